Background: an optimization exercise with open tools, aiming at small area, a short achievable clock period and few clock cycles. Do not read the settings as production practice. Where RTL was checked, it was by simulation tests only, not by an equivalence proof against the original. Order is by start time. A run may have started before the one above it ended, and the first run may already hold edits. Some runs may be left out. An edit can pass the tests and still lose a function that they never use. The RTL of runs 2, 4 to 7 and 12 was laid out without a check of its function.

===== design/flow/config.mk =====
export PLATFORM = sky130hd
export DESIGN_NAME = tensor_axis_permute_addresses_top
export DESIGN_NICKNAME = tensor_axis_permute_addresses_top
export VERILOG_FILES = /design/flow/design.v
export SDC_FILE = /design/flow/constraint.sdc
export NUM_CORES = 4
export LEC_CHECK = 0
export CAP_MARGIN = 20
export CORE_MARGIN = 2
export CORE_UTILIZATION = 40
export PLACE_DENSITY = 0.6
export SLEW_MARGIN = 20

===== design/flow/constraint.sdc =====
create_clock -name core_clock -period 7.0 [get_ports {clock}]
set_input_delay 1.4000 -clock core_clock [delete_from_list [all_inputs] [get_ports {clock}]]
set_output_delay 1.4000 -clock core_clock [all_outputs]
set_load 0.01 [all_outputs]

===== design/flow/design.v =====
module tensor_axis_permute_addresses_top #(
   parameter int RANK_LIMIT = 4,
   parameter int AXIS_BITS  = 8,
   parameter int VALUE_BITS = 32
) (
   input  logic        clock,
   input  logic        reset,
   input  logic        req_valid,
   output logic        req_ready,
   input  logic [31:0] req_element_value,
   output logic        rsp_valid,
   input  logic        rsp_ready,
   output logic [31:0] rsp_dest_address,
   output logic [31:0] rsp_moved_value,
   output logic        rsp_final_element,
   input  logic        csr_valid,
   output logic        csr_ready,
   input  logic [1:0]  csr_index,
   input  logic [31:0] csr_data
);
   localparam int VALUE_WIDTH       = 32;
   localparam int ADDR_WIDTH        = 32;
   localparam int RANK_WIDTH        = 3;
   localparam int SIZES_WIDTH       = 32;
   localparam int ORDER_WIDTH       = 8;
   localparam int ORDER_FIELD_WIDTH = 2;
   localparam int HW_AXES           = 4;
   localparam logic [1:0] CSR_TENSOR_RANK = 2'd0;
   localparam logic [1:0] CSR_AXIS_SIZES  = 2'd1;
   localparam logic [1:0] CSR_AXIS_ORDER  = 2'd2;
   localparam logic [RANK_WIDTH-1:0]  RANK_RESET  = 3'd1;
   localparam logic [SIZES_WIDTH-1:0] SIZES_RESET = 32'd0;
   localparam logic [ORDER_WIDTH-1:0] ORDER_RESET = 8'd228;
   localparam int ADDR_W   = ADDR_WIDTH;
   localparam int VAL_W    = VALUE_WIDTH;
   localparam int DSIZE_W  = AXIS_BITS + 1;
   localparam int SP_W     = ADDR_W + DSIZE_W;
   localparam int TP_W     = ADDR_W + AXIS_BITS;
   localparam int SETTLE_W = $clog2(RANK_LIMIT + 1);
   localparam logic [VAL_W-1:0] VALUE_MASK =
      (VALUE_BITS >= VAL_W) ? {VAL_W{1'b1}} : VAL_W'((64'd1 << VALUE_BITS) - 64'd1);
   logic [RANK_WIDTH-1:0]  rank_ff;
   logic [SIZES_WIDTH-1:0] sizes_ff;
   logic [ORDER_WIDTH-1:0] order_ff;
   logic [SETTLE_W-1:0]    settle_ff;
   logic [3:0] rank_ext;
   logic [3:0] arank;
   logic [RANK_LIMIT-1:0][AXIS_BITS-1:0] coord_ff;
   logic [RANK_LIMIT-1:0][AXIS_BITS-1:0] coord_in;
   logic [RANK_LIMIT-1:0][AXIS_BITS-1:0] smo;
   logic [RANK_LIMIT-1:0][ORDER_FIELD_WIDTH-1:0] order_src;
   logic [RANK_LIMIT-1:0][DSIZE_W-1:0]   dsize;
   logic [RANK_LIMIT-1:0][ADDR_W-1:0]    stride_ff;
   logic [RANK_LIMIT-1:0][ADDR_W-1:0]    stride_in;
   logic [RANK_LIMIT-1:0][AXIS_BITS-1:0] dcoord_in;
   logic [RANK_LIMIT-1:0]                top_axis;
   logic [RANK_LIMIT-1:0]                in_use;
   logic                                 last_in;
   logic                                 carry;
   logic                 s1_valid_ff;
   logic [VAL_W-1:0]     s1_value_ff;
   logic [RANK_LIMIT-1:0][AXIS_BITS-1:0] s1_dcoord_ff;
   logic                 s1_last_ff;
   logic                 s2_valid_ff;
   logic [VAL_W-1:0]     s2_value_ff;
   logic [RANK_LIMIT-1:0][ADDR_W-1:0] s2_term_ff;
   logic [RANK_LIMIT-1:0][ADDR_W-1:0] s2_term_in;
   logic                 s2_last_ff;
   logic                 rsp_valid_ff;
   logic [ADDR_W-1:0]    rsp_addr_ff;
   logic [ADDR_W-1:0]    rsp_addr_in;
   logic [VAL_W-1:0]     rsp_value_ff;
   logic                 rsp_last_ff;
   logic s3_ready, s2_ready, s1_ready;
   logic out_load, s2_load, req_fire, csr_fire;
   assign s3_ready = !rsp_valid_ff || rsp_ready;
   assign out_load = s2_valid_ff && s3_ready;
   assign s2_ready = !s2_valid_ff || s3_ready;
   assign s2_load  = s1_valid_ff && s2_ready;
   assign s1_ready = !s1_valid_ff || s2_ready;
   assign req_ready = s1_ready && (settle_ff == '0);
   assign req_fire  = req_valid && req_ready;
   assign csr_ready = 1'b1;
   assign csr_fire  = csr_valid && csr_ready;
   assign rsp_valid         = rsp_valid_ff;
   assign rsp_dest_address  = rsp_addr_ff;
   assign rsp_moved_value   = rsp_value_ff;
   assign rsp_final_element = rsp_last_ff;
   always_comb begin
      rank_ext = {1'b0, rank_ff};
      if (rank_ext == 4'd0) begin
         arank = 4'd1;
      end else if (rank_ext > 4'(RANK_LIMIT)) begin
         arank = 4'(RANK_LIMIT);
      end else begin
         arank = rank_ext;
      end
   end
   for (genvar a = 0; a < RANK_LIMIT; a++) begin : g_field
      if (a < HW_AXES && a * AXIS_BITS < SIZES_WIDTH) begin : g_size
         assign smo[a] = AXIS_BITS'(sizes_ff >> (a * AXIS_BITS));
      end else begin : g_size_none
         assign smo[a] = '0;
      end
      if (a < HW_AXES) begin : g_order
         assign order_src[a] = order_ff[a*ORDER_FIELD_WIDTH +: ORDER_FIELD_WIDTH];
      end else begin : g_order_none
         assign order_src[a] = '0;
      end
   end
   always_comb begin
      for (int j = 0; j < RANK_LIMIT; j++) begin
         dsize[j]     = DSIZE_W'(1);
         dcoord_in[j] = '0;
         if (4'(j) < arank && {2'b00, order_src[j]} < arank) begin
            for (int i = 0; i < RANK_LIMIT; i++) begin
               if (int'(order_src[j]) == i) begin
                  dsize[j]     = DSIZE_W'(smo[i]) + DSIZE_W'(1);
                  dcoord_in[j] = coord_ff[i];
               end
            end
         end
      end
   end
   for (genvar j = 0; j < RANK_LIMIT; j++) begin : g_stride
      if (j == RANK_LIMIT - 1) begin : g_last
         assign stride_in[j] = ADDR_W'(1);
      end else begin : g_mul
         assign stride_in[j] = ADDR_W'(SP_W'(stride_ff[j+1]) * SP_W'(dsize[j+1]));
      end
   end
   always_comb begin
      last_in  = 1'b1;
      carry    = 1'b1;
      coord_in = coord_ff;
      for (int i = 0; i < RANK_LIMIT; i++) begin
         in_use[i]   = 4'(i) < arank;
         top_axis[i] = coord_ff[i] >= smo[i];
         if (in_use[i] && !top_axis[i]) begin
            last_in = 1'b0;
         end
      end
      for (int i = RANK_LIMIT - 1; i >= 0; i--) begin
         if (in_use[i]) begin
            if (carry) begin
               coord_in[i] = top_axis[i] ? '0 : coord_ff[i] + AXIS_BITS'(1);
            end
            carry = carry && top_axis[i];
         end
      end
      if (last_in) begin
         coord_in = '0;
      end
   end
   always_comb begin
      for (int j = 0; j < RANK_LIMIT; j++) begin
         s2_term_in[j] = ADDR_W'(TP_W'(s1_dcoord_ff[j]) * TP_W'(stride_ff[j]));
      end
   end
   always_comb begin
      rsp_addr_in = '0;
      for (int j = 0; j < RANK_LIMIT; j++) begin
         rsp_addr_in = rsp_addr_in + s2_term_ff[j];
      end
   end
   always_ff @(posedge clock) begin
      if (reset) begin
         rank_ff      <= RANK_RESET;
         sizes_ff     <= SIZES_RESET;
         order_ff     <= ORDER_RESET;
         settle_ff    <= SETTLE_W'(RANK_LIMIT);
         coord_ff     <= '0;
         s1_valid_ff  <= 1'b0;
         s2_valid_ff  <= 1'b0;
         rsp_valid_ff <= 1'b0;
      end else begin
         if (csr_fire) begin
            settle_ff <= SETTLE_W'(RANK_LIMIT);
            case (csr_index)
               CSR_TENSOR_RANK: rank_ff  <= csr_data[RANK_WIDTH-1:0];
               CSR_AXIS_SIZES:  sizes_ff <= csr_data[SIZES_WIDTH-1:0];
               CSR_AXIS_ORDER:  order_ff <= csr_data[ORDER_WIDTH-1:0];
               default: begin
               end
            endcase
         end else if (settle_ff != '0) begin
            settle_ff <= settle_ff - SETTLE_W'(1);
         end
         if (req_fire) begin
            coord_ff <= coord_in;
         end
         if (s1_ready) begin
            s1_valid_ff <= req_fire;
         end
         if (s2_ready) begin
            s2_valid_ff <= s1_valid_ff;
         end
         if (out_load) begin
            rsp_valid_ff <= 1'b1;
         end else if (rsp_ready) begin
            rsp_valid_ff <= 1'b0;
         end
      end
   end
   always_ff @(posedge clock) begin
      stride_ff <= stride_in;
      if (req_fire) begin
         s1_value_ff  <= req_element_value & VALUE_MASK;
         s1_dcoord_ff <= dcoord_in;
         s1_last_ff   <= last_in;
      end
      if (s2_load) begin
         s2_value_ff <= s1_value_ff;
         s2_term_ff  <= s2_term_in;
         s2_last_ff  <= s1_last_ff;
      end
      if (out_load) begin
         rsp_addr_ff  <= rsp_addr_in;
         rsp_value_ff <= s2_value_ff;
         rsp_last_ff  <= s2_last_ff;
      end
   end
endmodule

===== design/flow/run.sh =====
#!/bin/bash
# synth_recipe.tcl (not shown) runs the flow's synth.tcl, then flattens the netlist and writes it again
# the make line also repeats each setting of config.mk as NAME=value (left out here)
make -C /OpenROAD-flow-scripts/flow DESIGN_CONFIG=/design/flow/config.mk WORK_HOME=/design/flow/orfs CLKGATE_MAP_FILE= SYNTH_SCRIPT=/design/flow/synth_recipe.tcl finish

==> results of run 1 <==
## final cells by class
class / instances / share of cell area, %
clock buffers: 57 / 2.89
well taps: 1254 / 3.71
clock inverters: 27 / 0.760
inverters: 540 / 4.79
flip-flops and latches: 385 / 24.1
diodes: 1 / 0.00591
repair buffers: 187 / 4.14
multi-input cells: 2687 / 59.6
## registers in the layout, indices dropped and copies added, names as in the netlist
signal and flops:
rsp_value_ff 32, s1_valid_ff 1, rank_ff 3, sizes_ff 32
s1_dcoord_ff 32, order_ff 8, s2_term_ff 85, s2_last_ff 1
s2_value_ff 32, s2_valid_ff 1, rsp_last_ff 1, coord_ff 32
rsp_addr_ff 32, s1_value_ff 32, s1_last_ff 1, settle_ff 3
rsp_valid_ff 1, stride_ff 56
## per-layer routing
metal  vias to the layer above  track usage (%)
met3                       116             3.44
met2                       687             29.5
met5                         -                0
met1                     12900             26.8
li1                      12500                -
met4                         0             4.32
## per-stage QoR
stage | hold WS [ns] | std cells | utilization, %
floorplan | 0.400 | 3737 | -
global placement | 0.400 | 5053 | 43.5
detailed placement | 0.405 | 5053 | 43.5
CTS | 0.418 | 5137 | 45.2
global route | 0.421 | 5137 | 45.2
finish | 0.416 | 5138 | 45.2
## logic make-up (layout without fill, tap and decap cells)
kind of cell | Yosys count | count (layout) | share of synthesized area [%]
xor+xnor | 138 | 138 | 3.19
mux | 73 | 73 | 3.78
fa+ha+maj | 804 | 804 | 36.1
other cells | 1 | 2 | 0.00990
compound gates | 450 | 450 | 7.80
buf+inv | 665 | 811 | 6.61
simple gates | 1221 | 1221 | 15.6
flops | 385 | 385 | 26.9
## how the worst max path moves through the flow
stage | endpoint | start | cells past startpoint
after floorplan | stride_ff[28] | rank_ff[2] | 27
after global placement | stride_ff[28] | sizes_ff[24] | 23
after detailed placement | stride_ff[28] | sizes_ff[24] | 23
after CTS | stride_ff[28] | sizes_ff[24] | 23
after global routing | stride_ff[28] | sizes_ff[0] | 22
final | stride_ff[27] | rank_ff[1] | 23
## synth_stat cells, types with 4 or more instances
| library cell | count |
|---|---|
| inv_1 | 539 |
| nand2_1 | 526 |
| fa_1 | 480 |
| and2_1 | 331 |
| ha_1 | 324 |
| edfxtp_1 | 248 |
| nor2_1 | 143 |
| dfxtp_1 | 137 |
| a21oi_1 | 136 |
| clkbuf_1 | 114 |
| xnor2_1 | 114 |
| o21ai_0 | 80 |
| mux4_2 | 56 |
| a21o_1 | 46 |
| nand3_1 | 45 |
| nor2b_1 | 44 |
| nor3_1 | 35 |
| a31oi_1 | 24 |
| xor2_1 | 24 |
| a211oi_1 | 22 |
| and3_1 | 21 |
| nand2b_1 | 21 |
| o21bai_1 | 17 |
| mux2i_1 | 16 |
| o211ai_1 | 15 |
| o21a_1 | 15 |
| o311ai_0 | 13 |
| nand4_1 | 11 |
| a21boi_0 | 10 |
| or4_1 | 10 |
| o31ai_1 | 9 |
| buf_1 | 7 |
| o41ai_1 | 7 |
| nor4_1 | 6 |
| or3_1 | 6 |
| or2_2 | 5 |
| a311oi_1 | 4 |
| a31o_2 | 4 |
| o22ai_1 | 4 |
## cell usage in the layout (no fill, tap or decap), types with 7 or more instances in the layout
cell type	instances
o41ai_1	7
fa_1	480
o21ai_0	80
inv_1	538
buf_4	49
and2_1	331
a21boi_0	9
a211oi_1	21
and3_1	21
ha_1	324
or4_1	10
nand2_1	526
nor3_1	35
clkbuf_1	8
dfxtp_1	137
a21o_1	46
a31oi_1	24
nand3_1	45
edfxtp_1	248
xor2_1	24
nand2b_1	21
xnor2_1	114
o21a_1	15
mux2i_1	16
o31ai_1	9
nand4_1	11
a21oi_1	136
clkdlybuf4s50_1	136
clkbuf_16	46
o21bai_1	17
o311ai_0	12
mux4_2	56
o211ai_1	15
nor2_1	142
nor2b_1	43
## what timing repair did
item,4_1_cts,5_1_grt
setup endpoints to repair,0,6
gates resized for setup,0,6
setup buffers,0,0
## worst register-to-register path, delay by kind of cell, from the launching register on
kind	cells	cell delay, ns
fa+ha+maj	6	2.65
compound gates	8	1.89
simple gates	4	0.79
flops	1	0.50
buf+inv	4	0.42
xor+xnor	1	0.13
==> results.py, run 1 <==
metrics = {
    "global_route": {
        "grt.total_usage_pct": 18.7,
        "grt_pass1_vias": 27300,
        "antenna_found_initial": 1,
        "grt_overflow": 0,
        "grt_pass1_wl_mm": 147,
        "grt_max_degree": 119,
    },
    "cells_and_area": {
        "fillers": 8944,
        "syn2layout_area_growth_pct": 11.7,
        "nets": 4722,
        "final_area_sq_um": 42300,
        "drive_gt1_share_pct": 5.51,
        "multiInputGateArea_sq_um": 25200,
        "regArea_sq_um": 10200,
    },
    "logic_synthesis": {
        "synth_edf_count": 248,
        "synth_cell_types": 81,
        "synth.avg_cell_area_sq_um": 10.1,
        "synth_area_leaders": "fa_1 (25%), edfxtp_1 (20%), ha_1 (11%)",
        "seq_area_frac_synth_pct": 26.9,
        "synth_ff_type": "edfxtp_1",
        "syn-num-nets": 4612,
        "synth_top_cell_by_area": "fa_1",
        "synth.ff_latch_count": 385,
        "yosysWarnings": 1,
        "synth.top_cell.area_share_pct": 25.4,
        "syn_inst": 3737,
        "synth_area_sq_um": 37900,
        "async_flop_share_pct": 0,
    },
    "routing": {
        "drc": 0,
        "wl_met2_mm": 39.2,
        "routed_wl_mm": 88.7,
        "routed_via_density": 5.09,
        "wl_met3_mm": 5.52,
        "vias": 26100,
        "dr.pass1.iters": 5,
        "wl_met1_mm": 42.1,
        "dr.first_iter.drc_count": 1757,
        "maxUsedRoutingLayer": "met4",
        "antenna_left": 0,
        "wire_per_inst_um": 17.3,
    },
    "worst_setup_path": {
        "reg2reg_depth": 23,
        "crit_buf_inv": 4,
        "worstSetupEndpointType": "register",
        "crit_chain": "nand2_1 -> ha_1 -> o21ai_0 -> a31oi_1 -> buf_4 -> nand2b_1 -> nand2_1 -> fa_1 -> inv_1 -> fa_1 -> inv_1 -> fa_1 -> fa_1 -> inv_1 -> ha_1 -> o21ai_0 -> o21ai_0 -> a311oi_2 -> o311ai_1 -> nand2_1 -> o21ai_0 -> o41ai_1 -> xnor2_1",
        "cp_data_arrival_time_ns": 6.97,
        "crit_family": "adder cells",
        "r2r_end": "stride_ff[27]",
        "crit_path_max_fanout": 17,
        "crit_slowest_cell": "fa_1",
        "worstReg2RegStart": "rank_ff[1]",
        "max_stage_delay_ns": 0.54,
        "crit_path_start_kind": "register",
        "path_class": "reg -> reg",
        "rrSetupSlack_ns": 0.45,
        "required_ns": 7.42,
    },
    "placed_design": {
        "place_ws_ns": 0.245,
        "hpwl_mm": 70.3,
        "gp_congestion": 0.913,
        "portBuffers": 137,
        "place_area_sq_um": 40800,
    },
    "floorplanning": {
        "start_util_pct": 40.5,
        "die_width_um": 312,
        "core_area_sq_um": 93600,
        "ios": 139,
        "rows": 112,
        "die_y_um": 312,
        "die_area_sq_um": 97200,
    },
    "timing": {
        "maxSlewHeadroom_pct": 27.0,
        "max_freq_mhz": 153,
        "skew_ns": 0.0710,
        "setup_violations": 0,
        "slew_viol_final": 0,
        "tightest_slew_ns": 1.09,
        "finalHoldViolCount": 0,
        "worst_slack_ns": 0.447,
        "fin_crit_sh_pct": 93.6,
        "fin_setup_tns_ns": 0,
        "min_period_ns": 6.55,
    },
    "clocking": {
        "cts_buffers": 46,
        "h-tree-depth": 2,
        "clockBufferDepth": 3,
        "cts_tree": "done",
        "path_clk_slew_ns": 0.06,
        "cts_hold_buf": 0,
        "insertion_delay_ns": 0.60,
        "numClockSinks": 385,
        "root_buffer": "clkbuf_16",
    },
    "worst_hold_path": {
        "min_path_cells": 0,
        "hp-start": "s1_value_ff[10]",
        "min_to": "s2_value_ff[10]",
        "hp-class": "reg -> reg",
    },
    "run": {
        "cap_violations": 0,
    },
    "run_status": {
        "status": "complete, no violations",
    },
}
Testbench counts, summed over its fixed seeds: cycles 13,358.
Power of run 1 is not shown: the default activity estimate is doubtful for this run.
==> run 2, diff against run 1 <==
==> design/flow/design.v (replaced) <==
module tensor_axis_permute_addresses_top #(
   parameter int RANK_LIMIT = 4,
   parameter int AXIS_BITS  = 8,
   parameter int VALUE_BITS = 32
) (
   input  logic        clock,
   input  logic        reset,
   input  logic        req_valid,
   output logic        req_ready,
   input  logic [31:0] req_element_value,
   output logic        rsp_valid,
   input  logic        rsp_ready,
   output logic [31:0] rsp_dest_address,
   output logic [31:0] rsp_moved_value,
   output logic        rsp_final_element,
   input  logic        csr_valid,
   output logic        csr_ready,
   input  logic [1:0]  csr_index,
   input  logic [31:0] csr_data
);
   localparam int WB = 25;                  
   localparam logic [1:0] M_INC  = 2'd0;    
   localparam logic [1:0] M_ZERO = 2'd1;    
   localparam logic [1:0] M_NONE = 2'd2;    
   localparam logic [1:0] S_IDLE  = 2'd0;
   localparam logic [1:0] S_PRIME = 2'd1;   
   localparam logic [1:0] S_WC    = 2'd2;   
   localparam logic [1:0] S_PC    = 2'd3;   
   logic [1:0]         rm1;        
   logic [3:0][7:0]    sz;         
   logic [3:0][1:0]    ord;        
   logic [3:0][7:0]    c;          
   logic [3:0]         tp;         
   logic               fx;         
   logic [1:0]         kx;         
   logic [1:0]         nk, nmode;  
   logic [3:0][31:0]   P;
   logic [2:0]         pv;
   logic [3:0][WB-1:0] W;
   logic [3:0]         wv;
   logic [31:0]        PK;         
   logic [31:0]        WK;         
   logic               ov, olast;
   logic [31:0]        oval;
   logic               sv, slast;
   logic [31:0]        sval;
   logic [1:0]         sk, smode;
   logic               rdy;
   logic               r_sload, r_dload, r_dskid;
   logic [1:0]         est, ej;
   logic               eph, efirst;
   logic [1:0]         oj;         
   logic [7:0]         sj;         
   logic               jact;       
   logic [3:0]      in_use, szz, tp_nx, tp_pr;
   logic [3:0][7:0] c_nx, c_inc;
   logic            fx_nx, fx_pr;
   logic [1:0]      kx_nx, kx_pr;
   always_comb begin
      for (int i = 0; i < 4; i++) begin
         in_use[i] = 2'(i) <= rm1;
         szz[i]    = sz[i] == 8'd0;
         c_inc[i]  = c[i] + 8'd1;
         tp_pr[i]  = c[i] >= sz[i];
      end
      c_nx  = c;
      tp_nx = tp;
      if (fx) begin
         c_nx  = '0;
         tp_nx = szz;
      end else begin
         for (int i = 0; i < 4; i++) begin
            if (2'(i) == kx) begin
               c_nx[i]  = c_inc[i];
               tp_nx[i] = c_inc[i] == sz[i];
            end else if (2'(i) > kx && in_use[i]) begin
               c_nx[i]  = 8'd0;
               tp_nx[i] = szz[i];
            end
         end
      end
      fx_nx = 1'b1;
      kx_nx = 2'd0;
      fx_pr = 1'b1;
      kx_pr = 2'd0;
      for (int i = 0; i < 4; i++) begin
         if (in_use[i] && !tp_nx[i]) begin
            fx_nx = 1'b0;
            kx_nx = 2'(i);
         end
         if (in_use[i] && !tp_pr[i]) begin
            fx_pr = 1'b0;
            kx_pr = 2'(i);
         end
      end
   end
   logic [31:0] asum;
   assign asum = PK + WK;
   logic ofree, req_fire, s2o, d2o, oload, skid_w;
   logic [1:0] lmode, lk, kq;
   assign ofree    = !ov || rsp_ready;
   assign req_fire = req_valid && rdy;
   assign s2o      = r_sload && ofree;
   assign d2o      = r_dload && req_valid && ofree;
   assign oload    = s2o || d2o;
   assign skid_w   = req_valid && (r_dskid || (r_dload && !ofree));
   assign lmode    = sv ? smode : nmode;
   assign lk       = sv ? sk : nk;
   assign kq       = sv ? nk : kx;      
   logic [1:0]  psel;
   logic        pz;
   logic [31:0] prd;
   always_comb begin
      psel = 2'd3;
      pz   = 1'b0;
      if (kq != 2'd3) begin
         if (kq >= 2'd2 && pv[2]) psel = 2'd2;
         else if (kq >= 2'd1 && pv[1]) psel = 2'd1;
         else if (pv[0]) psel = 2'd0;
         else pz = 1'b1;
      end
   end
   assign prd = pz ? 32'd0 : P[psel];
   logic [1:0]    wsel;
   logic [WB-1:0] wrd;
   assign wrd = wv[wsel] ? W[wsel] : '0;
   assign csr_ready         = 1'b1;
   assign req_ready         = rdy;
   assign rsp_valid         = ov;
   assign rsp_dest_address  = P[3];
   assign rsp_moved_value   = oval;
   assign rsp_final_element = olast;
   logic [1:0]         rm1_n;
   logic [3:0][7:0]    sz_n;
   logic [3:0][1:0]    ord_n;
   logic [3:0][7:0]    c_n;
   logic [3:0]         tp_n;
   logic               fx_n;
   logic [1:0]         kx_n;
   logic [3:0]         pwe;        
   logic [2:0]         pv_n;
   logic [3:0]         wwe;        
   logic [3:0]         wv_n;
   logic [31:0]        PK_n, WK_n;
   logic               sv_n;
   logic [1:0]         nmode_n, sk_n, smode_n, nk_n;
   logic [1:0]         est_n, ej_n, oj_n;
   logic               eph_n, efirst_n, jact_n;
   logic [7:0]         sj_n;
   logic               busy_n, lok_n, rdy_n;
   logic [1:0]         lk_n;
   always_comb begin
      logic adv, done, wwr;
      logic [1:0] ejm, ojm;
      rm1_n    = rm1;
      sz_n     = sz;
      ord_n    = ord;
      c_n      = c;
      tp_n     = tp;
      fx_n     = fx;
      kx_n     = kx;
      pwe      = 4'b0000;
      pv_n     = pv;
      wwe      = 4'b0000;
      wv_n     = wv;
      PK_n     = PK;
      WK_n     = WK;
      sv_n     = sv;
      nmode_n  = nmode;
      nk_n     = nk;
      sk_n     = sk;
      smode_n  = smode;
      est_n    = est;
      ej_n     = ej;
      oj_n     = oj;
      sj_n     = sj;
      jact_n   = jact;
      eph_n    = eph;
      efirst_n = efirst;
      adv      = 1'b0;
      done     = 1'b0;
      wwr      = 1'b0;
      ejm      = ej - 2'd1;
      ojm      = ord[ejm];
      if (s2o) sv_n = 1'b0;
      if (skid_w) begin
         sv_n    = 1'b1;
         sk_n    = nk;
         smode_n = nmode;
      end
      if (req_fire) begin
         nk_n    = kx;
         nmode_n = fx ? M_ZERO : M_INC;
         c_n     = c_nx;
         tp_n    = tp_nx;
         fx_n    = fx_nx;
         kx_n    = kx_nx;
      end
      lk_n = sv_n ? sk_n : nk_n;
      case (est)
         S_PRIME: wsel = ord[ej];
         S_WC:    wsel = (eph || ej != 2'd0) ? ojm : lk_n;
         S_PC:    wsel = ej;
         default: wsel = kq;
      endcase
      if (oload) begin
         if (lmode == M_ZERO) begin
            pwe[3] = 1'b1;               
            pv_n   = 3'b000;
         end else if (lmode == M_INC) begin
            pwe[3] = 1'b1;
            if (lk != 2'd3) pwe[lk] = 1'b1;
            for (int m = 0; m < 3; m++) begin
               if (2'(m) == lk) pv_n[m] = 1'b1;
               else if (2'(m) > lk) pv_n[m] = 1'b0;
            end
         end
         if (est == S_IDLE) begin
            WK_n = 32'(wrd);
            case (lmode)
               M_ZERO:  PK_n = '0;
               M_INC:   PK_n = (kq >= lk) ? asum : prd;
               default: PK_n = prd;
            endcase
         end
      end
      case (est)
         S_PRIME: begin
            oj_n   = ord[ej];
            sj_n   = sz[ord[ej]];
            jact_n = ord[ej] <= rm1;
            WK_n   = 32'(wrd);                   
            tp_n   = tp_pr;
            fx_n   = fx_pr;
            kx_n   = kx_pr;
            est_n  = S_WC;
         end
         S_WC: begin
            if (!eph) begin
               if (jact) begin
                  wwe[oj] = 1'b1;                
                  wv_n[oj] = 1'b1;
                  wwr     = 1'b1;
                  if (ej == 2'd0) begin
                     done = 1'b1;
                  end else if (efirst) begin
                     PK_n     = 32'(sj) + 32'd1;     
                     efirst_n = 1'b0;
                     adv      = 1'b1;
                  end else begin
                     WK_n = PK << 1;
                     PK_n = sj[0] ? PK << 1 : PK;
                     sj_n = sj >> 1;
                     if ((sj >> 1) == 8'd0) adv = 1'b1;
                     else eph_n = 1'b1;
                  end
               end else begin
                  if (ej == 2'd0) done = 1'b1;
                  else adv = 1'b1;
               end
            end else begin
               if (sj[0]) PK_n = asum;               
               WK_n = WK << 1;
               sj_n = sj >> 1;
               if ((sj >> 1) == 8'd0) begin
                  eph_n = 1'b0;
                  adv   = 1'b1;
               end
            end
            if (adv) begin
               ej_n   = ejm;
               oj_n   = ojm;
               sj_n   = sz[ojm];
               jact_n = ojm <= rm1;
               WK_n   = (wwr && ojm == oj) ? 32'(asum[WB-1:0]) : 32'(wrd);
            end
            if (done) begin
               eph_n = 1'b0;
               PK_n  = '0;
               if (nmode == M_NONE) begin
                  pwe[3] = 1'b1;             
                  pv_n   = 3'b000;
                  est_n  = S_PC;
                  ej_n   = 2'd0;
               end else begin
                  est_n = S_IDLE;
                  WK_n  = (wwr && lk_n == oj) ? 32'(asum[WB-1:0]) : 32'(wrd);
               end
            end
         end
         S_PC: begin
            if (!eph) begin
               WK_n = 32'(wrd);
               sj_n = c[ej];
               if (c[ej] != 8'd0) eph_n = 1'b1;
               else if (ej == rm1) est_n = S_IDLE;
               else ej_n = ej + 2'd1;
            end else begin
               if (sj[0]) begin
                  PK_n   = asum;
                  pwe[3] = 1'b1;
                  if (ej != 2'd3) pwe[ej] = 1'b1;
                  for (int m = 0; m < 3; m++) begin
                     if (2'(m) == ej) pv_n[m] = 1'b1;
                     else if (2'(m) > ej) pv_n[m] = 1'b0;
                  end
               end
               WK_n = WK << 1;
               sj_n = sj >> 1;
               if ((sj >> 1) == 8'd0) begin
                  eph_n = 1'b0;
                  if (ej == rm1) est_n = S_IDLE;
                  else ej_n = ej + 2'd1;
               end
            end
         end
         default: ;
      endcase
      if (csr_valid) begin
         case (csr_index)
            2'd0: rm1_n = (csr_data[2:0] == 3'd0) ? 2'd0 :
                          (csr_data[2:0] > 3'd4) ? 2'd3 : 2'(csr_data[2:0] - 3'd1);
            2'd1: sz_n  = csr_data;
            2'd2: ord_n = csr_data[7:0];
            default: ;
         endcase
         nmode_n  = (c == '0) ? M_ZERO : M_NONE;
         est_n    = S_PRIME;
         ej_n     = rm1_n;
         eph_n    = 1'b0;
         efirst_n = 1'b1;
         wv_n     = 4'b0000;
         PK_n     = 32'd1;
      end
      busy_n = est_n != S_IDLE;
      lok_n  = (nmode_n == M_ZERO) || !busy_n;
      rdy_n  = !sv_n && est_n != S_PRIME && !(busy_n && nmode_n == M_NONE);
   end
   logic p3z;
   assign p3z = (oload && lmode == M_ZERO) || (est == S_WC && nmode == M_NONE);
   always_ff @(posedge clock) begin
      if (reset) begin
         rm1     <= 2'd0;
         sz      <= '0;
         ord     <= {2'd3, 2'd2, 2'd1, 2'd0};
         c       <= '0;
         nk      <= 2'd0;
         nmode   <= M_ZERO;
         pv      <= 3'b000;
         wv      <= 4'b0000;
         ov      <= 1'b0;
         sv      <= 1'b0;
         rdy     <= 1'b0;
         r_sload <= 1'b0;
         r_dload <= 1'b0;
         r_dskid <= 1'b0;
         est     <= S_PRIME;
         ej      <= 2'd0;
         eph     <= 1'b0;
         efirst  <= 1'b1;
         PK      <= 32'd1;
      end else begin
         rm1     <= rm1_n;
         sz      <= sz_n;
         ord     <= ord_n;
         c       <= c_n;
         nk      <= nk_n;
         nmode   <= nmode_n;
         pv      <= pv_n;
         wv      <= wv_n;
         if (ofree) ov <= oload;
         sv      <= sv_n;
         rdy     <= rdy_n;
         r_sload <= sv_n && ((smode_n == M_ZERO) || !busy_n);
         r_dload <= rdy_n && lok_n;
         r_dskid <= rdy_n && !lok_n;
         est     <= est_n;
         ej      <= ej_n;
         eph     <= eph_n;
         efirst  <= efirst_n;
         PK      <= PK_n;
      end
   end
   always_ff @(posedge clock) begin
      for (int m = 0; m < 4; m++) begin
         if (pwe[m]) P[m] <= (m == 3 && p3z) ? 32'd0 : asum;
         if (wwe[m]) W[m] <= asum[WB-1:0];
      end
      tp     <= tp_n;
      fx     <= fx_n;
      kx     <= kx_n;
      WK     <= WK_n;
      oj     <= oj_n;
      sj     <= sj_n;
      jact   <= jact_n;
      sk     <= sk_n;
      smode  <= smode_n;
      if (oload) begin
         oval  <= sv ? sval : req_element_value;
         olast <= sv ? slast : fx;
      end
      if (skid_w) begin
         sval  <= req_element_value;
         slast <= fx;
      end
   end
endmodule
--- a/design/flow/config.mk
+++ b/design/flow/config.mk
@@ -5,8 +5,10 @@
 export SDC_FILE = /design/flow/constraint.sdc
 export NUM_CORES = 4
 export LEC_CHECK = 0
+export ABC_CLOCK_PERIOD_IN_PS = 2800
 export CAP_MARGIN = 20
 export CORE_MARGIN = 2
 export CORE_UTILIZATION = 40
 export PLACE_DENSITY = 0.6
+export SETUP_SLACK_MARGIN = 4.3
 export SLEW_MARGIN = 20
==> run 2 against run 1 <==
- still clean
- sequential cell count is 92 higher
- global-route usage is 12 points higher
- clock skew is 0.036 ns lower
- die area is 28% lower
- final cell count is 21% lower
- worst setup slack better by 3.1 ns
==> results.py, run 2 <==
metrics = {
    "routing": {
        "wire_per_inst_um": 27.1,
        "dr.first_iter.drc_count": 3235,
        "routed_wl_mm": 110,
        "antenna_left": 0,
        "drc": 0,
        "vias": 26000,
        "dr.pass1.iters": 10,
        "routed_via_density": 6.39,
    },
    "logic_synthesis": {
        "synth.avg_cell_area_sq_um": 9.72,
        "synth.ff_latch_count": 477,
        "synth_fa_ha_area_share_pct": 3.92,
        "synth_area_sq_um": 27300,
        "synthMuxAreaShare_pct": 7.67,
        "async_flop_share_pct": 0,
        "synth_xor_area_share_pct": 2.60,
        "synth-simple-area-share_pct": 14.9,
        "synth_comb_area_leader": "compound AO/OA/AOI/OAI gates",
        "synth.top_cell.area_share_pct": 34.3,
        "synth_compound_area_share_pct": 19.8,
        "synth_ff_type": "edfxtp_1",
        "synth_top_cell_by_area": "edfxtp_1",
        "synth_cell_types": 96,
        "syn-num-nets": 2963,
        "seq_area_frac_synth_pct": 46.5,
        "yosysWarnings": 1,
        "synth_top_cells_by_count": "edfxtp_1 (312), nand2_1 (293), a21oi_1 (288)",
        "synth_edf_count": 312,
        "syn_inst": 2808,
        "yosysMostFrequentCell": "edfxtp_1",
        "synth_area_leaders": "edfxtp_1 (34%), dfxtp_1 (12%), a21oi_1 (5.3%)",
    },
    "floorplanning": {
        "core_area_sq_um": 67400,
        "start_util_pct": 40.5,
        "die_area_sq_um": 70300,
        "die_y_um": 265,
        "ios": 139,
        "rows": 95,
        "die_width_um": 265,
    },
    "worst_setup_path": {
        "crit_family": "compound AO/OA/AOI/OAI gates",
        "cp_data_arrival_time_ns": 3.80,
        "worstSetupEndpointType": "register",
        "r2r_end": "P[127]",
        "crit_buf_inv": 1,
        "path_class": "reg -> reg",
        "crit_path_start_kind": "register",
        "max_stage_delay_ns": 0.38,
        "crit_path_max_fanout": 4,
        "cp_common_cell": "a21o_1",
        "rrSetupSlack_ns": 3.57,
        "reg2reg_depth": 11,
        "required_ns": 7.37,
        "crit_slowest_cell": "a221o_1",
        "worstReg2RegStart": "WK[8]",
        "crit_chain": "ha_4 -> a21o_1 -> a21o_1 -> a221o_1 -> o211a_4 -> o32ai_4 -> nand4_1 -> buf_6 -> a211o_4 -> o31ai_4 -> and3b_1",
    },
    "timing": {
        "setup_violations": 0,
        "finalHoldViolCount": 0,
        "tightest_slew_ns": 0.997,
        "fin_crit_sh_pct": 49.1,
        "rsz0062_at_grt": "yes",
        "fin_setup_tns_ns": 0,
        "max_freq_mhz": 291,
        "maxSlewHeadroom_pct": 31.7,
        "min_period_ns": 3.43,
        "slew_viol_final": 0,
        "worst_slack_ns": 3.57,
        "skew_ns": 0.0350,
    },
    "cells_and_area": {
        "reg.largest.list": "P: 128 flops, W: 100 flops",
        "mostFrequentLayoutCells": "edfxtp_1 (312), nand2_1 (273), a21oi_1 (251)",
        "mostFrequentLayoutCell": "edfxtp_1",
        "largest-register": "P",
        "layout.cells.non_filler": 4064,
        "post-route-util_pct": 53.9,
        "largest_reg_flops": 128,
        "nets": 3302,
        "drive_gt1_share_pct": 29.6,
        "syn2layout_area_growth_pct": 33.2,
    },
    "clocking": {
        "numClockSinks": 477,
        "cts_hold_buf": 0,
        "h-tree-depth": 2,
        "root_buffer": "clkbuf_16",
        "path_clk_slew_ns": 0.06,
        "insertion_delay_ns": 0.64,
        "cts_tree": "done",
        "cts_buffers": 55,
        "clockBufferDepth": 3,
    },
    "worst_hold_path": {
        "hp-class": "reg -> reg",
        "min_to": "sk[0]",
        "min_path_cells": 2,
        "hp-start": "sk[0]",
    },
    "global_route": {
        "grt_pass1_vias": 24800,
        "antenna_found_initial": 4,
        "grt_max_degree": 86,
        "grt_overflow": 0,
        "grt_pass1_wl_mm": 161,
        "grt.total_usage_pct": 30.2,
    },
    "placed_design": {
        "gp_congestion": 0.984,
        "place_ws_ns": 1.45,
        "placedCellCount": 3675,
        "portBuffers": 137,
        "hpwl_mm": 68.5,
    },
    "run": {
        "cap_violations": 0,
    },
    "run_status": {
        "status": "complete, no violations",
    },
}
-- run 2: cell count changes in the layout (fill, tap and decap cells not counted), sizes merged, moves of 148 or more --
cell and change:
o21ai +148, fa -479, nand2 -230, a21oi +153, inv -454, ha -241, and2 -301, buf +286
-- run 2: cell type report --
cell class,instances,area [sq um]
Antenna cell,2,5.00
Clock buffer,67,1480
Clock inverter,32,325
Fill cell,5800,31100
Inverter,90,414
Multi-Input combinational cell,2053,15700
Sequential cell,477,12800
Tap cell,873,1090
Timing Repair Buffer,467,4480
Timing Repair inverter,3,26.3
-- run 2: worst min-delay path: cells and delay by family, from the launching register on --
| kind | cells | cell delay (ns) |
|---|---|---|
| flip-flops | 1 | 0.33 |
| AND/OR/NAND/NOR | 2 | 0.11 |
-- run 2: metrics by stage --
stage / area, sq um / hold slack, ns
after global placement: 29700 / 0.453
after CTS: 35100 / 0.475
final: 36300 / 0.494
after floorplan: 27900 / 0.433
after detailed placement: 29800 / 0.457
after global routing: 36300 / 0.513
-- run 2: per-layer routing --
| metal | vias to the layer above | GRT usage, % | wire length (um) |
|---|---|---|---|
| li1 | 11200 | - | - |
| met3 | 453 | 6.74 | 11600 |
| met5 | - | 0 | 18 |
| met1 | 12700 | 38.5 | 41500 |
| met4 | 2 | 16.1 | 7560 |
| met2 | 1584 | 48.1 | 49600 |
-- run 2: worst max-delay path by stage --
stage / startpoint / end / slack, ns / depth (start not counted)
finish: WK[8] / P[127] / 3.57 / 11
global route: rsp_ready / WK[7] / 3.50 / 13
CTS: ej[1] / WK[8] / 3.65 / 12
detailed placement: req_valid / WK[22] / 1.45 / 12
global placement: req_valid / WK[23] / 1.65 / 12
floorplan: rsp_ready / WK[17] / 3.26 / 11
-- run 2: what timing repair did --
| action | 4_1_cts | 5_1_grt |
|---|---|---|
| setup endpoints to repair | 535 | 363 |
| cloned | 22 | 3 |
| pin swaps | 119 | 101 |
| setup buffers | 201 | 62 |
| resized for setup | 518 | 200 |
-- run 2: kinds of logic (layout without fill, tap and decap cells) --
family | count (synthesis) | in the layout
and+or+nand+nor | 882 | 892
muxes | 133 | 133
other | 1 | 3
xor gates and xnor gates | 81 | 81
buffers and inverters | 289 | 659
adders and majority gates | 85 | 85
AOI/OAI and AO/OA | 860 | 861
DFF | 477 | 477
Power of run 2 is not shown: the default activity estimate is doubtful for this run.
==> run 3, diff against run 2 <==
--- a/design/flow/design.v
+++ b/design/flow/design.v
@@ -50,6 +50,7 @@
    logic [1:0]         est, ej;
    logic               eph, efirst;
    logic [1:0]         oj;         
+   logic [1:0]         ojn;        
    logic [7:0]         sj;         
    logic               jact;       
    logic [3:0]      in_use, szz, tp_nx, tp_pr;
@@ -144,14 +145,14 @@
    logic [31:0]        PK_n, WK_n;
    logic               sv_n;
    logic [1:0]         nmode_n, sk_n, smode_n, nk_n;
-   logic [1:0]         est_n, ej_n, oj_n;
+   logic [1:0]         est_n, ej_n, oj_n, ojn_n;
    logic               eph_n, efirst_n, jact_n;
    logic [7:0]         sj_n;
    logic               busy_n, lok_n, rdy_n;
    logic [1:0]         lk_n;
    always_comb begin
       logic adv, done, wwr;
-      logic [1:0] ejm, ojm;
+      logic [1:0] ejm;
       rm1_n    = rm1;
       sz_n     = sz;
       ord_n    = ord;
@@ -173,6 +174,7 @@
       est_n    = est;
       ej_n     = ej;
       oj_n     = oj;
+      ojn_n    = ojn;
       sj_n     = sj;
       jact_n   = jact;
       eph_n    = eph;
@@ -181,7 +183,6 @@
       done     = 1'b0;
       wwr      = 1'b0;
       ejm      = ej - 2'd1;
-      ojm      = ord[ejm];
       if (s2o) sv_n = 1'b0;
       if (skid_w) begin
          sv_n    = 1'b1;
@@ -198,10 +199,9 @@
       end
       lk_n = sv_n ? sk_n : nk_n;
       case (est)
-         S_PRIME: wsel = ord[ej];
-         S_WC:    wsel = (eph || ej != 2'd0) ? ojm : lk_n;
+         S_WC:    wsel = (eph || ej != 2'd0) ? ojn : (nmode == M_ZERO) ? kx : lk;
          S_PC:    wsel = ej;
-         default: wsel = kq;
+         default: wsel = kq;     
       endcase
       if (oload) begin
          if (lmode == M_ZERO) begin
@@ -227,6 +227,7 @@
       case (est)
          S_PRIME: begin
             oj_n   = ord[ej];
+            ojn_n  = ord[ejm];
             sj_n   = sz[ord[ej]];
             jact_n = ord[ej] <= rm1;
             WK_n   = 32'(wrd);                   
@@ -269,10 +270,11 @@
             end
             if (adv) begin
                ej_n   = ejm;
-               oj_n   = ojm;
-               sj_n   = sz[ojm];
-               jact_n = ojm <= rm1;
-               WK_n   = (wwr && ojm == oj) ? 32'(asum[WB-1:0]) : 32'(wrd);
+               oj_n   = ojn;
+               ojn_n  = ord[ej - 2'd2];
+               sj_n   = sz[ojn];
+               jact_n = ojn <= rm1;
+               WK_n   = (wwr && ojn == oj) ? 32'(asum[WB-1:0]) : 32'(wrd);
             end
             if (done) begin
                eph_n = 1'b0;
@@ -284,7 +286,7 @@
                   ej_n   = 2'd0;
                end else begin
                   est_n = S_IDLE;
-                  WK_n  = (wwr && lk_n == oj) ? 32'(asum[WB-1:0]) : 32'(wrd);
+                  WK_n  = (wwr && wsel == oj) ? 32'(asum[WB-1:0]) : 32'(wrd);
                end
             end
          end
@@ -391,6 +393,7 @@
       kx     <= kx_n;
       WK     <= WK_n;
       oj     <= oj_n;
+      ojn    <= ojn_n;
       sj     <= sj_n;
       jact   <= jact_n;
       sk     <= sk_n;
==> run 3 against run 2 <==
- via count down 3.5%
- register-to-register slack better by 0.32 ns
- die area decreased by 0.34%
- largest cell class unchanged
- maximum frequency grew 10%
==> results.py, run 3 <==
metrics = {
    "run_status": {
        "status": "complete, no violations",
    },
    "worst_setup_path": {
        "worstSetupEndpointType": "register",
        "cp_data_arrival_time_ns": 3.49,
        "worstReg2RegStart": "PK[0]",
        "rrSetupSlack_ns": 3.89,
        "required_ns": 7.38,
        "r2r_end": "W[49]",
        "worstSetupStartpoint": "PK[0]",
        "crit_path_start_kind": "register",
        "reg2reg_depth": 15,
        "crit_path_max_fanout": 4,
        "path_class": "reg -> reg",
    },
    "logic_synthesis": {
        "synth_top_cell_by_area": "edfxtp_1",
        "synthMuxAreaShare_pct": 8.61,
        "synth_edf_count": 316,
        "async_flop_share_pct": 0,
        "synth.top_cell.area_share_pct": 34.9,
        "synth_comb_area_leader": "compound AO/OA/AOI/OAI gates",
        "synth_area_sq_um": 27200,
        "yosysMostFrequentCell": "nand2_1",
        "synth-simple-area-share_pct": 14.7,
        "synth_fa_ha_area_share_pct": 3.97,
        "synth_xor_area_share_pct": 2.67,
        "synth_area_leaders": "edfxtp_1 (35%), dfxtp_1 (12%), a21oi_1 (5.5%)",
        "syn-num-nets": 2941,
        "syn_inst": 2786,
        "synth_top_cells_by_count": "nand2_1 (323), edfxtp_1 (316), a21oi_1 (299)",
        "synth_cell_types": 86,
        "synth_compound_area_share_pct": 18.1,
        "synth_ff_type": "edfxtp_1",
        "synth.ff_latch_count": 479,
        "yosysWarnings": 1,
        "seq_area_frac_synth_pct": 46.9,
        "synth.avg_cell_area_sq_um": 9.76,
    },
    "clocking": {
        "numClockSinks": 479,
        "clockBufferDepth": 3,
        "cts_buffers": 53,
        "h-tree-depth": 2,
        "cts_hold_buf": 0,
        "path_clk_slew_ns": 0.07,
        "insertion_delay_ns": 0.63,
        "cts_tree": "done",
        "root_buffer": "clkbuf_16",
    },
    "floorplanning": {
        "die_area_sq_um": 70100,
        "start_util_pct": 40.4,
        "die_width_um": 265,
        "core_area_sq_um": 67300,
        "rows": 95,
        "ios": 139,
        "die_y_um": 265,
    },
    "cells_and_area": {
        "fillers": 5775,
        "syn2layout_area_growth_pct": 34.8,
        "regArea_sq_um": 12900,
        "largest-register": "P",
        "nets": 3287,
        "mostFrequentLayoutCells": "edfxtp_1 (316), nand2_1 (301), a21oi_1 (251)",
        "drive_gt1_share_pct": 31.5,
        "antenna_cells": 0,
        "mostFrequentLayoutCell": "edfxtp_1",
        "largest_reg_flops": 128,
        "multiInputGateArea_sq_um": 15500,
        "reg.largest.list": "P: 128 flops, W: 100 flops",
        "post-route-util_pct": 54.5,
    },
    "timing": {
        "setup_violations": 0,
        "tightest_slew_ns": 0.947,
        "skew_ns": 0.0307,
        "min_period_ns": 3.11,
        "maxSlewHeadroom_pct": 36.9,
        "fin_setup_tns_ns": 0,
        "rsz0062_at_grt": "yes",
        "slew_viol_final": 0,
        "finalHoldViolCount": 0,
        "max_freq_mhz": 321,
        "fin_crit_sh_pct": 44.5,
    },
    "global_route": {
        "grt_max_degree": 72,
        "grt_overflow": 0,
        "grt_pass1_wl_mm": 155,
        "grt_pass1_vias": 24000,
        "antenna_found_initial": 0,
        "grt.total_usage_pct": 29.2,
    },
    "worst_hold_path": {
        "hp-start": "WK[28]",
        "min_path_cells": 2,
        "hp-class": "reg -> reg",
        "min_to": "WK[28]",
    },
    "routing": {
        "dr.pass1.iters": 8,
        "drc": 0,
        "routed_via_density": 6.19,
        "antenna_left": 0,
        "routed_wl_mm": 106,
        "wire_per_inst_um": 26.2,
        "dr.first_iter.drc_count": 2819,
        "vias": 25100,
    },
    "placed_design": {
        "gp_congestion": 1.00,
        "hpwl_mm": 67.1,
        "portBuffers": 137,
    },
    "run": {
        "cap_violations": 0,
    },
}
[run 3: cell count changes after synthesis, sizes merged, moves of 17 or more]
cell    change
clkbuf     -24
nand2      +29
nand3      -25
a211oi     -17
buf        +19
o21ai      -43
mux2i      +45
[run 3: worst max-delay path by stage]
| stage | end | slack, ns |
|---|---|---|
| after detailed placement | WK[3] | 2.64 |
| after floorplan | PK[11] | 4.04 |
| after CTS | P[124] | 3.85 |
| after global placement | PK[9] | 2.65 |
| final | W[49] | 3.89 |
| after global routing | WK[24] | 3.83 |
[run 3: through the flow]
step	hold slack (ns)	setup slack, ns	area (sq um)	instances
after detailed placement	0.483	2.64	29500	3655
after CTS	0.490	3.85	35100	3977
final	0.503	3.89	36700	4050
after global placement	0.468	2.65	29500	3655
after floorplan	0.445	4.04	27700	2786
after global routing	0.517	3.83	36700	4050
[run 3: cell families after synthesis]
kind of cell    after synthesis
mux                         165
buf+inv                     300
xor+xnor                     83
simple gates                879
fa+ha+maj                    86
other cells                   1
flops                       479
compound gates              793
[run 3: area by class of cell]
class                   count  area share [%]
well taps                 873            2.98
repair buffers            481            13.4
flip-flops and latches    479            35.2
inverters                 106            1.18
clock buffers              70            4.08
multi-input cells        2010            42.4
repair inverters            1          0.0205
clock inverters            30           0.734
[run 3: timing repair]
| item | CTS | global route |
|---|---|---|
| gates cloned | 16 | 7 |
| setup endpoints to repair | 572 | 321 |
| setup buffers | 206 | 66 |
| pin swaps | 123 | 124 |
| gates resized for setup | 602 | 245 |
[run 3: worst max-delay path, cell delays in order, from the launching register on]
cell and delay (ns):
dfxtp_4 0.37, ha_4 0.14, inv_2 0.04, fa_2 0.38, nor2b_4 0.15, o2111ai_2 0.16
a21oi_2 0.25, or4_4 0.20, a41oi_4 0.17, o21a_4 0.26, buf_6 0.11, buf_6 0.11
xnor2_4 0.14, buf_12 0.15, buf_4 0.13, buf_6 0.11
[run 3: per-layer routing]
layer	wire length [um]	GRT usage, %
met5	0	0
met2	48800	46.3
met3	9550	5.50
met4	5960	14.8
met1	41800	38.1
Testbench counts for the RTL of run 3, summed over its fixed seeds: cycles 13,044.
Power of run 3 is not shown: the default activity estimate is doubtful for this run.
==> run 4, diff against run 3 <==
--- a/design/flow/design.v
+++ b/design/flow/design.v
@@ -42,11 +42,7 @@
    logic [31:0]        WK;         
    logic               ov, olast;
    logic [31:0]        oval;
-   logic               sv, slast;
-   logic [31:0]        sval;
-   logic [1:0]         sk, smode;
    logic               rdy;
-   logic               r_sload, r_dload, r_dskid;
    logic [1:0]         est, ej;
    logic               eph, efirst;
    logic [1:0]         oj;         
@@ -97,17 +93,14 @@
    end
    logic [31:0] asum;
    assign asum = PK + WK;
-   logic ofree, req_fire, s2o, d2o, oload, skid_w;
+   logic ofree, req_fire, oload;
    logic [1:0] lmode, lk, kq;
    assign ofree    = !ov || rsp_ready;
-   assign req_fire = req_valid && rdy;
-   assign s2o      = r_sload && ofree;
-   assign d2o      = r_dload && req_valid && ofree;
-   assign oload    = s2o || d2o;
-   assign skid_w   = req_valid && (r_dskid || (r_dload && !ofree));
-   assign lmode    = sv ? smode : nmode;
-   assign lk       = sv ? sk : nk;
-   assign kq       = sv ? nk : kx;      
+   assign req_fire = req_valid && rdy && ofree;
+   assign oload    = req_fire;
+   assign lmode    = nmode;
+   assign lk       = nk;
+   assign kq       = kx;                
    logic [1:0]  psel;
    logic        pz;
    logic [31:0] prd;
@@ -126,7 +119,7 @@
    logic [WB-1:0] wrd;
    assign wrd = wv[wsel] ? W[wsel] : '0;
    assign csr_ready         = 1'b1;
-   assign req_ready         = rdy;
+   assign req_ready         = rdy && ofree;
    assign rsp_valid         = ov;
    assign rsp_dest_address  = P[3];
    assign rsp_moved_value   = oval;
@@ -143,13 +136,11 @@
    logic [3:0]         wwe;        
    logic [3:0]         wv_n;
    logic [31:0]        PK_n, WK_n;
-   logic               sv_n;
-   logic [1:0]         nmode_n, sk_n, smode_n, nk_n;
+   logic [1:0]         nmode_n, nk_n;
    logic [1:0]         est_n, ej_n, oj_n, ojn_n;
    logic               eph_n, efirst_n, jact_n;
    logic [7:0]         sj_n;
    logic               busy_n, lok_n, rdy_n;
-   logic [1:0]         lk_n;
    always_comb begin
       logic adv, done, wwr;
       logic [1:0] ejm;
@@ -166,11 +157,8 @@
       wv_n     = wv;
       PK_n     = PK;
       WK_n     = WK;
-      sv_n     = sv;
       nmode_n  = nmode;
       nk_n     = nk;
-      sk_n     = sk;
-      smode_n  = smode;
       est_n    = est;
       ej_n     = ej;
       oj_n     = oj;
@@ -183,12 +171,6 @@
       done     = 1'b0;
       wwr      = 1'b0;
       ejm      = ej - 2'd1;
-      if (s2o) sv_n = 1'b0;
-      if (skid_w) begin
-         sv_n    = 1'b1;
-         sk_n    = nk;
-         smode_n = nmode;
-      end
       if (req_fire) begin
          nk_n    = kx;
          nmode_n = fx ? M_ZERO : M_INC;
@@ -197,7 +179,6 @@
          fx_n    = fx_nx;
          kx_n    = kx_nx;
       end
-      lk_n = sv_n ? sk_n : nk_n;
       case (est)
          S_WC:    wsel = (eph || ej != 2'd0) ? ojn : (nmode == M_ZERO) ? kx : lk;
          S_PC:    wsel = ej;
@@ -336,7 +317,7 @@
       end
       busy_n = est_n != S_IDLE;
       lok_n  = (nmode_n == M_ZERO) || !busy_n;
-      rdy_n  = !sv_n && est_n != S_PRIME && !(busy_n && nmode_n == M_NONE);
+      rdy_n  = lok_n && est_n != S_PRIME;
    end
    logic p3z;
    assign p3z = (oload && lmode == M_ZERO) || (est == S_WC && nmode == M_NONE);
@@ -351,11 +332,7 @@
          pv      <= 3'b000;
          wv      <= 4'b0000;
          ov      <= 1'b0;
-         sv      <= 1'b0;
          rdy     <= 1'b0;
-         r_sload <= 1'b0;
-         r_dload <= 1'b0;
-         r_dskid <= 1'b0;
          est     <= S_PRIME;
          ej      <= 2'd0;
          eph     <= 1'b0;
@@ -371,11 +348,7 @@
          pv      <= pv_n;
          wv      <= wv_n;
          if (ofree) ov <= oload;
-         sv      <= sv_n;
          rdy     <= rdy_n;
-         r_sload <= sv_n && ((smode_n == M_ZERO) || !busy_n);
-         r_dload <= rdy_n && lok_n;
-         r_dskid <= rdy_n && !lok_n;
          est     <= est_n;
          ej      <= ej_n;
          eph     <= eph_n;
@@ -396,15 +369,9 @@
       ojn    <= ojn_n;
       sj     <= sj_n;
       jact   <= jact_n;
-      sk     <= sk_n;
-      smode  <= smode_n;
       if (oload) begin
-         oval  <= sv ? sval : req_element_value;
-         olast <= sv ? slast : fx;
-      end
-      if (skid_w) begin
-         sval  <= req_element_value;
-         slast <= fx;
+         oval  <= req_element_value;
+         olast <= fx;
       end
    end
 endmodule
==> run 4 against run 3 <==
- die area shrank 6.1%
- synthesized cell count shrank 6.6%
- register-to-register slack gained 0.12 ns
- worst setup slack lost 0.16 ns
==> results.py, run 4 <==
metrics = {
    "logic_synthesis": {
        "syn-num-nets": 2758,
        "synth_ff_type": "edfxtp_1",
        "synth_top_cell_by_area": "edfxtp_1",
        "synth_cell_types": 89,
        "synth.avg_cell_area_sq_um": 9.80,
        "synth.top_cell.area_share_pct": 33.0,
        "synth_top_cells_by_count": "edfxtp_1 (280), nand2_1 (232), nor2_1 (232)",
        "synth_edf_count": 280,
        "syn_inst": 2603,
        "async_flop_share_pct": 0,
        "synth_area_leaders": "edfxtp_1 (33%), dfxtp_1 (12%), mux4_2 (4.7%)",
        "yosysMostFrequentCell": "edfxtp_1",
        "synth.ff_latch_count": 437,
        "seq_area_frac_synth_pct": 45.3,
        "synth_area_sq_um": 25500,
        "yosysWarnings": 1,
    },
    "global_route": {
        "antenna_found_initial": 1,
        "grt_pass1_vias": 22800,
        "use_met3_pct": 5.88,
        "use_met1_pct": 35.9,
        "grt_max_degree": 84,
        "use_met2_pct": 45.2,
        "grt.total_usage_pct": 28.4,
        "grt_pass1_wl_mm": 144,
        "grt.busiest_layer": "met2",
        "grt_overflow": 0,
    },
    "routing": {
        "antenna_left": 0,
        "drc": 0,
        "wire_per_inst_um": 26.3,
        "dr.pass1.iters": 6,
        "routed_wl_mm": 100,
        "dr.first_iter.drc_count": 3122,
        "routed_via_density": 6.32,
        "vias": 24000,
    },
    "clocking": {
        "clockBufferDepth": 3,
        "cts_tree": "done",
        "insertion_delay_ns": 0.61,
        "cts_hold_buf": 0,
        "numClockSinks": 437,
        "path_clk_slew_ns": 0.06,
        "cts_buffers": 48,
        "root_buffer": "clkbuf_16",
        "h-tree-depth": 2,
    },
    "placed_design": {
        "place_area_sq_um": 27700,
        "hpwl_mm": 62.0,
        "portBuffers": 137,
        "gp_congestion": 0.948,
    },
    "timing": {
        "skew_ns": 0.0346,
        "finalHoldViolCount": 0,
        "fin_setup_tns_ns": 0,
        "tightest_slew_ns": 1.11,
        "min_period_ns": 3.28,
        "setup_violations": 0,
        "rsz0062_at_grt": "yes",
        "hold_slack_ns": 0.475,
        "max_freq_mhz": 305,
        "fin_crit_sh_pct": 46.8,
        "slew_viol_final": 0,
        "maxSlewHeadroom_pct": 25.9,
    },
    "worst_hold_path": {
        "hp-class": "reg -> reg",
    },
    "cells_and_area": {
        "regArea_sq_um": 11600,
        "syn2layout_area_growth_pct": 35.7,
        "final_area_sq_um": 34600,
        "mostFrequentLayoutCells": "edfxtp_1 (280), nand2_1 (220), nor2_1 (197)",
        "drive_gt1_share_pct": 30.3,
        "reg.largest.list": "P: 128 flops, W: 100 flops",
        "nets": 3070,
        "multiInputGateArea_sq_um": 15300,
        "mostFrequentLayoutCell": "edfxtp_1",
        "largest_reg_flops": 128,
        "fillers": 5499,
        "largest-register": "P",
        "antenna_cells": 0,
    },
    "worst_setup_path": {
        "path_class": "in -> out",
        "crit_slowest_cell": "and2_4",
        "worstSetupEndpointType": "primary output",
        "crit_buf_inv": 2,
        "crit_path_max_fanout": 2,
        "crit_path_start_kind": "primary input",
        "max_stage_delay_ns": 0.15,
        "crit_family": "simple AND/OR/NAND/NOR gates",
        "cp_data_arrival_time_ns": 1.88,
        "crit_chain": "buf_6 -> nand2b_4 -> and2_4 -> buf_6",
        "required_ns": 5.60,
        "cp_common_cell": "buf_6",
    },
    "run_status": {
        "status": "complete, no violations",
    },
    "floorplanning": {
        "rows": 92,
        "die_width_um": 257,
        "start_util_pct": 40.4,
        "die_y_um": 257,
        "core_area_sq_um": 63100,
        "ios": 139,
        "die_area_sq_um": 65800,
    },
    "run": {
        "cap_violations": 0,
    },
}
[run 4: final timing paths]
kind                  start   endpoint  slack (ns)  depth (start not counted)
setup / recovery  rsp_ready  req_ready        3.72                          4
hold / removal        nk[1]      nk[1]        0.48                          2
setup reg to reg     ojn[1]      WK[1]        4.01                          7
hold reg to reg       nk[1]      nk[1]        0.48                          2
[run 4: what timing repair did]
| action | 4_1_cts | 5_1_grt |
|---|---|---|
| pin swaps | 108 | 147 |
| cloned | 19 | 12 |
| setup buffers | 149 | 100 |
| gates resized for setup | 489 | 264 |
| endpoints found under the setup margin | 600 | 359 |
[run 4: cell families (layout without fill, tap and decap cells)]
kind of cell	count (synthesis)	after routing	synth area share [%]
fa+ha+maj	85	85	4.19
compound gates	767	771	19.4
buf+inv	294	631	5.13
xor+xnor	68	68	2.39
mux	162	168	9.09
simple gates	789	792	14.5
other cells	1	1	0.0147
flops	437	437	45.3
[run 4: layout make-up]
class,count,area share [%]
sequential,437,33.7
clock inverter,22,0.839
inverter,101,1.22
timing repair inverter,1,0.0253
tap,846,3.06
multi-input combinational,1885,44.1
clock buffer,66,3.99
timing repair buffer,441,13.1
[run 4: metal layers]
metal  vias to the layer above  wire (um)
met4                         2       5970
met1                     11800      38700
met5                         -         33
met2                      1362      45800
met3                       391       9540
li1                      10400          -
[run 4: tightest hold or removal path, cell delays in order, from the launching register on]
cell,delay (ns)
dfxtp_1,0.32
nand2_1,0.06
a21oi_1,0.05
[run 4: metrics by stage]
| stage | utilization (%) | cells | worst slack, ns |
|---|---|---|---|
| after global placement | 43.9 | 3430 | 1.89 |
| after CTS | 51.6 | 3687 | 3.72 |
| final | 54.9 | 3799 | 3.72 |
| after detailed placement | 43.9 | 3431 | 2.25 |
| after global routing | 54.9 | 3799 | 3.71 |
| after floorplan | - | 2603 | 3.02 |
Power of run 4 is not shown: the default activity estimate is doubtful for this run.
==> run 5, diff against run 4 <==
--- a/design/flow/config.mk
+++ b/design/flow/config.mk
@@ -8,7 +8,8 @@
 export ABC_CLOCK_PERIOD_IN_PS = 2800
 export CAP_MARGIN = 20
 export CORE_MARGIN = 2
-export CORE_UTILIZATION = 40
-export PLACE_DENSITY = 0.6
-export SETUP_SLACK_MARGIN = 4.3
+export CORE_UTILIZATION = 55
+export PLACE_DENSITY = 0.7
+export SETUP_SLACK_MARGIN = 3.7
 export SLEW_MARGIN = 20
+export TNS_END_PERCENT = 10
==> run 5 against run 4 <==
- via count is 6.7% lower
- clock-buffer cell count is 4 lower
- critical path depth up 3
- worst hold slack worse by 0.0040 ns
- register-to-register slack got worse by 0.39 ns
- synthesized cell count unchanged
- final cell count down 12%
- final area decreased by 15%
- sequential share of layout area increased by 5.5 points
- clock skew shrank 0.020 ns
- sequential cell count did not move
- non-clock buffer count decreased by 220
- largest cell class unchanged
- highest routed layer is now met4
==> results.py, run 5 <==
metrics = {
    "global_route": {
        "use_met1_pct": 42.6,
        "grt_pass1_wl_mm": 129,
        "grt.busiest_layer": "met2",
        "use_met3_pct": 6.50,
        "grt.total_usage_pct": 35.1,
        "antenna_found_initial": 1,
        "grt_max_degree": 84,
        "use_met2_pct": 57.7,
        "grt_overflow": 0,
        "grt_pass1_vias": 21900,
    },
    "logic_synthesis": {
        "synth_area_sq_um": 25500,
        "synth_area_leaders": "edfxtp_1 (33%), dfxtp_1 (12%), mux4_2 (4.7%)",
        "synth_top_cells_by_count": "edfxtp_1 (280), nand2_1 (232), nor2_1 (232)",
        "synth_cell_types": 89,
        "synth.avg_cell_area_sq_um": 9.80,
        "async_flop_share_pct": 0,
        "synth_ff_type": "edfxtp_1",
        "syn_inst": 2603,
        "yosysMostFrequentCell": "edfxtp_1",
        "seq_area_frac_synth_pct": 45.3,
        "yosysWarnings": 1,
        "synth_top_cell_by_area": "edfxtp_1",
        "synth.top_cell.area_share_pct": 33.0,
        "synth_edf_count": 280,
        "synth.ff_latch_count": 437,
        "syn-num-nets": 2758,
    },
    "clocking": {
        "path_clk_slew_ns": 0.06,
        "cts_buffers": 48,
        "insertion_delay_ns": 0.60,
        "root_buffer": "clkbuf_16",
        "cts_hold_buf": 0,
        "h-tree-depth": 2,
        "numClockSinks": 437,
        "cts_tree": "done",
        "clockBufferDepth": 3,
    },
    "worst_setup_path": {
        "crit_path_start_kind": "primary input",
        "required_ns": 7.53,
        "rrSetupSlack_ns": 3.62,
        "r2r_end": "sj[4]",
        "crit_path_max_fanout": 9,
        "path_class": "in -> reg",
        "reg2reg_depth": 6,
        "cp_data_arrival_time_ns": 3.94,
        "worstReg2RegStart": "sj[4]",
        "worstSetupEndpointType": "register",
    },
    "cells_and_area": {
        "multiInputGateArea_sq_um": 13100,
        "nets": 2840,
        "largest_reg_flops": 128,
        "post-route-util_pct": 64.7,
        "fillers": 3680,
        "mostFrequentLayoutCell": "edfxtp_1",
        "largest-register": "P",
        "drive_gt1_share_pct": 12.4,
        "reg.largest.list": "P: 128 flops, W: 100 flops",
        "syn2layout_area_growth_pct": 15.7,
        "mostFrequentLayoutCells": "edfxtp_1 (280), nand2_1 (231), a21oi_1 (223)",
        "regArea_sq_um": 11600,
    },
    "timing": {
        "rsz0062_at_grt": "yes",
        "fin_setup_tns_ns": 0,
        "fin_crit_sh_pct": 48.8,
        "min_period_ns": 3.42,
        "skew_ns": 0.0148,
        "finalHoldViolCount": 0,
        "slew_viol_final": 0,
        "maxSlewHeadroom_pct": 31.3,
        "setup_violations": 0,
        "tightest_slew_ns": 1.02,
        "max_freq_mhz": 293,
    },
    "placed_design": {
        "hpwl_mm": 58.4,
        "portBuffers": 137,
        "gp_congestion": 1.03,
    },
    "routing": {
        "antenna_left": 0,
        "dr.first_iter.drc_count": 2920,
        "vias": 22400,
        "routed_wl_mm": 84.9,
        "dr.pass1.iters": 6,
        "routed_via_density": 6.73,
        "wire_per_inst_um": 25.5,
        "drc": 0,
    },
    "worst_hold_path": {
        "min_path_cells": 2,
        "hp-class": "reg -> reg",
        "min_to": "nk[1]",
        "hp-start": "nk[1]",
    },
    "run_status": {
        "status": "complete, no violations",
    },
    "floorplanning": {
        "rows": 78,
        "ios": 139,
        "start_util_pct": 56.0,
        "die_y_um": 219,
        "die_area_sq_um": 48100,
        "core_area_sq_um": 45600,
        "die_width_um": 219,
    },
    "run": {
        "cap_violations": 0,
    },
}
run 5: cell count changes in the layout (fill, tap and decap cells not counted), sizes merged, moves of 5 or more:
cell / previous run / this run
clkdlybuf4s50: 66 / 134
clkbuf: 78 / 62
clkinv: 14 / 19
clkdlybuf4s15: 24 / 0
dlygate4sd2: 32 / 0
buf: 306 / 87
run 5: logic make-up after synthesis:
kind of cell | count (synthesis) | synth area share, %
muxes | 162 | 9.09
and+or+nand+nor | 789 | 14.5
buffers and inverters | 294 | 5.13
DFF | 437 | 45.3
other | 1 | 0.0147
AOI/OAI and AO/OA | 767 | 19.4
xor gates and xnor gates | 68 | 2.39
adders and majority gates | 85 | 4.19
run 5: how the worst max path moves through the flow:
stage,start,to,slack (ns),cells after the start
finish,req_valid,c[5],3.58,7
global route,ej[1],WK[2],3.46,12
CTS,req_valid,PK[11],3.48,6
detailed placement,rsp_ready,P[34],2.26,7
global placement,rsp_ready,P[11],2.32,8
floorplan,rsp_ready,P[100],3.02,5
run 5: repair_timing:
action	4_1_cts	5_1_grt
resized for setup	58	22
setup buffers	30	7
pin swaps	11	4
endpoints found under the setup margin	332	279
gates cloned	4	0
run 5: worst max-delay path, stage by stage:
cell and delay (ns):
clkdlybuf4s50_1 0.65, nand3_4 0.27, buf_4 0.26, nor2_1 0.42, nand2_1 0.32, or4_1 0.47
a21oi_1 0.14
run 5: cell type report:
cell class	count	share of cell area (%)
multi-input combinational	1876	44.4
sequential	437	39.2
timing repair buffer	221	7.14
clock buffer	62	4.46
tap	600	2.54
inverter	101	1.32
clock inverter	28	0.937
antenna	1	0.00848
run 5: through the flow:
| stage | setup slack, ns | hold slack (ns) | area, sq um | cells |
|---|---|---|---|---|
| 3_3_place_gp | 2.32 | 0.462 | 27200 | 3194 |
| 4_1_cts | 3.48 | 0.473 | 29400 | 3318 |
| 3_5_place_dp | 2.26 | 0.465 | 27200 | 3194 |
| 2_1_floorplan | 3.02 | 0.447 | 25600 | 2603 |
| 6_report | 3.58 | 0.471 | 29500 | 3326 |
| 5_1_grt | 3.46 | 0.505 | 29500 | 3325 |
run 5: metal layers:
layer	share of wire (%)	up-vias
met3	9.1	382
li1	-	9940
met5	0	-
met1	37	10700
met2	47	1396
met4	7.3	0
Power of run 5 is not shown: the default activity estimate is doubtful for this run.
==> run 6, diff against run 5 <==
--- a/design/flow/config.mk
+++ b/design/flow/config.mk
@@ -8,8 +8,7 @@
 export ABC_CLOCK_PERIOD_IN_PS = 2800
 export CAP_MARGIN = 20
 export CORE_MARGIN = 2
-export CORE_UTILIZATION = 55
-export PLACE_DENSITY = 0.7
-export SETUP_SLACK_MARGIN = 3.7
+export CORE_UTILIZATION = 40
+export PLACE_DENSITY = 0.6
+export SETUP_SLACK_MARGIN = 3.75
 export SLEW_MARGIN = 20
-export TNS_END_PERCENT = 10
==> run 6 against run 5 <==
- still clean
- worst setup slack better by 0.12 ns
- final cell count grew 8.4%
- die area grew 37%
- non-clock buffer count rose by 31
- final area is 3.5% higher
- first-iteration DRC count decreased by 20%
==> results.py, run 6 <==
metrics = {
    "timing": {
        "finalHoldViolCount": 0,
        "tightest_slew_ns": 1.19,
        "setup_violations": 0,
        "fin_crit_sh_pct": 47.1,
        "max_freq_mhz": 303,
        "slew_viol_final": 0,
        "fin_setup_tns_ns": 0,
        "skew_ns": 0.0247,
        "maxSlewHeadroom_pct": 20.4,
        "rsz0062_at_grt": "yes",
        "min_period_ns": 3.30,
    },
    "placed_design": {
        "place_area_sq_um": 27500,
        "portBuffers": 137,
        "hpwl_mm": 61.5,
        "gp_congestion": 0.986,
        "placedCellCount": 3441,
    },
    "cells_and_area": {
        "mostFrequentLayoutCells": "edfxtp_1 (280), nand2_1 (229), a21oi_1 (221)",
        "nets": 2873,
        "reg.largest.list": "P: 128 flops, W: 100 flops",
        "syn2layout_area_growth_pct": 19.8,
        "largest-register": "P",
        "mostFrequentLayoutCell": "edfxtp_1",
        "largest_reg_flops": 128,
        "fillers": 5872,
        "final_area_sq_um": 30600,
        "layout.cells.non_filler": 3606,
        "drive_gt1_share_pct": 14.9,
    },
    "routing": {
        "wire_per_inst_um": 24.7,
        "vias": 22200,
        "routed_via_density": 6.16,
        "drc": 0,
        "routed_wl_mm": 89.1,
        "dr.pass1.iters": 9,
        "antenna_left": 0,
        "dr.first_iter.drc_count": 2333,
    },
    "clocking": {
        "cts_tree": "done",
        "h-tree-depth": 2,
        "root_buffer": "clkbuf_16",
        "cts_buffers": 49,
        "numClockSinks": 437,
        "clockBufferDepth": 3,
        "insertion_delay_ns": 0.61,
        "path_clk_slew_ns": 0.06,
    },
    "floorplanning": {
        "ios": 139,
        "start_util_pct": 40.4,
        "die_width_um": 257,
        "die_y_um": 257,
        "rows": 92,
        "core_area_sq_um": 63100,
        "die_area_sq_um": 65800,
    },
    "global_route": {
        "grt.total_usage_pct": 26.1,
        "antenna_found_initial": 0,
        "grt_pass1_wl_mm": 133,
        "grt_overflow": 0,
        "grt_pass1_vias": 21500,
        "grt_max_degree": 68,
    },
    "logic_synthesis": {
        "synth_ff_type": "edfxtp_1",
        "syn_inst": 2603,
        "synth_top_cells_by_count": "edfxtp_1 (280), nand2_1 (232), nor2_1 (232)",
        "synth.top_cell.area_share_pct": 33.0,
        "synth_cell_types": 89,
        "yosysMostFrequentCell": "edfxtp_1",
        "synth.ff_latch_count": 437,
        "synth_area_sq_um": 25500,
        "synth_top_cell_by_area": "edfxtp_1",
        "synth_area_leaders": "edfxtp_1 (33%), dfxtp_1 (12%), mux4_2 (4.7%)",
        "async_flop_share_pct": 0,
        "seq_area_frac_synth_pct": 45.3,
        "yosysWarnings": 1,
        "synth.avg_cell_area_sq_um": 9.80,
        "synth_edf_count": 280,
        "syn-num-nets": 2758,
    },
    "worst_setup_path": {
        "cp_data_arrival_time_ns": 1.90,
        "worstSetupEndpointType": "primary output",
        "required_ns": 5.60,
        "crit_path_start_kind": "primary input",
        "max_stage_delay_ns": 0.16,
        "rrSetupSlack_ns": 3.80,
        "crit_path_max_fanout": 3,
        "path_class": "in -> out",
        "crit_chain": "buf_6 -> nand2b_4 -> and2_4 -> buf_6",
        "crit_slowest_cell": "and2_4",
        "cp_common_cell": "buf_6",
    },
    "run": {
        "cap_violations": 0,
    },
    "worst_hold_path": {
        "hp-class": "reg -> reg",
    },
    "run_status": {
        "status": "complete, no violations",
    },
}
-- run 6: path summary, 6_finish.rpt --
| kind | start | to | depth (start not counted) |
|---|---|---|---|
| worst max-delay path | rsp_ready | req_ready | 4 |
| worst max register to register | WK[0] | P[120] | 13 |
| worst min register to register | ord[2] | ord[2] | 1 |
| worst min-delay path | ord[2] | ord[2] | 1 |
-- run 6: per-stage QoR --
step | util (%) | setup WS [ns] | hold WS (ns)
after CTS | 47.1 | 3.70 | 0.485
after global placement | 43.6 | 2.54 | 0.479
after detailed placement | 43.7 | 2.48 | 0.476
after floorplan | - | 3.02 | 0.447
after global routing | 48.4 | 3.68 | 0.528
final | 48.4 | 3.70 | 0.485
-- run 6: repair_timing --
| item | in CTS | in global routing |
|---|---|---|
| resized for setup | 75 | 84 |
| setup buffers | 19 | 43 |
| setup endpoints to repair | 244 | 223 |
| gates cloned | 5 | 5 |
| hold buffers | 0 | 0 |
| pin swaps | 11 | 14 |
-- run 6: kinds of logic (layout without fill, tap and decap cells) --
family                   Yosys count  in the layout  share of synthesized area, %
AO/OA/AOI/OAI                    767            767                          19.4
XOR/XNOR                          68             68                          2.39
adder cells (fa/ha/maj)           85             85                          4.19
buffers and inverters            294            446                          5.13
flip-flops                       437            437                          45.3
multiplexers                     162            166                          9.09
other                              1              2                        0.0147
AND/OR/NAND/NOR                  789            789                          14.5
-- run 6: critical path, delay by kind of cell --
kind,cells,cell delay (ns)
buffers and inverters,2,0.20
AND/OR/NAND/NOR,2,0.29
-- run 6: layout make-up --
| class | instances | area [sq um] | share of cell area, % |
|---|---|---|---|
| antenna | 1 | 2.50 | 0.00819 |
| clock buffer | 66 | 1390 | 4.56 |
| clock inverter | 26 | 236 | 0.774 |
| inverter | 101 | 399 | 1.31 |
| multi-input combinational | 1876 | 13400 | 43.9 |
| sequential | 437 | 11600 | 37.9 |
| tap | 846 | 1060 | 3.46 |
| timing repair buffer | 252 | 2460 | 8.06 |
| timing repair inverter | 1 | 8.76 | 0.0287 |
-- run 6: routing by layer --
metal | GRT usage, % | wire (um) | vias to the layer above
li1 | - | - | 10000
met4 | 12.8 | 4850 | 0
met2 | 42.6 | 41500 | 1176
met5 | 0 | 0 | -
met1 | 33.8 | 35500 | 10700
met3 | 3.88 | 7230 | 286
Power of run 6 is not shown: the default activity estimate is doubtful for this run.
==> run 7, diff against run 6 <==
--- a/design/flow/design.v
+++ b/design/flow/design.v
@@ -136,6 +136,8 @@
    logic [3:0]         wwe;        
    logic [3:0]         wv_n;
    logic [31:0]        PK_n, WK_n;
+   logic               pk_a, pk_r, pk_i, pk_1, pk_p, pk_h;    
+   logic               wk_w, wk_b, wk_p, wk_s;                
    logic [1:0]         nmode_n, nk_n;
    logic [1:0]         est_n, ej_n, oj_n, ojn_n;
    logic               eph_n, efirst_n, jact_n;
@@ -155,8 +157,8 @@
       pv_n     = pv;
       wwe      = 4'b0000;
       wv_n     = wv;
-      PK_n     = PK;
-      WK_n     = WK;
+      pk_a = 1'b0; pk_r = 1'b0; pk_i = 1'b0; pk_1 = 1'b0; pk_p = 1'b0; pk_h = 1'b1;
+      wk_w = 1'b0; wk_b = 1'b0; wk_p = 1'b0; wk_s = 1'b0;
       nmode_n  = nmode;
       nk_n     = nk;
       est_n    = est;
@@ -197,11 +199,12 @@
             end
          end
          if (est == S_IDLE) begin
-            WK_n = 32'(wrd);
+            wk_w = 1'b1;
+            pk_h = 1'b0;
             case (lmode)
-               M_ZERO:  PK_n = '0;
-               M_INC:   PK_n = (kq >= lk) ? asum : prd;
-               default: PK_n = prd;
+               M_ZERO:  ;
+               M_INC:   if (kq >= lk) pk_a = 1'b1; else pk_r = 1'b1;
+               default: pk_r = 1'b1;
             endcase
          end
       end
@@ -211,7 +214,7 @@
             ojn_n  = ord[ejm];
             sj_n   = sz[ord[ej]];
             jact_n = ord[ej] <= rm1;
-            WK_n   = 32'(wrd);                   
+            wk_w   = 1'b1;                       
             tp_n   = tp_pr;
             fx_n   = fx_pr;
             kx_n   = kx_pr;
@@ -226,12 +229,16 @@
                   if (ej == 2'd0) begin
                      done = 1'b1;
                   end else if (efirst) begin
-                     PK_n     = 32'(sj) + 32'd1;     
+                     pk_h     = 1'b0;                 
+                     pk_i     = 1'b1;
                      efirst_n = 1'b0;
                      adv      = 1'b1;
                   end else begin
-                     WK_n = PK << 1;
-                     PK_n = sj[0] ? PK << 1 : PK;
+                     wk_p = 1'b1;
+                     if (sj[0]) begin
+                        pk_h = 1'b0;
+                        pk_p = 1'b1;
+                     end
                      sj_n = sj >> 1;
                      if ((sj >> 1) == 8'd0) adv = 1'b1;
                      else eph_n = 1'b1;
@@ -241,8 +248,11 @@
                   else adv = 1'b1;
                end
             end else begin
-               if (sj[0]) PK_n = asum;               
-               WK_n = WK << 1;
+               if (sj[0]) begin                      
+                  pk_h = 1'b0;
+                  pk_a = 1'b1;
+               end
+               wk_s = 1'b1;
                sj_n = sj >> 1;
                if ((sj >> 1) == 8'd0) begin
                   eph_n = 1'b0;
@@ -255,11 +265,17 @@
                ojn_n  = ord[ej - 2'd2];
                sj_n   = sz[ojn];
                jact_n = ojn <= rm1;
-               WK_n   = (wwr && ojn == oj) ? 32'(asum[WB-1:0]) : 32'(wrd);
+               wk_p   = 1'b0;
+               wk_s   = 1'b0;
+               if (wwr && ojn == oj) wk_b = 1'b1;
+               else wk_w = 1'b1;
             end
             if (done) begin
                eph_n = 1'b0;
-               PK_n  = '0;
+               pk_h  = 1'b0;
+               pk_a  = 1'b0;
+               pk_i  = 1'b0;
+               pk_p  = 1'b0;
                if (nmode == M_NONE) begin
                   pwe[3] = 1'b1;             
                   pv_n   = 3'b000;
@@ -267,20 +283,22 @@
                   ej_n   = 2'd0;
                end else begin
                   est_n = S_IDLE;
-                  WK_n  = (wwr && wsel == oj) ? 32'(asum[WB-1:0]) : 32'(wrd);
+                  if (wwr && wsel == oj) wk_b = 1'b1;
+                  else wk_w = 1'b1;
                end
             end
          end
          S_PC: begin
             if (!eph) begin
-               WK_n = 32'(wrd);
+               wk_w = 1'b1;
                sj_n = c[ej];
                if (c[ej] != 8'd0) eph_n = 1'b1;
                else if (ej == rm1) est_n = S_IDLE;
                else ej_n = ej + 2'd1;
             end else begin
                if (sj[0]) begin
-                  PK_n   = asum;
+                  pk_h   = 1'b0;
+                  pk_a   = 1'b1;
                   pwe[3] = 1'b1;
                   if (ej != 2'd3) pwe[ej] = 1'b1;
                   for (int m = 0; m < 3; m++) begin
@@ -288,7 +306,7 @@
                      else if (2'(m) > ej) pv_n[m] = 1'b0;
                   end
                end
-               WK_n = WK << 1;
+               wk_s = 1'b1;
                sj_n = sj >> 1;
                if ((sj >> 1) == 8'd0) begin
                   eph_n = 1'b0;
@@ -313,8 +331,14 @@
          eph_n    = 1'b0;
          efirst_n = 1'b1;
          wv_n     = 4'b0000;
-         PK_n     = 32'd1;
+         pk_a = 1'b0; pk_r = 1'b0; pk_i = 1'b0; pk_p = 1'b0; pk_h = 1'b0;
+         pk_1 = 1'b1;
       end
+      PK_n = ({32{pk_a}} & asum) | ({32{pk_r}} & prd) | ({32{pk_i}} & (32'(sj) + 32'd1)) |
+             ({32{pk_p}} & (PK << 1)) | ({32{pk_h}} & PK) | 32'(pk_1);
+      WK_n = ({32{wk_b}} & 32'(asum[WB-1:0])) | ({32{wk_w}} & 32'(wrd)) |
+             ({32{wk_p}} & (PK << 1)) | ({32{wk_s}} & (WK << 1)) |
+             ({32{!(wk_b || wk_w || wk_p || wk_s)}} & WK);
       busy_n = est_n != S_IDLE;
       lok_n  = (nmode_n == M_ZERO) || !busy_n;
       rdy_n  = lok_n && est_n != S_PRIME;
==> run 7 against run 6 <==
- sequential cell count rose by 1
- sequential share of layout area up 4.7 points
- critical path depth unchanged
- routed wire length is 23% lower
- die area is 9.7% lower
- worst hold slack worse by 0.022 ns
- area after synthesis fell by 9.8%
- synthesized cell count shrank 20%
- highest routed layer is now met5
==> results.py, run 7 <==
metrics = {
    "run_status": {
        "status": "complete, no violations",
    },
    "floorplanning": {
        "start_util_pct": 40.6,
        "die_y_um": 244,
        "die_width_um": 244,
        "die_area_sq_um": 59400,
        "ios": 139,
        "rows": 87,
        "core_area_sq_um": 56600,
    },
    "timing": {
        "max_freq_mhz": 300,
        "slew_viol_final": 0,
        "fin_crit_sh_pct": 47.7,
        "min_period_ns": 3.34,
        "skew_ns": 0.0212,
        "rsz0062_at_grt": "yes",
        "fin_setup_tns_ns": 0,
        "setup_violations": 0,
        "maxSlewHeadroom_pct": 32.2,
        "finalHoldViolCount": 0,
        "tightest_slew_ns": 1.01,
    },
    "logic_synthesis": {
        "seq_area_frac_synth_pct": 50.4,
        "synth_cell_types": 99,
        "synth_area_leaders": "edfxtp_1 (37%), dfxtp_1 (14%), mux4_2 (4.8%)",
        "synth_xor_area_share_pct": 2.48,
        "synth_ff_type": "edfxtp_1",
        "yosysWarnings": 1,
        "synth_top_cell_by_area": "edfxtp_1",
        "synth_area_sq_um": 23000,
        "synth_comb_area_leader": "compound AO/OA/AOI/OAI gates",
        "synth_fa_ha_area_share_pct": 4.60,
        "yosysMostFrequentCell": "edfxtp_1",
        "synth_top_cells_by_count": "edfxtp_1 (281), nand2_1 (208), dfxtp_1 (157)",
        "synth_edf_count": 281,
        "synth.avg_cell_area_sq_um": 11.0,
        "synth-simple-area-share_pct": 13.8,
        "synth.top_cell.area_share_pct": 36.7,
        "syn_inst": 2087,
        "synthMuxAreaShare_pct": 8.75,
        "synth_compound_area_share_pct": 15.4,
        "syn-num-nets": 2242,
        "synth.ff_latch_count": 438,
        "async_flop_share_pct": 0,
    },
    "worst_hold_path": {
        "hp-class": "reg -> reg",
    },
    "global_route": {
        "grt_pass1_vias": 17200,
        "antenna_found_initial": 1,
        "grt_max_degree": 78,
        "grt_overflow": 0,
        "grt.total_usage_pct": 22.2,
        "grt_pass1_wl_mm": 103,
    },
    "cells_and_area": {
        "drive_gt1_share_pct": 13.6,
        "syn2layout_area_growth_pct": 18.3,
        "mostFrequentLayoutCell": "edfxtp_1",
        "fillers": 5180,
        "largest-register": "P",
        "mostFrequentLayoutCells": "edfxtp_1 (281), nand2_1 (208), dfxtp_1 (154)",
        "nets": 2366,
        "largest_reg_flops": 128,
        "reg.largest.list": "P: 128 flops, W: 100 flops",
    },
    "worst_setup_path": {
        "path_class": "in -> out",
        "required_ns": 5.60,
        "cp_data_arrival_time_ns": 1.94,
        "worstSetupEndpointType": "primary output",
        "crit_path_start_kind": "primary input",
        "crit_path_max_fanout": 3,
        "rrSetupSlack_ns": 3.82,
    },
    "clocking": {
        "cts_hold_buf": 0,
        "clockBufferDepth": 3,
        "insertion_delay_ns": 0.61,
        "cts_buffers": 49,
        "cts_tree": "done",
        "path_clk_slew_ns": 0.06,
        "h-tree-depth": 2,
        "root_buffer": "clkbuf_16",
        "numClockSinks": 438,
    },
    "routing": {
        "dr.pass1.iters": 10,
        "drc": 0,
        "antenna_left": 0,
        "dr.first_iter.drc_count": 1981,
        "routed_via_density": 5.99,
        "wire_per_inst_um": 22.7,
        "vias": 18000,
        "routed_wl_mm": 68.2,
    },
    "placed_design": {
        "hpwl_mm": 44.6,
        "portBuffers": 137,
        "gp_congestion": 0.948,
    },
    "run": {
        "cap_violations": 0,
    },
}
==> run 7: cell types whose count changed after synthesis, moves of 21 or more <==
cell | previous run | this run
a22o_1 | 0 | 21
mux2i_1 | 82 | 38
a211oi_1 | 50 | 13
nand2_1 | 232 | 208
nor2_1 | 232 | 137
nor3_1 | 80 | 31
a21oi_1 | 227 | 140
o21ai_0 | 177 | 80
clkbuf_1 | 122 | 65
nand3_1 | 56 | 79
==> run 7: metrics by stage <==
step | area, sq um | setup WS [ns] | cells | utilization [%] | hold WS [ns]
after floorplan | 23100 | 3.62 | 2087 | - | 0.424
after global placement | 25000 | 2.51 | 2869 | 44.1 | 0.447
after detailed placement | 25000 | 2.36 | 2869 | 44.1 | 0.452
after CTS | 26800 | 3.48 | 2979 | 47.4 | 0.466
after global routing | 27200 | 3.64 | 3006 | 48.1 | 0.504
final | 27200 | 3.66 | 3007 | 48.1 | 0.464
==> run 7: path summary, 6_finish.rpt <==
check / from / endpoint / depth (start not counted)
worst max register to register: PK[2] / P[28] / 9
worst max-delay path: rsp_ready / req_ready / 4
worst min-delay path: wv[2] / wv[2] / 1
worst min register to register: wv[2] / wv[2] / 1
==> run 7: routing by layer <==
layer	GRT usage (%)	share of wire [%]	up-vias
met4	5.49	2.1	2
met2	34.0	44	781
met3	4.63	9.1	115
met1	32.1	45	8939
met5	0	0.019	-
li1	-	-	8168
==> run 7: cells by family (layout without fill, tap and decap cells) <==
group,after synthesis,after routing
multiplexers,122,122
XOR/XNOR,65,65
flip-flops,438,438
AND/OR/NAND/NOR,643,646
buffers and inverters,222,381
AO/OA/AOI/OAI,512,513
adder cells (fa/ha/maj),84,84
other,1,2
==> run 7: timing repair <==
action	in CTS	in global routing
pin swaps	11	11
resized for setup	25	35
gates cloned	3	3
endpoints found under the hold margin	0	0
setup endpoints to repair	208	199
setup buffers	17	24
==> run 7: cell type report <==
cell class	count	area (sq um)	share of cell area, %
antenna	1	2.50	0.00920
clock buffer	68	1380	5.07
clock inverter	22	241	0.887
inverter	80	304	1.12
multi-input combinational	1431	10800	39.5
sequential	438	11600	42.6
tap	756	946	3.48
timing repair buffer	210	1990	7.33
timing repair inverter	1	7.51	0.0276
==> run 7: critical path, cell delays in order <==
cell and delay, ns:
clkbuf_2 0.08, nand2b_4 0.17, and2_4 0.16, buf_6 0.12
Power of run 7 is not shown: the default activity estimate is doubtful for this run.
==> run 8, diff against run 7 <==
--- a/design/flow/design.v
+++ b/design/flow/design.v
@@ -51,13 +51,15 @@
    logic               jact;       
    logic [3:0]      in_use, szz, tp_nx, tp_pr;
    logic [3:0][7:0] c_nx, c_inc;
+   logic [7:0]      cq;
+   assign cq = c[ej];
    logic            fx_nx, fx_pr;
    logic [1:0]      kx_nx, kx_pr;
    always_comb begin
       for (int i = 0; i < 4; i++) begin
          in_use[i] = 2'(i) <= rm1;
-         szz[i]    = sz[i] == 8'd0;
          c_inc[i]  = c[i] + 8'd1;
+         szz[i]    = sz[i] == 8'd0;
          tp_pr[i]  = c[i] >= sz[i];
       end
       c_nx  = c;
@@ -142,6 +144,9 @@
    logic [1:0]         est_n, ej_n, oj_n, ojn_n;
    logic               eph_n, efirst_n, jact_n;
    logic [7:0]         sj_n;
+   logic               sj_z, sj_s, sj_c;    
+   logic [7:0]         szq;                 
+   assign szq = sz[(est == S_PRIME) ? ord[ej] : ojn];
    logic               busy_n, lok_n, rdy_n;
    always_comb begin
       logic adv, done, wwr;
@@ -165,7 +170,7 @@
       ej_n     = ej;
       oj_n     = oj;
       ojn_n    = ojn;
-      sj_n     = sj;
+      sj_z = 1'b0; sj_s = 1'b0; sj_c = 1'b0;
       jact_n   = jact;
       eph_n    = eph;
       efirst_n = efirst;
@@ -212,7 +217,7 @@
          S_PRIME: begin
             oj_n   = ord[ej];
             ojn_n  = ord[ejm];
-            sj_n   = sz[ord[ej]];
+            sj_z   = 1'b1;
             jact_n = ord[ej] <= rm1;
             wk_w   = 1'b1;                       
             tp_n   = tp_pr;
@@ -239,7 +244,7 @@
                         pk_h = 1'b0;
                         pk_p = 1'b1;
                      end
-                     sj_n = sj >> 1;
+                     sj_s = 1'b1;
                      if ((sj >> 1) == 8'd0) adv = 1'b1;
                      else eph_n = 1'b1;
                   end
@@ -253,7 +258,7 @@
                   pk_a = 1'b1;
                end
                wk_s = 1'b1;
-               sj_n = sj >> 1;
+               sj_s = 1'b1;
                if ((sj >> 1) == 8'd0) begin
                   eph_n = 1'b0;
                   adv   = 1'b1;
@@ -263,7 +268,8 @@
                ej_n   = ejm;
                oj_n   = ojn;
                ojn_n  = ord[ej - 2'd2];
-               sj_n   = sz[ojn];
+               sj_s   = 1'b0;
+               sj_z   = 1'b1;
                jact_n = ojn <= rm1;
                wk_p   = 1'b0;
                wk_s   = 1'b0;
@@ -291,7 +297,7 @@
          S_PC: begin
             if (!eph) begin
                wk_w = 1'b1;
-               sj_n = c[ej];
+               sj_c = 1'b1;
                if (c[ej] != 8'd0) eph_n = 1'b1;
                else if (ej == rm1) est_n = S_IDLE;
                else ej_n = ej + 2'd1;
@@ -307,7 +313,7 @@
                   end
                end
                wk_s = 1'b1;
-               sj_n = sj >> 1;
+               sj_s = 1'b1;
                if ((sj >> 1) == 8'd0) begin
                   eph_n = 1'b0;
                   if (ej == rm1) est_n = S_IDLE;
@@ -339,6 +345,8 @@
       WK_n = ({32{wk_b}} & 32'(asum[WB-1:0])) | ({32{wk_w}} & 32'(wrd)) |
              ({32{wk_p}} & (PK << 1)) | ({32{wk_s}} & (WK << 1)) |
              ({32{!(wk_b || wk_w || wk_p || wk_s)}} & WK);
+      sj_n = ({8{sj_z}} & szq) | ({8{sj_s}} & (sj >> 1)) | ({8{sj_c}} & cq) |
+             ({8{!(sj_z || sj_s || sj_c)}} & sj);
       busy_n = est_n != S_IDLE;
       lok_n  = (nmode_n == M_ZERO) || !busy_n;
       rdy_n  = lok_n && est_n != S_PRIME;
==> run 8 against run 7 <==
- still clean on timing, DRC and antenna
- worst hold slack improved by 0.012 ns
- die area fell by 2.3%
- global-route usage fell by 0.71 points
- final cell count fell by 1.6%
- utilization rose by 0.25 points
- synthesized cell count fell by 1.1%
- clock skew rose by 0.0075 ns
- sequential share of layout area rose by 0.39 points
- critical path depth did not move
- first-iteration DRC count fell by 7.1%
- critical path type unchanged
- critical endpoint unchanged
- highest routed layer is now met4
==> results.py, run 8 <==
metrics = {
    "floorplanning": {
        "die_y_um": 241,
        "rows": 86,
        "ios": 139,
        "core_area_sq_um": 55300,
        "die_width_um": 241,
        "start_util_pct": 40.6,
        "die_area_sq_um": 58100,
    },
    "worst_setup_path": {
        "crit_slowest_cell": "and2_4",
        "crit_path_start_kind": "primary input",
        "reg2reg_depth": 12,
        "rrSetupSlack_ns": 3.81,
        "crit_path_max_fanout": 2,
        "worstSetupEndpointType": "primary output",
        "max_stage_delay_ns": 0.14,
        "r2r_end": "WK[12]",
        "required_ns": 5.60,
        "worstReg2RegStart": "est[0]",
        "path_class": "in -> out",
        "crit_chain": "buf_6 -> nand2b_4 -> and2_4 -> buf_6",
        "cp_data_arrival_time_ns": 1.86,
        "cp_common_cell": "buf_6",
    },
    "timing": {
        "min_period_ns": 3.26,
        "skew_ns": 0.0288,
        "rsz0062_at_grt": "yes",
        "slew_viol_final": 0,
        "fin_crit_sh_pct": 46.6,
        "setup_violations": 0,
        "tightest_slew_ns": 1.09,
        "fin_setup_tns_ns": 0,
        "maxSlewHeadroom_pct": 27.6,
        "finalHoldViolCount": 0,
        "max_freq_mhz": 306,
    },
    "logic_synthesis": {
        "synth_edf_count": 272,
        "syn_inst": 2064,
        "synth.avg_cell_area_sq_um": 10.9,
        "synth.top_cell.area_share_pct": 36.3,
        "synth_area_sq_um": 22500,
        "synth_top_cell_by_area": "edfxtp_1",
        "synth.ff_latch_count": 437,
        "yosysWarnings": 1,
        "synth_ff_type": "edfxtp_1",
        "syn-num-nets": 2224,
        "yosysMostFrequentCell": "edfxtp_1",
        "seq_area_frac_synth_pct": 51.0,
        "async_flop_share_pct": 0,
        "synth_top_cells_by_count": "edfxtp_1 (272), nand2_1 (224), dfxtp_1 (165)",
        "synth_cell_types": 84,
        "synth_area_leaders": "edfxtp_1 (36%), dfxtp_1 (15%), mux4_2 (5.0%)",
    },
    "routing": {
        "dr.first_iter.drc_count": 1840,
        "routed_via_density": 5.81,
        "wire_per_inst_um": 21.4,
        "vias": 17200,
        "dr.pass1.iters": 6,
        "routed_wl_mm": 63.3,
        "antenna_left": 0,
        "drc": 0,
    },
    "cells_and_area": {
        "fillers": 4999,
        "antenna_cells": 0,
        "nets": 2332,
        "drive_gt1_share_pct": 13.4,
        "multiInputGateArea_sq_um": 10300,
        "regArea_sq_um": 11500,
        "largest_reg_flops": 128,
        "mostFrequentLayoutCells": "edfxtp_1 (272), nand2_1 (221), dfxtp_1 (159)",
        "mostFrequentLayoutCell": "edfxtp_1",
        "reg.largest.list": "P: 128 flops, W: 100 flops",
        "syn2layout_area_growth_pct": 18.9,
        "largest-register": "P",
    },
    "run_status": {
        "status": "complete, no violations",
    },
    "global_route": {
        "antenna_found_initial": 0,
        "grt_overflow": 0,
        "grt_pass1_wl_mm": 96.9,
        "grt_max_degree": 67,
        "grt_pass1_vias": 16600,
        "grt.total_usage_pct": 21.5,
    },
    "worst_hold_path": {
        "min_path_cells": 1,
        "hp-class": "reg -> reg",
        "hp-start": "wv[2]",
        "min_to": "wv[2]",
    },
    "clocking": {
        "root_buffer": "clkbuf_16",
        "cts_hold_buf": 0,
        "path_clk_slew_ns": 0.06,
        "cts_tree": "done",
        "h-tree-depth": 2,
        "cts_buffers": 47,
        "numClockSinks": 437,
        "clockBufferDepth": 3,
        "insertion_delay_ns": 0.60,
    },
    "placed_design": {
        "hpwl_mm": 41.6,
        "gp_congestion": 0.896,
        "portBuffers": 137,
    },
    "run": {
        "cap_violations": 0,
    },
}
[run 8: cell type report]
cell class	instances	area share, %
clock inverter	25	0.899
clock buffer	63	4.81
inverter	96	1.37
timing repair buffer	211	7.84
tap	748	3.50
multi-input combinational	1379	38.6
sequential	437	43.0
[run 8: worst max path at each step]
stage,start,end
global route,PK[4],P[91]
CTS,rsp_ready,req_ready
detailed placement,req_valid,PK[27]
global placement,req_valid,PK[27]
finish,rsp_ready,req_ready
floorplan,rsp_ready,P[100]
[run 8: timing repair]
action,in CTS,in global routing
endpoints found under the hold margin,0,0
setup endpoints to repair,130,109
gates resized for setup,41,34
pin swaps,8,18
gates cloned,2,3
setup buffers,15,25
[run 8: routing by layer]
metal,up-vias,part of all wire [%],global-route usage [%],wire length [um]
met2,646,46,34.4,29100
met5,-,0,0,0
met4,0,2.5,6.25,1610
met1,8450,44,30.1,27800
met3,113,7.6,3.40,4810
li1,7971,-,-,-
[run 8: per-stage QoR]
stage	hold slack, ns	cell area [sq um]	setup slack [ns]	cells	util [%]
floorplan	0.435	22600	3.10	2064	-
global placement	0.445	24400	2.54	2825	44.2
detailed placement	0.453	24500	2.42	2826	44.2
CTS	0.467	26300	3.74	2931	47.6
global route	0.493	26700	3.72	2959	48.3
finish	0.475	26700	3.74	2959	48.3
[run 8: critical path, delay by kind of cell]
family,cells,cell delay [ns]
and+or+nand+nor,2,0.27
buffers and inverters,2,0.20
[run 8: cells by family (layout without fill, tap and decap cells)]
logic type | after synthesis | count (layout) | synth area share, %
AOI/OAI and AO/OA | 498 | 498 | 15.2
other | 1 | 1 | 0.0167
adders and majority gates | 90 | 90 | 5.03
buffers and inverters | 249 | 395 | 4.85
DFF | 437 | 437 | 51.0
and+or+nand+nor | 602 | 603 | 13.0
xor gates and xnor gates | 67 | 67 | 2.61
muxes | 120 | 120 | 8.30
Testbench counts for the RTL of run 8, summed over its fixed seeds: cycles 13,044.
Power of run 8 is not shown: the default activity estimate is doubtful for this run.
==> run 9, diff against run 8 <==
--- a/design/flow/design.v
+++ b/design/flow/design.v
@@ -43,6 +43,7 @@
    logic               ov, olast;
    logic [31:0]        oval;
    logic               rdy;
+   logic               rdy_e;      
    logic [1:0]         est, ej;
    logic               eph, efirst;
    logic [1:0]         oj;         
@@ -98,7 +99,7 @@
    logic ofree, req_fire, oload;
    logic [1:0] lmode, lk, kq;
    assign ofree    = !ov || rsp_ready;
-   assign req_fire = req_valid && rdy && ofree;
+   assign req_fire = req_valid && req_ready;
    assign oload    = req_fire;
    assign lmode    = nmode;
    assign lk       = nk;
@@ -121,7 +122,7 @@
    logic [WB-1:0] wrd;
    assign wrd = wv[wsel] ? W[wsel] : '0;
    assign csr_ready         = 1'b1;
-   assign req_ready         = rdy && ofree;
+   assign req_ready         = rdy_e || (rdy && rsp_ready);
    assign rsp_valid         = ov;
    assign rsp_dest_address  = P[3];
    assign rsp_moved_value   = oval;
@@ -365,6 +366,7 @@
          wv      <= 4'b0000;
          ov      <= 1'b0;
          rdy     <= 1'b0;
+         rdy_e   <= 1'b0;
          est     <= S_PRIME;
          ej      <= 2'd0;
          eph     <= 1'b0;
@@ -380,6 +382,7 @@
          pv      <= pv_n;
          wv      <= wv_n;
          if (ofree) ov <= oload;
+         rdy_e   <= rdy_n && !(oload || (ov && !rsp_ready));
          rdy     <= rdy_n;
          est     <= est_n;
          ej      <= ej_n;
--- a/design/flow/config.mk
+++ b/design/flow/config.mk
@@ -10,5 +10,5 @@
 export CORE_MARGIN = 2
 export CORE_UTILIZATION = 40
 export PLACE_DENSITY = 0.6
-export SETUP_SLACK_MARGIN = 3.75
+export SETUP_SLACK_MARGIN = 3.8
 export SLEW_MARGIN = 20
==> run 9 against run 8 <==
- still clean on timing, DRC and antenna
- first-iteration DRC count increased by 23%
- critical path depth decreased by 1
- non-clock buffer count rose by 7
==> results.py, run 9 <==
metrics = {
    "run_status": {
        "status": "complete, no violations",
    },
    "timing": {
        "fin_crit_sh_pct": 45.8,
        "skew_ns": 0.0270,
        "rsz0062_at_grt": "yes",
        "slew_viol_final": 0,
        "tightest_slew_ns": 0.972,
        "finalHoldViolCount": 0,
        "maxSlewHeadroom_pct": 34.8,
        "max_freq_mhz": 312,
        "fin_setup_tns_ns": 0,
        "setup_violations": 0,
        "min_period_ns": 3.21,
    },
    "global_route": {
        "use_met3_pct": 3.51,
        "use_met2_pct": 35.8,
        "antenna_found_initial": 2,
        "grt.total_usage_pct": 23.3,
        "grt_pass1_vias": 16900,
        "grt_pass1_wl_mm": 103,
        "use_met1_pct": 34.1,
        "grt_max_degree": 63,
        "grt.busiest_layer": "met2",
        "grt_overflow": 0,
    },
    "worst_setup_path": {
        "path_class": "in -> out",
        "worstReg2RegStart": "PK[0]",
        "cp_data_arrival_time_ns": 1.81,
        "max_stage_delay_ns": 0.20,
        "rrSetupSlack_ns": 3.89,
        "cp_common_cell": "buf_6",
        "reg2reg_depth": 12,
        "crit_path_max_fanout": 2,
        "crit_buf_inv": 2,
        "r2r_end": "P[110]",
        "crit_chain": "buf_6 -> a21o_4 -> buf_6",
        "required_ns": 5.60,
        "crit_path_start_kind": "primary input",
        "worstSetupEndpointType": "primary output",
        "crit_family": "buffers and inverters",
        "crit_slowest_cell": "a21o_4",
    },
    "routing": {
        "routed_via_density": 5.96,
        "routed_wl_mm": 68.3,
        "vias": 17700,
        "antenna_left": 0,
        "dr.pass1.iters": 10,
        "drc": 0,
        "wire_per_inst_um": 23.0,
        "dr.first_iter.drc_count": 2258,
    },
    "floorplanning": {
        "start_util_pct": 40.6,
        "rows": 86,
        "die_y_um": 241,
        "die_width_um": 241,
        "ios": 139,
        "die_area_sq_um": 58200,
        "core_area_sq_um": 55400,
    },
    "logic_synthesis": {
        "synth_area_leaders": "edfxtp_1 (36%), dfxtp_1 (15%), ha_1 (4.9%)",
        "synth_ff_type": "edfxtp_1",
        "synth_top_cells_by_count": "edfxtp_1 (272), nand2_1 (221), dfxtp_1 (166)",
        "seq_area_frac_synth_pct": 51.0,
        "syn-num-nets": 2222,
        "synth.avg_cell_area_sq_um": 10.9,
        "yosysWarnings": 1,
        "synth_top_cell_by_area": "edfxtp_1",
        "synth_area_sq_um": 22500,
        "async_flop_share_pct": 0,
        "synth_edf_count": 272,
        "yosysMostFrequentCell": "edfxtp_1",
        "synth.ff_latch_count": 438,
        "synth_cell_types": 88,
        "syn_inst": 2062,
        "synth.top_cell.area_share_pct": 36.3,
    },
    "worst_hold_path": {
        "min_to": "wv[3]",
        "hp-start": "wv[3]",
        "min_path_cells": 1,
        "hp-class": "reg -> reg",
    },
    "cells_and_area": {
        "layout.cells.non_filler": 2972,
        "largest_reg_flops": 128,
        "reg.largest.list": "P: 128 flops, W: 100 flops",
        "mostFrequentLayoutCells": "edfxtp_1 (272), nand2_1 (220), dfxtp_1 (159)",
        "nets": 2345,
        "syn2layout_area_growth_pct": 19.8,
        "drive_gt1_share_pct": 13.7,
        "final_area_sq_um": 27000,
        "mostFrequentLayoutCell": "edfxtp_1",
        "antenna_cells": 0,
        "largest-register": "P",
    },
    "run": {
        "cap_violations": 0,
    },
    "clocking": {
        "insertion_delay_ns": 0.60,
        "root_buffer": "clkbuf_16",
        "h-tree-depth": 2,
        "cts_tree": "done",
        "numClockSinks": 438,
        "clockBufferDepth": 3,
        "path_clk_slew_ns": 0.06,
        "cts_buffers": 48,
        "cts_hold_buf": 0,
    },
    "placed_design": {
        "portBuffers": 137,
        "place_area_sq_um": 24500,
        "gp_congestion": 0.945,
        "placedCellCount": 2829,
        "hpwl_mm": 44.5,
    },
}
run 9: per-layer routing:
metal	share of wire (%)	routed length, um
met5	0	0
met4	2.8	1900
met3	8.4	5710
met2	44	30300
met1	44	30400
run 9: worst reg2reg max path: cells and delay by family (launching register included):
kind / cells / cell delay [ns]
AOI/OAI and AO/OA: 3 / 0.96
adders and majority gates: 2 / 0.54
and+or+nand+nor: 3 / 0.47
buffers and inverters: 3 / 0.38
DFF: 1 / 0.37
xor gates and xnor gates: 1 / 0.15
run 9: worst max path at each step:
stage	from	to	slack (ns)	cells past startpoint
after floorplan	rsp_ready	P[0]	3.51	6
after global placement	ej[1]	WK[24]	2.19	12
after detailed placement	ej[1]	WK[17]	1.93	12
after CTS	ej[0]	WK[17]	3.79	13
after global routing	ej[0]	WK[17]	3.78	14
final	rsp_ready	req_ready	3.79	3
run 9: repair_timing:
item	4_1_cts	5_1_grt
gates resized for setup	57	43
gates cloned	5	3
endpoints found under the setup margin	312	233
pin swaps	11	20
setup buffers	23	23
run 9: logic make-up after synthesis:
logic type | count (synthesis) | synth area share [%]
and+or+nand+nor | 615 | 13.2
AOI/OAI and AO/OA | 485 | 15.0
DFF | 438 | 51.0
buffers and inverters | 245 | 4.78
muxes | 116 | 8.14
adders and majority gates | 89 | 4.98
xor gates and xnor gates | 73 | 2.84
other | 1 | 0.0167
run 9: stage by stage:
stage	util, %	hold slack, ns	setup slack [ns]
finish	48.7	0.461	3.79
global route	48.7	0.477	3.78
CTS	47.9	0.468	3.79
detailed placement	44.2	0.454	1.93
global placement	44.2	0.448	2.19
floorplan	-	0.424	3.51
run 9: layout make-up:
| cell class | instances | area [sq um] |
|---|---|---|
| Clock buffer | 71 | 1340 |
| Clock inverter | 18 | 161 |
| Fill cell | 5005 | 28400 |
| Inverter | 98 | 394 |
| Multi-Input combinational cell | 1380 | 10400 |
| Sequential cell | 438 | 11500 |
| Tap cell | 748 | 936 |
| Timing Repair Buffer | 218 | 2220 |
| Timing Repair inverter | 1 | 7.51 |
Testbench counts for the RTL of run 9, summed over its fixed seeds: cycles 13,044.
Power of run 9 is not shown: the default activity estimate is doubtful for this run.
==> run 10, diff against run 9 <==
==> design/flow/flow/run.sh (new file) <==
#!/bin/bash
# Standard layout, with plain buffers (instead of delay buffers) on the ports.
cp standard.sh standard.sh.txt 2>/dev/null
export BUFFER_PORTS_ARGS="-buffer_cell sky130_fd_sc_hd__buf_2"
bash standard.sh > standard.log 2>&1
==> design/flow/standard.sh (new file) <==
#!/bin/bash
# synth_recipe.tcl (not shown) runs the flow's synth.tcl, then flattens the netlist and writes it again
# the make line also repeats each setting of config.mk as NAME=value (left out here)
make -C /OpenROAD-flow-scripts/flow DESIGN_CONFIG=/design/flow/config.mk WORK_HOME=/design/flow/orfs CLKGATE_MAP_FILE= SYNTH_SCRIPT=/design/flow/synth_recipe.tcl "${@:-finish}"
--- a/design/flow/config.mk
+++ b/design/flow/config.mk
@@ -8,7 +8,9 @@
 export ABC_CLOCK_PERIOD_IN_PS = 2800
 export CAP_MARGIN = 20
 export CORE_MARGIN = 2
-export CORE_UTILIZATION = 40
-export PLACE_DENSITY = 0.6
+export CORE_UTILIZATION = 55
+export CTS_BUF_LIST = sky130_fd_sc_hd__clkbuf_8
+export CTS_CLUSTER_SIZE = 30
+export PLACE_DENSITY = 0.7
 export SETUP_SLACK_MARGIN = 3.8
 export SLEW_MARGIN = 20
removed: design/flow/run.sh
==> run 10 against run 9 <==
- non-clock buffer count shrank 6
- synthesized cell count stayed put
- maximum frequency fell by 0.96%
- final cell count is 6.0% lower
- sequential cell count unchanged
- worst hold slack improved by 0.013 ns
- critical endpoint unchanged
- highest routed layer unchanged
==> results.py, run 10 <==
metrics = {
    "run_status": {
        "status": "complete, no violations",
    },
    "placed_design": {
        "portBuffers": 137,
        "gp_congestion": 0.959,
        "hpwl_mm": 44.0,
    },
    "logic_synthesis": {
        "async_flop_share_pct": 0,
        "synth_edf_count": 272,
        "syn-num-nets": 2222,
        "yosysWarnings": 1,
        "synth.ff_latch_count": 438,
        "synth.avg_cell_area_sq_um": 10.9,
        "synth_cell_types": 88,
        "synth_top_cells_by_count": "edfxtp_1 (272), nand2_1 (221), dfxtp_1 (166)",
        "synth_area_leaders": "edfxtp_1 (36%), dfxtp_1 (15%), ha_1 (4.9%)",
        "synth_top_cell_by_area": "edfxtp_1",
        "synth_ff_type": "edfxtp_1",
        "syn_inst": 2062,
        "synth.top_cell.area_share_pct": 36.3,
        "yosysMostFrequentCell": "edfxtp_1",
        "seq_area_frac_synth_pct": 51.0,
        "synth_area_sq_um": 22500,
    },
    "worst_setup_path": {
        "rrSetupSlack_ns": 3.87,
        "path_class": "in -> out",
        "worstSetupEndpointType": "primary output",
        "reg2reg_depth": 14,
        "crit_path_start_kind": "primary input",
        "cp_data_arrival_time_ns": 1.84,
        "required_ns": 5.60,
        "r2r_end": "WK[10]",
        "crit_path_max_fanout": 3,
        "worstReg2RegStart": "ej[0]",
    },
    "timing": {
        "min_period_ns": 3.24,
        "slew_viol_final": 0,
        "max_freq_mhz": 309,
        "fin_setup_tns_ns": 0,
        "skew_ns": 0.0311,
        "tightest_slew_ns": 1.14,
        "fin_crit_sh_pct": 46.3,
        "finalHoldViolCount": 0,
        "setup_violations": 0,
        "maxSlewHeadroom_pct": 23.6,
        "rsz0062_at_grt": "yes",
    },
    "cells_and_area": {
        "largest-register": "P",
        "syn2layout_area_growth_pct": 15.4,
        "drive_gt1_share_pct": 20.7,
        "mostFrequentLayoutCell": "edfxtp_1",
        "mostFrequentLayoutCells": "edfxtp_1 (272), nand2_1 (220), dfxtp_1 (161)",
        "largest_reg_flops": 128,
        "antenna_cells": 0,
        "reg.largest.list": "P: 128 flops, W: 100 flops",
        "nets": 2366,
    },
    "floorplanning": {
        "die_width_um": 206,
        "die_y_um": 206,
        "rows": 74,
        "ios": 139,
        "die_area_sq_um": 42600,
        "core_area_sq_um": 40600,
        "start_util_pct": 55.4,
    },
    "routing": {
        "routed_via_density": 6.45,
        "antenna_left": 0,
        "wire_per_inst_um": 23.6,
        "vias": 18000,
        "drc": 0,
        "dr.pass1.iters": 9,
        "routed_wl_mm": 66.0,
        "dr.first_iter.drc_count": 2301,
    },
    "global_route": {
        "grt_max_degree": 60,
        "use_met3_pct": 5.03,
        "grt.busiest_layer": "met2",
        "use_met1_pct": 42.5,
        "grt_overflow": 0,
        "antenna_found_initial": 2,
        "use_met2_pct": 49.2,
        "grt.total_usage_pct": 30.9,
        "grt_pass1_vias": 17100,
        "grt_pass1_wl_mm": 99.8,
    },
    "clocking": {
        "cts_buffers": 72,
        "h-tree-depth": 3,
        "clockBufferDepth": 3,
        "root_buffer": "clkbuf_8",
        "cts_tree": "done",
        "numClockSinks": 438,
        "insertion_delay_ns": 0.64,
        "path_clk_slew_ns": 0.06,
    },
    "worst_hold_path": {
        "min_path_cells": 2,
        "hp-start": "PK[0]",
        "hp-class": "reg -> reg",
        "min_to": "PK[0]",
    },
    "run": {
        "cap_violations": 0,
    },
}
## run 10: cell type report
class	count	area, sq um
clock inverter	43	270
clock buffer	86	1180
inverter	98	384
tap	532	666
timing repair inverter	1	7.51
timing repair buffer	212	1500
multi-input combinational	1383	10500
sequential	438	11500
fill	3221	14700
## run 10: how the worst max path moves through the flow
stage,depth (start not counted),slack [ns],endpoint,startpoint
floorplan,6,3.51,P[0],rsp_ready
global placement,12,2.17,WK[24],ej[1]
detailed placement,12,1.88,WK[20],ej[1]
CTS,3,3.76,req_ready,rsp_ready
global route,13,3.74,WK[20],ej[0]
finish,3,3.76,req_ready,rsp_ready
## run 10: timing repair
| item | in CTS | in global routing |
|---|---|---|
| cloned | 8 | 2 |
| resized for setup | 49 | 32 |
| pin swaps | 13 | 12 |
| hold endpoints to repair | 0 | 0 |
| hold buffers | 0 | 0 |
| setup buffers | 21 | 21 |
| setup endpoints to repair | 258 | 139 |
## run 10: critical path: stages
cell and delay, ns:
buf_6 0.09, a21o_4 0.22, buf_6 0.12
## run 10: logic make-up after synthesis
group,Yosys count,share of synthesized area [%]
mux,116,8.14
flops,438,51.0
fa+ha+maj,89,4.98
buf+inv,245,4.78
xor+xnor,73,2.84
simple gates,615,13.2
compound gates,485,15.0
other cells,1,0.0167
## run 10: metrics by stage
stage | setup WS [ns] | hold WS, ns | utilization (%) | cell area, sq um | cells
final | 3.76 | 0.474 | 63.9 | 26000 | 2793
after global routing | 3.74 | 0.507 | 63.9 | 26000 | 2793
after global placement | 2.17 | 0.449 | 57.9 | 23500 | 2611
after CTS | 3.76 | 0.464 | 63.0 | 25600 | 2770
after floorplan | 3.51 | 0.424 | - | 22600 | 2062
after detailed placement | 1.88 | 0.450 | 57.9 | 23600 | 2612
## run 10: routing by layer
layer | wire length, um | share of wire (%)
met1 | 26900 | 41
met4 | 2390 | 3.6
met2 | 30300 | 46
met3 | 6480 | 9.8
met5 | 0 | 0
Power of run 10 is not shown: the default activity estimate is doubtful for this run.
==> run 11, diff against run 10 <==
==> design/flow/run.sh (new file) <==
#!/bin/bash
# synth_recipe.tcl (not shown) runs the flow's synth.tcl, then flattens the netlist and writes it again
# the make line also repeats each setting of config.mk as NAME=value (left out here)
make -C /OpenROAD-flow-scripts/flow DESIGN_CONFIG=/design/flow/config.mk WORK_HOME=/design/flow/orfs CLKGATE_MAP_FILE= SYNTH_SCRIPT=/design/flow/synth_recipe.tcl finish
removed: design/flow/flow/run.sh
removed: design/flow/standard.sh
==> run 11 against run 10 <==
- still clean on timing, DRC and antenna
- clock skew is 0.0077 ns higher
- critical path depth stayed put
- die area stayed put
- via count is 2.0% lower
- worst setup slack better by 0.038 ns
- sequential cell count stayed put
- register-to-register slack better by 0.02 ns
- final area is 1.4% higher
- clock-buffer cell count is 10 lower
- final cell count is 0.50% lower
- global-route usage is 1.2 points lower
- highest routed layer unchanged
==> results.py, run 11 <==
metrics = {
    "logic_synthesis": {
        "synth_edf_count": 272,
        "seq_area_frac_synth_pct": 51.0,
        "synthMuxAreaShare_pct": 8.14,
        "synth.avg_cell_area_sq_um": 10.9,
        "yosysMostFrequentCell": "edfxtp_1",
        "syn-num-nets": 2222,
        "syn_inst": 2062,
        "async_flop_share_pct": 0,
        "synth_comb_area_leader": "compound AO/OA/AOI/OAI gates",
        "yosysWarnings": 1,
        "synth_ff_type": "edfxtp_1",
        "synth_area_leaders": "edfxtp_1 (36%), dfxtp_1 (15%), ha_1 (4.9%)",
        "synth_compound_area_share_pct": 15.0,
        "synth_xor_area_share_pct": 2.84,
        "synth_top_cell_by_area": "edfxtp_1",
        "synth.ff_latch_count": 438,
        "synth.top_cell.area_share_pct": 36.3,
        "synth-simple-area-share_pct": 13.2,
        "synth_fa_ha_area_share_pct": 4.98,
        "synth_area_sq_um": 22500,
        "synth_top_cells_by_count": "edfxtp_1 (272), nand2_1 (221), dfxtp_1 (166)",
        "synth_cell_types": 88,
    },
    "placed_design": {
        "hpwl_mm": 42.3,
        "portBuffers": 137,
        "place_ws_ns": 2.03,
        "place_area_sq_um": 24200,
        "gp_congestion": 0.988,
    },
    "floorplanning": {
        "rows": 74,
        "ios": 139,
        "core_area_sq_um": 40600,
        "die_width_um": 206,
        "die_area_sq_um": 42600,
        "die_y_um": 206,
        "start_util_pct": 55.4,
    },
    "worst_setup_path": {
        "path_class": "in -> out",
        "required_ns": 5.60,
        "crit_path_start_kind": "primary input",
        "worstSetupEndpointType": "primary output",
        "crit_path_max_fanout": 2,
        "cp_data_arrival_time_ns": 1.80,
    },
    "timing": {
        "maxSlewHeadroom_pct": 23.6,
        "skew_ns": 0.0388,
        "min_period_ns": 3.20,
        "max_freq_mhz": 313,
        "setup_violations": 0,
        "worst_slack_ns": 3.80,
        "hold_slack_ns": 0.473,
        "slew_viol_final": 0,
        "tightest_slew_ns": 1.14,
        "fin_crit_sh_pct": 45.7,
        "rsz0062_at_grt": "yes",
        "finalHoldViolCount": 0,
        "fin_setup_tns_ns": 0,
    },
    "global_route": {
        "grt_pass1_vias": 16700,
        "grt_pass1_wl_mm": 96.2,
        "grt_overflow": 0,
        "grt_max_degree": 67,
        "grt.total_usage_pct": 29.7,
        "antenna_found_initial": 0,
    },
    "clocking": {
        "cts_buffers": 70,
        "h-tree-depth": 3,
        "numClockSinks": 438,
        "clockBufferDepth": 3,
        "insertion_delay_ns": 0.66,
        "cts_tree": "done",
        "root_buffer": "clkbuf_8",
        "path_clk_slew_ns": 0.06,
    },
    "cells_and_area": {
        "nets": 2352,
        "largest_reg_flops": 128,
        "fillers": 3181,
        "reg.largest.list": "P: 128 flops, W: 100 flops",
        "mostFrequentLayoutCell": "edfxtp_1",
        "antenna_cells": 0,
        "largest-register": "P",
        "drive_gt1_share_pct": 13.5,
        "mostFrequentLayoutCells": "edfxtp_1 (272), nand2_1 (220), dfxtp_1 (163)",
        "syn2layout_area_growth_pct": 17.0,
        "final_area_sq_um": 26300,
    },
    "routing": {
        "dr.first_iter.drc_count": 1911,
        "routed_via_density": 6.36,
        "vias": 17700,
        "drc": 0,
        "routed_wl_mm": 63.2,
        "wire_per_inst_um": 22.7,
        "antenna_left": 0,
        "dr.pass1.iters": 9,
    },
    "run": {
        "cap_violations": 0,
    },
    "run_status": {
        "status": "complete, no violations",
    },
    "worst_hold_path": {
        "hp-class": "reg -> reg",
    },
}
run 11: per-stage QoR:
step	instances	util, %
2_1_floorplan	2062	-
3_3_place_gp	2612	59.6
3_5_place_dp	2612	59.6
4_1_cts	2762	64.2
5_1_grt	2779	64.8
6_report	2779	64.8
run 11: layer usage:
layer | share of wire [%] | global-route usage [%] | up-vias | routed length, um
met2 | 45 | 46.2 | 853 | 28300
met1 | 43 | 41.3 | 8638 | 27000
met5 | 0 | 0 | - | 0
met3 | 9.4 | 6.02 | 135 | 5970
met4 | 3.1 | 10.7 | 0 | 1950
li1 | - | - | 8040 | -
run 11: final cells by class:
class	instances	area (sq um)	area share [%]
sequential	438	11500	43.6
multi-input combinational	1380	10400	39.3
timing repair buffer	203	2030	7.71
clock buffer	76	1050	3.97
tap	532	666	2.53
inverter	98	388	1.47
clock inverter	51	352	1.33
timing repair inverter	1	7.51	0.0285
run 11: what timing repair did:
item	CTS	global route
hold buffers	0	0
setup buffers	20	15
pin swaps	12	13
gates cloned	3	2
endpoints found under the setup margin	268	162
resized for setup	59	25
run 11: cell families (layout without fill, tap and decap cells):
family          Yosys count  after routing
buf+inv                 245            429
compound gates          485            486
other cells               1              1
flops                   438            438
fa+ha+maj                89             89
mux                     116            116
xor+xnor                 73             73
simple gates            615            615
run 11: final timing paths:
kind,startpoint,end,slack [ns],cells past startpoint
setup / recovery,rsp_ready,req_ready,3.80,3
hold reg to reg,wv[3],wv[3],0.47,1
setup reg to reg,est[0],WK[15],3.89,13
hold / removal,wv[3],wv[3],0.47,1
run 11: critical path: stages:
cell and delay (ns):
buf_6 0.09, a21o_4 0.19, buf_6 0.11
Power of run 11 is not shown: the default activity estimate is doubtful for this run.
==> run 12, diff against run 11 <==
--- a/design/flow/design.v
+++ b/design/flow/design.v
@@ -36,8 +36,10 @@
    logic [1:0]         nk, nmode;  
    logic [3:0][31:0]   P;
    logic [2:0]         pv;
-   logic [3:0][WB-1:0] W;
-   logic [3:0]         wv;
+   logic [24:0]        es0;        
+   logic [16:0]        es1;
+   logic [8:0]         es2;
+   logic [3:0]         ev;
    logic [31:0]        PK;         
    logic [31:0]        WK;         
    logic               ov, olast;
@@ -120,7 +122,12 @@
    assign prd = pz ? 32'd0 : P[psel];
    logic [1:0]    wsel;
    logic [WB-1:0] wrd;
-   assign wrd = wv[wsel] ? W[wsel] : '0;
+   logic [3:0]    ehit;
+   always_comb begin
+      for (int j = 0; j < 4; j++) ehit[j] = ev[j] && ord[j] == wsel;
+      wrd = ehit[0] ? WB'(es0) : ehit[1] ? WB'(es1) : ehit[2] ? WB'(es2) :
+            ehit[3] ? WB'(1) : '0;
+   end
    assign csr_ready         = 1'b1;
    assign req_ready         = rdy_e || (rdy && rsp_ready);
    assign rsp_valid         = ov;
@@ -136,8 +143,8 @@
    logic [1:0]         kx_n;
    logic [3:0]         pwe;        
    logic [2:0]         pv_n;
-   logic [3:0]         wwe;        
-   logic [3:0]         wv_n;
+   logic [3:0]         ewe;        
+   logic [3:0]         ev_n;
    logic [31:0]        PK_n, WK_n;
    logic               pk_a, pk_r, pk_i, pk_1, pk_p, pk_h;    
    logic               wk_w, wk_b, wk_p, wk_s;                
@@ -161,8 +168,8 @@
       kx_n     = kx;
       pwe      = 4'b0000;
       pv_n     = pv;
-      wwe      = 4'b0000;
-      wv_n     = wv;
+      ewe      = 4'b0000;
+      ev_n     = ev;
       pk_a = 1'b0; pk_r = 1'b0; pk_i = 1'b0; pk_1 = 1'b0; pk_p = 1'b0; pk_h = 1'b1;
       wk_w = 1'b0; wk_b = 1'b0; wk_p = 1'b0; wk_s = 1'b0;
       nmode_n  = nmode;
@@ -229,8 +236,8 @@
          S_WC: begin
             if (!eph) begin
                if (jact) begin
-                  wwe[oj] = 1'b1;                
-                  wv_n[oj] = 1'b1;
+                  ewe[ej] = 1'b1;                
+                  ev_n[ej] = 1'b1;
                   wwr     = 1'b1;
                   if (ej == 2'd0) begin
                      done = 1'b1;
@@ -337,7 +344,7 @@
          ej_n     = rm1_n;
          eph_n    = 1'b0;
          efirst_n = 1'b1;
-         wv_n     = 4'b0000;
+         ev_n     = 4'b0000;
          pk_a = 1'b0; pk_r = 1'b0; pk_i = 1'b0; pk_p = 1'b0; pk_h = 1'b0;
          pk_1 = 1'b1;
       end
@@ -363,7 +370,7 @@
          nk      <= 2'd0;
          nmode   <= M_ZERO;
          pv      <= 3'b000;
-         wv      <= 4'b0000;
+         ev      <= 4'b0000;
          ov      <= 1'b0;
          rdy     <= 1'b0;
          rdy_e   <= 1'b0;
@@ -380,7 +387,7 @@
          nk      <= nk_n;
          nmode   <= nmode_n;
          pv      <= pv_n;
-         wv      <= wv_n;
+         ev      <= ev_n;
          if (ofree) ov <= oload;
          rdy_e   <= rdy_n && !(oload || (ov && !rsp_ready));
          rdy     <= rdy_n;
@@ -394,8 +401,10 @@
    always_ff @(posedge clock) begin
       for (int m = 0; m < 4; m++) begin
          if (pwe[m]) P[m] <= (m == 3 && p3z) ? 32'd0 : asum;
-         if (wwe[m]) W[m] <= asum[WB-1:0];
       end
+      if (ewe[0]) es0 <= asum[24:0];
+      if (ewe[1]) es1 <= asum[16:0];
+      if (ewe[2]) es2 <= asum[8:0];
       tp     <= tp_n;
       fx     <= fx_n;
       kx     <= kx_n;
==> run 12 against run 11 <==
- still clean
- routed wire length decreased by 5.2%
- critical path depth increased by 3
- non-clock buffer count decreased by 35
- global-route usage increased by 0.89 points
- final cell count decreased by 5.2%
- clock-buffer cell count decreased by 10
- largest cell class unchanged
==> results.py, run 12 <==
metrics = {
    "run_status": {
        "status": "complete, no violations",
    },
    "timing": {
        "skew_ns": 0.0472,
        "maxSlewHeadroom_pct": 24.0,
        "setup_violations": 0,
        "finalHoldViolCount": 0,
        "hold_slack_ns": 0.470,
        "min_period_ns": 3.26,
        "fin_crit_sh_pct": 46.6,
        "slew_viol_final": 0,
        "fin_setup_tns_ns": 0,
        "tightest_slew_ns": 1.13,
        "rsz0062_at_grt": "yes",
        "max_freq_mhz": 307,
    },
    "logic_synthesis": {
        "syn-num-nets": 2141,
        "synth_area_leaders": "edfxtp_1 (32%), dfxtp_1 (16%), mux4_2 (5.4%)",
        "synth_edf_count": 223,
        "synth.avg_cell_area_sq_um": 10.5,
        "yosysWarnings": 1,
        "syn_inst": 1980,
        "synth_cell_types": 85,
        "synth.top_cell.area_share_pct": 32.3,
        "yosysMostFrequentCell": "edfxtp_1",
        "synth_top_cell_by_area": "edfxtp_1",
        "synth_area_sq_um": 20700,
        "synth_top_cells_by_count": "edfxtp_1 (223), nand2_1 (199), dfxtp_1 (166)",
        "seq_area_frac_synth_pct": 48.4,
        "async_flop_share_pct": 0,
        "synth.ff_latch_count": 389,
        "synth_ff_type": "edfxtp_1",
    },
    "global_route": {
        "grt_pass1_vias": 16100,
        "grt_overflow": 0,
        "antenna_found_initial": 1,
        "grt_max_degree": 65,
        "grt.total_usage_pct": 30.6,
        "grt_pass1_wl_mm": 92.4,
    },
    "cells_and_area": {
        "antenna_cells": 0,
        "mostFrequentLayoutCells": "edfxtp_1 (223), nand2_1 (196), dfxtp_1 (163)",
        "final_area_sq_um": 23900,
        "syn2layout_area_growth_pct": 15.4,
        "largest-register": "P",
        "nets": 2235,
        "mostFrequentLayoutCell": "edfxtp_1",
        "drive_gt1_share_pct": 11.7,
        "largest_reg_flops": 128,
        "post-route-util_pct": 63.9,
    },
    "worst_hold_path": {
        "hp-class": "reg -> reg",
        "min_path_cells": 1,
        "min_to": "ev[1]",
        "hp-start": "ev[1]",
    },
    "worst_setup_path": {
        "path_class": "in -> reg",
        "r2r_end": "WK[3]",
        "rrSetupSlack_ns": 3.87,
        "required_ns": 7.28,
        "worstSetupEndpointType": "register",
        "cp_data_arrival_time_ns": 3.54,
        "crit_chain": "clkdlybuf4s50_1 -> nand2_2 -> clkinv_8 -> nand2b_1 -> nor2_1 -> a22o_4",
        "crit_slowest_cell": "a22o_4",
        "worstReg2RegStart": "ej[0]",
        "crit_path_start_kind": "primary input",
        "crit_buf_inv": 2,
        "max_stage_delay_ns": 0.57,
        "crit_path_max_fanout": 42,
        "crit_family": "buffers and inverters",
        "reg2reg_depth": 11,
    },
    "routing": {
        "vias": 17000,
        "routed_wl_mm": 59.9,
        "wire_per_inst_um": 22.7,
        "routed_via_density": 6.46,
        "drc": 0,
        "dr.first_iter.drc_count": 2306,
        "dr.pass1.iters": 9,
        "antenna_left": 0,
    },
    "clocking": {
        "cts_tree": "done",
        "root_buffer": "clkbuf_8",
        "h-tree-depth": 2,
        "insertion_delay_ns": 0.69,
        "cts_buffers": 61,
        "clockBufferDepth": 3,
        "cts_hold_buf": 0,
        "path_clk_slew_ns": 0.06,
        "numClockSinks": 389,
    },
    "placed_design": {
        "hpwl_mm": 40.5,
        "portBuffers": 137,
        "place_area_sq_um": 22300,
        "gp_congestion": 0.971,
    },
    "floorplanning": {
        "core_area_sq_um": 37400,
        "ios": 139,
        "die_area_sq_um": 39200,
        "rows": 71,
        "die_width_um": 198,
        "die_y_um": 198,
        "start_util_pct": 55.4,
    },
    "run": {
        "cap_violations": 0,
    },
}
==> run 12: logic make-up (layout without fill, tap and decap cells) <==
logic type / count (synthesis) / count (layout) / synth area share [%]
and+or+nand+nor: 611 / 611 / 14.5
AOI/OAI and AO/OA: 519 / 519 / 17.4
DFF: 389 / 389 / 48.4
buffers and inverters: 231 / 375 / 4.91
adders and majority gates: 91 / 91 / 5.52
xor gates and xnor gates: 69 / 69 / 2.92
muxes: 69 / 69 / 6.39
other: 1 / 1 / 0.0181
==> run 12: cell type report <==
cell class                      count  area (sq um)
Sequential cell                   389         10000
Clock buffer                       66           908
Clock inverter                     47           324
Inverter                           94           365
Tap cell                          511           639
Fill cell                        3036         13500
Multi-Input combinational cell   1360          9990
Timing Repair Buffer              168          1640
==> run 12: timing repair <==
| item | CTS | global route |
|---|---|---|
| setup buffers | 4 | 5 |
| pin swaps | 2 | 7 |
| resized for setup | 44 | 40 |
| endpoints found under the setup margin | 255 | 190 |
==> run 12: routing by layer <==
metal | global-route usage (%) | share of wire (%) | vias up
li1 | - | - | 7685
met1 | 45.1 | 43 | 8259
met2 | 44.9 | 43 | 948
met3 | 7.09 | 12 | 120
met4 | 8.97 | 2.4 | 0
met5 | 0 | 0 | -
==> run 12: worst max-delay path by stage <==
stage / startpoint / end / slack, ns / depth (start not counted)
floorplan: rsp_ready / P[100] / 3.64 / 5
global placement: rsp_ready / P[30] / 2.28 / 7
detailed placement: rsp_ready / P[28] / 2.11 / 7
CTS: rsp_ready / req_ready / 3.77 / 3
global route: req_valid / P[85] / 3.66 / 6
finish: req_valid / P[67] / 3.74 / 6
==> run 12: metrics by stage <==
stage / worst slack (ns) / cells
3_5_place_dp: 2.11 / 2513
4_1_cts: 3.77 / 2630
2_1_floorplan: 3.64 / 1980
3_3_place_gp: 2.28 / 2513
6_report: 3.74 / 2635
5_1_grt: 3.66 / 2635
==> run 12: worst register-to-register path, cell delays in order, from the launching register on <==
cell and delay, ns:
dfxtp_1 0.34, inv_2 0.19, ha_4 0.24, nor2b_4 0.23
nand2_1 0.20, o211ai_4 0.32, xor2_1 0.10, or3_4 0.43
o2bb2ai_2 0.14, buf_6 0.21, a222oi_1 0.42, o211ai_1 0.15
Power of run 12 is not shown: the default activity estimate is doubtful for this run.
==> run 13, diff against run 12 <==
--- a/design/flow/design.v
+++ b/design/flow/design.v
@@ -331,17 +331,17 @@
          end
          default: ;
       endcase
-      if (csr_valid) begin
-         case (csr_index)
+      if (csr_valid || reset) begin
+         if (!reset) case (csr_index)
             2'd0: rm1_n = (csr_data[2:0] == 3'd0) ? 2'd0 :
                           (csr_data[2:0] > 3'd4) ? 2'd3 : 2'(csr_data[2:0] - 3'd1);
             2'd1: sz_n  = csr_data;
             2'd2: ord_n = csr_data[7:0];
             default: ;
          endcase
-         nmode_n  = (c == '0) ? M_ZERO : M_NONE;
+         nmode_n  = (reset || c == '0) ? M_ZERO : M_NONE;
          est_n    = S_PRIME;
-         ej_n     = rm1_n;
+         ej_n     = reset ? 2'd0 : rm1_n;
          eph_n    = 1'b0;
          efirst_n = 1'b1;
          ev_n     = 4'b0000;
@@ -368,37 +368,29 @@
          ord     <= {2'd3, 2'd2, 2'd1, 2'd0};
          c       <= '0;
          nk      <= 2'd0;
-         nmode   <= M_ZERO;
-         pv      <= 3'b000;
-         ev      <= 4'b0000;
          ov      <= 1'b0;
          rdy     <= 1'b0;
          rdy_e   <= 1'b0;
-         est     <= S_PRIME;
-         ej      <= 2'd0;
-         eph     <= 1'b0;
-         efirst  <= 1'b1;
-         PK      <= 32'd1;
       end else begin
          rm1     <= rm1_n;
          sz      <= sz_n;
          ord     <= ord_n;
          c       <= c_n;
          nk      <= nk_n;
-         nmode   <= nmode_n;
-         pv      <= pv_n;
-         ev      <= ev_n;
          if (ofree) ov <= oload;
          rdy_e   <= rdy_n && !(oload || (ov && !rsp_ready));
          rdy     <= rdy_n;
-         est     <= est_n;
-         ej      <= ej_n;
-         eph     <= eph_n;
-         efirst  <= efirst_n;
-         PK      <= PK_n;
       end
    end
    always_ff @(posedge clock) begin
+      nmode  <= nmode_n;
+      pv     <= pv_n;
+      ev     <= ev_n;
+      est    <= est_n;
+      ej     <= ej_n;
+      eph    <= eph_n;
+      efirst <= efirst_n;
+      PK     <= PK_n;
       for (int m = 0; m < 4; m++) begin
          if (pwe[m]) P[m] <= (m == 3 && p3z) ? 32'd0 : asum;
       end
==> run 13 against run 12 <==
- clock skew shrank 0.0088 ns
- largest cell class unchanged
- worst hold slack lost 0.013 ns
- register-to-register slack about the same
- area after synthesis decreased by 1.6%
- critical endpoint is now req_ready
- routed wire length fell by 3.6%
==> results.py, run 13 <==
metrics = {
    "run_status": {
        "status": "complete, no violations",
    },
    "clocking": {
        "cts_tree": "done",
        "path_clk_slew_ns": 0.06,
        "clockBufferDepth": 3,
        "numClockSinks": 390,
        "h-tree-depth": 3,
        "insertion_delay_ns": 0.63,
        "root_buffer": "clkbuf_8",
        "cts_buffers": 67,
    },
    "cells_and_area": {
        "largest_reg_flops": 128,
        "largest-register": "P",
        "final_area_sq_um": 24000,
        "drive_gt1_share_pct": 14.1,
        "antenna_cells": 0,
        "mostFrequentLayoutCell": "edfxtp_1",
        "syn2layout_area_growth_pct": 17.8,
        "mostFrequentLayoutCells": "edfxtp_1 (226), nand2_1 (186), dfxtp_1 (158)",
        "post-route-util_pct": 65.7,
        "fillers": 2919,
        "nets": 2233,
    },
    "placed_design": {
        "portBuffers": 137,
        "place_area_sq_um": 21900,
        "hpwl_mm": 39.2,
        "gp_congestion": 0.966,
    },
    "logic_synthesis": {
        "async_flop_share_pct": 0,
        "synth.top_cell.area_share_pct": 33.3,
        "yosysMostFrequentCell": "edfxtp_1",
        "yosysWarnings": 1,
        "synth.avg_cell_area_sq_um": 10.6,
        "synth-simple-area-share_pct": 13.4,
        "synth_fa_ha_area_share_pct": 5.57,
        "synthMuxAreaShare_pct": 6.29,
        "synth_top_cells_by_count": "edfxtp_1 (226), nand2_1 (189), dfxtp_1 (164)",
        "synth_compound_area_share_pct": 16.7,
        "synth_ff_type": "edfxtp_1",
        "synth_edf_count": 226,
        "seq_area_frac_synth_pct": 49.5,
        "synth_comb_area_leader": "compound AO/OA/AOI/OAI gates",
        "synth_area_leaders": "edfxtp_1 (33%), dfxtp_1 (16%), mux4_2 (5.5%)",
        "syn-num-nets": 2080,
        "synth.ff_latch_count": 390,
        "syn_inst": 1919,
        "synth_cell_types": 85,
        "synth_top_cell_by_area": "edfxtp_1",
        "synth_xor_area_share_pct": 3.48,
        "synth_area_sq_um": 20400,
    },
    "floorplanning": {
        "die_y_um": 196,
        "core_area_sq_um": 36500,
        "rows": 70,
        "ios": 139,
        "die_area_sq_um": 38600,
        "start_util_pct": 55.8,
        "die_width_um": 196,
    },
    "timing": {
        "tightest_slew_ns": 1.11,
        "finalHoldViolCount": 0,
        "fin_setup_tns_ns": 0,
        "fin_crit_sh_pct": 45.5,
        "min_period_ns": 3.18,
        "skew_ns": 0.0383,
        "rsz0062_at_grt": "yes",
        "max_freq_mhz": 314,
        "maxSlewHeadroom_pct": 25.5,
        "slew_viol_final": 0,
        "setup_violations": 0,
    },
    "worst_setup_path": {
        "max_stage_delay_ns": 0.15,
        "crit_buf_inv": 2,
        "worstReg2RegStart": "ej[0]",
        "crit_slowest_cell": "a21o_1",
        "required_ns": 5.60,
        "worstSetupEndpointType": "primary output",
        "crit_chain": "buf_6 -> a21o_1 -> buf_2",
        "crit_family": "buffers and inverters",
        "crit_path_max_fanout": 2,
        "cp_data_arrival_time_ns": 1.78,
        "crit_path_start_kind": "primary input",
        "worstSetupStartpoint": "rsp_ready",
        "path_class": "in -> out",
    },
    "worst_hold_path": {
        "hp-class": "reg -> reg",
        "hp-start": "ev[1]",
    },
    "global_route": {
        "grt_max_degree": 79,
        "grt_pass1_vias": 15400,
        "grt_pass1_wl_mm": 87.6,
        "grt.total_usage_pct": 29.4,
        "grt_overflow": 0,
        "antenna_found_initial": 0,
    },
    "routing": {
        "drc": 0,
        "dr.pass1.iters": 10,
        "wire_per_inst_um": 22.3,
        "routed_via_density": 6.36,
        "routed_wl_mm": 57.7,
        "antenna_left": 0,
        "dr.first_iter.drc_count": 2042,
        "vias": 16500,
    },
    "run": {
        "cap_violations": 0,
    },
}
[run 13: cell count changes in the layout (fill, tap and decap cells not counted), sizes merged, moves of 14 or more]
cell / previous run / this run
xor2: 19 / 33
buf: 34 / 75
a21oi: 146 / 117
inv: 109 / 126
nor2: 120 / 144
o21ai: 89 / 124
and2: 36 / 19
[run 13: cell families after synthesis]
family | after synthesis
adder cells (fa/ha/maj) | 90
XOR/XNOR | 81
multiplexers | 65
flip-flops | 390
other | 1
AND/OR/NAND/NOR | 567
buffers and inverters | 232
AO/OA/AOI/OAI | 493
[run 13: routing by layer]
| layer | GRT usage [%] | routed length, um |
|---|---|---|
| met5 | 0 | 0 |
| met2 | 44.7 | 25300 |
| met3 | 6.72 | 6000 |
| met1 | 42.1 | 25000 |
| met4 | 9.18 | 1350 |
[run 13: repair_timing]
item,CTS,global route
gates cloned,2,1
hold buffers,0,0
gates resized for setup,51,39
setup buffers,16,33
pin swaps,9,19
endpoints found under the setup margin,278,157
[run 13: final cells by class]
| cell class | count | area [sq um] | share of cell area [%] |
|---|---|---|---|
| flip-flops and latches | 390 | 10100 | 42.0 |
| multi-input cells | 1299 | 9640 | 40.2 |
| repair buffers | 210 | 1970 | 8.22 |
| clock buffers | 75 | 1030 | 4.30 |
| well taps | 468 | 586 | 2.44 |
| inverters | 104 | 399 | 1.66 |
| clock inverters | 44 | 287 | 1.19 |
[run 13: final timing paths]
check | slack, ns | to | depth (start not counted)
max reg2reg | 3.88 | rdy_e | 11
min | 0.46 | ev[1] | 1
min reg2reg | 0.46 | ev[1] | 1
max | 3.82 | req_ready | 3
[run 13: through the flow]
| stage | hold WS [ns] | cells | setup WS (ns) |
|---|---|---|---|
| 6_report | 0.457 | 2590 | 3.82 |
| 5_1_grt | 0.467 | 2590 | 3.72 |
| 4_1_cts | 0.462 | 2556 | 3.70 |
| 3_5_place_dp | 0.447 | 2419 | 2.07 |
| 3_3_place_gp | 0.437 | 2419 | 2.21 |
| 2_1_floorplan | 0.418 | 1919 | 3.80 |
Testbench counts for the RTL of run 13, summed over its fixed seeds: cycles 13,044.
Power of run 13 is not shown: the default activity estimate is doubtful for this run.
==> run 14, diff against run 13 <==
--- a/design/flow/design.v
+++ b/design/flow/design.v
@@ -47,6 +47,7 @@
    logic               rdy;
    logic               rdy_e;      
    logic [1:0]         est, ej;
+   logic               ez;         
    logic               eph, efirst;
    logic [1:0]         oj;         
    logic [1:0]         ojn;        
@@ -195,7 +196,7 @@
          kx_n    = kx_nx;
       end
       case (est)
-         S_WC:    wsel = (eph || ej != 2'd0) ? ojn : (nmode == M_ZERO) ? kx : lk;
+         S_WC:    wsel = (eph || !ez) ? ojn : (nmode == M_ZERO) ? kx : lk;
          S_PC:    wsel = ej;
          default: wsel = kq;     
       endcase
@@ -239,7 +240,7 @@
                   ewe[ej] = 1'b1;                
                   ev_n[ej] = 1'b1;
                   wwr     = 1'b1;
-                  if (ej == 2'd0) begin
+                  if (ez) begin
                      done = 1'b1;
                   end else if (efirst) begin
                      pk_h     = 1'b0;                 
@@ -257,7 +258,7 @@
                      else eph_n = 1'b1;
                   end
                end else begin
-                  if (ej == 2'd0) done = 1'b1;
+                  if (ez) done = 1'b1;
                   else adv = 1'b1;
                end
             end else begin
@@ -388,6 +389,7 @@
       ev     <= ev_n;
       est    <= est_n;
       ej     <= ej_n;
+      ez     <= ej_n == 2'd0;
       eph    <= eph_n;
       efirst <= efirst_n;
       PK     <= PK_n;
==> run 14 against run 13 <==
- via count fell by 1.6%
- final cell count fell by 1.7%
- final area fell by 0.79%
==> results.py, run 14 <==
metrics = {
    "global_route": {
        "antenna_found_initial": 0,
        "grt_pass1_wl_mm": 87.9,
        "grt_overflow": 0,
        "grt_pass1_vias": 15600,
        "grt_max_degree": 58,
        "grt.total_usage_pct": 29.2,
    },
    "worst_setup_path": {
        "worstReg2RegStart": "WK[0]",
        "r2r_end": "WK[16]",
        "path_class": "in -> out",
        "required_ns": 5.60,
        "rrSetupSlack_ns": 3.92,
        "worstSetupEndpointType": "primary output",
        "reg2reg_depth": 13,
        "crit_path_max_fanout": 2,
        "cp_data_arrival_time_ns": 1.80,
        "crit_path_start_kind": "primary input",
    },
    "placed_design": {
        "gp_congestion": 0.938,
        "hpwl_mm": 37.4,
        "portBuffers": 137,
        "placedCellCount": 2390,
        "place_area_sq_um": 21800,
    },
    "run_status": {
        "status": "complete, no violations",
    },
    "logic_synthesis": {
        "syn_inst": 1906,
        "synth.ff_latch_count": 390,
        "async_flop_share_pct": 0,
        "synth_top_cells_by_count": "edfxtp_1 (223), dfxtp_1 (167), nand2_1 (163)",
        "syn-num-nets": 2067,
        "synth_top_cell_by_area": "edfxtp_1",
        "synth_cell_types": 84,
        "synth.top_cell.area_share_pct": 32.9,
        "synth.avg_cell_area_sq_um": 10.7,
        "yosysWarnings": 1,
        "synth_area_leaders": "edfxtp_1 (33%), dfxtp_1 (16%), mux4_2 (5.5%)",
        "yosysMostFrequentCell": "edfxtp_1",
        "synth_edf_count": 223,
        "seq_area_frac_synth_pct": 49.3,
        "synth_ff_type": "edfxtp_1",
        "synth_area_sq_um": 20400,
    },
    "cells_and_area": {
        "antenna_cells": 0,
        "mostFrequentLayoutCells": "edfxtp_1 (223), dfxtp_1 (162), nand2_1 (161)",
        "layout.cells.non_filler": 2546,
        "largest_reg_flops": 128,
        "drive_gt1_share_pct": 13.8,
        "mostFrequentLayoutCell": "edfxtp_1",
        "syn2layout_area_growth_pct": 16.9,
        "final_area_sq_um": 23800,
        "post-route-util_pct": 65.2,
        "nets": 2186,
        "largest-register": "P",
    },
    "floorplanning": {
        "die_width_um": 196,
        "ios": 139,
        "start_util_pct": 55.8,
        "rows": 70,
        "core_area_sq_um": 36500,
        "die_area_sq_um": 38600,
        "die_y_um": 196,
    },
    "clocking": {
        "insertion_delay_ns": 0.63,
        "numClockSinks": 390,
        "cts_hold_buf": 0,
        "cts_buffers": 68,
        "root_buffer": "clkbuf_8",
        "clockBufferDepth": 3,
        "h-tree-depth": 3,
        "path_clk_slew_ns": 0.06,
        "cts_tree": "done",
    },
    "timing": {
        "setup_violations": 0,
        "rsz0062_at_grt": "yes",
        "skew_ns": 0.0344,
        "slew_viol_final": 0,
        "fin_setup_tns_ns": 0,
        "finalHoldViolCount": 0,
        "maxSlewHeadroom_pct": 24.8,
        "min_period_ns": 3.20,
        "max_freq_mhz": 313,
        "fin_crit_sh_pct": 45.7,
        "tightest_slew_ns": 1.13,
    },
    "routing": {
        "drc": 0,
        "routed_wl_mm": 56.9,
        "dr.pass1.iters": 10,
        "antenna_left": 0,
        "vias": 16200,
        "wire_per_inst_um": 22.3,
        "routed_via_density": 6.36,
        "dr.first_iter.drc_count": 1896,
    },
    "worst_hold_path": {
        "min_path_cells": 2,
        "hp-class": "reg -> reg",
        "hp-start": "es0[24]",
        "min_to": "WK[24]",
    },
    "run": {
        "cap_violations": 0,
    },
}
## run 14: cell count changes after synthesis, sizes merged, moves of 9 or more
| cell | change |
|---|---|
| and3 | +12 |
| a21oi | +9 |
| o211ai | -9 |
| a22o | -11 |
| a22oi | +14 |
| nor2 | -21 |
| clkbuf | +12 |
| a21o | +19 |
| nand2 | -25 |
| nor3 | -10 |
## run 14: layer usage
metal	GRT usage (%)	vias to the layer above	part of all wire (%)
met2	44.9	821	45
met4	9.65	0	2.6
met3	5.89	107	9.7
met1	41.6	7874	43
met5	0	-	0
li1	-	7401	-
## run 14: metrics by stage
stage / setup WS, ns / hold WS [ns]
after floorplan: 3.10 / 0.435
after global placement: 2.23 / 0.447
after detailed placement: 2.04 / 0.464
after CTS: 3.75 / 0.468
after global routing: 3.74 / 0.490
final: 3.80 / 0.468
## run 14: critical path, stage by stage
cell,delay [ns]
buf_2,0.10
a21o_1,0.16
buf_2,0.14
## run 14: kinds of logic after synthesis
family,Yosys count,synth area share (%)
xor gates and xnor gates,86,3.70
AOI/OAI and AO/OA,520,17.4
and+or+nand+nor,502,12.1
other,1,0.0184
muxes,69,6.49
adders and majority gates,90,5.57
buffers and inverters,248,5.39
DFF,390,49.3
## run 14: final cells by class
cell class / count / area [sq um]
flip-flops and latches: 390 / 10000
well taps: 468 / 586
clock inverters: 47 / 240
repair buffers: 189 / 1850
clock buffers: 76 / 1050
multi-input cells: 1270 / 9640
inverters: 106 / 399
fillers: 2897 / 12700
## run 14: worst max-delay path by stage
stage / endpoint / slack [ns] / from / depth (start not counted)
after floorplan: P[100] / 3.10 / rsp_ready / 4
after global routing: WK[16] / 3.74 / WK[0] / 13
after CTS: WK[16] / 3.75 / est[0] / 13
final: req_ready / 3.80 / rsp_ready / 3
after detailed placement: WK[8] / 2.04 / rsp_ready / 12
after global placement: WK[6] / 2.23 / rsp_ready / 12
## run 14: timing repair
action	4_1_cts	5_1_grt
hold endpoints to repair	0	0
pin swaps	6	11
setup buffers	22	7
gates resized for setup	39	49
cloned	3	1
setup endpoints to repair	233	182
Testbench counts for the RTL of run 14, summed over its fixed seeds: cycles 13,044.
Power of run 14 is not shown: the default activity estimate is doubtful for this run.
==> run 15, diff against run 14 <==
--- a/design/flow/config.mk
+++ b/design/flow/config.mk
@@ -9,8 +9,9 @@
 export CAP_MARGIN = 20
 export CORE_MARGIN = 2
 export CORE_UTILIZATION = 55
-export CTS_BUF_LIST = sky130_fd_sc_hd__clkbuf_8
-export CTS_CLUSTER_SIZE = 30
+export CTS_BUF_LIST = sky130_fd_sc_hd__clkbuf_16
+export CTS_CLUSTER_DIAMETER = 120
+export CTS_CLUSTER_SIZE = 25
 export PLACE_DENSITY = 0.7
 export SETUP_SLACK_MARGIN = 3.8
 export SLEW_MARGIN = 20
==> run 15 against run 14 <==
- sequential share of layout area grew 1.5 points
- register-to-register slack lost 0.14 ns
- maximum frequency fell by 2.0%
- critical path depth grew 11
- area after synthesis unchanged
- via count decreased by 1.9%
- worst setup slack lost 0.066 ns
- clock skew down 0.0062 ns
- clock-buffer cell count is 57 lower
- final cell count fell by 3.8%
==> results.py, run 15 <==
metrics = {
    "worst_setup_path": {
        "crit_path_start_kind": "primary input",
        "worstReg2RegStart": "est[0]",
        "worstSetupStartpoint": "rsp_ready",
        "crit_family": "compound AO/OA/AOI/OAI gates",
        "crit_path_max_fanout": 21,
        "path_class": "in -> reg",
        "worstSetupEndpointType": "register",
        "max_stage_delay_ns": 0.24,
        "cp_data_arrival_time_ns": 3.66,
        "required_ns": 7.40,
        "crit_chain": "buf_2 -> a21o_1 -> buf_4 -> nand2_8 -> clkinv_2 -> buf_12 -> a32o_1 -> o21bai_1 -> o31a_4 -> buf_4 -> nor3b_4 -> buf_4 -> nand2_1 -> o311ai_0",
        "cp_common_cell": "buf_4",
        "crit_buf_inv": 6,
        "crit_slowest_cell": "a32o_1",
    },
    "routing": {
        "drc": 0,
        "routed_wl_mm": 55.3,
        "dr.first_iter.drc_count": 2010,
        "antenna_left": 0,
        "wire_per_inst_um": 22.6,
        "routed_via_density": 6.49,
        "dr.pass1.iters": 8,
        "vias": 15900,
    },
    "clocking": {
        "root_buffer": "clkbuf_16",
        "numClockSinks": 390,
        "path_clk_slew_ns": 0.10,
        "cts_buffers": 19,
        "h-tree-depth": 1,
        "cts_hold_buf": 0,
        "insertion_delay_ns": 0.55,
        "cts_tree": "done",
        "clockBufferDepth": 3,
    },
    "placed_design": {
        "place_ws_ns": 2.04,
        "gp_congestion": 0.938,
        "hpwl_mm": 37.4,
        "portBuffers": 137,
    },
    "cells_and_area": {
        "drive_gt1_share_pct": 9.99,
        "mostFrequentLayoutCell": "edfxtp_1",
        "nets": 2129,
        "fillers": 2961,
        "largest-register": "P",
        "syn2layout_area_growth_pct": 12.8,
        "regArea_sq_um": 10000,
        "mostFrequentLayoutCells": "edfxtp_1 (223), dfxtp_1 (161), nand2_1 (161)",
        "largest_reg_flops": 128,
        "antenna_cells": 0,
        "multiInputGateArea_sq_um": 9610,
    },
    "timing": {
        "slew_viol_final": 0,
        "min_period_ns": 3.26,
        "max_freq_mhz": 306,
        "setup_violations": 0,
        "tightest_slew_ns": 1.12,
        "finalHoldViolCount": 0,
        "fin_setup_tns_ns": 0,
        "fin_crit_sh_pct": 46.6,
        "rsz0062_at_grt": "yes",
        "maxSlewHeadroom_pct": 25.4,
        "skew_ns": 0.0282,
        "worst_slack_ns": 3.74,
    },
    "logic_synthesis": {
        "synth_area_leaders": "edfxtp_1 (33%), dfxtp_1 (16%), mux4_2 (5.5%)",
        "synth_cell_types": 84,
        "syn-num-nets": 2067,
        "synth.ff_latch_count": 390,
        "synth.top_cell.area_share_pct": 32.9,
        "synth_top_cell_by_area": "edfxtp_1",
        "syn_inst": 1906,
        "async_flop_share_pct": 0,
        "yosysMostFrequentCell": "edfxtp_1",
        "synth_ff_type": "edfxtp_1",
        "synth_edf_count": 223,
        "synth.avg_cell_area_sq_um": 10.7,
        "synth_area_sq_um": 20400,
        "yosysWarnings": 1,
        "seq_area_frac_synth_pct": 49.3,
        "synth_top_cells_by_count": "edfxtp_1 (223), dfxtp_1 (167), nand2_1 (163)",
    },
    "global_route": {
        "grt_pass1_wl_mm": 86.0,
        "grt.total_usage_pct": 28.3,
        "antenna_found_initial": 0,
        "grt_overflow": 0,
        "grt_pass1_vias": 15000,
        "grt_max_degree": 58,
    },
    "worst_hold_path": {
        "hp-class": "reg -> reg",
        "hp-start": "es0[24]",
    },
    "run_status": {
        "status": "complete, no violations",
    },
    "run": {
        "cap_violations": 0,
    },
    "floorplanning": {
        "start_util_pct": 55.8,
        "die_area_sq_um": 38600,
        "rows": 70,
        "die_width_um": 196,
        "ios": 139,
        "core_area_sq_um": 36500,
        "die_y_um": 196,
    },
}
## run 15: logic make-up after synthesis
group | share of synthesized area (%)
flops | 49.3
compound gates | 17.4
other cells | 0.0184
xor+xnor | 3.70
buf+inv | 5.39
fa+ha+maj | 5.57
simple gates | 12.1
mux | 6.49
## run 15: path summary, 6_finish.rpt
kind	end	slack, ns	depth (start not counted)
worst min-delay path	WK[24]	0.48	2
worst max-delay path	WK[3]	3.74	14
worst max register to register	WK[3]	3.78	12
worst min register to register	WK[24]	0.48	2
## run 15: layout make-up
type	instances	area share, %
Inverter	106	1.74
Multi-Input combinational cell	1270	41.8
Tap cell	468	2.55
Sequential cell	390	43.7
Timing Repair Buffer	181	7.79
Clock buffer	19	2.07
Clock inverter	15	0.299
## run 15: metrics by stage
| stage | util [%] | cell area, sq um | instances | hold slack (ns) |
|---|---|---|---|---|
| final | 62.9 | 23000 | 2449 | 0.476 |
| after CTS | 62.2 | 22700 | 2440 | 0.482 |
| after global placement | 59.8 | 21800 | 2389 | 0.447 |
| after floorplan | - | 20400 | 1906 | 0.435 |
| after detailed placement | 59.8 | 21800 | 2390 | 0.464 |
| after global routing | 62.9 | 23000 | 2449 | 0.503 |
## run 15: worst reg2reg max path: cells and delay by family (launching register included)
family          cells  cell delay, ns
compound gates      5            1.58
buf+inv             3            0.48
flops               1            0.37
fa+ha+maj           1            0.26
simple gates        2            0.20
xor+xnor            1            0.19
## run 15: layer usage
| layer | wire, um | track usage (%) | vias to the layer above |
|---|---|---|---|
| met1 | 24100 | 41.8 | 7817 |
| li1 | - | - | 7262 |
| met4 | 1300 | 6.85 | 0 |
| met2 | 24800 | 44.0 | 731 |
| met3 | 5120 | 4.38 | 85 |
| met5 | 0 | 0 | - |
## run 15: repair_timing
action	CTS	global route
gates cloned	3	1
gates resized for setup	41	39
pin swaps	5	6
setup buffers	13	8
endpoints found under the setup margin	241	110
Power of run 15 is not shown: the default activity estimate is doubtful for this run.
==> run 16, diff against run 15 <==
--- a/design/flow/config.mk
+++ b/design/flow/config.mk
@@ -9,9 +9,9 @@
 export CAP_MARGIN = 20
 export CORE_MARGIN = 2
 export CORE_UTILIZATION = 55
-export CTS_BUF_LIST = sky130_fd_sc_hd__clkbuf_16
+export CTS_BUF_LIST = sky130_fd_sc_hd__clkbuf_8
 export CTS_CLUSTER_DIAMETER = 120
-export CTS_CLUSTER_SIZE = 25
+export CTS_CLUSTER_SIZE = 16
 export PLACE_DENSITY = 0.7
 export SETUP_SLACK_MARGIN = 3.8
 export SLEW_MARGIN = 20
==> run 16 against run 15 <==
- worst hold slack gained 0.0050 ns
- global-route usage rose by 0.074 points
- final cell count up 0.82%
- via count hardly changed
- highest routed layer unchanged
- final area fell by 0.48%
==> results.py, run 16 <==
metrics = {
    "timing": {
        "fin_crit_sh_pct": 45.8,
        "slew_viol_final": 0,
        "max_freq_mhz": 312,
        "min_period_ns": 3.20,
        "tightest_slew_ns": 1.10,
        "skew_ns": 0.0354,
        "maxSlewHeadroom_pct": 26.4,
        "finalHoldViolCount": 0,
        "fin_setup_tns_ns": 0,
        "worst_slack_ns": 3.80,
        "setup_violations": 0,
        "rsz0062_at_grt": "yes",
    },
    "cells_and_area": {
        "fillers": 2987,
        "regArea_sq_um": 10000,
        "final_area_sq_um": 22900,
        "mostFrequentLayoutCells": "edfxtp_1 (223), dfxtp_1 (162), nand2_1 (161)",
        "syn2layout_area_growth_pct": 12.3,
        "layout.cells.non_filler": 2469,
        "largest_reg_flops": 128,
        "multiInputGateArea_sq_um": 9570,
        "antenna_cells": 0,
        "nets": 2141,
        "drive_gt1_share_pct": 10.4,
        "mostFrequentLayoutCell": "edfxtp_1",
        "largest-register": "P",
    },
    "logic_synthesis": {
        "synth_top_cell_by_area": "edfxtp_1",
        "synth_area_sq_um": 20400,
        "synth_top_cells_by_count": "edfxtp_1 (223), dfxtp_1 (167), nand2_1 (163)",
        "synth_cell_types": 84,
        "synth_ff_type": "edfxtp_1",
        "yosysMostFrequentCell": "edfxtp_1",
        "synth.avg_cell_area_sq_um": 10.7,
        "yosysWarnings": 1,
        "synth_area_leaders": "edfxtp_1 (33%), dfxtp_1 (16%), mux4_2 (5.5%)",
        "async_flop_share_pct": 0,
        "syn_inst": 1906,
        "syn-num-nets": 2067,
        "synth.ff_latch_count": 390,
        "synth.top_cell.area_share_pct": 32.9,
        "synth_edf_count": 223,
        "seq_area_frac_synth_pct": 49.3,
    },
    "global_route": {
        "grt_pass1_vias": 15100,
        "antenna_found_initial": 0,
        "grt_pass1_wl_mm": 86.0,
        "grt.total_usage_pct": 28.4,
        "grt_max_degree": 58,
        "grt_overflow": 0,
    },
    "worst_setup_path": {
        "crit_path_start_kind": "primary input",
        "rrSetupSlack_ns": 3.93,
        "crit_chain": "buf_2 -> a21o_1 -> buf_2",
        "required_ns": 5.60,
        "crit_family": "buffers and inverters",
        "r2r_end": "P[26]",
        "reg2reg_depth": 10,
        "crit_buf_inv": 2,
        "crit_slowest_cell": "a21o_1",
        "max_stage_delay_ns": 0.16,
        "worstSetupEndpointType": "primary output",
        "path_class": "in -> out",
        "cp_common_cell": "buf_2",
        "worstReg2RegStart": "PK[11]",
        "cp_data_arrival_time_ns": 1.80,
        "crit_path_max_fanout": 2,
    },
    "floorplanning": {
        "start_util_pct": 55.8,
        "rows": 70,
        "die_area_sq_um": 38600,
        "core_area_sq_um": 36500,
        "die_width_um": 196,
        "die_y_um": 196,
        "ios": 139,
    },
    "worst_hold_path": {
        "min_path_cells": 2,
        "hp-class": "reg -> reg",
        "hp-start": "es0[24]",
        "min_to": "WK[24]",
    },
    "placed_design": {
        "portBuffers": 137,
        "placedCellCount": 2390,
        "place_ws_ns": 2.04,
        "place_area_sq_um": 21800,
        "gp_congestion": 0.938,
        "hpwl_mm": 37.4,
    },
    "clocking": {
        "cts_buffers": 28,
        "path_clk_slew_ns": 0.11,
        "clockBufferDepth": 3,
        "h-tree-depth": 1,
        "numClockSinks": 390,
        "root_buffer": "clkbuf_8",
        "cts_tree": "done",
        "cts_hold_buf": 0,
        "insertion_delay_ns": 0.66,
    },
    "routing": {
        "vias": 15900,
        "wire_per_inst_um": 22.5,
        "drc": 0,
        "routed_wl_mm": 55.5,
        "dr.pass1.iters": 9,
        "dr.first_iter.drc_count": 1960,
        "routed_via_density": 6.43,
        "antenna_left": 0,
    },
    "run": {
        "cap_violations": 0,
    },
    "run_status": {
        "status": "complete, no violations",
    },
}
## run 16: through the flow
| step | hold slack [ns] | util (%) |
|---|---|---|
| floorplan | 0.435 | - |
| CTS | 0.480 | 61.8 |
| finish | 0.481 | 62.6 |
| detailed placement | 0.464 | 59.8 |
| global placement | 0.447 | 59.8 |
| global route | 0.499 | 62.6 |
## run 16: worst register-to-register path: stages (launching register included)
cell and delay, ns:
dfxtp_1 0.35, ha_1 0.40, a21o_1 0.25, nand3_1 0.10, nand2_1 0.08, or4_1 0.51, a21o_1 0.23, and2_1 0.21
a31oi_1 0.28, xor2_2 0.28, inv_1 0.12
## run 16: worst max-delay path by stage
| stage | cells past startpoint | endpoint | slack [ns] | from |
|---|---|---|---|---|
| after floorplan | 4 | P[100] | 3.10 | rsp_ready |
| after global placement | 12 | WK[6] | 2.23 | rsp_ready |
| after detailed placement | 12 | WK[8] | 2.04 | rsp_ready |
| after CTS | 13 | WK[19] | 3.81 | est[0] |
| after global routing | 3 | req_ready | 3.78 | rsp_ready |
| final | 3 | req_ready | 3.80 | rsp_ready |
## run 16: routing by layer
| layer | track usage [%] | routed length, um |
|---|---|---|
| met2 | 43.9 | 24700 |
| met3 | 5.12 | 5050 |
| met1 | 41.0 | 24300 |
| met5 | 0 | 0 |
| met4 | 8.31 | 1460 |
## run 16: timing repair
action / CTS / global route
endpoints found under the setup margin: 236 / 151
setup buffers: 14 / 11
gates resized for setup: 36 / 39
pin swaps: 5 / 5
gates cloned: 2 / 1
## run 16: final cells by class
type,instances,share of cell area (%)
clock buffers,28,1.69
clock inverters,23,0.432
inverters,106,1.75
multi-input cells,1270,41.9
flip-flops and latches,390,43.9
well taps,468,2.56
repair buffers,184,7.76
## run 16: logic make-up after synthesis
group,count (synthesis),synth area share [%]
XOR/XNOR,86,3.70
AO/OA/AOI/OAI,520,17.4
AND/OR/NAND/NOR,502,12.1
adder cells (fa/ha/maj),90,5.57
other,1,0.0184
buffers and inverters,248,5.39
multiplexers,69,6.49
flip-flops,390,49.3
Power of run 16 is not shown: the default activity estimate is doubtful for this run.
==> run 17, diff against run 16 <==
--- a/design/flow/config.mk
+++ b/design/flow/config.mk
@@ -10,8 +10,8 @@
 export CORE_MARGIN = 2
 export CORE_UTILIZATION = 55
 export CTS_BUF_LIST = sky130_fd_sc_hd__clkbuf_8
-export CTS_CLUSTER_DIAMETER = 120
-export CTS_CLUSTER_SIZE = 16
+export CTS_CLUSTER_DIAMETER = 100
+export CTS_CLUSTER_SIZE = 12
 export PLACE_DENSITY = 0.7
 export SETUP_SLACK_MARGIN = 3.8
 export SLEW_MARGIN = 20
==> run 17 against run 16 <==
- first-iteration DRC count up 4.4%
- non-clock buffer count up 9
- maximum frequency up 0.19%
- synthesized cell count did not move
- sequential share of layout area down 0.65 points
- clock-buffer cell count grew 11
- routed wire length up 0.75%
- still clean
- utilization up 0.94 points
==> results.py, run 17 <==
metrics = {
    "timing": {
        "finalHoldViolCount": 0,
        "fin_crit_sh_pct": 45.7,
        "tightest_slew_ns": 1.12,
        "rsz0062_at_grt": "yes",
        "maxSlewHeadroom_pct": 25.4,
        "max_freq_mhz": 313,
        "skew_ns": 0.0308,
        "fin_setup_tns_ns": 0,
        "slew_viol_final": 0,
        "min_period_ns": 3.20,
        "setup_violations": 0,
    },
    "logic_synthesis": {
        "synth.avg_cell_area_sq_um": 10.7,
        "yosysWarnings": 1,
        "synth_top_cell_by_area": "edfxtp_1",
        "synth_edf_count": 223,
        "synth_area_sq_um": 20400,
        "synth_top_cells_by_count": "edfxtp_1 (223), dfxtp_1 (167), nand2_1 (163)",
        "synth_ff_type": "edfxtp_1",
        "syn_inst": 1906,
        "synth.top_cell.area_share_pct": 32.9,
        "syn-num-nets": 2067,
        "async_flop_share_pct": 0,
        "seq_area_frac_synth_pct": 49.3,
        "synth_cell_types": 84,
        "synth.ff_latch_count": 390,
        "yosysMostFrequentCell": "edfxtp_1",
        "synth_area_leaders": "edfxtp_1 (33%), dfxtp_1 (16%), mux4_2 (5.5%)",
    },
    "placed_design": {
        "gp_congestion": 0.938,
        "hpwl_mm": 37.4,
        "portBuffers": 137,
    },
    "clocking": {
        "clockBufferDepth": 3,
        "cts_hold_buf": 0,
        "insertion_delay_ns": 0.63,
        "path_clk_slew_ns": 0.08,
        "root_buffer": "clkbuf_8",
        "cts_tree": "done",
        "cts_buffers": 38,
        "numClockSinks": 390,
        "h-tree-depth": 2,
    },
    "routing": {
        "wl_met2_mm": 25.1,
        "wl_met3_mm": 5.21,
        "routed_via_density": 6.42,
        "dr.pass1.iters": 8,
        "vias": 16000,
        "drc": 0,
        "dr.first_iter.drc_count": 2046,
        "routed_wl_mm": 55.9,
        "wl_met1_mm": 24.3,
        "maxUsedRoutingLayer": "met4",
        "wire_per_inst_um": 22.4,
        "antenna_left": 0,
    },
    "worst_setup_path": {
        "path_class": "in -> out",
        "rrSetupSlack_ns": 3.87,
        "max_stage_delay_ns": 0.16,
        "crit_buf_inv": 2,
        "reg2reg_depth": 11,
        "crit_path_max_fanout": 2,
        "cp_data_arrival_time_ns": 1.80,
        "crit_path_start_kind": "primary input",
        "worstReg2RegStart": "PK[7]",
        "required_ns": 5.60,
        "r2r_end": "WK[16]",
        "crit_slowest_cell": "a21o_1",
        "cp_common_cell": "buf_2",
        "worstSetupEndpointType": "primary output",
        "crit_chain": "buf_2 -> a21o_1 -> buf_2",
        "crit_family": "buffers and inverters",
    },
    "worst_hold_path": {
        "hp-start": "es0[24]",
        "min_to": "WK[24]",
        "min_path_cells": 2,
        "hp-class": "reg -> reg",
    },
    "floorplanning": {
        "die_width_um": 196,
        "die_y_um": 196,
        "rows": 70,
        "ios": 139,
        "die_area_sq_um": 38600,
        "start_util_pct": 55.8,
        "core_area_sq_um": 36500,
    },
    "global_route": {
        "grt_overflow": 0,
        "grt_pass1_vias": 15200,
        "antenna_found_initial": 0,
        "grt.total_usage_pct": 28.9,
        "grt_pass1_wl_mm": 87.1,
        "grt_max_degree": 58,
    },
    "cells_and_area": {
        "syn2layout_area_growth_pct": 13.9,
        "antenna_cells": 0,
        "mostFrequentLayoutCells": "edfxtp_1 (223), dfxtp_1 (162), nand2_1 (161)",
        "drive_gt1_share_pct": 11.5,
        "mostFrequentLayoutCell": "edfxtp_1",
        "nets": 2160,
        "largest_reg_flops": 128,
        "largest-register": "P",
    },
    "run": {
        "cap_violations": 0,
    },
    "run_status": {
        "status": "complete, no violations",
    },
}
-- run 17: cell counts after synthesis --
No cell type changed its count.
-- run 17: worst max-delay path by stage --
stage	slack, ns	to	cells after the start	start
after floorplan	3.10	P[100]	4	rsp_ready
after global placement	2.23	WK[6]	12	rsp_ready
after detailed placement	2.04	WK[8]	12	rsp_ready
after CTS	3.78	WK[20]	10	req_valid
after global routing	3.73	WK[16]	14	WK[0]
final	3.80	req_ready	3	rsp_ready
-- run 17: timing repair --
action	in CTS	in global routing
gates resized for setup	40	43
setup buffers	21	12
pin swaps	5	7
cloned	3	1
endpoints found under the setup margin	233	169
-- run 17: metrics by stage --
stage	utilization (%)	setup WS, ns	hold WS [ns]	cells	area [sq um]
2_1_floorplan	-	3.10	0.435	1906	20400
5_1_grt	63.5	3.73	0.493	2496	23200
3_3_place_gp	59.8	2.23	0.447	2389	21800
6_report	63.5	3.80	0.470	2496	23200
4_1_cts	62.6	3.78	0.475	2483	22900
3_5_place_dp	59.8	2.04	0.464	2390	21800
-- run 17: metal layers --
layer / vias to the layer above / global-route usage (%)
li1: 7337 / -
met5: - / 0
met1: 7827 / 42.2
met3: 82 / 4.74
met4: 0 / 8.02
met2: 779 / 44.7
-- run 17: layout make-up --
type,count,area [sq um]
clock buffers,39,537
clock inverters,30,129
fillers,2956,13300
inverters,106,399
multi-input cells,1270,9640
flip-flops and latches,390,10000
well taps,468,586
repair buffers,193,1870
-- run 17: worst min-delay path, delay by kind of cell (launching register included) --
family | cells | cell delay [ns]
and+or+nand+nor | 1 | 0.05
AOI/OAI and AO/OA | 1 | 0.07
DFF | 1 | 0.33
-- run 17: logic make-up after synthesis --
| kind of cell | Yosys count | share of synthesized area (%) |
|---|---|---|
| other cells | 1 | 0.0184 |
| fa+ha+maj | 90 | 5.57 |
| xor+xnor | 86 | 3.70 |
| mux | 69 | 6.49 |
| buf+inv | 248 | 5.39 |
| simple gates | 502 | 12.1 |
| compound gates | 520 | 17.4 |
| flops | 390 | 49.3 |
Power of run 17 is not shown: the default activity estimate is doubtful for this run.

## afterwards: timing with drivers on the ports
The results above use ideal ports. As a check the final layouts listed here were re-extracted and re-timed, cells and wires unchanged. Step 1, drivers: a clkbuf_16 drives clock and a buf_2 each remaining input, both assumed. Step 2 adds t to the input delays and takes it off the output delays; t is the mean of the earliest and latest rising clock arrival at the registers after step 1. Input paths then give back, and output paths get back, about the clock's delay inside the block. Slacks: ideal ports / drivers / drivers and shift; pairs: ideal ports / drivers.
run | t, ns | setup WS [ns] | hold WS [ns] | worst setup path after step 2 | slew at the worst register clock pin (ns)
run 1 | 0.629 | 0.447 / 0.447 / 0.447 | 0.416 / 0.416 / 0.416 | register to register | 0.06 / 0.06
run 2 | 0.692 | 3.566 / 3.566 / 2.885 | 0.494 / 0.494 / 0.494 | input to register | 0.07 / 0.07
run 3 | 0.684 | 3.886 / 3.886 / 3.564 | 0.503 / 0.503 / 0.503 | input to register | 0.07 / 0.07
run 4 | 0.661 | 3.725 / 3.694 / 3.517 | 0.475 / 0.475 / 0.475 | input to register | 0.07 / 0.07
run 5 | 0.655 | 3.582 / 3.616 / 2.967 | 0.471 / 0.471 / 0.471 | input to register | 0.07 / 0.07
run 6 | 0.665 | 3.703 / 3.672 / 3.160 | 0.485 / 0.485 / 0.485 | input to register | 0.07 / 0.07
run 7 | 0.657 | 3.662 / 3.639 / 3.313 | 0.464 / 0.464 / 0.464 | input to register | 0.07 / 0.07
run 8 | 0.649 | 3.737 / 3.700 / 3.205 | 0.475 / 0.475 / 0.475 | input to register | 0.07 / 0.07
run 9 | 0.649 | 3.793 / 3.762 / 3.414 | 0.461 / 0.461 / 0.461 | input to register | 0.07 / 0.07
run 10 | 0.676 | 3.762 / 3.722 / 3.242 | 0.474 / 0.474 / 0.474 | input to register | 0.07 / 0.07
run 11 | 0.690 | 3.800 / 3.767 / 3.375 | 0.473 / 0.473 / 0.473 | input to register | 0.07 / 0.07
run 12 | 0.717 | 3.741 / 3.751 / 3.054 | 0.470 / 0.470 / 0.470 | input to register | 0.07 / 0.07
run 13 | 0.657 | 3.818 / 3.785 / 3.272 | 0.457 / 0.457 / 0.457 | input to register | 0.07 / 0.07
run 14 | 0.664 | 3.802 / 3.781 / 3.239 | 0.468 / 0.468 / 0.468 | input to register | 0.06 / 0.06
run 15 | 0.591 | 3.736 / 3.771 / 3.180 | 0.476 / 0.476 / 0.476 | input to register | 0.12 / 0.12
run 16 | 0.696 | 3.797 / 3.776 / 3.269 | 0.481 / 0.481 / 0.481 | input to register | 0.12 / 0.12
run 17 | 0.670 | 3.803 / 3.782 / 3.295 | 0.470 / 0.470 / 0.470 | input to register | 0.11 / 0.11
After both steps setup and hold are still met in every run listed. For run 12, which loses most, drivers alone change the setup slack by +0.010 ns; drivers and shift together by -0.687 ns.
